This design comes from an exercise in tuning for small area and a short achievable clock period on the open sky130 flow, not from production work.
RTL that was checked went through simulation tests only; none was proved equivalent to the original.
Order is by start time. A run may have started before the one above it ended, and the first run may already hold edits.
The series may have gaps, and a smaller design here may also do less where the tests do not look.
No functional check of the RTL was part of runs 2 to 4.
Power figures rest on the tool's default switching activity, not on a simulated workload.

**flow/config.mk**
```make
export PLATFORM = sky130hd
export DESIGN_NAME = ray_march_step
export DESIGN_NICKNAME = ray_march_step
export VERILOG_FILES = /design/flow/design.v
export SDC_FILE = /design/flow/constraint.sdc
export NUM_CORES = 4
export LEC_CHECK = 0
export CAP_MARGIN = 20
export CORE_MARGIN = 2
export CORE_UTILIZATION = 40
export SLEW_MARGIN = 20
```
**flow/constraint.sdc**
```tcl
create_clock -name core_clock -period 8.5 [get_ports {clk}]
set_input_delay 1.7000 -clock core_clock [delete_from_list [all_inputs] [get_ports {clk}]]
set_output_delay 1.7000 -clock core_clock [all_outputs]
set_load 0.01 [all_outputs]
```
**flow/run.sh**
```bash
#!/bin/bash
# synth_recipe.tcl (not shown) runs the flow's synth.tcl, then flattens the netlist and writes it again
# the make line also repeats each setting of config.mk as NAME=value (left out here)
make -C /OpenROAD-flow-scripts/flow DESIGN_CONFIG=/design/flow/config.mk WORK_HOME=/design/flow/orfs CLKGATE_MAP_FILE= SYNTH_SCRIPT=/design/flow/synth_recipe.tcl finish
```
**flow/design.v**
```verilog
package fixedpoint;
    localparam int WIDTH  = 32;
    localparam int FRAC   = 16;
    localparam int ADDR_W = 16;
    localparam int ITER_W = 8;
    localparam int MSG_W  = ADDR_W + 2*ITER_W + 14*WIDTH;
    localparam int PIX_W  = ADDR_W + 1 + ITER_W + WIDTH;
    typedef logic signed [WIDTH-1:0] number;
    localparam number ONE     = 32'sh0001_0000;
    localparam number NUM_MAX = 32'sh7fff_ffff;
    typedef struct packed {
        logic [ADDR_W-1:0] mem_addr;
        logic [ITER_W-1:0] march_iter;
        logic [ITER_W-1:0] mb_iter;
        number             pos_x;
        number             pos_y;
        number             pos_z;
        number             rayd_x;
        number             rayd_y;
        number             rayd_z;
        number             x_iter;
        number             y_iter;
        number             z_iter;
        number             r;
        number             dr;
        number             march_depth;
        number             logdist;
        number             epsilon;
    } message;
    typedef struct packed {
        logic [ADDR_W-1:0] addr;
        logic              hit;
        logic [ITER_W-1:0] steps;
        number             depth;
    } pix_entry;
    function automatic number fp_mul(input number a, input number b);
        logic signed [2*WIDTH-1:0] a_ext;
        logic signed [2*WIDTH-1:0] b_ext;
        logic signed [2*WIDTH-1:0] prod;
        a_ext = {{WIDTH{a[WIDTH-1]}}, a};
        b_ext = {{WIDTH{b[WIDTH-1]}}, b};
        prod  = a_ext * b_ext;
        fp_mul = prod[FRAC+WIDTH-1:FRAC];
    endfunction
endpackage
module march_pix_fifo #(
    parameter int FIFO_DEPTH = 4
) (
    input  logic     clk,
    input  logic     rst_n,
    input  logic     wr_en,
    input  fixedpoint::pix_entry wr_data,
    input  logic     rd_ready,
    output logic     rd_valid,
    output fixedpoint::pix_entry rd_data,
    output logic     overflow
);
    localparam int PTR_W = $clog2(FIFO_DEPTH);
    localparam int CNT_W = $clog2(FIFO_DEPTH) + 1;
    logic [FIFO_DEPTH*fixedpoint::PIX_W-1:0] mem_r;
    logic [PTR_W-1:0]   wr_ptr_r;
    logic [PTR_W-1:0]   rd_ptr_r;
    logic [CNT_W-1:0]   count_r;
    logic               empty_s;
    logic               full_s;
    logic               pop_s;
    logic               push_s;
    logic               drop_s;
    always_comb begin
        empty_s = (count_r == {CNT_W{1'b0}});
        full_s  = (count_r == CNT_W'(FIFO_DEPTH));
        pop_s   = !empty_s && rd_ready;
        push_s  = wr_en && (!full_s || pop_s);
        drop_s  = wr_en && full_s && !pop_s;
        if (empty_s) begin
            rd_valid = 1'b0;
            rd_data  = '0;
        end else begin
            rd_valid = 1'b1;
            rd_data  = mem_r[rd_ptr_r*fixedpoint::PIX_W +: fixedpoint::PIX_W];
        end
    end
    always_ff @(posedge clk or negedge rst_n) begin
        if (!rst_n) begin
            mem_r    <= '0;
            wr_ptr_r <= '0;
            rd_ptr_r <= '0;
            count_r  <= '0;
            overflow <= 1'b0;
        end else begin
            for (int i = 0; i < FIFO_DEPTH; i++) begin
                if (push_s && (wr_ptr_r == PTR_W'(i))) begin
                    mem_r[i*fixedpoint::PIX_W +: fixedpoint::PIX_W] <= wr_data;
                end
            end
            if (push_s) begin
                wr_ptr_r <= wr_ptr_r + PTR_W'(1);
            end
            if (pop_s) begin
                rd_ptr_r <= rd_ptr_r + PTR_W'(1);
            end
            case ({push_s, pop_s})
                2'b10:   count_r <= count_r + CNT_W'(1);
                2'b01:   count_r <= count_r - CNT_W'(1);
                default: count_r <= count_r;
            endcase
            if (drop_s) begin
                overflow <= 1'b1;
            end
        end
    end
endmodule
module ray_march_step #(
    parameter int MAX_ITER      = 64,
    parameter int MAX_DEPTH_INT = 16,
    parameter int FIFO_DEPTH    = 4
) (
    input  logic              clk,
    input  logic              rst_n,
    input  logic              in_valid,
    input  logic [fixedpoint::MSG_W-1:0]  data_in,
    output logic              loop_valid,
    output logic [fixedpoint::MSG_W-1:0]  loop_out,
    output logic              pix_valid,
    output logic [fixedpoint::ADDR_W-1:0] pix_addr,
    output logic              pix_hit,
    output logic [fixedpoint::ITER_W-1:0] pix_steps,
    output logic [fixedpoint::WIDTH-1:0] pix_depth,
    input  logic              pix_ready,
    output logic              fifo_overflow
);
    localparam int WIDTH  = fixedpoint::WIDTH;
    localparam int FRAC   = fixedpoint::FRAC;
    localparam int ADDR_W = fixedpoint::ADDR_W;
    localparam int ITER_W = fixedpoint::ITER_W;
    localparam fixedpoint::number             DEPTH_LIMIT = WIDTH'(MAX_DEPTH_INT) << FRAC;
    localparam logic [ITER_W-1:0] ITER_LIMIT  = ITER_W'(MAX_ITER);
    fixedpoint::message            in_msg_s;
    fixedpoint::message            loop_msg_r;
    fixedpoint::number             s1_dist_s;
    logic              s1_hit_s;
    logic              s1_valid_r;
    logic              s1_hit_r;
    fixedpoint::number             s1_dist_r;
    fixedpoint::message            s1_msg_r;
    logic [WIDTH:0]    depth_sum_s;
    fixedpoint::number             s2_depth_s;
    logic              s2_valid_r;
    logic              s2_hit_r;
    fixedpoint::number             s2_step_x_r;
    fixedpoint::number             s2_step_y_r;
    fixedpoint::number             s2_step_z_r;
    fixedpoint::number             s2_depth_r;
    fixedpoint::message            s2_msg_r;
    logic [ITER_W-1:0] iter_next_s;
    logic              term_s;
    logic              cont_s;
    logic              wr_en_s;
    fixedpoint::message            cont_msg_s;
    fixedpoint::pix_entry          wr_data_s;
    fixedpoint::pix_entry          head_s;
    assign in_msg_s = data_in;
    assign loop_out = loop_msg_r;
    always_comb begin
        if (in_msg_s.logdist[WIDTH-1]) begin
            s1_dist_s = '0;
        end else begin
            s1_dist_s = in_msg_s.logdist;
        end
        s1_hit_s = ($signed(s1_dist_s) < $signed(in_msg_s.epsilon));
    end
    always_ff @(posedge clk or negedge rst_n) begin
        if (!rst_n) begin
            s1_valid_r <= 1'b0;
            s1_hit_r   <= 1'b0;
            s1_dist_r  <= '0;
            s1_msg_r   <= '0;
        end else begin
            s1_valid_r <= in_valid;
            s1_hit_r   <= s1_hit_s;
            s1_dist_r  <= s1_dist_s;
            s1_msg_r   <= in_msg_s;
        end
    end
    always_comb begin
        depth_sum_s = {s1_msg_r.march_depth[WIDTH-1], s1_msg_r.march_depth}
                    + {s1_dist_r[WIDTH-1], s1_dist_r};
        if (depth_sum_s[WIDTH:WIDTH-1] == 2'b01) begin
            s2_depth_s = fixedpoint::NUM_MAX;
        end else begin
            s2_depth_s = depth_sum_s[WIDTH-1:0];
        end
    end
    always_ff @(posedge clk or negedge rst_n) begin
        if (!rst_n) begin
            s2_valid_r  <= 1'b0;
            s2_hit_r    <= 1'b0;
            s2_step_x_r <= '0;
            s2_step_y_r <= '0;
            s2_step_z_r <= '0;
            s2_depth_r  <= '0;
            s2_msg_r    <= '0;
        end else begin
            s2_valid_r  <= s1_valid_r;
            s2_hit_r    <= s1_hit_r;
            s2_step_x_r <= fixedpoint::fp_mul(s1_msg_r.rayd_x, s1_dist_r);
            s2_step_y_r <= fixedpoint::fp_mul(s1_msg_r.rayd_y, s1_dist_r);
            s2_step_z_r <= fixedpoint::fp_mul(s1_msg_r.rayd_z, s1_dist_r);
            s2_depth_r  <= s2_depth_s;
            s2_msg_r    <= s1_msg_r;
        end
    end
    always_comb begin
        iter_next_s = s2_msg_r.march_iter + ITER_W'(1);
        term_s      = s2_hit_r
                   || ($signed(s2_depth_r) >= $signed(DEPTH_LIMIT))
                   || (iter_next_s == ITER_LIMIT);
        cont_s      = s2_valid_r && !term_s;
        wr_en_s     = s2_valid_r && term_s;
        cont_msg_s             = s2_msg_r;
        cont_msg_s.pos_x       = s2_msg_r.pos_x + s2_step_x_r;
        cont_msg_s.pos_y       = s2_msg_r.pos_y + s2_step_y_r;
        cont_msg_s.pos_z       = s2_msg_r.pos_z + s2_step_z_r;
        cont_msg_s.x_iter      = s2_msg_r.pos_x + s2_step_x_r;
        cont_msg_s.y_iter      = s2_msg_r.pos_y + s2_step_y_r;
        cont_msg_s.z_iter      = s2_msg_r.pos_z + s2_step_z_r;
        cont_msg_s.march_depth = s2_depth_r;
        cont_msg_s.march_iter  = iter_next_s;
        cont_msg_s.r           = '0;
        cont_msg_s.dr          = fixedpoint::ONE;
        cont_msg_s.mb_iter     = '0;
        wr_data_s.addr  = s2_msg_r.mem_addr;
        wr_data_s.hit   = s2_hit_r;
        wr_data_s.steps = iter_next_s;
        wr_data_s.depth = s2_depth_r;
    end
    always_ff @(posedge clk or negedge rst_n) begin
        if (!rst_n) begin
            loop_valid <= 1'b0;
            loop_msg_r <= '0;
        end else begin
            loop_valid <= cont_s;
            loop_msg_r <= cont_s ? cont_msg_s : '0;
        end
    end
    march_pix_fifo #(
        .FIFO_DEPTH(FIFO_DEPTH)
    ) u_fifo (
        .clk      (clk),
        .rst_n    (rst_n),
        .wr_en    (wr_en_s),
        .wr_data  (wr_data_s),
        .rd_ready (pix_ready),
        .rd_valid (pix_valid),
        .rd_data  (head_s),
        .overflow (fifo_overflow)
    );
    assign pix_addr  = head_s.addr;
    assign pix_hit   = head_s.hit;
    assign pix_steps = head_s.steps;
    assign pix_depth = head_s.depth;
endmodule
```
==> out/qor.txt, run 1 <==
Drt initial violations: 5262
Setup Skew: 0.07627 ns
Worst Max-Slew Pin Slew: 1.055 ns
Vias: 83780
Via density: 4.843
Cts bufs inserted: 157
CTS sink count: 1304
Hold Fails Final Rpt: 0
Die Area: 0.3328 mm2
Max-Cap Viols: 0
Synth-to-layout area growth: 14.20%
Largest area contributor in the netlist: fa_1
Global Route Usage Sum: 22.13%
Port Buf Inserts: 784
Number of global-route vias before repair: 88660
Clock latency on the worst-skew pair: 0.88 ns
Antenna violations before repair: 52
First-pass GRT wire length: 554800 um
Max-slew violation count: 0
Fin crit share: 95.95%
Synth top area share: 37.64%
DRC viols: 0
Commonest non-fill, non-tap cell in the layout: fa_1
Post-Route WL: 358100 um
Sequential share of the synthesized area: 24.86%
Crit start category: flip-flop
Hold_buf cts: 0
Post-CTS setup buffer count: 0
# IOs: 1024
Max frequency: 122.6 MHz
Cells after Synth: 12240
CP Class: flip-flop to flip-flop
DIE WIDTH: 576.9 um
Crit path time final: 8.156 ns
Worst path required time: 9.26 ns
Crit path max fanout: 28
Cell area after synthesis: 0.1313 mm2
CTS tree: done
Status: complete, no violations
Post-DP HPWL: 284500 um
#FFs+latches synth: 1304
Setup violators final: 0
H-tree depth: 4
Per-cell routed wire length: 20.70 um
Row cnt: 210
Clock Path Buffers: 4
Die Ht: 576.9 um
Overflow after GRT: 0
Final #Nets: 16380
Crit. End Element: flip-flop
Initial core utilization: 40.16%
Type of the most critical hold path: flip-flop to flip-flop
Yosys cell types: 74
Most frequent cells in the layout: 2468 x fa_1, 2335 x inv_1, 1958 x and2_1
Clock transition at path regs: 0.06 ns
RD Place Congestion: 0.8833
Largest net degree at the start of global routing: 152
Main flop type after synthesis: dfrtp_1
Post-synth ARST share: 100.0%
Area contributors post-synth: fa_1 38%, dfrtp_1 25%, and2_1 9.3%, inv_1 6.7%, ha_1 5.9%
Sum Neg Setup Slack: 0 ns
Initial DRT Pass Iterations: 6
Yosys warnings: 2
Post-DRT Antenna Nets: 0
Core ar.: 0.3269 mm2
RSZ-0062 raised after global routing: false
Synth Area per Inst: 10.72 um2
Number of enable flip-flop cells after synthesis: 0
CTS root buf: clkbuf_16
Share of cells above drive strength 1: 7.138%
Worst path arrival time: 8.91 ns
Post-CTS resize count: 0
Rel. slew slack: 29.65%
## registers in the layout, summed over array words and instances (netlist names), 2 cells and up
| signal | cells |
|---|---|
| s2_depth_r | 32 |
| s2_msg_r | 280 |
| loop_msg_r | 313 |
| u_fifo.rd_ptr_r | 2 |
| u_fifo.mem_r | 228 |
| s2_step_z_r | 32 |
| s2_step_x_r | 32 |
| s1_dist_r | 31 |
| s1_msg_r | 312 |
| u_fifo.count_r | 3 |
| u_fifo.wr_ptr_r | 2 |
| s2_step_y_r | 32 |
## synth_stat cells (17+ instances only)
master	n
nor3_1	50
and2_1	1958
a21oi_1	163
o21ai_0	113
fa_1	2468
and3_1	22
a211oi_1	22
buf_2	33
a21o_1	114
nand2b_1	24
nand3_1	62
nand4_1	26
nor2b_1	56
xnor2_1	204
nor2_1	208
inv_1	2336
ha_1	615
xor2_1	86
buf_1	19
nand2_1	1092
dfrtp_1	1304
mux4_2	57
mux2_2	200
o21a_1	46
o211ai_1	17
o21bai_1	25
clkbuf_1	574
buf_4	168
## metrics by stage
step	utilization, %	std cells	worst slack [ns]	area, um2	hold WS [ns]
6_report	45.86	17300	0.3442	149900	0.3159
5_1_grt	45.85	17290	0.03025	149900	0.3391
4_1_cts	45.83	17280	0.3322	149800	0.3142
3_5_place_dp	44.15	17000	0.3837	144300	0.3347
3_3_place_gp	44.15	17000	0.4123	144300	0.3314
2_1_floorplan	-	12310	1.045	131500	0.3312
## area by class of cell
class | count | area (um2)
clock buffers | 217 | 4527
repair buffers | 1134 | 10940
clock inverters | 62 | 943.4
fillers | 30760 | 177000
multi-input cells | 7878 | 86490
flip-flops and latches | 1304 | 32740
well taps | 4346 | 5438
diodes | 21 | 52.55
inverters | 2336 | 8776
## critical path, stage by stage, from the launching register on
cell and delay (ns):
dfrtp_4 0.68, buf_4 0.29, and2_1 0.17, fa_1 0.54
inv_1 0.05, fa_1 0.49, fa_1 0.46, fa_1 0.54
inv_1 0.05, fa_1 0.48, fa_1 0.46, fa_1 0.42
fa_1 0.46, ha_1 0.34, a21o_1 0.19, a21o_1 0.17
a21o_1 0.22, a211oi_1 0.31, o31ai_1 0.20, a2111oi_4 0.55
o21ai_2 0.22, a311o_1 0.43, a21oi_2 0.16, xnor2_1 0.12
## layer usage
metal | wire [um] | up-vias | global-route usage [%] | share of wire, %
li1 | - | 37100 | - | -
met1 | 165200 | 44050 | 32.58 | 46
met2 | 161300 | 2193 | 34.19 | 45
met3 | 21660 | 404 | 3.558 | 6.0
met4 | 9850 | 26 | 5.373 | 2.8
met5 | 184 | - | 0 | 0.051
## worst paths after layout
| path | start | end | slack (ns) | cells past startpoint |
|---|---|---|---|---|
| worst max-delay path | s1_dist_r[2] | s2_step_z_r[26] | 0.34 | 23 |
| worst min-delay path | s1_msg_r[54] | s2_msg_r[54] | 0.32 | 0 |
| worst max register to register | s1_dist_r[2] | s2_step_z_r[26] | 0.34 | 23 |
| worst min register to register | s1_msg_r[54] | s2_msg_r[54] | 0.32 | 0 |
| max in group asynchronous | rst_n | loop_msg_r[418] | 5.79 | 3 |
| min in group asynchronous | rst_n | loop_msg_r[60] | 0.84 | 1 |
## logic make-up (layout without fill, tap and decap cells)
| kind of cell | count (synthesis) | in the layout | synth area share (%) |
|---|---|---|---|
| XOR/XNOR | 290 | 290 | 1.935 |
| flip-flops | 1304 | 1304 | 24.86 |
| AND/OR/NAND/NOR | 3555 | 3555 | 14.40 |
| multiplexers | 262 | 262 | 2.732 |
| buffers and inverters | 3130 | 3749 | 9.462 |
| other | 1 | 92 | 0.002857 |
| adder cells (fa/ha/maj) | 3083 | 3083 | 43.50 |
| AO/OA/AOI/OAI | 617 | 617 | 3.105 |
Power of run 1 is not shown: the default activity estimate is doubtful for this run.
==> run 2: too many edits to list; what changed since run 1 <==
flow/design.v: 262 -> 1613 lines; modules unchanged: 0
  march_pix_fifo: edited, 67 -> 42 lines
  rm_fa: new, 10 lines
  rm_ha: new, 9 lines
  rm_booth: new, 16 lines
  rm_madd: new, 1388 lines, shown in part
  ray_march_step: edited, 150 -> 140 lines
  code outside the modules changed too, not shown
==> module march_pix_fifo as of run 2 <==
module march_pix_fifo (
    input  logic        clk,
    input  logic        rst_n,
    input  logic        wr_en,
    input  logic [56:0] wr_data,
    input  logic        rd_ready,
    output logic        rd_valid,
    output logic [56:0] rd_data,
    output logic        overflow
);
    logic [4*57-1:0] mem_r;
    logic [1:0]  wr_ptr_r, rd_ptr_r;
    logic [2:0]  count_r;
    logic        empty_s, full_s, pop_s, push_s;
    always_comb begin
        empty_s  = (count_r == 3'd0);
        full_s   = count_r[2];
        pop_s    = !empty_s && rd_ready;
        push_s   = wr_en && (!full_s || pop_s);
        rd_valid = !empty_s;
        rd_data  = empty_s ? 57'd0 : mem_r[rd_ptr_r*57 +: 57];
    end
    always_ff @(posedge clk) begin
        for (int i = 0; i < 4; i++) begin
            if (push_s && (wr_ptr_r == 2'(i))) mem_r[i*57 +: 57] <= wr_data;
        end
    end
    always_ff @(posedge clk or negedge rst_n) begin
        if (!rst_n) begin
            wr_ptr_r <= '0;
            rd_ptr_r <= '0;
            count_r  <= '0;
            overflow <= 1'b0;
        end else begin
            if (push_s) wr_ptr_r <= wr_ptr_r + 2'd1;
            if (pop_s)  rd_ptr_r <= rd_ptr_r + 2'd1;
            if (push_s && !pop_s) count_r <= count_r + 3'd1;
            else if (pop_s && !push_s) count_r <= count_r - 3'd1;
            if (wr_en && full_s && !pop_s) overflow <= 1'b1;
        end
    end
endmodule
==> module rm_fa as of run 2 <==
module rm_fa (
    input  logic a,
    input  logic b,
    input  logic c,
    output logic s,
    output logic co
);
    assign s  = a ^ b ^ c;
    assign co = (a & b) | (a & c) | (b & c);
endmodule
==> module rm_ha as of run 2 <==
module rm_ha (
    input  logic a,
    input  logic b,
    output logic s,
    output logic co
);
    assign s  = a ^ b;
    assign co = a & b;
endmodule
==> module rm_booth as of run 2 <==
module rm_booth (
    input  logic [30:0] d,
    output logic [15:0] one,
    output logic [15:0] two,
    output logic [14:0] neg
);
    logic [32:0] e;
    assign e = {1'b0, 1'b0, d, 1'b0};
    always_comb begin
        for (int i = 0; i < 16; i++) begin
            one[i] = e[2*i+1] ^ e[2*i];
            two[i] = (e[2*i+2] & ~e[2*i+1] & ~e[2*i]) | (~e[2*i+2] & e[2*i+1] & e[2*i]);
            if (i < 15) neg[i] = e[2*i+2];
        end
    end
endmodule
==> module rm_madd as of run 2, first 34 of 1388 lines <==
module rm_madd (
    input  logic        clk,
    input  logic [31:0] a,
    input  logic [31:0] p,
    input  logic [15:0] one,
    input  logic [15:0] two,
    input  logic [14:0] neg,
    output logic [31:0] y
);
    wire w0 = (one[0] & a[0]) ^ neg[0];
    wire w1 = ((one[0] & a[1]) | (two[0] & a[0])) ^ neg[0];
    wire w2 = ((one[0] & a[2]) | (two[0] & a[1])) ^ neg[0];
    wire w3 = ((one[0] & a[3]) | (two[0] & a[2])) ^ neg[0];
    wire w4 = ((one[0] & a[4]) | (two[0] & a[3])) ^ neg[0];
    wire w5 = ((one[0] & a[5]) | (two[0] & a[4])) ^ neg[0];
    wire w6 = ((one[0] & a[6]) | (two[0] & a[5])) ^ neg[0];
    wire w7 = ((one[0] & a[7]) | (two[0] & a[6])) ^ neg[0];
    wire w8 = ((one[0] & a[8]) | (two[0] & a[7])) ^ neg[0];
    wire w9 = ((one[0] & a[9]) | (two[0] & a[8])) ^ neg[0];
    wire w10 = ((one[0] & a[10]) | (two[0] & a[9])) ^ neg[0];
    wire w11 = ((one[0] & a[11]) | (two[0] & a[10])) ^ neg[0];
    wire w12 = ((one[0] & a[12]) | (two[0] & a[11])) ^ neg[0];
    wire w13 = ((one[0] & a[13]) | (two[0] & a[12])) ^ neg[0];
    wire w14 = ((one[0] & a[14]) | (two[0] & a[13])) ^ neg[0];
    wire w15 = ((one[0] & a[15]) | (two[0] & a[14])) ^ neg[0];
    wire w16 = ((one[0] & a[16]) | (two[0] & a[15])) ^ neg[0];
    wire w17 = ((one[0] & a[17]) | (two[0] & a[16])) ^ neg[0];
    wire w18 = ((one[0] & a[18]) | (two[0] & a[17])) ^ neg[0];
    wire w19 = ((one[0] & a[19]) | (two[0] & a[18])) ^ neg[0];
    wire w20 = ((one[0] & a[20]) | (two[0] & a[19])) ^ neg[0];
    wire w21 = ((one[0] & a[21]) | (two[0] & a[20])) ^ neg[0];
    wire w22 = ((one[0] & a[22]) | (two[0] & a[21])) ^ neg[0];
    wire w23 = ((one[0] & a[23]) | (two[0] & a[22])) ^ neg[0];
    wire w24 = ((one[0] & a[24]) | (two[0] & a[23])) ^ neg[0];
==> module ray_march_step as of run 2 <==
module ray_march_step #(
    parameter int MAX_ITER      = 64,
    parameter int MAX_DEPTH_INT = 16,
    parameter int FIFO_DEPTH    = 4
) (
    input  logic              clk,
    input  logic              rst_n,
    input  logic              in_valid,
    input  logic [479:0]      data_in,
    output logic              loop_valid,
    output logic [479:0]      loop_out,
    output logic              pix_valid,
    output logic [15:0]       pix_addr,
    output logic              pix_hit,
    output logic [7:0]        pix_steps,
    output logic [31:0]       pix_depth,
    input  logic              pix_ready,
    output logic              fifo_overflow
);
    localparam logic [31:0] DEPTH_LIMIT = 32'(MAX_DEPTH_INT) << 16;
    localparam logic [7:0]  ITER_LIMIT  = 8'(MAX_ITER);
    logic        r1_valid;
    logic [15:0] r1_addr;
    logic [7:0]  r1_iter;
    logic [31:0] r1_px, r1_py, r1_pz, r1_dx, r1_dy, r1_dz;
    logic [31:0] r1_mdepth, r1_logd, r1_eps;
    logic [15:0] r1_one, r1_two;
    logic [14:0] r1_neg;
    logic [15:0] in_one, in_two;
    logic [14:0] in_neg;
    rm_booth u_enc (
        .d   (data_in[63] ? 31'd0 : data_in[62:32]),
        .one (in_one),
        .two (in_two),
        .neg (in_neg)
    );
    always_ff @(posedge clk or negedge rst_n) begin
        if (!rst_n) r1_valid <= 1'b0;
        else        r1_valid <= in_valid;
    end
    always_ff @(posedge clk) begin
        r1_addr   <= data_in[479:464];
        r1_iter   <= data_in[463:456];
        r1_px     <= data_in[447:416];
        r1_py     <= data_in[415:384];
        r1_pz     <= data_in[383:352];
        r1_dx     <= data_in[351:320];
        r1_dy     <= data_in[319:288];
        r1_dz     <= data_in[287:256];
        r1_mdepth <= data_in[95:64];
        r1_logd   <= data_in[63:32];
        r1_eps    <= data_in[31:0];
        r1_one    <= in_one;
        r1_two    <= in_two;
        r1_neg    <= in_neg;
    end
    logic [31:0] s1_dist, s1_sum, s1_depth;
    logic [7:0]  s1_iter;
    logic        s1_hit, s1_term;
    always_comb begin
        s1_dist  = r1_logd[31] ? 32'd0 : r1_logd;
        s1_hit   = $signed(s1_dist) < $signed(r1_eps);
        s1_sum   = r1_mdepth + s1_dist;
        s1_depth = (!r1_mdepth[31] && s1_sum[31]) ? 32'h7fff_ffff : s1_sum;
        s1_iter  = r1_iter + 8'd1;
        s1_term  = s1_hit || ($signed(s1_depth) >= $signed(DEPTH_LIMIT)) || (s1_iter == ITER_LIMIT);
    end
    logic [31:0] s2_px, s2_py, s2_pz;
    rm_madd u_mx (.clk(clk), .a(r1_dx), .p(r1_px), .one(r1_one), .two(r1_two), .neg(r1_neg), .y(s2_px));
    rm_madd u_my (.clk(clk), .a(r1_dy), .p(r1_py), .one(r1_one), .two(r1_two), .neg(r1_neg), .y(s2_py));
    rm_madd u_mz (.clk(clk), .a(r1_dz), .p(r1_pz), .one(r1_one), .two(r1_two), .neg(r1_neg), .y(s2_pz));
    logic        r2_valid, r2_term, r2_hit;
    logic [15:0] r2_addr;
    logic [7:0]  r2_iter;
    logic [31:0] r2_depth, r2_dx, r2_dy, r2_dz, r2_logd, r2_eps;
    always_ff @(posedge clk or negedge rst_n) begin
        if (!rst_n) r2_valid <= 1'b0;
        else        r2_valid <= r1_valid;
    end
    always_ff @(posedge clk) begin
        r2_term  <= s1_term;
        r2_hit   <= s1_hit;
        r2_addr  <= r1_addr;
        r2_iter  <= s1_iter;
        r2_depth <= s1_depth;
        r2_dx    <= r1_dx;
        r2_dy    <= r1_dy;
        r2_dz    <= r1_dz;
        r2_logd  <= r1_logd;
        r2_eps   <= r1_eps;
    end
    logic cont_s, wr_en_s;
    assign cont_s  = r2_valid && !r2_term;
    assign wr_en_s = r2_valid && r2_term;
    logic [15:0] r3_addr;
    logic [7:0]  r3_iter;
    logic [31:0] r3_px, r3_py, r3_pz, r3_dx, r3_dy, r3_dz, r3_depth, r3_logd, r3_eps;
    always_ff @(posedge clk or negedge rst_n) begin
        if (!rst_n) begin
            loop_valid <= 1'b0;
            r3_addr    <= '0;
            r3_iter    <= '0;
            r3_px      <= '0;
            r3_py      <= '0;
            r3_pz      <= '0;
            r3_dx      <= '0;
            r3_dy      <= '0;
            r3_dz      <= '0;
            r3_depth   <= '0;
            r3_logd    <= '0;
            r3_eps     <= '0;
        end else begin
            loop_valid <= cont_s;
            r3_addr    <= cont_s ? r2_addr  : '0;
            r3_iter    <= cont_s ? r2_iter  : '0;
            r3_px      <= cont_s ? s2_px    : '0;
            r3_py      <= cont_s ? s2_py    : '0;
            r3_pz      <= cont_s ? s2_pz    : '0;
            r3_dx      <= cont_s ? r2_dx    : '0;
            r3_dy      <= cont_s ? r2_dy    : '0;
            r3_dz      <= cont_s ? r2_dz    : '0;
            r3_depth   <= cont_s ? r2_depth : '0;
            r3_logd    <= cont_s ? r2_logd  : '0;
            r3_eps     <= cont_s ? r2_eps   : '0;
        end
    end
    assign loop_out = {r3_addr, r3_iter, 8'd0, r3_px, r3_py, r3_pz, r3_dx, r3_dy, r3_dz,
                       r3_px, r3_py, r3_pz, 32'd0, 15'd0, loop_valid, 16'd0,
                       r3_depth, r3_logd, r3_eps};
    march_pix_fifo u_fifo (
        .clk      (clk),
        .rst_n    (rst_n),
        .wr_en    (wr_en_s),
        .wr_data  ({r2_addr, r2_hit, r2_iter, r2_depth}),
        .rd_ready (pix_ready),
        .rd_valid (pix_valid),
        .rd_data  ({pix_addr, pix_hit, pix_steps, pix_depth}),
        .overflow (fifo_overflow)
    );
endmodule
--- a/flow/config.mk
+++ b/flow/config.mk
@@ -9,3 +9,5 @@
 export CORE_MARGIN = 2
 export CORE_UTILIZATION = 40
 export SLEW_MARGIN = 20
+export SYNTH_HIERARCHICAL = 1
+export SYNTH_MINIMUM_KEEP_SIZE = 0
==> run 2 against run 1 <==
  * Final cell count decreased by 25%
  * First-iteration DRC count increased by 87%
  * Still clean on timing, DRC and antenna
  * Count of clock-buffer cells in the layout increased by 45
  * Worst setup slack improved by 2.6 ns
  * Clock skew increased by 0.041 ns
  * Global-route usage is 7.0 points higher
  * Die area fell by 20%
==> out/qor.txt, run 2 <==
Largest area contributor in the netlist: fa_1
Cells after Synth: 9074 (-26%)
Most common library cells after synthesis: 1408 x xnor2_1, 1274 x a22oi_1, 1222 x fa_1
Worst Max-Slew Pin Slew: 1.181 ns (+0.1254 ns)
Vias: 78170 (-6.7%)
#FFs+latches synth: 1605 (+23%)
Synth top area share: 23.25% (-14 points)
Post-DP HPWL: 253100 um (-11%)
Main flop type after synthesis: dfxtp_1
Row cnt: 188 (-10%)
Clock transition at path regs: 0.06 ns (about the same)
# IOs: 1024 (unchanged)
Proportion of synthesized area in mux cells: 1.281% (-1.5 points)
Share of cells above drive strength 1: 7.103% (-0.035 points)
Largest net degree at the start of global routing: 135 (-11%)
Crit path time final: 5.508 ns (-2.647 ns)
RR Endpoint: u_my.r[30]
Core ar.: 0.2620 mm2 (-20%)
Port Buf Inserts: 784 (unchanged)
Yosys warnings: 10 (+8)
Post-CTS setup buffer count: 0 (unchanged)
Fin crit share: 64.80% (-31 points)
Synth Area per Inst: 11.59 um2 (+8.1%)
Sum Neg Setup Slack: 0 ns (unchanged)
Type of the most critical hold path: flip-flop to flip-flop
Worst path arrival time: 3.81 ns (-5.10 ns)
Largest family of logic cells by synthesized area: adder cells
Synth-to-layout area growth: 14.94%
Compound-Gate Fraction of Synth Area: 14.07% (+11 points)
Final #Nets: 11260 (-31%)
First-pass GRT wire length: 570600 um (+2.8%)
Max-Cap Viols: 0 (unchanged)
Via density: 6.045 (+25%)
Global Route Usage Sum: 29.12% (+7.0 points)
Crit start category: flip-flop
Hold_buf cts: 0 (unchanged)
Adder-cell share of the synthesized area: 26.91% (-17 points)
Register bank with the most flops: u_fifo.mem_r
Die Area: 0.2671 mm2 (-20%)
Sequential share of the synthesized area: 34.25% (+9.4 points)
Rel. slew slack: 21.29% (-8.4 points)
Clock Path Buffers: 4 (unchanged)
Worst path required time: 6.80 ns (-2.46 ns)
Filler cells: 23600 (-23%)
R2r setup slk: 3.65 ns (+3.31 ns)
Crit. End Element: primary output
Count leader, synth: xnor2_1
Peak per-stage delay on the critical path: 0.85 ns (+0.17 ns)
RSZ-0062 raised after global routing: false
Setup Skew: 0.1171 ns (+0.04084 ns)
Antenna violations before repair: 26 (-50%)
Reg2reg start: r1_one[5]
Max frequency: 181.5 MHz (+48%)
CP Class: flip-flop to primary output
H-tree depth: 4 (unchanged)
DIE WIDTH: 516.8 um (-10%)
Critical path's slowest cell: dfrtp_4
CTS root buf: clkbuf_16
Initial core utilization: 40.15% (about the same)
Clock latency on the worst-skew pair: 0.91 ns (+0.03 ns)
CP startpoint: u_fifo.rd_ptr_r[0]
R2R cell count: 8 (-65%)
Cell breakdown of the critical path: buf_4 -> mux4_2 -> and2_1 -> clkdlybuf4s50_1
Number of enable flip-flop cells after synthesis: 228 (+228)
CTS sink count: 1605 (+23%)
Largest register FFs: 228 (-27%)
Max-slew violation count: 0 (unchanged)
Die Ht: 516.8 um (-10%)
Drt initial violations: 9831 (+87%)
Simple-gate portion of the synthesized area: 5.818% (-8.6 points)
Area contributors post-synth: fa_1 23%, dfxtp_1 20%, xnor2_1 12%, a22oi_1 9.1%, dfrtp_1 7.7%
Per-cell routed wire length: 30.81 um (+49%)
Post-DRT Antenna Nets: 0 (unchanged)
XOR/XNOR Fraction of Synth Area: 12.56% (+11 points)
Cell area after synthesis: 0.1052 mm2 (-20%)
Cts bufs inserted: 187 (+19%)
Yosys cell types: 105 (+42%)
Setup violators final: 0 (unchanged)
Critical Path Sink: pix_depth[1]
Crit path max fanout: 31 (+11%)
Commonest non-fill, non-tap cell in the layout: xnor2_1
Overflow after GRT: 0 (unchanged)
Initial DRT Pass Iterations: 7 (+1)
CTS tree: done
Number of global-route vias before repair: 82480 (-7.0%)
Most frequent cells in the layout: 1408 x xnor2_1, 1274 x a22oi_1, 1222 x fa_1
Post-Route WL: 398400 um (+11%)
RD Place Congestion: 0.9113 (+3.2%)
DRC viols: 0 (unchanged)
Post-CTS resize count: 0 (unchanged)
Hold Fails Final Rpt: 0 (unchanged)
Status: complete, no violations
Post-synth ARST share: 20.12% (-80 points)
==> run 2: cell count changes after synthesis, sizes merged, moves of 152 or more <==
| cell | change |
|---|---|
| mux2 | -197 |
| dfrtp | -981 |
| fa | -1246 |
| dfxtp | +1054 |
| ha | -314 |
| inv | -2175 |
| edfxtp | +228 |
| and2 | -1572 |
| buf | +152 |
| nand2 | -867 |
| a22oi | +1272 |
| xnor2 | +1204 |
==> run 2: critical path, delay by kind of cell (launching register included) <==
kind	cells	cell delay, ns
muxes	1	0.68
and+or+nand+nor	1	0.20
DFF	1	0.85
buffers and inverters	2	1.18
==> run 2: cells by family (layout without fill, tap and decap cells) <==
logic type / after synthesis / count (layout)
multiplexers: 63 / 63
buffers and inverters: 1205 / 1465
XOR/XNOR: 1508 / 1508
AO/OA/AOI/OAI: 2052 / 2052
other: 1 / 84
AND/OR/NAND/NOR: 1109 / 1109
flip-flops: 1605 / 1605
adder cells (fa/ha/maj): 1531 / 1531
==> run 2: through the flow <==
stage               hold slack [ns]  utilization, %  instance area (um2)  std cells  worst slack, ns
CTS                          0.3259           46.13               120900      12920            2.804
floorplan                    0.3096               -               105500       9144            3.902
global placement             0.3121           43.75               114600      12580            3.786
detailed placement           0.3121           43.75               114600      12580            3.737
global route                 0.3303           46.14               120900      12930            2.743
finish                       0.3266           46.14               120900      12930            2.992
==> run 2: layout make-up <==
type	instances	area, um2	area share [%]
Multi-Input combinational cell	6334	64070	52.98
Sequential cell	1605	36200	29.94
Timing Repair Buffer	965	9361	7.742
Clock buffer	262	5383	4.452
Tap cell	3515	4398	3.637
Clock inverter	77	865.8	0.7161
Inverter	161	604.3	0.4998
Antenna cell	13	32.53	0.02690
==> run 2: modules after synthesis (local to each module, per instance) <==
module,cell area (um2),cells
rm_fa,20.02,1
rm_ha,12.51,1
ray_march_step,27650,2170
rm_booth,521.8,74
march_pix_fifo,9051,398
rm_madd,14050,1700
==> run 2: metal layers <==
metal  up-vias  part of all wire (%)  GRT usage [%]
met4        14                   5.0          12.79
met5         -                 0.044         0.2704
met3      1442                    12          9.066
li1      31290                     -              -
met2      5856                    44          44.05
met1     39570                    39          38.28
==> run 2: worst min-delay path by stage <==
| stage | startpoint | to | slack, ns | cells past startpoint |
|---|---|---|---|---|
| final | r1_addr[12] | r2_addr[12] | 0.33 | 0 |
| after global routing | r1_addr[5] | r2_addr[5] | 0.33 | 0 |
| after floorplan | r1_addr[0] | r2_addr[0] | 0.31 | 0 |
| after detailed placement | r1_addr[13] | r2_addr[13] | 0.31 | 0 |
| after CTS | r1_addr[6] | r2_addr[6] | 0.33 | 0 |
| after global placement | r1_addr[10] | r2_addr[10] | 0.31 | 0 |
Power of run 2 is not shown: the default activity estimate is doubtful for this run.
==> run 3: changes to the inputs <==
--- a/flow/design.v
+++ b/flow/design.v
@@ -1527,14 +1527,18 @@
         r1_two    <= in_two;
         r1_neg    <= in_neg;
     end
-    logic [31:0] s1_dist, s1_sum, s1_depth;
+    logic [31:0] s1_sum, s1_depth;
     logic [7:0]  s1_iter;
     logic        s1_hit, s1_term;
     always_comb begin
-        s1_dist  = r1_logd[31] ? 32'd0 : r1_logd;
-        s1_hit   = $signed(s1_dist) < $signed(r1_eps);
-        s1_sum   = r1_mdepth + s1_dist;
-        s1_depth = (!r1_mdepth[31] && s1_sum[31]) ? 32'h7fff_ffff : s1_sum;
+        s1_sum   = r1_mdepth + r1_logd;
+        if (r1_logd[31]) begin
+            s1_hit   = $signed(r1_eps) > 0;
+            s1_depth = r1_mdepth;
+        end else begin
+            s1_hit   = $signed(r1_logd) < $signed(r1_eps);
+            s1_depth = (!r1_mdepth[31] && s1_sum[31]) ? 32'h7fff_ffff : s1_sum;
+        end
         s1_iter  = r1_iter + 8'd1;
         s1_term  = s1_hit || ($signed(s1_depth) >= $signed(DEPTH_LIMIT)) || (s1_iter == ITER_LIMIT);
     end
--- a/flow/config.mk
+++ b/flow/config.mk
@@ -7,7 +7,8 @@
 export LEC_CHECK = 0
 export CAP_MARGIN = 20
 export CORE_MARGIN = 2
-export CORE_UTILIZATION = 40
+export CORE_UTILIZATION = 60
+export PLACE_DENSITY = 0.7
 export SLEW_MARGIN = 20
 export SYNTH_HIERARCHICAL = 1
 export SYNTH_MINIMUM_KEEP_SIZE = 0
==> run 3 against run 2 <==
  * Wire length down 10%
  * Area after synthesis down 1.5%
  * Final cell count down 11%
  * Still clean on timing, DRC and antenna
  * Critical endpoint is now pix_depth[11]
==> out/qor.txt, run 3 <==
DIE WIDTH: 419.6 um (-19%)
Type of the most critical hold path: flip-flop to flip-flop
Post-CTS setup buffer count: 0 (unchanged)
# IOs: 1024 (unchanged)
DRC viols: 0 (unchanged)
Compound-Gate Fraction of Synth Area: 13.64% (-0.43 points)
Cell area after synthesis: 0.1036 mm2 (-1.5%)
Status: complete, no violations
Largest family of logic cells by synthesized area: adder cells
Proportion of synthesized area in mux cells: 1.271% (-0.0097 points)
Post-DRT Antenna Nets: 0 (unchanged)
Worst path required time: 6.80 ns (about the same)
Commonest non-fill, non-tap cell in the layout: xnor2_1
Adder-cell share of the synthesized area: 27.72% (+0.81 points)
Synth-to-layout area growth: 13.62%
First-pass GRT wire length: 522300 um (-8.5%)
Clock transition at path regs: 0.06 ns (about the same)
Final Worst Setup Slack: 3.426 ns (+0.4341 ns)
DP Area: 0.1117 mm2 (-2.5%)
Setup Skew: 0.05504 ns (-0.06208 ns)
Initial core utilization: 60.41% (+20 points)
Row cnt: 152 (-19%)
Most common library cells after synthesis: 1391 x xnor2_1, 1273 x a22oi_1, 1223 x fa_1
Main flop type after synthesis: dfxtp_1
Setup violators final: 0 (unchanged)
RD Place Congestion: 0.9501 (+4.3%)
Sum Neg Setup Slack: 0 ns (unchanged)
Place WS: 3.995 ns (+0.2578 ns)
Clock latency on the worst-skew pair: 0.87 ns (-0.04 ns)
Hold Fails Final Rpt: 0 (unchanged)
CTS sink count: 1605 (unchanged)
Yosys warnings: 10 (unchanged)
Overflow after GRT: 0 (unchanged)
Cell breakdown of the critical path: buf_6 -> mux4_2 -> and2_1 -> clkdlybuf4s50_1
Antenna violations before repair: 29 (+12%)
Die Ht: 419.6 um (-19%)
M1 wire length: 128800 um (-17%)
Largest area contributor in the netlist: fa_1
Core ar.: 0.1715 mm2 (-35%)
Most frequent cells in the layout: 1391 x xnor2_1, 1273 x a22oi_1, 1223 x fa_1
Simple-gate portion of the synthesized area: 5.096% (-0.72 points)
Largest register FFs: 228 (unchanged)
CP Class: flip-flop to primary output
Initial DRT Pass Iterations: 10 (+3)
Met2 routed WL: 157600 um (-10%)
Clock Path Buffers: 3 (-1)
Max-Cap Viols: 0 (unchanged)
Per-cell routed wire length: 31.24 um (+1.4%)
Max-slew violation count: 0 (unchanged)
DR WL met3: 46410 um (-2.5%)
Worst path arrival time: 3.37 ns (-0.44 ns)
DR top layer: met5
Sequential share of the synthesized area: 34.77% (+0.52 points)
Number of enable flip-flop cells after synthesis: 228 (unchanged)
Count leader, synth: xnor2_1
Peak per-stage delay on the critical path: 0.60 ns (-0.25 ns)
Number of global-route vias before repair: 80580 (-2.3%)
Crit path max fanout: 50 (+61%)
Vias: 76660 (-1.9%)
Register bank with the most flops: u_fifo.mem_r
Rel. slew slack: 16.93% (-4.4 points)
Synth Area per Inst: 11.79 um2 (+1.7%)
Synth top area share: 23.62% (+0.37 points)
Critical path's slowest cell: mux4_2
#FFs+latches synth: 1605 (unchanged)
Post-Route WL: 358300 um (-10%)
Fin area: 0.1177 mm2 (-2.6%)
Cts bufs inserted: 169 (-9.6%)
RSZ-0062 raised after global routing: false
Share of cells above drive strength 1: 6.921% (-0.18 points)
Drt initial violations: 10500 (+6.8%)
Port Buf Inserts: 784 (unchanged)
H-tree depth: 4 (unchanged)
CTS root buf: clkbuf_16
Worst Max-Slew Pin Slew: 1.246 ns (+0.06544 ns)
Max frequency: 197.1 MHz (+8.6%)
Crit start category: flip-flop
Yosys cell types: 88 (-16%)
Post-CTS resize count: 0 (unchanged)
Worst Hold Slack: 0.3255 ns (-0.001158 ns)
XOR/XNOR Fraction of Synth Area: 12.53% (-0.022 points)
Crit path time final: 5.074 ns (-0.4341 ns)
Crit. End Element: primary output
Area contributors post-synth: fa_1 24%, dfxtp_1 20%, xnor2_1 12%, a22oi_1 9.2%, dfrtp_1 7.8%
Final #Nets: 11030 (-2.1%)
CTS tree: done
Global Route Usage Sum: 40.28% (+11 points)
Largest net degree at the start of global routing: 195 (+44%)
Die Area: 0.1761 mm2 (-34%)
Cells after Synth: 8787 (-3.2%)
Fin crit share: 59.70% (-5.1 points)
Post-synth ARST share: 20.12% (unchanged)
Post-DP HPWL: 221800 um (-12%)
Via density: 6.684 (+11%)
Hold_buf cts: 0 (unchanged)
==> run 3: cell types whose count changed after synthesis, sizes merged, moves of 21 or more <==
cell    delta
nor2b     -21
buf       -22
nand2     -27
nor2      -38
ha        +38
clkbuf    -25
==> run 3: path summary, 6_finish.rpt <==
check,endpoint,slack [ns],from,cells past startpoint
max,pix_depth[11],3.43,u_fifo.rd_ptr_r[0],4
min,r2_addr[1],0.33,r1_addr[1],0
max reg2reg,u_mx.r[106],3.79,r1_one[12],7
min reg2reg,r2_addr[1],0.33,r1_addr[1],0
max in group asynchronous,r3_px[22],6.42,rst_n,2
min in group asynchronous,r3_addr[12],0.74,rst_n,1
==> run 3: kinds of logic after synthesis <==
group	count (synthesis)
mux	60
fa+ha+maj	1562
other cells	1
buf+inv	1159
xor+xnor	1483
flops	1605
compound gates	1952
simple gates	965
==> run 3: per-stage QoR <==
stage | instances | utilization (%)
final | 11470 | 68.64
after global routing | 11460 | 68.63
after CTS | 11440 | 68.60
after detailed placement | 11120 | 65.13
after global placement | 11120 | 65.13
after floorplan | 8857 | -
==> run 3: Yosys stat by module (local to each module, per instance) <==
| module | flops+latches | area (um2) |
|---|---|---|
| rm_fa | 0 | 20.02 |
| rm_ha | 0 | 12.51 |
| march_pix_fifo | 236 | 9051 |
| ray_march_step | 892 | 26090 |
| rm_booth | 0 | 521.8 |
| rm_madd | 159 | 14050 |
==> run 3: layout make-up <==
cell class                 instances  area (um2)
inverter                         162       608.1
multi-input combinational       6093       62730
antenna                           28       70.07
clock buffer                     242        4962
fill                           12570       53800
clock inverter                    76       989.7
tap                             2310        2890
sequential                      1605       36200
timing repair buffer             953        9300
==> run 3: routing by layer <==
layer / up-vias / track usage (%)
li1: 30280 / -
met4: 10 / 24.64
met3: 1816 / 13.47
met5: - / 0.1389
met2: 6400 / 60.39
met1: 38150 / 50.55
==> run 3: worst max-delay path: cells and delay by family, from the launching register on <==
family | cells | cell delay [ns]
flip-flops | 1 | 0.55
multiplexers | 1 | 0.60
buffers and inverters | 2 | 1.10
AND/OR/NAND/NOR | 1 | 0.18
Power of run 3 is not shown: the default activity estimate is doubtful for this run.
==> run 4: changes to the inputs <==
--- a/flow/design.v
+++ b/flow/design.v
@@ -16,34 +16,46 @@
     output logic [56:0] rd_data,
     output logic        overflow
 );
-    logic [4*57-1:0] mem_r;
-    logic [1:0]  wr_ptr_r, rd_ptr_r;
-    logic [2:0]  count_r;
-    logic        empty_s, full_s, pop_s, push_s;
+    logic [3*57-1:0] ring_r;
+    logic [2:0]      rd_oh_r, wr_oh_r;    
+    logic [1:0]      rc_r;               
+    logic [56:0]     ring_head_s, head_next_s;
+    logic            keep_s, ring_nz_s, full_s, pop_s, push_s, to_ring_s;
     always_comb begin
-        empty_s  = (count_r == 3'd0);
-        full_s   = count_r[2];
-        pop_s    = !empty_s && rd_ready;
-        push_s   = wr_en && (!full_s || pop_s);
-        rd_valid = !empty_s;
-        rd_data  = empty_s ? 57'd0 : mem_r[rd_ptr_r*57 +: 57];
+        ring_head_s = ({57{rd_oh_r[0]}} & ring_r[0 +: 57])
+                    | ({57{rd_oh_r[1]}} & ring_r[57 +: 57])
+                    | ({57{rd_oh_r[2]}} & ring_r[114 +: 57]);
+        ring_nz_s   = (rc_r != 2'd0);
+        full_s      = rd_valid && (rc_r == 2'd3);
+        keep_s      = rd_valid && !rd_ready;
+        pop_s       = rd_valid && rd_ready;
+        push_s      = wr_en && (!full_s || pop_s);
+        to_ring_s   = push_s && (keep_s || ring_nz_s);
+        if (keep_s)         head_next_s = rd_data;
+        else if (ring_nz_s) head_next_s = ring_head_s;
+        else if (wr_en)     head_next_s = wr_data;
+        else                head_next_s = '0;
     end
     always_ff @(posedge clk) begin
-        for (int i = 0; i < 4; i++) begin
-            if (push_s && (wr_ptr_r == 2'(i))) mem_r[i*57 +: 57] <= wr_data;
+        for (int i = 0; i < 3; i++) begin
+            if (to_ring_s && wr_oh_r[i]) ring_r[i*57 +: 57] <= wr_data;
         end
     end
     always_ff @(posedge clk or negedge rst_n) begin
         if (!rst_n) begin
-            wr_ptr_r <= '0;
-            rd_ptr_r <= '0;
-            count_r  <= '0;
+            rd_data  <= '0;
+            rd_valid <= 1'b0;
+            rd_oh_r  <= 3'b001;
+            wr_oh_r  <= 3'b001;
+            rc_r     <= '0;
             overflow <= 1'b0;
         end else begin
-            if (push_s) wr_ptr_r <= wr_ptr_r + 2'd1;
-            if (pop_s)  rd_ptr_r <= rd_ptr_r + 2'd1;
-            if (push_s && !pop_s) count_r <= count_r + 3'd1;
-            else if (pop_s && !push_s) count_r <= count_r - 3'd1;
+            rd_data  <= head_next_s;
+            rd_valid <= keep_s || ring_nz_s || wr_en;
+            if (pop_s && ring_nz_s) rd_oh_r <= {rd_oh_r[1:0], rd_oh_r[2]};
+            if (to_ring_s)          wr_oh_r <= {wr_oh_r[1:0], wr_oh_r[2]};
+            if (to_ring_s && !(pop_s && ring_nz_s))      rc_r <= rc_r + 2'd1;
+            else if (!to_ring_s && pop_s && ring_nz_s)   rc_r <= rc_r - 2'd1;
             if (wr_en && full_s && !pop_s) overflow <= 1'b1;
         end
     end
==> flow/flow/run.sh (new file) <==
#!/bin/bash
# The standard layout, with plain buffers on the ports in place of the
# default delay-cell buffers. make's full output goes to standard_flow.log;
# each ORFS step also keeps its own log under orfs/logs/.
set -euo pipefail
bash standard.sh 'BUFFER_PORTS_ARGS=-buffer_cell sky130_fd_sc_hd__buf_1' finish > standard_flow.log 2>&1
==> flow/standard.sh (new file) <==
#!/bin/bash
# synth_recipe.tcl (not shown) runs the flow's synth.tcl, then flattens the netlist and writes it again
# the make line also repeats each setting of config.mk as NAME=value (left out here)
make -C /OpenROAD-flow-scripts/flow DESIGN_CONFIG=/design/flow/config.mk WORK_HOME=/design/flow/orfs CLKGATE_MAP_FILE= SYNTH_SCRIPT=/design/flow/synth_recipe.tcl "${@:-finish}"
--- a/flow/config.mk
+++ b/flow/config.mk
@@ -7,8 +7,11 @@
 export LEC_CHECK = 0
 export CAP_MARGIN = 20
 export CORE_MARGIN = 2
-export CORE_UTILIZATION = 60
-export PLACE_DENSITY = 0.7
+export CORE_UTILIZATION = 45
+export CTS_CLUSTER_DIAMETER = 100
+export CTS_CLUSTER_SIZE = 20
+export PLACE_DENSITY = 0.6
+export SETUP_SLACK_MARGIN = 5
 export SLEW_MARGIN = 20
 export SYNTH_HIERARCHICAL = 1
 export SYNTH_MINIMUM_KEEP_SIZE = 0
removed: flow/run.sh
==> run 4 against run 3 <==
  * Wire length is 19% higher
  * Die area is 34% higher
  * Non-clock buffer count is 270 higher
  * Count of clock-buffer cells in the layout is 85 lower
  * Final cell count is 9.8% higher
  * Via count is 5.5% higher
  * Critical path depth is 8 higher
  * Design area is 0.21% lower
  * Area after synthesis is 0.55% higher
  * Flip-flop and latch count is 2 higher
  * Critical path type is now flip-flop to flip-flop
  * Critical endpoint is now r3_pz[29]
==> out/qor.txt, run 4 <==
Status: complete, no violations
Critical path's slowest cell: fa_1
Synth top area share: 23.48% (-0.15 points)
Setup violators final: 0 (unchanged)
Global Route Usage Sum: 34.78% (-5.5 points)
Crit start category: flip-flop
Cts bufs inserted: 103 (-39%)
Clock Path Buffers: 3 (unchanged)
Min-delay src: r1_addr[7]
Clock transition at path regs: 0.09 ns (+0.03 ns)
RR Endpoint: r3_pz[29]
Yosys cell types: 92 (+4.5%)
DRC viols: 0 (unchanged)
Drt initial violations: 11180 (+6.5%)
Commonest non-fill, non-tap cell in the layout: xnor2_1
Port Buf Inserts: 784 (unchanged)
Largest area contributor in the netlist: fa_1
Crit path max fanout: 5 (-90%)
Number of global-route vias before repair: 82900 (+2.9%)
Sequential share of the synthesized area: 34.35% (-0.41 points)
Hold depth: 0 (unchanged)
Sum Neg Setup Slack: 0 ns (unchanged)
Crit. End Element: flip-flop
Final Worst Setup Slack: 4.734 ns (+1.308 ns)
Antenna violations before repair: 36 (+24%)
Clock latency on the worst-skew pair: 0.86 ns (about the same)
Main flop type after synthesis: dfxtp_1
Most common library cells after synthesis: 1386 x xnor2_1, 1272 x a22oi_1, 1222 x fa_1
Worst path arrival time: 4.46 ns (+1.09 ns)
RD Place Congestion: 0.9397 (-1.1%)
Core ar.: 0.2301 mm2 (+34%)
R2R cell count: 12 (+5)
CTS tree: done
Post-synth ARST share: 23.77% (+3.6 points)
Count leader, synth: xnor2_1
Filler cells: 20260 (+61%)
Cell area after synthesis: 0.1042 mm2 (+0.55%)
Initial DRT Pass Iterations: 11 (+1)
Worst path required time: 9.19 ns (+2.39 ns)
CTS sink count: 1607 (+0.12%)
DIE WIDTH: 485.2 um (+16%)
Vias: 80860 (+5.5%)
Final #Nets: 11500 (+4.3%)
Worst Max-Slew Pin Slew: 1.044 ns (-0.2025 ns)
Initial core utilization: 45.28% (-15 points)
Hold endpoint: r2_addr[7]
Row cnt: 176 (+16%)
Place WS: 4.008 ns (+0.01254 ns)
Largest register FFs: 171 (-25%)
Type of the most critical hold path: flip-flop to flip-flop
Peak per-stage delay on the critical path: 0.57 ns (-0.03 ns)
# IOs: 1024 (unchanged)
Max frequency: 265.5 MHz (+35%)
Max-slew violation count: 0 (unchanged)
Hold Fails Final Rpt: 0 (unchanged)
Synth Area per Inst: 11.44 um2 (-3.0%)
Reg2reg start: u_mz.r[67]
CP Class: flip-flop to flip-flop
H-tree depth: 3 (-1)
Cells after Synth: 9111 (+3.7%)
Number of enable flip-flop cells after synthesis: 171 (-25%)
Die Ht: 485.2 um (+16%)
Via density: 6.422 (-3.9%)
Area contributors post-synth: fa_1 23%, dfxtp_1 20%, xnor2_1 12%, a22oi_1 9.2%, dfrtp_1 9.1%
Most frequent cells in the layout: 1374 x xnor2_1, 1268 x a22oi_1, 1202 x fa_1
Rel. slew slack: 30.43% (+13 points)
Register bank with the most flops: u_fifo.ring_r
First-pass GRT wire length: 594200 um (+14%)
Post-Route WL: 427300 um (+19%)
R2r setup slk: 4.73 ns (+0.94 ns)
CTS root buf: clkbuf_16
Post-DRT Antenna Nets: 0 (unchanged)
#FFs+latches synth: 1607 (+0.12%)
Overflow after GRT: 0 (unchanged)
Yosys warnings: 10 (unchanged)
Largest net degree at the start of global routing: 119 (-39%)
Fin crit share: 44.31% (-15 points)
Die Area: 0.2354 mm2 (+34%)
Cell breakdown of the critical path: fa_1 -> fa_1 -> ha_4 -> nand4_1 -> nor2_4 -> nand2_2 -> o211ai_4 -> o21ai_4 -> o21ba_4 -> o31a_1 -> o311a_1 -> and2_1
Crit-path most repeated cell: fa_1
Crit path time final: 3.766 ns (-1.308 ns)
Post-DP HPWL: 245000 um (+10%)
Share of cells above drive strength 1: 9.789% (+2.9 points)
Max-Cap Viols: 0 (unchanged)
RSZ-0062 raised after global routing: true
Synth-to-layout area growth: 12.76%
Per-cell routed wire length: 33.94 um (+8.6%)
Setup Skew: 0.08591 ns (+0.03088 ns)
## run 4: changes by cell type after synthesis, sizes merged, moves of 55 or more
| cell | previous run | this run |
|---|---|---|
| nand2 | 198 | 256 |
| edfxtp | 228 | 171 |
| nor2 | 123 | 181 |
| o21ai | 147 | 213 |
| and2 | 378 | 323 |
| dfrtp | 323 | 380 |
| mux4 | 57 | 0 |
| a222oi | 1 | 57 |
## run 4: stage by stage
step                utilization [%]  hold WS (ns)  instances  instance area, um2
floorplan                         -        0.3096       9181              104500
global placement              47.01        0.3131      12130              108200
detailed placement            47.01        0.3121      12130              108200
CTS                           50.16        0.3321      12480              115400
global route                  51.05        0.3391      12580              117500
finish                        51.06        0.3290      12590              117500
## run 4: layout make-up
class	instances	area, um2	share of cell area, %
clock buffers	157	2810	2.392
well taps	3026	3786	3.222
inverters	182	683.2	0.5814
flip-flops and latches	1607	36000	30.64
diodes	13	32.53	0.02769
clock inverters	37	595.6	0.5069
repair buffers	1223	8677	7.385
multi-input cells	6346	64920	55.25
## run 4: repair_timing
| action | 4_1_cts | 5_1_grt |
|---|---|---|
| cloned | 11 | 11 |
| pin swaps | 82 | 132 |
| setup endpoints to repair | 434 | 106 |
| resized for setup | 346 | 231 |
| setup buffers | 148 | 87 |
| hold buffers | 0 | 0 |
## run 4: per-layer routing
metal | up-vias | share of wire [%] | GRT usage [%]
met4 | 26 | 7.0 | 19.00
met3 | 1859 | 14 | 12.90
met2 | 6492 | 43 | 51.77
met5 | - | 0.077 | 0
met1 | 40770 | 37 | 43.76
li1 | 31720 | - | -
## run 4: logic make-up after synthesis
kind of cell / after synthesis / share of synthesized area (%)
AOI/OAI and AO/OA: 2159 / 15.04
DFF: 1607 / 34.35
adders and majority gates: 1556 / 27.49
xor gates and xnor gates: 1473 / 12.38
buffers and inverters: 1229 / 5.196
and+or+nand+nor: 1074 / 5.421
muxes: 12 / 0.1189
other: 1 / 0.003599
## run 4: worst max-delay path by stage
stage,start,to,slack (ns)
floorplan,pix_ready,u_fifo.ring_r[0],4.54
global placement,r1_one[8],u_my.r[109],4.03
detailed placement,r1_one[7],u_my.r[109],4.01
CTS,u_mz.r[49],r3_pz[29],4.72
global route,u_mz.r[48],r3_pz[29],4.64
finish,u_mz.r[67],r3_pz[29],4.73
## run 4: per-module statistics from Yosys (local to each module, per instance)
module / area, um2 / cells / copies in the design
rm_madd: 14050 / 1700 / 3
rm_fa: 20.02 / 1 / 1221
march_pix_fifo: 9109 / 616 / 1
ray_march_step: 26600 / 1989 / 1
rm_booth: 521.8 / 74 / 1
rm_ha: 12.51 / 1 / 111
## run 4: worst max-delay path, delay by kind of cell (launching register included)
family / cells / cell delay [ns]
adder cells (fa/ha/maj): 3 / 1.36
AND/OR/NAND/NOR: 4 / 0.69
AO/OA/AOI/OAI: 5 / 1.26
flip-flops: 1 / 0.32
Power of run 4 is not shown: the default activity estimate is doubtful for this run.
==> run 5: changes to the inputs <==
--- a/flow/design.v
+++ b/flow/design.v
@@ -1478,10 +1478,13 @@
     rm_fa u_bs915 (.a(r[155]), .b(r[156]), .c(r[157]), .s(bs915), .co(bc915));
     wire bs916, bc916;
     rm_fa u_bs916 (.a(r[158]), .b(bc913), .c(bs915), .s(bs916), .co(bc916));
-    wire [47:0] ra = {bc914, bc912, bc910, bc908, bc906, bc904, bc902, bc900, bc898, bc896, bc894, bc892, bc890, bc888, bc886, bc884, bc882, bc880, bc878, bc876, bc874, bc872, bc870, bc868, bc866, bc864, bc862, bc860, bc858, bc856, bs855, r[34], r[29], r[27], r[25], r[23], r[21], r[19], r[17], r[15], r[13], r[11], r[10], r[7], r[5], r[3], r[2], r[0]};
-    wire [47:0] rb = {bs916, bs914, bs912, bs910, bs908, bs906, bs904, bs902, bs900, bs898, bs896, bs894, bs892, bs890, bs888, bs886, bs884, bs882, bs880, bs878, bs876, bs874, bs872, bs870, bs868, bs866, bs864, bs862, bs860, bs858, bs856, bs854, r[30], r[28], r[26], r[24], r[22], r[20], r[18], r[16], r[14], r[12], r[9], r[8], r[6], r[4], 1'b0, r[1]};
-    wire [47:0] sum = ra + rb;
-    assign y = sum[47:16];
+    wire [15:0] la = {r[29], r[27], r[25], r[23], r[21], r[19], r[17], r[15], r[13], r[11], r[10], r[7], r[5], r[3], r[2], r[0]};
+    wire [15:0] lb = {r[30], r[28], r[26], r[24], r[22], r[20], r[18], r[16], r[14], r[12], r[9], r[8], r[6], r[4], 1'b0, r[1]};
+    wire [16:0] lsum = {1'b0, la} + {1'b0, lb};
+    wire [32:0] ra = {bc914, bc912, bc910, bc908, bc906, bc904, bc902, bc900, bc898, bc896, bc894, bc892, bc890, bc888, bc886, bc884, bc882, bc880, bc878, bc876, bc874, bc872, bc870, bc868, bc866, bc864, bc862, bc860, bc858, bc856, bs855, r[34], lsum[16]};
+    wire [32:0] rb = {bs916, bs914, bs912, bs910, bs908, bs906, bs904, bs902, bs900, bs898, bs896, bs894, bs892, bs890, bs888, bs886, bs884, bs882, bs880, bs878, bs876, bs874, bs872, bs870, bs868, bs866, bs864, bs862, bs860, bs858, bs856, bs854, lsum[16]};
+    wire [32:0] sum = ra + rb;
+    assign y = sum[32:1];
 endmodule
 module ray_march_step #(
     parameter int MAX_ITER      = 64,
==> run 5 against run 4 <==
  * Maximum frequency decreased by 0.21%
  * Critical path type unchanged
  * Sequential share of layout area increased by 0.059 points
  * Core utilization increased by 0.17 points
  * Count of clock-buffer cells in the layout decreased by 2
  * Wire length decreased by 2.8%
  * Non-clock buffer count increased by 10
  * Design area about the same
  * Critical path depth unchanged
  * Worst setup slack got worse by 0.0079 ns
  * Highest routed layer unchanged
  * Area after synthesis decreased by 0.72%
  * Clock skew decreased by 0.019 ns
  * First-iteration DRC count decreased by 0.73%
  * Largest cell class unchanged
==> out/qor.txt, run 5 <==
Status: complete, no violations
Post-synth ARST share: 23.77% (unchanged)
Cell breakdown of the critical path: fa_1 -> fa_2 -> ha_4 -> a21oi_4 -> a21boi_1 -> o21ai_1 -> o211ai_1 -> a221o_1 -> nand2b_4 -> a221o_1 -> xor2_2 -> and2_1
Filler cells: 20070 (-0.95%)
Rel. slew slack: 29.50% (-0.93 points)
Most frequent cells in the layout: 1364 x xnor2_1, 1269 x a22oi_1, 1213 x fa_1
Synth Area per Inst: 11.51 um2 (+0.64%)
Worst path required time: 9.25 ns (+0.06 ns)
Commonest non-fill, non-tap cell in the layout: xnor2_1
Register bank with the most flops: u_fifo.ring_r
Port Buf Inserts: 784 (unchanged)
Die Ht: 483.5 um (-0.36%)
Sum Neg Setup Slack: 0 ns (unchanged)
CTS tree: done
Multi-input gate area: 0.06440 mm2 (-0.80%)
Max frequency: 264.9 MHz (-0.21%)
Peak per-stage delay on the critical path: 0.62 ns (+0.05 ns)
Yosys cell types: 88 (-4.3%)
Max-Cap Viols: 0 (unchanged)
Overflow after GRT: 0 (unchanged)
DRC viols: 0 (unchanged)
Largest net degree at the start of global routing: 170 (+43%)
Most common library cells after synthesis: 1371 x xnor2_1, 1272 x a22oi_1, 1225 x fa_1
Cell area after synthesis: 0.1035 mm2 (-0.72%)
Count leader, synth: xnor2_1
Crit path max fanout: 4 (-1)
Die Area: 0.2337 mm2 (-0.71%)
Number of global-route vias before repair: 82040 (-1.0%)
Crit start category: flip-flop
Per-cell routed wire length: 33.25 um (-2.0%)
Row cnt: 176 (unchanged)
R2R cell count: 12 (unchanged)
Clock latency on the worst-skew pair: 0.86 ns (about the same)
R2r setup slk: 4.73 ns (about the same)
Core ar.: 0.2292 mm2 (-0.38%)
Max-slew violation count: 0 (unchanged)
Post-Route WL: 415200 um (-2.8%)
Largest register FFs: 171 (unchanged)
Antenna violations before repair: 37 (+2.8%)
Hold endpoint: r2_addr[7]
RR Endpoint: r3_pz[24]
Hold depth: 0 (unchanged)
Register Area: 0.03605 mm2 (+0.13%)
Crit-path most repeated cell: a221o_1
First-pass GRT wire length: 576400 um (-3.0%)
Setup Skew: 0.06688 ns (-0.01904 ns)
#FFs+latches synth: 1607 (unchanged)
Clock transition at path regs: 0.09 ns (about the same)
Setup violators final: 0 (unchanged)
Post-DP HPWL: 230700 um (-5.8%)
CTS root buf: clkbuf_16
Via density: 6.365 (-0.90%)
Crit path max-delay family: compound AO/OA/AOI/OAI gates
Hold Fails Final Rpt: 0 (unchanged)
H-tree depth: 3 (unchanged)
Crit. End Element: flip-flop
Sequential share of the synthesized area: 34.60% (+0.25 points)
Yosys warnings: 10 (unchanged)
Vias: 79480 (-1.7%)
Number of enable flip-flop cells after synthesis: 171 (unchanged)
Initial core utilization: 45.13% (-0.15 points)
CTS sink count: 1607 (unchanged)
Min-delay src: r1_addr[7]
Post-DRT Antenna Nets: 0 (unchanged)
Worst Max-Slew Pin Slew: 1.055 ns (+0.01139 ns)
Worst path buffer plus inverter count: 0 (unchanged)
Worst path arrival time: 4.52 ns (+0.06 ns)
Cts bufs inserted: 103 (unchanged)
RSZ-0062 raised after global routing: true
Reg2reg start: u_mz.r[39]
Global Route Usage Sum: 33.75% (-1.0 points)
Critical path's slowest cell: fa_2
Largest area contributor in the netlist: fa_1
Hold_buf cts: 0 (unchanged)
Main flop type after synthesis: dfxtp_1
Crit path time final: 3.774 ns (+0.007930 ns)
Fin crit share: 44.40% (+0.093 points)
Type of the most critical hold path: flip-flop to flip-flop
CP Class: flip-flop to flip-flop
Final #Nets: 11390 (-0.96%)
Share of cells above drive strength 1: 10.39% (+0.61 points)
Synth top area share: 23.71% (+0.23 points)
Cells after Synth: 8988 (-1.4%)
Clock Path Buffers: 3 (unchanged)
Area contributors post-synth: fa_1 24%, dfxtp_1 20%, xnor2_1 12%, a22oi_1 9.2%, dfrtp_1 9.2%
Drt initial violations: 11100 (-0.73%)
DIE WIDTH: 483.5 um (-0.36%)
RD Place Congestion: 0.8935 (-4.9%)
Synth-to-layout area growth: 13.51%
Initial DRT Pass Iterations: 8 (-3)
# IOs: 1024 (unchanged)
## run 5: how the worst max path moves through the flow
stage,start,endpoint,cells past startpoint
2_1_floorplan,pix_ready,u_fifo.ring_r[0],3
3_3_place_gp,u_mz.r[3],r3_pz[31],15
3_5_place_dp,u_mz.r[3],r3_pz[31],15
4_1_cts,u_mz.r[127],r3_pz[30],10
5_1_grt,u_mx.r[3],r3_px[31],18
6_report,u_mz.r[39],r3_pz[24],12
## run 5: per-stage QoR
step	util, %	setup WS [ns]	cells	area (um2)	hold slack, ns
after floorplan	-	4.539	9058	103700	0.3096
after global placement	46.93	3.680	12000	107600	0.3161
after detailed placement	46.93	3.646	12000	107600	0.3147
after CTS	50.21	4.814	12370	115100	0.3353
after global routing	51.21	4.676	12480	117400	0.3394
final	51.23	4.726	12490	117400	0.3316
## run 5: Yosys stat by module, one instance, submodules excluded
module / copies in the design / cells inside / area, um2
rm_fa: 1221 / 1 / 20.02
march_pix_fifo: 1 / 616 / 9109
ray_march_step: 1 / 1989 / 26600
rm_madd: 3 / 1659 / 13800
rm_booth: 1 / 74 / 521.8
rm_ha: 111 / 1 / 12.51
## run 5: cells by family (layout without fill, tap and decap cells)
| family | count (synthesis) | in the layout | synth area share (%) |
|---|---|---|---|
| AOI/OAI and AO/OA | 2057 | 2058 | 14.51 |
| DFF | 1607 | 1607 | 34.60 |
| adders and majority gates | 1559 | 1559 | 27.75 |
| xor gates and xnor gates | 1467 | 1467 | 12.42 |
| buffers and inverters | 1226 | 1605 | 5.190 |
| and+or+nand+nor | 1056 | 1056 | 5.377 |
| muxes | 15 | 15 | 0.1488 |
| other | 1 | 95 | 0.003625 |
## run 5: metal layers
metal | up-vias | part of all wire [%] | track usage [%] | wire [um]
met5 | - | 0.049 | 0 | 203
met4 | 14 | 8.1 | 21.95 | 33570
met3 | 1799 | 13 | 11.49 | 52860
met2 | 6321 | 44 | 51.61 | 182000
met1 | 40040 | 35 | 40.60 | 146600
li1 | 31300 | - | - | -
## run 5: timing repair
item                                    CTS  global route
gates cloned                             23            15
pin swaps                                79           123
resized for setup                       342           286
setup buffers                           155            79
endpoints found under the setup margin  421           103
## run 5: cell type report
cell class	instances	share of cell area, %
multi-input combinational	6226	54.84
sequential	1607	30.70
timing repair buffer	1233	7.735
tap	3026	3.224
clock buffer	155	2.387
inverter	179	0.5722
clock inverter	38	0.4944
antenna	24	0.05114
Power of run 5 is not shown: the default activity estimate is doubtful for this run.
## Run 6: large edit since run 5, in outline
flow/design.v: 1632 -> 1865 lines; modules unchanged: 4
  rm_madd: edited, 1391 -> 1635 lines, shown in part
  ray_march_step: edited, 144 -> 133 lines
==> module rm_madd, changes in run 6, first 32 of 1477 lines <==
@@ -598,794 +598,1038 @@
     wire as526, ac526;
     rm_fa u_as526 (.a(ac516), .b(as524), .c(ac517), .s(as526), .co(ac526));
     wire as527, ac527;
-    rm_fa u_as527 (.a(p[1]), .b(w110), .c(w141), .s(as527), .co(ac527));
+    rm_fa u_as527 (.a(as525), .b(ac518), .c(as526), .s(as527), .co(ac527));
     wire as528, ac528;
-    rm_fa u_as528 (.a(w17), .b(w172), .c(w203), .s(as528), .co(ac528));
+    rm_fa u_as528 (.a(p[1]), .b(w110), .c(w141), .s(as528), .co(ac528));
     wire as529, ac529;
-    rm_fa u_as529 (.a(w234), .b(w265), .c(w48), .s(as529), .co(ac529));
+    rm_fa u_as529 (.a(w17), .b(w172), .c(w203), .s(as529), .co(ac529));
     wire as530, ac530;
-    rm_fa u_as530 (.a(w79), .b(ac520), .c(ac521), .s(as530), .co(ac530));
+    rm_fa u_as530 (.a(w234), .b(w265), .c(w48), .s(as530), .co(ac530));
     wire as531, ac531;
-    rm_fa u_as531 (.a(ac522), .b(as527), .c(as528), .s(as531), .co(ac531));
+    rm_fa u_as531 (.a(w79), .b(ac520), .c(ac521), .s(as531), .co(ac531));
     wire as532, ac532;
-    rm_fa u_as532 (.a(as529), .b(ac523), .c(as530), .s(as532), .co(ac532));
+    rm_fa u_as532 (.a(ac522), .b(as528), .c(as529), .s(as532), .co(ac532));
     wire as533, ac533;
-    rm_ha u_as533 (.a(ac524), .b(as531), .s(as533), .co(ac533));
+    rm_fa u_as533 (.a(as530), .b(ac523), .c(as531), .s(as533), .co(ac533));
     wire as534, ac534;
-    rm_fa u_as534 (.a(p[2]), .b(neg[9]), .c(w111), .s(as534), .co(ac534));
+    rm_fa u_as534 (.a(ac524), .b(as532), .c(ac525), .s(as534), .co(ac534));
     wire as535, ac535;
-    rm_fa u_as535 (.a(w142), .b(w173), .c(w18), .s(as535), .co(ac535));
+    rm_fa u_as535 (.a(as533), .b(ac526), .c(as534), .s(as535), .co(ac535));
     wire as536, ac536;
-    rm_fa u_as536 (.a(w204), .b(w235), .c(w266), .s(as536), .co(ac536));
==> module ray_march_step, changes in run 6 <==
@@ -26,6 +26,7 @@
     logic [31:0] r1_mdepth, r1_logd, r1_eps;
     logic [15:0] r1_one, r1_two;
     logic [14:0] r1_neg;
+    always_comb for (int i = 0; i < 15; i++) r1_neg[i] = r1_logd[2*i+1];
     logic [15:0] in_one, in_two;
     logic [14:0] in_neg;
     rm_booth u_enc (
@@ -52,7 +53,6 @@
         r1_eps    <= data_in[31:0];
         r1_one    <= in_one;
         r1_two    <= in_two;
-        r1_neg    <= in_neg;
     end
     logic [31:0] s1_sum, s1_depth;
     logic [7:0]  s1_iter;
@@ -100,36 +100,25 @@
     logic [7:0]  r3_iter;
     logic [31:0] r3_px, r3_py, r3_pz, r3_dx, r3_dy, r3_dz, r3_depth, r3_logd, r3_eps;
     always_ff @(posedge clk or negedge rst_n) begin
-        if (!rst_n) begin
-            loop_valid <= 1'b0;
-            r3_addr    <= '0;
-            r3_iter    <= '0;
-            r3_px      <= '0;
-            r3_py      <= '0;
-            r3_pz      <= '0;
-            r3_dx      <= '0;
-            r3_dy      <= '0;
-            r3_dz      <= '0;
-            r3_depth   <= '0;
-            r3_logd    <= '0;
-            r3_eps     <= '0;
-        end else begin
-            loop_valid <= cont_s;
-            r3_addr    <= cont_s ? r2_addr  : '0;
-            r3_iter    <= cont_s ? r2_iter  : '0;
-            r3_px      <= cont_s ? s2_px    : '0;
-            r3_py      <= cont_s ? s2_py    : '0;
-            r3_pz      <= cont_s ? s2_pz    : '0;
-            r3_dx      <= cont_s ? r2_dx    : '0;
-            r3_dy      <= cont_s ? r2_dy    : '0;
-            r3_dz      <= cont_s ? r2_dz    : '0;
-            r3_depth   <= cont_s ? r2_depth : '0;
-            r3_logd    <= cont_s ? r2_logd  : '0;
-            r3_eps     <= cont_s ? r2_eps   : '0;
-        end
+        if (!rst_n) loop_valid <= 1'b0;
+        else        loop_valid <= cont_s;
     end
-    assign loop_out = {r3_addr, r3_iter, 8'd0, r3_px, r3_py, r3_pz, r3_dx, r3_dy, r3_dz,
-                       r3_px, r3_py, r3_pz, 32'd0, 15'd0, loop_valid, 16'd0,
+    always_ff @(posedge clk) begin
+        r3_addr  <= r2_addr;
+        r3_iter  <= r2_iter;
+        r3_px    <= s2_px;
+        r3_py    <= s2_py;
+        r3_pz    <= s2_pz;
+        r3_dx    <= r2_dx;
+        r3_dy    <= r2_dy;
+        r3_dz    <= r2_dz;
+        r3_depth <= r2_depth;
+        r3_logd  <= r2_logd;
+        r3_eps   <= r2_eps;
+    end
+    assign loop_out = {480{loop_valid}} &
+                      {r3_addr, r3_iter, 8'd0, r3_px, r3_py, r3_pz, r3_dx, r3_dy, r3_dz,
+                       r3_px, r3_py, r3_pz, 32'd0, 15'd0, 1'b1, 16'd0,
                        r3_depth, r3_logd, r3_eps};
     march_pix_fifo u_fifo (
         .clk      (clk),
==> run 6 against run 5 <==
  * The run now fails in 5_1_grt
  * Synthesized cell count decreased by 5.6%
  * Area after synthesis is 5.9% lower
==> out/qor.txt, run 6 <==
Die Ht: 469 um (-3.0%)
Clock Path Buffers: 3 (unchanged)
Initial core utilization: 45.29% (+0.16 points)
Overflow after GRT: 5
Failed at: 5_1_grt
DIE WIDTH: 469 um (-3.0%)
# IOs: 1024 (unchanged)
Hold_buf cts: 0 (unchanged)
Status: stopped before the end
Cts bufs inserted: 94 (-8.7%)
RD Place Congestion: 0.8838 (-1.1%)
CTS sink count: 1487 (-7.5%)
H-tree depth: 3 (unchanged)
Error: [ERROR GRT-0232] Routing congestion too high. Check the congestion heatmap in the GUI.
Post-DP HPWL: 213900 um (-7.3%)
Synth Area per Inst: 11.47 um2 (-0.33%)
Yosys warnings: 10 (unchanged)
Largest net degree at the start of global routing: 79
Cells after Synth: 8482 (-5.6%)
Place WS: 3.853 ns (+0.2069 ns)
Global Route Usage Sum: 41.00%
Cell area after synthesis: 0.09730 mm2 (-5.9%)
Row cnt: 170 (-3.4%)
Port Buf Inserts: 784 (unchanged)
CTS root buf: clkbuf_16
## run 6: worst max path at each step
stage | start | end | slack (ns) | depth (start not counted)
floorplan | pix_ready | u_fifo.ring_r[0] | 4.54 | 3
global placement | r1_one[10] | u_mx.r[118] | 3.89 | 8
detailed placement | r1_two[11] | u_mx.r[118] | 3.85 | 8
CTS | loop_valid | loop_out[216] | 4.53 | 5
## run 6: layer usage
metal | GRT usage (%) | GRT overflow
met1 | 46.62 | 4
met2 | 57.11 | 1
met3 | 22.43 | 0
met4 | 30.65 | 0
met5 | 4.069 | 0
## run 6: what timing repair did
action / in CTS
gates resized for setup: 1141
endpoints found under the setup margin: 802
setup buffers: 279
cloned: 125
pin swaps: 187
## run 6: metrics by stage
| stage | instance area, um2 | hold slack, ns | instances |
|---|---|---|---|
| after detailed placement | 101200 | 0.3121 | 11330 |
| after floorplan | 97830 | 0.3096 | 8552 |
| after global placement | 101200 | 0.3103 | 11330 |
| after CTS | 115400 | 0.3071 | 11890 |
==> run 7: changes to the inputs <==
--- a/flow/design.v
+++ b/flow/design.v
@@ -695,779 +695,791 @@
     wire as526, ac526;
     rm_fa u_as526 (.a(ac516), .b(as524), .c(ac517), .s(as526), .co(ac526));
     wire as527, ac527;
-    rm_fa u_as527 (.a(as525), .b(ac518), .c(as526), .s(as527), .co(ac527));
+    rm_fa u_as527 (.a(p[1]), .b(w110), .c(w141), .s(as527), .co(ac527));
     wire as528, ac528;
-    rm_fa u_as528 (.a(p[1]), .b(w110), .c(w141), .s(as528), .co(ac528));
+    rm_fa u_as528 (.a(w17), .b(w172), .c(w203), .s(as528), .co(ac528));
     wire as529, ac529;
-    rm_fa u_as529 (.a(w17), .b(w172), .c(w203), .s(as529), .co(ac529));
+    rm_fa u_as529 (.a(w234), .b(w265), .c(w48), .s(as529), .co(ac529));
     wire as530, ac530;
-    rm_fa u_as530 (.a(w234), .b(w265), .c(w48), .s(as530), .co(ac530));
+    rm_fa u_as530 (.a(w79), .b(ac520), .c(ac521), .s(as530), .co(ac530));
     wire as531, ac531;
-    rm_fa u_as531 (.a(w79), .b(ac520), .c(ac521), .s(as531), .co(ac531));
+    rm_fa u_as531 (.a(ac522), .b(as527), .c(as528), .s(as531), .co(ac531));
     wire as532, ac532;
-    rm_fa u_as532 (.a(ac522), .b(as528), .c(as529), .s(as532), .co(ac532));
+    rm_fa u_as532 (.a(as529), .b(ac523), .c(as530), .s(as532), .co(ac532));
     wire as533, ac533;
-    rm_fa u_as533 (.a(as530), .b(ac523), .c(as531), .s(as533), .co(ac533));
+    rm_ha u_as533 (.a(ac524), .b(as531), .s(as533), .co(ac533));
     wire as534, ac534;
-    rm_fa u_as534 (.a(ac524), .b(as532), .c(ac525), .s(as534), .co(ac534));
+    rm_fa u_as534 (.a(p[2]), .b(neg[9]), .c(w111), .s(as534), .co(ac534));
     wire as535, ac535;
-    rm_fa u_as535 (.a(as533), .b(ac526), .c(as534), .s(as535), .co(ac535));
+    rm_fa u_as535 (.a(w142), .b(w173), .c(w18), .s(as535), .co(ac535));
     wire as536, ac536;
-    rm_fa u_as536 (.a(p[2]), .b(neg[9]), .c(w111), .s(as536), .co(ac536));
+    rm_fa u_as536 (.a(w204), .b(w235), .c(w266), .s(as536), .co(ac536));
     wire as537, ac537;
-    rm_fa u_as537 (.a(w142), .b(w173), .c(w18), .s(as537), .co(ac537));
+    rm_fa u_as537 (.a(w296), .b(w49), .c(w80), .s(as537), .co(ac537));
     wire as538, ac538;
-    rm_fa u_as538 (.a(w204), .b(w235), .c(w266), .s(as538), .co(ac538));
+    rm_fa u_as538 (.a(ac527), .b(ac528), .c(ac529), .s(as538), .co(ac538));
     wire as539, ac539;
-    rm_fa u_as539 (.a(w296), .b(w49), .c(w80), .s(as539), .co(ac539));
+    rm_fa u_as539 (.a(as534), .b(as535), .c(as536), .s(as539), .co(ac539));
     wire as540, ac540;
-    rm_fa u_as540 (.a(ac528), .b(ac529), .c(ac530), .s(as540), .co(ac540));
+    rm_fa u_as540 (.a(as537), .b(ac530), .c(as538), .s(as540), .co(ac540));
     wire as541, ac541;
-    rm_fa u_as541 (.a(as536), .b(as537), .c(as538), .s(as541), .co(ac541));
+    rm_ha u_as541 (.a(ac531), .b(as539), .s(as541), .co(ac541));
     wire as542, ac542;
-    rm_fa u_as542 (.a(as539), .b(ac531), .c(as540), .s(as542), .co(ac542));
+    rm_fa u_as542 (.a(p[3]), .b(w112), .c(w143), .s(as542), .co(ac542));
     wire as543, ac543;
-    rm_fa u_as543 (.a(ac532), .b(as541), .c(ac533), .s(as543), .co(ac543));
+    rm_fa u_as543 (.a(w174), .b(w19), .c(w205), .s(as543), .co(ac543));
     wire as544, ac544;
-    rm_fa u_as544 (.a(as542), .b(ac534), .c(as543), .s(as544), .co(ac544));
+    rm_fa u_as544 (.a(w236), .b(w267), .c(w297), .s(as544), .co(ac544));
     wire as545, ac545;
-    rm_fa u_as545 (.a(p[3]), .b(w112), .c(w143), .s(as545), .co(ac545));
+    rm_fa u_as545 (.a(w50), .b(w81), .c(ac534), .s(as545), .co(ac545));
     wire as546, ac546;
-    rm_fa u_as546 (.a(w174), .b(w19), .c(w205), .s(as546), .co(ac546));
+    rm_fa u_as546 (.a(ac535), .b(ac536), .c(ac537), .s(as546), .co(ac546));
     wire as547, ac547;
-    rm_fa u_as547 (.a(w236), .b(w267), .c(w297), .s(as547), .co(ac547));
+    rm_fa u_as547 (.a(as542), .b(as543), .c(as544), .s(as547), .co(ac547));
     wire as548, ac548;
-    rm_fa u_as548 (.a(w50), .b(w81), .c(ac536), .s(as548), .co(ac548));
+    rm_fa u_as548 (.a(ac538), .b(as545), .c(as546), .s(as548), .co(ac548));
     wire as549, ac549;
-    rm_fa u_as549 (.a(ac537), .b(ac538), .c(ac539), .s(as549), .co(ac549));
+    rm_ha u_as549 (.a(ac539), .b(as547), .s(as549), .co(ac549));
     wire as550, ac550;
-    rm_fa u_as550 (.a(as545), .b(as546), .c(as547), .s(as550), .co(ac550));
+    rm_fa u_as550 (.a(p[4]), .b(neg[10]), .c(w113), .s(as550), .co(ac550));
     wire as551, ac551;
-    rm_fa u_as551 (.a(ac540), .b(as548), .c(as549), .s(as551), .co(ac551));
+    rm_fa u_as551 (.a(w144), .b(w175), .c(w20), .s(as551), .co(ac551));
     wire as552, ac552;
-    rm_fa u_as552 (.a(ac541), .b(as550), .c(ac542), .s(as552), .co(ac552));
+    rm_fa u_as552 (.a(w206), .b(w237), .c(w268), .s(as552), .co(ac552));
     wire as553, ac553;
-    rm_fa u_as553 (.a(as551), .b(ac543), .c(as552), .s(as553), .co(ac553));
+    rm_fa u_as553 (.a(w298), .b(w326), .c(w51), .s(as553), .co(ac553));
     wire as554, ac554;
-    rm_fa u_as554 (.a(p[4]), .b(neg[10]), .c(w113), .s(as554), .co(ac554));
+    rm_fa u_as554 (.a(w82), .b(ac542), .c(ac543), .s(as554), .co(ac554));
     wire as555, ac555;
-    rm_fa u_as555 (.a(w144), .b(w175), .c(w20), .s(as555), .co(ac555));
+    rm_fa u_as555 (.a(ac544), .b(as550), .c(as551), .s(as555), .co(ac555));
     wire as556, ac556;
-    rm_fa u_as556 (.a(w206), .b(w237), .c(w268), .s(as556), .co(ac556));
+    rm_fa u_as556 (.a(as552), .b(as553), .c(ac545), .s(as556), .co(ac556));
     wire as557, ac557;
-    rm_fa u_as557 (.a(w298), .b(w326), .c(w51), .s(as557), .co(ac557));
+    rm_fa u_as557 (.a(ac546), .b(as554), .c(ac547), .s(as557), .co(ac557));
     wire as558, ac558;
-    rm_fa u_as558 (.a(w82), .b(ac545), .c(ac546), .s(as558), .co(ac558));
+    rm_ha u_as558 (.a(as555), .b(ac549), .s(as558), .co(ac558));
     wire as559, ac559;
-    rm_fa u_as559 (.a(ac547), .b(as554), .c(as555), .s(as559), .co(ac559));
+    rm_fa u_as559 (.a(p[5]), .b(w114), .c(w145), .s(as559), .co(ac559));
     wire as560, ac560;
-    rm_fa u_as560 (.a(as556), .b(as557), .c(ac548), .s(as560), .co(ac560));
+    rm_fa u_as560 (.a(w176), .b(w207), .c(w21), .s(as560), .co(ac560));
     wire as561, ac561;
-    rm_fa u_as561 (.a(ac549), .b(as558), .c(ac550), .s(as561), .co(ac561));
+    rm_fa u_as561 (.a(w238), .b(w269), .c(w299), .s(as561), .co(ac561));
     wire as562, ac562;
-    rm_fa u_as562 (.a(as559), .b(ac551), .c(as560), .s(as562), .co(ac562));
+    rm_fa u_as562 (.a(w327), .b(w52), .c(w83), .s(as562), .co(ac562));
     wire as563, ac563;
-    rm_fa u_as563 (.a(as561), .b(ac552), .c(as562), .s(as563), .co(ac563));
+    rm_fa u_as563 (.a(ac550), .b(ac551), .c(ac552), .s(as563), .co(ac563));
     wire as564, ac564;
-    rm_fa u_as564 (.a(p[5]), .b(w114), .c(w145), .s(as564), .co(ac564));
+    rm_fa u_as564 (.a(ac553), .b(as559), .c(as560), .s(as564), .co(ac564));
     wire as565, ac565;
-    rm_fa u_as565 (.a(w176), .b(w207), .c(w21), .s(as565), .co(ac565));
+    rm_fa u_as565 (.a(as561), .b(as562), .c(ac554), .s(as565), .co(ac565));
     wire as566, ac566;
-    rm_fa u_as566 (.a(w238), .b(w269), .c(w299), .s(as566), .co(ac566));
+    rm_fa u_as566 (.a(as563), .b(ac555), .c(as564), .s(as566), .co(ac566));
     wire as567, ac567;
-    rm_fa u_as567 (.a(w327), .b(w52), .c(w83), .s(as567), .co(ac567));
+    rm_ha u_as567 (.a(ac556), .b(as565), .s(as567), .co(ac567));
     wire as568, ac568;
-    rm_fa u_as568 (.a(ac554), .b(ac555), .c(ac556), .s(as568), .co(ac568));
+    rm_fa u_as568 (.a(p[6]), .b(neg[11]), .c(w115), .s(as568), .co(ac568));
     wire as569, ac569;
-    rm_fa u_as569 (.a(ac557), .b(as564), .c(as565), .s(as569), .co(ac569));
+    rm_fa u_as569 (.a(w146), .b(w177), .c(w208), .s(as569), .co(ac569));
     wire as570, ac570;
-    rm_fa u_as570 (.a(as566), .b(as567), .c(ac558), .s(as570), .co(ac570));
+    rm_fa u_as570 (.a(w22), .b(w239), .c(w270), .s(as570), .co(ac570));
     wire as571, ac571;
-    rm_fa u_as571 (.a(as568), .b(ac559), .c(as569), .s(as571), .co(ac571));
+    rm_fa u_as571 (.a(w300), .b(w328), .c(w354), .s(as571), .co(ac571));
     wire as572, ac572;
-    rm_fa u_as572 (.a(ac560), .b(as570), .c(ac561), .s(as572), .co(ac572));
+    rm_fa u_as572 (.a(w53), .b(w84), .c(ac559), .s(as572), .co(ac572));
     wire as573, ac573;
-    rm_fa u_as573 (.a(as571), .b(ac562), .c(as572), .s(as573), .co(ac573));
+    rm_fa u_as573 (.a(ac560), .b(ac561), .c(ac562), .s(as573), .co(ac573));
     wire as574, ac574;
-    rm_fa u_as574 (.a(p[6]), .b(neg[11]), .c(w115), .s(as574), .co(ac574));
+    rm_fa u_as574 (.a(as568), .b(as569), .c(as570), .s(as574), .co(ac574));
     wire as575, ac575;
-    rm_fa u_as575 (.a(w146), .b(w177), .c(w208), .s(as575), .co(ac575));
+    rm_fa u_as575 (.a(as571), .b(ac563), .c(as572), .s(as575), .co(ac575));
     wire as576, ac576;
-    rm_fa u_as576 (.a(w22), .b(w239), .c(w270), .s(as576), .co(ac576));
+    rm_fa u_as576 (.a(as573), .b(ac564), .c(as574), .s(as576), .co(ac576));
     wire as577, ac577;
-    rm_fa u_as577 (.a(w300), .b(w328), .c(w354), .s(as577), .co(ac577));
+    rm_ha u_as577 (.a(ac565), .b(ac566), .s(as577), .co(ac577));
     wire as578, ac578;
-    rm_fa u_as578 (.a(w53), .b(w84), .c(ac564), .s(as578), .co(ac578));
+    rm_fa u_as578 (.a(p[7]), .b(w116), .c(w147), .s(as578), .co(ac578));
     wire as579, ac579;
-    rm_fa u_as579 (.a(ac565), .b(ac566), .c(ac567), .s(as579), .co(ac579));
+    rm_fa u_as579 (.a(w178), .b(w209), .c(w23), .s(as579), .co(ac579));
     wire as580, ac580;
-    rm_fa u_as580 (.a(as574), .b(as575), .c(as576), .s(as580), .co(ac580));
+    rm_fa u_as580 (.a(w240), .b(w271), .c(w301), .s(as580), .co(ac580));
     wire as581, ac581;
-    rm_fa u_as581 (.a(as577), .b(ac568), .c(as578), .s(as581), .co(ac581));
+    rm_fa u_as581 (.a(w329), .b(w355), .c(w54), .s(as581), .co(ac581));
     wire as582, ac582;
-    rm_fa u_as582 (.a(as579), .b(ac569), .c(as580), .s(as582), .co(ac582));
+    rm_fa u_as582 (.a(w85), .b(ac568), .c(ac569), .s(as582), .co(ac582));
     wire as583, ac583;
-    rm_fa u_as583 (.a(ac570), .b(ac571), .c(as581), .s(as583), .co(ac583));
+    rm_fa u_as583 (.a(ac570), .b(ac571), .c(as578), .s(as583), .co(ac583));
     wire as584, ac584;
-    rm_fa u_as584 (.a(p[7]), .b(w116), .c(w147), .s(as584), .co(ac584));
+    rm_fa u_as584 (.a(as579), .b(as580), .c(as581), .s(as584), .co(ac584));
     wire as585, ac585;
-    rm_fa u_as585 (.a(w178), .b(w209), .c(w23), .s(as585), .co(ac585));
+    rm_fa u_as585 (.a(ac572), .b(ac573), .c(as582), .s(as585), .co(ac585));
     wire as586, ac586;
-    rm_fa u_as586 (.a(w240), .b(w271), .c(w301), .s(as586), .co(ac586));
+    rm_fa u_as586 (.a(ac574), .b(as583), .c(as584), .s(as586), .co(ac586));
     wire as587, ac587;
-    rm_fa u_as587 (.a(w329), .b(w355), .c(w54), .s(as587), .co(ac587));
+    rm_ha u_as587 (.a(ac575), .b(ac576), .s(as587), .co(ac587));
     wire as588, ac588;
-    rm_fa u_as588 (.a(w85), .b(ac574), .c(ac575), .s(as588), .co(ac588));
+    rm_fa u_as588 (.a(p[8]), .b(neg[12]), .c(w117), .s(as588), .co(ac588));
     wire as589, ac589;
-    rm_fa u_as589 (.a(ac576), .b(ac577), .c(as584), .s(as589), .co(ac589));
+    rm_fa u_as589 (.a(w148), .b(w179), .c(w210), .s(as589), .co(ac589));
     wire as590, ac590;
-    rm_fa u_as590 (.a(as585), .b(as586), .c(as587), .s(as590), .co(ac590));
+    rm_fa u_as590 (.a(w24), .b(w241), .c(w272), .s(as590), .co(ac590));
     wire as591, ac591;
-    rm_fa u_as591 (.a(ac578), .b(ac579), .c(as588), .s(as591), .co(ac591));
+    rm_fa u_as591 (.a(w302), .b(w330), .c(w356), .s(as591), .co(ac591));
     wire as592, ac592;
-    rm_fa u_as592 (.a(ac580), .b(as589), .c(as590), .s(as592), .co(ac592));
+    rm_fa u_as592 (.a(w380), .b(w55), .c(w86), .s(as592), .co(ac592));
     wire as593, ac593;
-    rm_fa u_as593 (.a(ac581), .b(ac582), .c(as591), .s(as593), .co(ac593));
+    rm_fa u_as593 (.a(ac578), .b(ac579), .c(ac580), .s(as593), .co(ac593));
     wire as594, ac594;
-    rm_ha u_as594 (.a(as592), .b(ac583), .s(as594), .co(ac594));
+    rm_fa u_as594 (.a(ac581), .b(as588), .c(as589), .s(as594), .co(ac594));
     wire as595, ac595;
-    rm_fa u_as595 (.a(p[8]), .b(neg[12]), .c(w117), .s(as595), .co(ac595));
+    rm_fa u_as595 (.a(as590), .b(as591), .c(as592), .s(as595), .co(ac595));
     wire as596, ac596;
-    rm_fa u_as596 (.a(w148), .b(w179), .c(w210), .s(as596), .co(ac596));
+    rm_fa u_as596 (.a(ac582), .b(as593), .c(ac583), .s(as596), .co(ac596));
     wire as597, ac597;
-    rm_fa u_as597 (.a(w24), .b(w241), .c(w272), .s(as597), .co(ac597));
+    rm_fa u_as597 (.a(ac584), .b(as594), .c(as595), .s(as597), .co(ac597));
     wire as598, ac598;
-    rm_fa u_as598 (.a(w302), .b(w330), .c(w356), .s(as598), .co(ac598));
+    rm_ha u_as598 (.a(ac585), .b(ac586), .s(as598), .co(ac598));
     wire as599, ac599;
-    rm_fa u_as599 (.a(w380), .b(w55), .c(w86), .s(as599), .co(ac599));
+    rm_fa u_as599 (.a(p[9]), .b(w118), .c(w149), .s(as599), .co(ac599));
     wire as600, ac600;
-    rm_fa u_as600 (.a(ac584), .b(ac585), .c(ac586), .s(as600), .co(ac600));
+    rm_fa u_as600 (.a(w180), .b(w211), .c(w242), .s(as600), .co(ac600));
     wire as601, ac601;
-    rm_fa u_as601 (.a(ac587), .b(as595), .c(as596), .s(as601), .co(ac601));
+    rm_fa u_as601 (.a(w25), .b(w273), .c(w303), .s(as601), .co(ac601));
     wire as602, ac602;
-    rm_fa u_as602 (.a(as597), .b(as598), .c(as599), .s(as602), .co(ac602));
+    rm_fa u_as602 (.a(w331), .b(w357), .c(w381), .s(as602), .co(ac602));
     wire as603, ac603;
-    rm_fa u_as603 (.a(ac588), .b(as600), .c(ac589), .s(as603), .co(ac603));
+    rm_fa u_as603 (.a(w56), .b(w87), .c(ac588), .s(as603), .co(ac603));
     wire as604, ac604;
-    rm_fa u_as604 (.a(ac590), .b(as601), .c(as602), .s(as604), .co(ac604));
+    rm_fa u_as604 (.a(ac589), .b(ac590), .c(ac591), .s(as604), .co(ac604));
     wire as605, ac605;
-    rm_fa u_as605 (.a(ac591), .b(ac592), .c(as603), .s(as605), .co(ac605));
+    rm_fa u_as605 (.a(ac592), .b(as599), .c(as600), .s(as605), .co(ac605));
     wire as606, ac606;
-    rm_fa u_as606 (.a(p[9]), .b(w118), .c(w149), .s(as606), .co(ac606));
+    rm_fa u_as606 (.a(as601), .b(as602), .c(ac593), .s(as606), .co(ac606));
     wire as607, ac607;
-    rm_fa u_as607 (.a(w180), .b(w211), .c(w242), .s(as607), .co(ac607));
+    rm_fa u_as607 (.a(as603), .b(as604), .c(ac594), .s(as607), .co(ac607));
     wire as608, ac608;
-    rm_fa u_as608 (.a(w25), .b(w273), .c(w303), .s(as608), .co(ac608));
+    rm_fa u_as608 (.a(ac595), .b(as605), .c(as606), .s(as608), .co(ac608));
     wire as609, ac609;
-    rm_fa u_as609 (.a(w331), .b(w357), .c(w381), .s(as609), .co(ac609));
+    rm_ha u_as609 (.a(ac596), .b(ac597), .s(as609), .co(ac609));
     wire as610, ac610;
-    rm_fa u_as610 (.a(w56), .b(w87), .c(ac595), .s(as610), .co(ac610));
+    rm_fa u_as610 (.a(p[10]), .b(neg[13]), .c(w119), .s(as610), .co(ac610));
     wire as611, ac611;
-    rm_fa u_as611 (.a(ac596), .b(ac597), .c(ac598), .s(as611), .co(ac611));
+    rm_fa u_as611 (.a(w150), .b(w181), .c(w212), .s(as611), .co(ac611));
     wire as612, ac612;
-    rm_fa u_as612 (.a(ac599), .b(as606), .c(as607), .s(as612), .co(ac612));
+    rm_fa u_as612 (.a(w243), .b(w26), .c(w274), .s(as612), .co(ac612));
     wire as613, ac613;
-    rm_fa u_as613 (.a(as608), .b(as609), .c(ac600), .s(as613), .co(ac613));
+    rm_fa u_as613 (.a(w304), .b(w332), .c(w358), .s(as613), .co(ac613));
     wire as614, ac614;
-    rm_fa u_as614 (.a(as610), .b(as611), .c(ac601), .s(as614), .co(ac614));
+    rm_fa u_as614 (.a(w382), .b(w404), .c(w57), .s(as614), .co(ac614));
     wire as615, ac615;
-    rm_fa u_as615 (.a(ac602), .b(as612), .c(as613), .s(as615), .co(ac615));
+    rm_fa u_as615 (.a(w88), .b(ac599), .c(ac600), .s(as615), .co(ac615));
     wire as616, ac616;
-    rm_fa u_as616 (.a(ac603), .b(ac604), .c(as614), .s(as616), .co(ac616));
+    rm_fa u_as616 (.a(ac601), .b(ac602), .c(as610), .s(as616), .co(ac616));
     wire as617, ac617;
-    rm_ha u_as617 (.a(ac605), .b(as615), .s(as617), .co(ac617));
+    rm_fa u_as617 (.a(as611), .b(as612), .c(as613), .s(as617), .co(ac617));
     wire as618, ac618;
-    rm_fa u_as618 (.a(p[10]), .b(neg[13]), .c(w119), .s(as618), .co(ac618));
+    rm_fa u_as618 (.a(as614), .b(ac603), .c(ac604), .s(as618), .co(ac618));
     wire as619, ac619;
-    rm_fa u_as619 (.a(w150), .b(w181), .c(w212), .s(as619), .co(ac619));
+    rm_fa u_as619 (.a(as615), .b(ac605), .c(as616), .s(as619), .co(ac619));
     wire as620, ac620;
-    rm_fa u_as620 (.a(w243), .b(w26), .c(w274), .s(as620), .co(ac620));
+    rm_fa u_as620 (.a(as617), .b(ac606), .c(as618), .s(as620), .co(ac620));
     wire as621, ac621;
-    rm_fa u_as621 (.a(w304), .b(w332), .c(w358), .s(as621), .co(ac621));
+    rm_ha u_as621 (.a(ac607), .b(as619), .s(as621), .co(ac621));
     wire as622, ac622;
-    rm_fa u_as622 (.a(w382), .b(w404), .c(w57), .s(as622), .co(ac622));
+    rm_fa u_as622 (.a(p[11]), .b(w120), .c(w151), .s(as622), .co(ac622));
     wire as623, ac623;
-    rm_fa u_as623 (.a(w88), .b(ac606), .c(ac607), .s(as623), .co(ac623));
+    rm_fa u_as623 (.a(w182), .b(w213), .c(w244), .s(as623), .co(ac623));
     wire as624, ac624;
-    rm_fa u_as624 (.a(ac608), .b(ac609), .c(as618), .s(as624), .co(ac624));
+    rm_fa u_as624 (.a(w27), .b(w275), .c(w305), .s(as624), .co(ac624));
     wire as625, ac625;
-    rm_fa u_as625 (.a(as619), .b(as620), .c(as621), .s(as625), .co(ac625));
+    rm_fa u_as625 (.a(w333), .b(w359), .c(w383), .s(as625), .co(ac625));
     wire as626, ac626;
-    rm_fa u_as626 (.a(as622), .b(ac610), .c(ac611), .s(as626), .co(ac626));
+    rm_fa u_as626 (.a(w405), .b(w58), .c(w89), .s(as626), .co(ac626));
     wire as627, ac627;
-    rm_fa u_as627 (.a(as623), .b(ac612), .c(as624), .s(as627), .co(ac627));
+    rm_fa u_as627 (.a(ac610), .b(ac611), .c(ac612), .s(as627), .co(ac627));
     wire as628, ac628;
-    rm_fa u_as628 (.a(as625), .b(ac613), .c(as626), .s(as628), .co(ac628));
+    rm_fa u_as628 (.a(ac613), .b(ac614), .c(as622), .s(as628), .co(ac628));
     wire as629, ac629;
-    rm_fa u_as629 (.a(ac614), .b(as627), .c(ac615), .s(as629), .co(ac629));
+    rm_fa u_as629 (.a(as623), .b(as624), .c(as625), .s(as629), .co(ac629));
     wire as630, ac630;
-    rm_fa u_as630 (.a(p[11]), .b(w120), .c(w151), .s(as630), .co(ac630));
+    rm_fa u_as630 (.a(as626), .b(ac615), .c(as627), .s(as630), .co(ac630));
     wire as631, ac631;
-    rm_fa u_as631 (.a(w182), .b(w213), .c(w244), .s(as631), .co(ac631));
+    rm_fa u_as631 (.a(ac616), .b(ac617), .c(as628), .s(as631), .co(ac631));
     wire as632, ac632;
-    rm_fa u_as632 (.a(w27), .b(w275), .c(w305), .s(as632), .co(ac632));
+    rm_fa u_as632 (.a(as629), .b(ac618), .c(ac619), .s(as632), .co(ac632));
     wire as633, ac633;
-    rm_fa u_as633 (.a(w333), .b(w359), .c(w383), .s(as633), .co(ac633));
+    rm_ha u_as633 (.a(as630), .b(as631), .s(as633), .co(ac633));
     wire as634, ac634;
-    rm_fa u_as634 (.a(w405), .b(w58), .c(w89), .s(as634), .co(ac634));
+    rm_fa u_as634 (.a(p[12]), .b(neg[14]), .c(w121), .s(as634), .co(ac634));
     wire as635, ac635;
-    rm_fa u_as635 (.a(ac618), .b(ac619), .c(ac620), .s(as635), .co(ac635));
+    rm_fa u_as635 (.a(w152), .b(w183), .c(w214), .s(as635), .co(ac635));
     wire as636, ac636;
-    rm_fa u_as636 (.a(ac621), .b(ac622), .c(as630), .s(as636), .co(ac636));
+    rm_fa u_as636 (.a(w245), .b(w276), .c(w28), .s(as636), .co(ac636));
     wire as637, ac637;
-    rm_fa u_as637 (.a(as631), .b(as632), .c(as633), .s(as637), .co(ac637));
+    rm_fa u_as637 (.a(w306), .b(w334), .c(w360), .s(as637), .co(ac637));
     wire as638, ac638;
-    rm_fa u_as638 (.a(as634), .b(ac623), .c(as635), .s(as638), .co(ac638));
+    rm_fa u_as638 (.a(w384), .b(w406), .c(w426), .s(as638), .co(ac638));
     wire as639, ac639;
-    rm_fa u_as639 (.a(ac624), .b(ac625), .c(as636), .s(as639), .co(ac639));
+    rm_fa u_as639 (.a(w59), .b(w90), .c(ac622), .s(as639), .co(ac639));
     wire as640, ac640;
-    rm_fa u_as640 (.a(as637), .b(ac626), .c(ac627), .s(as640), .co(ac640));
+    rm_fa u_as640 (.a(ac623), .b(ac624), .c(ac625), .s(as640), .co(ac640));
     wire as641, ac641;
-    rm_fa u_as641 (.a(as638), .b(as639), .c(ac628), .s(as641), .co(ac641));
+    rm_fa u_as641 (.a(ac626), .b(as634), .c(as635), .s(as641), .co(ac641));
     wire as642, ac642;
-    rm_fa u_as642 (.a(p[12]), .b(neg[14]), .c(w121), .s(as642), .co(ac642));
+    rm_fa u_as642 (.a(as636), .b(as637), .c(as638), .s(as642), .co(ac642));
     wire as643, ac643;
-    rm_fa u_as643 (.a(w152), .b(w183), .c(w214), .s(as643), .co(ac643));
+    rm_fa u_as643 (.a(ac627), .b(as639), .c(as640), .s(as643), .co(ac643));
     wire as644, ac644;
-    rm_fa u_as644 (.a(w245), .b(w276), .c(w28), .s(as644), .co(ac644));
+    rm_fa u_as644 (.a(ac628), .b(ac629), .c(as641), .s(as644), .co(ac644));
     wire as645, ac645;
-    rm_fa u_as645 (.a(w306), .b(w334), .c(w360), .s(as645), .co(ac645));
+    rm_fa u_as645 (.a(as642), .b(ac630), .c(ac631), .s(as645), .co(ac645));
     wire as646, ac646;
-    rm_fa u_as646 (.a(w384), .b(w406), .c(w426), .s(as646), .co(ac646));
+    rm_ha u_as646 (.a(as643), .b(as644), .s(as646), .co(ac646));
     wire as647, ac647;
-    rm_fa u_as647 (.a(w59), .b(w90), .c(ac630), .s(as647), .co(ac647));
+    rm_fa u_as647 (.a(p[13]), .b(w122), .c(w153), .s(as647), .co(ac647));
     wire as648, ac648;
-    rm_fa u_as648 (.a(ac631), .b(ac632), .c(ac633), .s(as648), .co(ac648));
+    rm_fa u_as648 (.a(w184), .b(w215), .c(w246), .s(as648), .co(ac648));
     wire as649, ac649;
-    rm_fa u_as649 (.a(ac634), .b(as642), .c(as643), .s(as649), .co(ac649));
+    rm_fa u_as649 (.a(w277), .b(w29), .c(w307), .s(as649), .co(ac649));
     wire as650, ac650;
-    rm_fa u_as650 (.a(as644), .b(as645), .c(as646), .s(as650), .co(ac650));
+    rm_fa u_as650 (.a(w335), .b(w361), .c(w385), .s(as650), .co(ac650));
     wire as651, ac651;
-    rm_fa u_as651 (.a(ac635), .b(as647), .c(as648), .s(as651), .co(ac651));
+    rm_fa u_as651 (.a(w407), .b(w427), .c(w60), .s(as651), .co(ac651));
     wire as652, ac652;
-    rm_fa u_as652 (.a(ac636), .b(ac637), .c(as649), .s(as652), .co(ac652));
+    rm_fa u_as652 (.a(w91), .b(ac634), .c(ac635), .s(as652), .co(ac652));
     wire as653, ac653;
-    rm_fa u_as653 (.a(as650), .b(ac638), .c(ac639), .s(as653), .co(ac653));
+    rm_fa u_as653 (.a(ac636), .b(ac637), .c(ac638), .s(as653), .co(ac653));
     wire as654, ac654;
-    rm_fa u_as654 (.a(as651), .b(as652), .c(ac640), .s(as654), .co(ac654));
+    rm_fa u_as654 (.a(as647), .b(as648), .c(as649), .s(as654), .co(ac654));
     wire as655, ac655;
-    rm_fa u_as655 (.a(p[13]), .b(w122), .c(w153), .s(as655), .co(ac655));
+    rm_fa u_as655 (.a(as650), .b(as651), .c(ac639), .s(as655), .co(ac655));
     wire as656, ac656;
-    rm_fa u_as656 (.a(w184), .b(w215), .c(w246), .s(as656), .co(ac656));
+    rm_fa u_as656 (.a(ac640), .b(as652), .c(as653), .s(as656), .co(ac656));
     wire as657, ac657;
-    rm_fa u_as657 (.a(w277), .b(w29), .c(w307), .s(as657), .co(ac657));
+    rm_fa u_as657 (.a(ac641), .b(ac642), .c(as654), .s(as657), .co(ac657));
     wire as658, ac658;
-    rm_fa u_as658 (.a(w335), .b(w361), .c(w385), .s(as658), .co(ac658));
+    rm_fa u_as658 (.a(ac643), .b(as655), .c(ac644), .s(as658), .co(ac658));
     wire as659, ac659;
-    rm_fa u_as659 (.a(w407), .b(w427), .c(w60), .s(as659), .co(ac659));
+    rm_ha u_as659 (.a(as656), .b(as657), .s(as659), .co(ac659));
     wire as660, ac660;
-    rm_fa u_as660 (.a(w91), .b(ac642), .c(ac643), .s(as660), .co(ac660));
+    rm_fa u_as660 (.a(p[14]), .b(w123), .c(w154), .s(as660), .co(ac660));
     wire as661, ac661;
-    rm_fa u_as661 (.a(ac644), .b(ac645), .c(ac646), .s(as661), .co(ac661));
+    rm_fa u_as661 (.a(w185), .b(w216), .c(w247), .s(as661), .co(ac661));
     wire as662, ac662;
-    rm_fa u_as662 (.a(as655), .b(as656), .c(as657), .s(as662), .co(ac662));
+    rm_fa u_as662 (.a(w278), .b(w30), .c(w308), .s(as662), .co(ac662));
     wire as663, ac663;
-    rm_fa u_as663 (.a(as658), .b(as659), .c(ac647), .s(as663), .co(ac663));
+    rm_fa u_as663 (.a(w336), .b(w362), .c(w386), .s(as663), .co(ac663));
     wire as664, ac664;
-    rm_fa u_as664 (.a(ac648), .b(as660), .c(as661), .s(as664), .co(ac664));
+    rm_fa u_as664 (.a(w408), .b(w428), .c(w446), .s(as664), .co(ac664));
     wire as665, ac665;
-    rm_fa u_as665 (.a(ac649), .b(ac650), .c(as662), .s(as665), .co(ac665));
+    rm_fa u_as665 (.a(w61), .b(w92), .c(ac647), .s(as665), .co(ac665));
     wire as666, ac666;
-    rm_fa u_as666 (.a(ac651), .b(as663), .c(ac652), .s(as666), .co(ac666));
+    rm_fa u_as666 (.a(ac648), .b(ac649), .c(ac650), .s(as666), .co(ac666));
     wire as667, ac667;
-    rm_fa u_as667 (.a(as664), .b(as665), .c(ac653), .s(as667), .co(ac667));
+    rm_fa u_as667 (.a(ac651), .b(as660), .c(as661), .s(as667), .co(ac667));
     wire as668, ac668;
-    rm_fa u_as668 (.a(p[14]), .b(w123), .c(w154), .s(as668), .co(ac668));
+    rm_fa u_as668 (.a(as662), .b(as663), .c(as664), .s(as668), .co(ac668));
     wire as669, ac669;
-    rm_fa u_as669 (.a(w185), .b(w216), .c(w247), .s(as669), .co(ac669));
+    rm_fa u_as669 (.a(ac652), .b(ac653), .c(as665), .s(as669), .co(ac669));
     wire as670, ac670;
-    rm_fa u_as670 (.a(w278), .b(w30), .c(w308), .s(as670), .co(ac670));
+    rm_fa u_as670 (.a(as666), .b(ac654), .c(as667), .s(as670), .co(ac670));
     wire as671, ac671;
-    rm_fa u_as671 (.a(w336), .b(w362), .c(w386), .s(as671), .co(ac671));
+    rm_fa u_as671 (.a(as668), .b(ac655), .c(ac656), .s(as671), .co(ac671));
     wire as672, ac672;
-    rm_fa u_as672 (.a(w408), .b(w428), .c(w446), .s(as672), .co(ac672));
+    rm_fa u_as672 (.a(ac657), .b(as669), .c(as670), .s(as672), .co(ac672));
     wire as673, ac673;
-    rm_fa u_as673 (.a(w61), .b(w92), .c(ac655), .s(as673), .co(ac673));
+    rm_fa u_as673 (.a(p[15]), .b(w124), .c(w155), .s(as673), .co(ac673));
     wire as674, ac674;
-    rm_fa u_as674 (.a(ac656), .b(ac657), .c(ac658), .s(as674), .co(ac674));
+    rm_fa u_as674 (.a(w186), .b(w217), .c(w248), .s(as674), .co(ac674));
     wire as675, ac675;
-    rm_fa u_as675 (.a(ac659), .b(as668), .c(as669), .s(as675), .co(ac675));
+    rm_fa u_as675 (.a(w279), .b(w309), .c(w31), .s(as675), .co(ac675));
     wire as676, ac676;
-    rm_fa u_as676 (.a(as670), .b(as671), .c(as672), .s(as676), .co(ac676));
+    rm_fa u_as676 (.a(w337), .b(w363), .c(w387), .s(as676), .co(ac676));
     wire as677, ac677;
-    rm_fa u_as677 (.a(ac660), .b(ac661), .c(as673), .s(as677), .co(ac677));
+    rm_fa u_as677 (.a(w409), .b(w429), .c(w447), .s(as677), .co(ac677));
     wire as678, ac678;
-    rm_fa u_as678 (.a(as674), .b(ac662), .c(as675), .s(as678), .co(ac678));
+    rm_fa u_as678 (.a(w62), .b(w93), .c(ac660), .s(as678), .co(ac678));
     wire as679, ac679;
-    rm_fa u_as679 (.a(as676), .b(ac663), .c(ac664), .s(as679), .co(ac679));
+    rm_fa u_as679 (.a(ac661), .b(ac662), .c(ac663), .s(as679), .co(ac679));
     wire as680, ac680;
-    rm_fa u_as680 (.a(ac665), .b(as677), .c(as678), .s(as680), .co(ac680));
+    rm_fa u_as680 (.a(ac664), .b(as673), .c(as674), .s(as680), .co(ac680));
     wire as681, ac681;
-    rm_fa u_as681 (.a(p[15]), .b(w124), .c(w155), .s(as681), .co(ac681));
+    rm_fa u_as681 (.a(as675), .b(as676), .c(as677), .s(as681), .co(ac681));
     wire as682, ac682;
-    rm_fa u_as682 (.a(w186), .b(w217), .c(w248), .s(as682), .co(ac682));
+    rm_fa u_as682 (.a(ac665), .b(ac666), .c(as678), .s(as682), .co(ac682));
     wire as683, ac683;
-    rm_fa u_as683 (.a(w279), .b(w309), .c(w31), .s(as683), .co(ac683));
+    rm_fa u_as683 (.a(as679), .b(ac667), .c(ac668), .s(as683), .co(ac683));
     wire as684, ac684;
-    rm_fa u_as684 (.a(w337), .b(w363), .c(w387), .s(as684), .co(ac684));
+    rm_fa u_as684 (.a(as680), .b(as681), .c(ac669), .s(as684), .co(ac684));
     wire as685, ac685;
-    rm_fa u_as685 (.a(w409), .b(w429), .c(w447), .s(as685), .co(ac685));
-    wire as686, ac686;
-    rm_fa u_as686 (.a(w62), .b(w93), .c(ac668), .s(as686), .co(ac686));
+    rm_fa u_as685 (.a(ac670), .b(as682), .c(as683), .s(as685), .co(ac685));
+    wire as686 = 1'b1 ^ p[16] ^ w125;
+    wire ac686 = (1'b1 & p[16]) | (1'b1 & w125) | (p[16] & w125);
     wire as687, ac687;
-    rm_fa u_as687 (.a(ac669), .b(ac670), .c(ac671), .s(as687), .co(ac687));
+    rm_fa u_as687 (.a(w156), .b(w187), .c(w218), .s(as687), .co(ac687));
     wire as688, ac688;
-    rm_fa u_as688 (.a(ac672), .b(as681), .c(as682), .s(as688), .co(ac688));
+    rm_fa u_as688 (.a(w249), .b(w280), .c(w310), .s(as688), .co(ac688));
     wire as689, ac689;
-    rm_fa u_as689 (.a(as683), .b(as684), .c(as685), .s(as689), .co(ac689));
+    rm_fa u_as689 (.a(w32), .b(w338), .c(w364), .s(as689), .co(ac689));
     wire as690, ac690;
-    rm_fa u_as690 (.a(ac673), .b(ac674), .c(as686), .s(as690), .co(ac690));
+    rm_fa u_as690 (.a(w388), .b(w410), .c(w430), .s(as690), .co(ac690));
     wire as691, ac691;
-    rm_fa u_as691 (.a(as687), .b(ac675), .c(ac676), .s(as691), .co(ac691));
+    rm_fa u_as691 (.a(w448), .b(w63), .c(w94), .s(as691), .co(ac691));
     wire as692, ac692;
-    rm_fa u_as692 (.a(as688), .b(as689), .c(ac677), .s(as692), .co(ac692));
+    rm_fa u_as692 (.a(ac673), .b(ac674), .c(ac675), .s(as692), .co(ac692));
     wire as693, ac693;
-    rm_fa u_as693 (.a(ac678), .b(as690), .c(as691), .s(as693), .co(ac693));
-    wire as694 = 1'b1 ^ p[16] ^ w125;
-    wire ac694 = (1'b1 & p[16]) | (1'b1 & w125) | (p[16] & w125);
+    rm_fa u_as693 (.a(ac676), .b(ac677), .c(as686), .s(as693), .co(ac693));
+    wire as694, ac694;
+    rm_fa u_as694 (.a(as687), .b(as688), .c(as689), .s(as694), .co(ac694));
     wire as695, ac695;
-    rm_fa u_as695 (.a(w156), .b(w187), .c(w218), .s(as695), .co(ac695));
+    rm_fa u_as695 (.a(as690), .b(as691), .c(ac678), .s(as695), .co(ac695));
     wire as696, ac696;
-    rm_fa u_as696 (.a(w249), .b(w280), .c(w310), .s(as696), .co(ac696));
+    rm_fa u_as696 (.a(ac679), .b(as692), .c(ac680), .s(as696), .co(ac696));
     wire as697, ac697;
-    rm_fa u_as697 (.a(w32), .b(w338), .c(w364), .s(as697), .co(ac697));
+    rm_fa u_as697 (.a(ac681), .b(as693), .c(as694), .s(as697), .co(ac697));
     wire as698, ac698;
-    rm_fa u_as698 (.a(w388), .b(w410), .c(w430), .s(as698), .co(ac698));
+    rm_fa u_as698 (.a(ac682), .b(as695), .c(ac683), .s(as698), .co(ac698));
     wire as699, ac699;
-    rm_fa u_as699 (.a(w448), .b(w63), .c(w94), .s(as699), .co(ac699));
-    wire as700, ac700;
-    rm_fa u_as700 (.a(ac681), .b(ac682), .c(ac683), .s(as700), .co(ac700));
+    rm_ha u_as699 (.a(as696), .b(as697), .s(as699), .co(ac699));
+    wire as700 = 1'b1 ^ p[17] ^ w126;
+    wire ac700 = (1'b1 & p[17]) | (1'b1 & w126) | (p[17] & w126);
     wire as701, ac701;
-    rm_fa u_as701 (.a(ac684), .b(ac685), .c(as694), .s(as701), .co(ac701));
+    rm_fa u_as701 (.a(w157), .b(w188), .c(w219), .s(as701), .co(ac701));
     wire as702, ac702;
-    rm_fa u_as702 (.a(as695), .b(as696), .c(as697), .s(as702), .co(ac702));
+    rm_fa u_as702 (.a(w250), .b(w281), .c(w311), .s(as702), .co(ac702));
     wire as703, ac703;
-    rm_fa u_as703 (.a(as698), .b(as699), .c(ac686), .s(as703), .co(ac703));
+    rm_fa u_as703 (.a(w339), .b(w365), .c(w389), .s(as703), .co(ac703));
     wire as704, ac704;
-    rm_fa u_as704 (.a(ac687), .b(as700), .c(ac688), .s(as704), .co(ac704));
+    rm_fa u_as704 (.a(w411), .b(w431), .c(w449), .s(as704), .co(ac704));
     wire as705, ac705;
-    rm_fa u_as705 (.a(ac689), .b(as701), .c(as702), .s(as705), .co(ac705));
+    rm_fa u_as705 (.a(w64), .b(w95), .c(ac686), .s(as705), .co(ac705));
     wire as706, ac706;
-    rm_fa u_as706 (.a(ac690), .b(as703), .c(ac691), .s(as706), .co(ac706));
+    rm_fa u_as706 (.a(ac687), .b(ac688), .c(ac689), .s(as706), .co(ac706));
     wire as707, ac707;
-    rm_fa u_as707 (.a(as704), .b(as705), .c(ac692), .s(as707), .co(ac707));
+    rm_fa u_as707 (.a(ac690), .b(ac691), .c(as700), .s(as707), .co(ac707));
     wire as708, ac708;
-    rm_ha u_as708 (.a(ac693), .b(as706), .s(as708), .co(ac708));
-    wire as709 = 1'b1 ^ p[17] ^ w126;
-    wire ac709 = (1'b1 & p[17]) | (1'b1 & w126) | (p[17] & w126);
+    rm_fa u_as708 (.a(as701), .b(as702), .c(as703), .s(as708), .co(ac708));
+    wire as709, ac709;
+    rm_fa u_as709 (.a(as704), .b(ac692), .c(as705), .s(as709), .co(ac709));
     wire as710, ac710;
-    rm_fa u_as710 (.a(w157), .b(w188), .c(w219), .s(as710), .co(ac710));
+    rm_fa u_as710 (.a(as706), .b(ac693), .c(ac694), .s(as710), .co(ac710));
     wire as711, ac711;
-    rm_fa u_as711 (.a(w250), .b(w281), .c(w311), .s(as711), .co(ac711));
+    rm_fa u_as711 (.a(as707), .b(as708), .c(ac695), .s(as711), .co(ac711));
     wire as712, ac712;
-    rm_fa u_as712 (.a(w339), .b(w365), .c(w389), .s(as712), .co(ac712));
+    rm_fa u_as712 (.a(ac696), .b(ac697), .c(as709), .s(as712), .co(ac712));
     wire as713, ac713;
-    rm_fa u_as713 (.a(w411), .b(w431), .c(w449), .s(as713), .co(ac713));
+    rm_ha u_as713 (.a(as710), .b(ac699), .s(as713), .co(ac713));
     wire as714, ac714;
-    rm_fa u_as714 (.a(w64), .b(w95), .c(ac694), .s(as714), .co(ac714));
+    rm_fa u_as714 (.a(p[18]), .b(w127), .c(w158), .s(as714), .co(ac714));
     wire as715, ac715;
-    rm_fa u_as715 (.a(ac695), .b(ac696), .c(ac697), .s(as715), .co(ac715));
+    rm_fa u_as715 (.a(w189), .b(w220), .c(w251), .s(as715), .co(ac715));
     wire as716, ac716;
-    rm_fa u_as716 (.a(ac698), .b(ac699), .c(as709), .s(as716), .co(ac716));
+    rm_fa u_as716 (.a(w282), .b(w312), .c(w340), .s(as716), .co(ac716));
     wire as717, ac717;
-    rm_fa u_as717 (.a(as710), .b(as711), .c(as712), .s(as717), .co(ac717));
+    rm_fa u_as717 (.a(w366), .b(w390), .c(w412), .s(as717), .co(ac717));
     wire as718, ac718;
-    rm_fa u_as718 (.a(as713), .b(ac700), .c(as714), .s(as718), .co(ac718));
+    rm_fa u_as718 (.a(w432), .b(w450), .c(w65), .s(as718), .co(ac718));
     wire as719, ac719;
-    rm_fa u_as719 (.a(as715), .b(ac701), .c(ac702), .s(as719), .co(ac719));
+    rm_fa u_as719 (.a(w96), .b(ac700), .c(ac701), .s(as719), .co(ac719));
     wire as720, ac720;
-    rm_fa u_as720 (.a(as716), .b(as717), .c(ac703), .s(as720), .co(ac720));
+    rm_fa u_as720 (.a(ac702), .b(ac703), .c(ac704), .s(as720), .co(ac720));
     wire as721, ac721;
-    rm_fa u_as721 (.a(ac704), .b(ac705), .c(as718), .s(as721), .co(ac721));
+    rm_fa u_as721 (.a(as714), .b(as715), .c(as716), .s(as721), .co(ac721));
     wire as722, ac722;
-    rm_fa u_as722 (.a(as719), .b(ac706), .c(as720), .s(as722), .co(ac722));
+    rm_fa u_as722 (.a(as717), .b(as718), .c(ac705), .s(as722), .co(ac722));
     wire as723, ac723;
-    rm_fa u_as723 (.a(p[18]), .b(w127), .c(w158), .s(as723), .co(ac723));
+    rm_fa u_as723 (.a(ac706), .b(as719), .c(as720), .s(as723), .co(ac723));
     wire as724, ac724;
-    rm_fa u_as724 (.a(w189), .b(w220), .c(w251), .s(as724), .co(ac724));
+    rm_fa u_as724 (.a(ac707), .b(ac708), .c(as721), .s(as724), .co(ac724));
     wire as725, ac725;
-    rm_fa u_as725 (.a(w282), .b(w312), .c(w340), .s(as725), .co(ac725));
+    rm_fa u_as725 (.a(ac709), .b(as722), .c(ac710), .s(as725), .co(ac725));
     wire as726, ac726;
-    rm_fa u_as726 (.a(w366), .b(w390), .c(w412), .s(as726), .co(ac726));
-    wire as727, ac727;
-    rm_fa u_as727 (.a(w432), .b(w450), .c(w65), .s(as727), .co(ac727));
+    rm_fa u_as726 (.a(as723), .b(as724), .c(ac711), .s(as726), .co(ac726));
+    wire as727 = 1'b1 ^ p[19] ^ w128;
+    wire ac727 = (1'b1 & p[19]) | (1'b1 & w128) | (p[19] & w128);
     wire as728, ac728;
-    rm_fa u_as728 (.a(w96), .b(ac709), .c(ac710), .s(as728), .co(ac728));
+    rm_fa u_as728 (.a(w159), .b(w190), .c(w221), .s(as728), .co(ac728));
     wire as729, ac729;
-    rm_fa u_as729 (.a(ac711), .b(ac712), .c(ac713), .s(as729), .co(ac729));
+    rm_fa u_as729 (.a(w252), .b(w283), .c(w313), .s(as729), .co(ac729));
     wire as730, ac730;
-    rm_fa u_as730 (.a(as723), .b(as724), .c(as725), .s(as730), .co(ac730));
+    rm_fa u_as730 (.a(w341), .b(w367), .c(w391), .s(as730), .co(ac730));
     wire as731, ac731;
-    rm_fa u_as731 (.a(as726), .b(as727), .c(ac714), .s(as731), .co(ac731));
+    rm_fa u_as731 (.a(w413), .b(w433), .c(w451), .s(as731), .co(ac731));
     wire as732, ac732;
-    rm_fa u_as732 (.a(ac715), .b(as728), .c(as729), .s(as732), .co(ac732));
+    rm_fa u_as732 (.a(w97), .b(ac714), .c(ac715), .s(as732), .co(ac732));
     wire as733, ac733;
-    rm_fa u_as733 (.a(ac716), .b(ac717), .c(as730), .s(as733), .co(ac733));
+    rm_fa u_as733 (.a(ac716), .b(ac717), .c(ac718), .s(as733), .co(ac733));
     wire as734, ac734;
-    rm_fa u_as734 (.a(ac718), .b(as731), .c(ac719), .s(as734), .co(ac734));
+    rm_fa u_as734 (.a(as727), .b(as728), .c(as729), .s(as734), .co(ac734));
     wire as735, ac735;
-    rm_fa u_as735 (.a(as732), .b(as733), .c(ac720), .s(as735), .co(ac735));
-    wire as736 = 1'b1 ^ p[19] ^ w128;
-    wire ac736 = (1'b1 & p[19]) | (1'b1 & w128) | (p[19] & w128);
+    rm_fa u_as735 (.a(as730), .b(as731), .c(ac719), .s(as735), .co(ac735));
+    wire as736, ac736;
+    rm_fa u_as736 (.a(ac720), .b(as732), .c(as733), .s(as736), .co(ac736));
     wire as737, ac737;
-    rm_fa u_as737 (.a(w159), .b(w190), .c(w221), .s(as737), .co(ac737));
+    rm_fa u_as737 (.a(ac721), .b(as734), .c(ac722), .s(as737), .co(ac737));
     wire as738, ac738;
-    rm_fa u_as738 (.a(w252), .b(w283), .c(w313), .s(as738), .co(ac738));
+    rm_fa u_as738 (.a(ac723), .b(as735), .c(ac724), .s(as738), .co(ac738));
     wire as739, ac739;
-    rm_fa u_as739 (.a(w341), .b(w367), .c(w391), .s(as739), .co(ac739));
+    rm_ha u_as739 (.a(as736), .b(ac725), .s(as739), .co(ac739));
     wire as740, ac740;
-    rm_fa u_as740 (.a(w413), .b(w433), .c(w451), .s(as740), .co(ac740));
+    rm_fa u_as740 (.a(p[20]), .b(w129), .c(w160), .s(as740), .co(ac740));
     wire as741, ac741;
-    rm_fa u_as741 (.a(w97), .b(ac723), .c(ac724), .s(as741), .co(ac741));
+    rm_fa u_as741 (.a(w191), .b(w222), .c(w253), .s(as741), .co(ac741));
     wire as742, ac742;
-    rm_fa u_as742 (.a(ac725), .b(ac726), .c(ac727), .s(as742), .co(ac742));
+    rm_fa u_as742 (.a(w284), .b(w314), .c(w342), .s(as742), .co(ac742));
     wire as743, ac743;
-    rm_fa u_as743 (.a(as736), .b(as737), .c(as738), .s(as743), .co(ac743));
+    rm_fa u_as743 (.a(w368), .b(w392), .c(w414), .s(as743), .co(ac743));
     wire as744, ac744;
-    rm_fa u_as744 (.a(as739), .b(as740), .c(ac728), .s(as744), .co(ac744));
+    rm_fa u_as744 (.a(w434), .b(w452), .c(w98), .s(as744), .co(ac744));
     wire as745, ac745;
-    rm_fa u_as745 (.a(ac729), .b(as741), .c(as742), .s(as745), .co(ac745));
+    rm_fa u_as745 (.a(ac727), .b(ac728), .c(ac729), .s(as745), .co(ac745));
     wire as746, ac746;
-    rm_fa u_as746 (.a(ac730), .b(as743), .c(ac731), .s(as746), .co(ac746));
+    rm_fa u_as746 (.a(ac730), .b(ac731), .c(as740), .s(as746), .co(ac746));
     wire as747, ac747;
-    rm_fa u_as747 (.a(ac732), .b(as744), .c(ac733), .s(as747), .co(ac747));
+    rm_fa u_as747 (.a(as741), .b(as742), .c(as743), .s(as747), .co(ac747));
     wire as748, ac748;
-    rm_fa u_as748 (.a(as745), .b(ac734), .c(as746), .s(as748), .co(ac748));
+    rm_fa u_as748 (.a(as744), .b(ac732), .c(ac733), .s(as748), .co(ac748));
     wire as749, ac749;
-    rm_fa u_as749 (.a(p[20]), .b(w129), .c(w160), .s(as749), .co(ac749));
+    rm_fa u_as749 (.a(as745), .b(ac734), .c(as746), .s(as749), .co(ac749));
     wire as750, ac750;
-    rm_fa u_as750 (.a(w191), .b(w222), .c(w253), .s(as750), .co(ac750));
+    rm_fa u_as750 (.a(as747), .b(ac735), .c(ac736), .s(as750), .co(ac750));
     wire as751, ac751;
-    rm_fa u_as751 (.a(w284), .b(w314), .c(w342), .s(as751), .co(ac751));
-    wire as752, ac752;
-    rm_fa u_as752 (.a(w368), .b(w392), .c(w414), .s(as752), .co(ac752));
+    rm_fa u_as751 (.a(as748), .b(as749), .c(ac737), .s(as751), .co(ac751));
+    wire as752 = 1'b1 ^ p[21] ^ w130;
+    wire ac752 = (1'b1 & p[21]) | (1'b1 & w130) | (p[21] & w130);
     wire as753, ac753;
-    rm_fa u_as753 (.a(w434), .b(w452), .c(w98), .s(as753), .co(ac753));
+    rm_fa u_as753 (.a(w161), .b(w192), .c(w223), .s(as753), .co(ac753));
     wire as754, ac754;
-    rm_fa u_as754 (.a(ac736), .b(ac737), .c(ac738), .s(as754), .co(ac754));
+    rm_fa u_as754 (.a(w254), .b(w285), .c(w315), .s(as754), .co(ac754));
     wire as755, ac755;
-    rm_fa u_as755 (.a(ac739), .b(ac740), .c(as749), .s(as755), .co(ac755));
+    rm_fa u_as755 (.a(w343), .b(w369), .c(w393), .s(as755), .co(ac755));
     wire as756, ac756;
-    rm_fa u_as756 (.a(as750), .b(as751), .c(as752), .s(as756), .co(ac756));
+    rm_fa u_as756 (.a(w415), .b(w435), .c(w453), .s(as756), .co(ac756));
     wire as757, ac757;
-    rm_fa u_as757 (.a(as753), .b(ac741), .c(ac742), .s(as757), .co(ac757));
+    rm_fa u_as757 (.a(ac740), .b(ac741), .c(ac742), .s(as757), .co(ac757));
     wire as758, ac758;
-    rm_fa u_as758 (.a(as754), .b(ac743), .c(as755), .s(as758), .co(ac758));
+    rm_fa u_as758 (.a(ac743), .b(ac744), .c(as752), .s(as758), .co(ac758));
     wire as759, ac759;
-    rm_fa u_as759 (.a(as756), .b(ac744), .c(ac745), .s(as759), .co(ac759));
+    rm_fa u_as759 (.a(as753), .b(as754), .c(as755), .s(as759), .co(ac759));
     wire as760, ac760;
-    rm_fa u_as760 (.a(as757), .b(as758), .c(ac746), .s(as760), .co(ac760));
-    wire as761 = 1'b1 ^ p[21] ^ w130;
-    wire ac761 = (1'b1 & p[21]) | (1'b1 & w130) | (p[21] & w130);
+    rm_fa u_as760 (.a(as756), .b(ac745), .c(as757), .s(as760), .co(ac760));
+    wire as761, ac761;
+    rm_fa u_as761 (.a(ac746), .b(ac747), .c(as758), .s(as761), .co(ac761));
     wire as762, ac762;
-    rm_fa u_as762 (.a(w161), .b(w192), .c(w223), .s(as762), .co(ac762));
+    rm_fa u_as762 (.a(as759), .b(ac748), .c(ac749), .s(as762), .co(ac762));
     wire as763, ac763;
-    rm_fa u_as763 (.a(w254), .b(w285), .c(w315), .s(as763), .co(ac763));
+    rm_ha u_as763 (.a(as760), .b(as761), .s(as763), .co(ac763));
     wire as764, ac764;
-    rm_fa u_as764 (.a(w343), .b(w369), .c(w393), .s(as764), .co(ac764));
+    rm_fa u_as764 (.a(p[22]), .b(w131), .c(w162), .s(as764), .co(ac764));
     wire as765, ac765;
-    rm_fa u_as765 (.a(w415), .b(w435), .c(w453), .s(as765), .co(ac765));
+    rm_fa u_as765 (.a(w193), .b(w224), .c(w255), .s(as765), .co(ac765));
     wire as766, ac766;
-    rm_fa u_as766 (.a(ac749), .b(ac750), .c(ac751), .s(as766), .co(ac766));
+    rm_fa u_as766 (.a(w286), .b(w316), .c(w344), .s(as766), .co(ac766));
     wire as767, ac767;
-    rm_fa u_as767 (.a(ac752), .b(ac753), .c(as761), .s(as767), .co(ac767));
+    rm_fa u_as767 (.a(w370), .b(w394), .c(w416), .s(as767), .co(ac767));
     wire as768, ac768;
-    rm_fa u_as768 (.a(as762), .b(as763), .c(as764), .s(as768), .co(ac768));
+    rm_fa u_as768 (.a(w436), .b(w454), .c(ac752), .s(as768), .co(ac768));
     wire as769, ac769;
-    rm_fa u_as769 (.a(as765), .b(ac754), .c(as766), .s(as769), .co(ac769));
+    rm_fa u_as769 (.a(ac753), .b(ac754), .c(ac755), .s(as769), .co(ac769));
     wire as770, ac770;
-    rm_fa u_as770 (.a(ac755), .b(ac756), .c(as767), .s(as770), .co(ac770));
+    rm_fa u_as770 (.a(ac756), .b(as764), .c(as765), .s(as770), .co(ac770));
     wire as771, ac771;
-    rm_fa u_as771 (.a(as768), .b(ac757), .c(ac758), .s(as771), .co(ac771));
+    rm_fa u_as771 (.a(as766), .b(as767), .c(ac757), .s(as771), .co(ac771));
     wire as772, ac772;
-    rm_fa u_as772 (.a(as769), .b(as770), .c(ac759), .s(as772), .co(ac772));
+    rm_fa u_as772 (.a(as768), .b(as769), .c(ac758), .s(as772), .co(ac772));
     wire as773, ac773;
-    rm_fa u_as773 (.a(p[22]), .b(w131), .c(w162), .s(as773), .co(ac773));
+    rm_fa u_as773 (.a(ac759), .b(as770), .c(ac760), .s(as773), .co(ac773));
     wire as774, ac774;
-    rm_fa u_as774 (.a(w193), .b(w224), .c(w255), .s(as774), .co(ac774));
-    wire as775, ac775;
-    rm_fa u_as775 (.a(w286), .b(w316), .c(w344), .s(as775), .co(ac775));
+    rm_fa u_as774 (.a(as771), .b(ac761), .c(as772), .s(as774), .co(ac774));
+    wire as775 = 1'b1 ^ p[23] ^ w163;
+    wire ac775 = (1'b1 & p[23]) | (1'b1 & w163) | (p[23] & w163);
     wire as776, ac776;
-    rm_fa u_as776 (.a(w370), .b(w394), .c(w416), .s(as776), .co(ac776));
+    rm_fa u_as776 (.a(w194), .b(w225), .c(w256), .s(as776), .co(ac776));
     wire as777, ac777;
-    rm_fa u_as777 (.a(w436), .b(w454), .c(ac761), .s(as777), .co(ac777));
+    rm_fa u_as777 (.a(w287), .b(w317), .c(w345), .s(as777), .co(ac777));
     wire as778, ac778;
-    rm_fa u_as778 (.a(ac762), .b(ac763), .c(ac764), .s(as778), .co(ac778));
+    rm_fa u_as778 (.a(w371), .b(w395), .c(w417), .s(as778), .co(ac778));
     wire as779, ac779;
-    rm_fa u_as779 (.a(ac765), .b(as773), .c(as774), .s(as779), .co(ac779));
+    rm_fa u_as779 (.a(w437), .b(w455), .c(ac764), .s(as779), .co(ac779));
     wire as780, ac780;
-    rm_fa u_as780 (.a(as775), .b(as776), .c(ac766), .s(as780), .co(ac780));
+    rm_fa u_as780 (.a(ac765), .b(ac766), .c(ac767), .s(as780), .co(ac780));
     wire as781, ac781;
-    rm_fa u_as781 (.a(as777), .b(as778), .c(ac767), .s(as781), .co(ac781));
+    rm_fa u_as781 (.a(as775), .b(as776), .c(as777), .s(as781), .co(ac781));
     wire as782, ac782;
-    rm_fa u_as782 (.a(ac768), .b(as779), .c(ac769), .s(as782), .co(ac782));
+    rm_fa u_as782 (.a(as778), .b(ac768), .c(ac769), .s(as782), .co(ac782));
     wire as783, ac783;
-    rm_fa u_as783 (.a(as780), .b(ac770), .c(as781), .s(as783), .co(ac783));
-    wire as784 = 1'b1 ^ p[23] ^ w163;
-    wire ac784 = (1'b1 & p[23]) | (1'b1 & w163) | (p[23] & w163);
+    rm_fa u_as783 (.a(as779), .b(as780), .c(ac770), .s(as783), .co(ac783));
+    wire as784, ac784;
+    rm_fa u_as784 (.a(as781), .b(ac771), .c(as782), .s(as784), .co(ac784));
     wire as785, ac785;
-    rm_fa u_as785 (.a(w194), .b(w225), .c(w256), .s(as785), .co(ac785));
+    rm_ha u_as785 (.a(ac772), .b(as783), .s(as785), .co(ac785));
     wire as786, ac786;
-    rm_fa u_as786 (.a(w287), .b(w317), .c(w345), .s(as786), .co(ac786));
+    rm_fa u_as786 (.a(p[24]), .b(w164), .c(w195), .s(as786), .co(ac786));
     wire as787, ac787;
-    rm_fa u_as787 (.a(w371), .b(w395), .c(w417), .s(as787), .co(ac787));
+    rm_fa u_as787 (.a(w226), .b(w257), .c(w288), .s(as787), .co(ac787));
     wire as788, ac788;
-    rm_fa u_as788 (.a(w437), .b(w455), .c(ac773), .s(as788), .co(ac788));
+    rm_fa u_as788 (.a(w318), .b(w346), .c(w372), .s(as788), .co(ac788));
     wire as789, ac789;
-    rm_fa u_as789 (.a(ac774), .b(ac775), .c(ac776), .s(as789), .co(ac789));
+    rm_fa u_as789 (.a(w396), .b(w418), .c(w438), .s(as789), .co(ac789));
     wire as790, ac790;
-    rm_fa u_as790 (.a(as784), .b(as785), .c(as786), .s(as790), .co(ac790));
+    rm_fa u_as790 (.a(w456), .b(ac775), .c(ac776), .s(as790), .co(ac790));
     wire as791, ac791;
-    rm_fa u_as791 (.a(as787), .b(ac777), .c(ac778), .s(as791), .co(ac791));
+    rm_fa u_as791 (.a(ac777), .b(ac778), .c(as786), .s(as791), .co(ac791));
     wire as792, ac792;
-    rm_fa u_as792 (.a(as788), .b(as789), .c(ac779), .s(as792), .co(ac792));
+    rm_fa u_as792 (.a(as787), .b(as788), .c(as789), .s(as792), .co(ac792));
     wire as793, ac793;
-    rm_fa u_as793 (.a(as790), .b(ac780), .c(as791), .s(as793), .co(ac793));
+    rm_fa u_as793 (.a(ac779), .b(ac780), .c(as790), .s(as793), .co(ac793));
     wire as794, ac794;
-    rm_fa u_as794 (.a(ac781), .b(as792), .c(ac782), .s(as794), .co(ac794));
+    rm_fa u_as794 (.a(ac781), .b(as791), .c(as792), .s(as794), .co(ac794));
     wire as795, ac795;
-    rm_ha u_as795 (.a(ac783), .b(as793), .s(as795), .co(ac795));
-    wire as796, ac796;
-    rm_fa u_as796 (.a(p[24]), .b(w164), .c(w195), .s(as796), .co(ac796));
+    rm_fa u_as795 (.a(ac782), .b(ac783), .c(as793), .s(as795), .co(ac795));
+    wire as796 = 1'b1 ^ p[25] ^ w196;
+    wire ac796 = (1'b1 & p[25]) | (1'b1 & w196) | (p[25] & w196);
     wire as797, ac797;
-    rm_fa u_as797 (.a(w226), .b(w257), .c(w288), .s(as797), .co(ac797));
+    rm_fa u_as797 (.a(w227), .b(w258), .c(w289), .s(as797), .co(ac797));
     wire as798, ac798;
-    rm_fa u_as798 (.a(w318), .b(w346), .c(w372), .s(as798), .co(ac798));
+    rm_fa u_as798 (.a(w319), .b(w347), .c(w373), .s(as798), .co(ac798));
     wire as799, ac799;
-    rm_fa u_as799 (.a(w396), .b(w418), .c(w438), .s(as799), .co(ac799));
+    rm_fa u_as799 (.a(w397), .b(w419), .c(w439), .s(as799), .co(ac799));
     wire as800, ac800;
-    rm_fa u_as800 (.a(w456), .b(ac784), .c(ac785), .s(as800), .co(ac800));
+    rm_fa u_as800 (.a(w457), .b(ac786), .c(ac787), .s(as800), .co(ac800));
     wire as801, ac801;
-    rm_fa u_as801 (.a(ac786), .b(ac787), .c(as796), .s(as801), .co(ac801));
+    rm_fa u_as801 (.a(ac788), .b(ac789), .c(as796), .s(as801), .co(ac801));
     wire as802, ac802;
     rm_fa u_as802 (.a(as797), .b(as798), .c(as799), .s(as802), .co(ac802));
     wire as803, ac803;
-    rm_fa u_as803 (.a(ac788), .b(ac789), .c(as800), .s(as803), .co(ac803));
+    rm_fa u_as803 (.a(ac790), .b(as800), .c(ac791), .s(as803), .co(ac803));
     wire as804, ac804;
-    rm_fa u_as804 (.a(ac790), .b(as801), .c(as802), .s(as804), .co(ac804));
+    rm_fa u_as804 (.a(ac792), .b(as801), .c(as802), .s(as804), .co(ac804));
     wire as805, ac805;
-    rm_fa u_as805 (.a(ac791), .b(ac792), .c(as803), .s(as805), .co(ac805));
-    wire as806 = 1'b1 ^ p[25] ^ w196;
-    wire ac806 = (1'b1 & p[25]) | (1'b1 & w196) | (p[25] & w196);
+    rm_ha u_as805 (.a(ac793), .b(ac794), .s(as805), .co(ac805));
+    wire as806, ac806;
+    rm_fa u_as806 (.a(p[26]), .b(w197), .c(w228), .s(as806), .co(ac806));
     wire as807, ac807;
-    rm_fa u_as807 (.a(w227), .b(w258), .c(w289), .s(as807), .co(ac807));
+    rm_fa u_as807 (.a(w259), .b(w290), .c(w320), .s(as807), .co(ac807));
     wire as808, ac808;
-    rm_fa u_as808 (.a(w319), .b(w347), .c(w373), .s(as808), .co(ac808));
+    rm_fa u_as808 (.a(w348), .b(w374), .c(w398), .s(as808), .co(ac808));
     wire as809, ac809;
-    rm_fa u_as809 (.a(w397), .b(w419), .c(w439), .s(as809), .co(ac809));
+    rm_fa u_as809 (.a(w420), .b(w440), .c(w458), .s(as809), .co(ac809));
     wire as810, ac810;
-    rm_fa u_as810 (.a(w457), .b(ac796), .c(ac797), .s(as810), .co(ac810));
+    rm_fa u_as810 (.a(ac796), .b(ac797), .c(ac798), .s(as810), .co(ac810));
     wire as811, ac811;
-    rm_fa u_as811 (.a(ac798), .b(ac799), .c(as806), .s(as811), .co(ac811));
+    rm_fa u_as811 (.a(ac799), .b(as806), .c(as807), .s(as811), .co(ac811));
     wire as812, ac812;
-    rm_fa u_as812 (.a(as807), .b(as808), .c(as809), .s(as812), .co(ac812));
+    rm_fa u_as812 (.a(as808), .b(as809), .c(ac800), .s(as812), .co(ac812));
     wire as813, ac813;
-    rm_fa u_as813 (.a(ac800), .b(as810), .c(ac801), .s(as813), .co(ac813));
+    rm_fa u_as813 (.a(as810), .b(ac801), .c(ac802), .s(as813), .co(ac813));
     wire as814, ac814;
-    rm_fa u_as814 (.a(ac802), .b(as811), .c(as812), .s(as814), .co(ac814));
-    wire as815, ac815;
-    rm_fa u_as815 (.a(ac803), .b(ac804), .c(as813), .s(as815), .co(ac815));
+    rm_fa u_as814 (.a(as811), .b(as812), .c(ac803), .s(as814), .co(ac814));
+    wire as815 = 1'b1 ^ p[27] ^ w229;
+    wire ac815 = (1'b1 & p[27]) | (1'b1 & w229) | (p[27] & w229);
     wire as816, ac816;
-    rm_ha u_as816 (.a(as814), .b(ac805), .s(as816), .co(ac816));
+    rm_fa u_as816 (.a(w260), .b(w291), .c(w321), .s(as816), .co(ac816));
     wire as817, ac817;
-    rm_fa u_as817 (.a(p[26]), .b(w197), .c(w228), .s(as817), .co(ac817));
+    rm_fa u_as817 (.a(w349), .b(w375), .c(w399), .s(as817), .co(ac817));
     wire as818, ac818;
-    rm_fa u_as818 (.a(w259), .b(w290), .c(w320), .s(as818), .co(ac818));
+    rm_fa u_as818 (.a(w421), .b(w441), .c(w459), .s(as818), .co(ac818));
     wire as819, ac819;
-    rm_fa u_as819 (.a(w348), .b(w374), .c(w398), .s(as819), .co(ac819));
+    rm_fa u_as819 (.a(ac806), .b(ac807), .c(ac808), .s(as819), .co(ac819));
     wire as820, ac820;
-    rm_fa u_as820 (.a(w420), .b(w440), .c(w458), .s(as820), .co(ac820));
+    rm_fa u_as820 (.a(ac809), .b(as815), .c(as816), .s(as820), .co(ac820));
     wire as821, ac821;
-    rm_fa u_as821 (.a(ac806), .b(ac807), .c(ac808), .s(as821), .co(ac821));
+    rm_fa u_as821 (.a(as817), .b(as818), .c(ac810), .s(as821), .co(ac821));
     wire as822, ac822;
-    rm_fa u_as822 (.a(ac809), .b(as817), .c(as818), .s(as822), .co(ac822));
+    rm_fa u_as822 (.a(as819), .b(ac811), .c(as820), .s(as822), .co(ac822));
     wire as823, ac823;
-    rm_fa u_as823 (.a(as819), .b(as820), .c(ac810), .s(as823), .co(ac823));
+    rm_ha u_as823 (.a(ac812), .b(as821), .s(as823), .co(ac823));
     wire as824, ac824;
-    rm_fa u_as824 (.a(as821), .b(ac811), .c(ac812), .s(as824), .co(ac824));
+    rm_fa u_as824 (.a(p[28]), .b(w230), .c(w261), .s(as824), .co(ac824));
     wire as825, ac825;
-    rm_fa u_as825 (.a(as822), .b(as823), .c(ac813), .s(as825), .co(ac825));
+    rm_fa u_as825 (.a(w292), .b(w322), .c(w350), .s(as825), .co(ac825));
     wire as826, ac826;
-    rm_fa u_as826 (.a(ac814), .b(as824), .c(ac815), .s(as826), .co(ac826));
-    wire as827 = 1'b1 ^ p[27] ^ w229;
-    wire ac827 = (1'b1 & p[27]) | (1'b1 & w229) | (p[27] & w229);
+    rm_fa u_as826 (.a(w376), .b(w400), .c(w422), .s(as826), .co(ac826));
+    wire as827, ac827;
+    rm_fa u_as827 (.a(w442), .b(w460), .c(ac815), .s(as827), .co(ac827));
     wire as828, ac828;
-    rm_fa u_as828 (.a(w260), .b(w291), .c(w321), .s(as828), .co(ac828));
+    rm_fa u_as828 (.a(ac816), .b(ac817), .c(ac818), .s(as828), .co(ac828));
     wire as829, ac829;
-    rm_fa u_as829 (.a(w349), .b(w375), .c(w399), .s(as829), .co(ac829));
+    rm_fa u_as829 (.a(as824), .b(as825), .c(as826), .s(as829), .co(ac829));
     wire as830, ac830;
-    rm_fa u_as830 (.a(w421), .b(w441), .c(w459), .s(as830), .co(ac830));
+    rm_fa u_as830 (.a(ac819), .b(as827), .c(as828), .s(as830), .co(ac830));
     wire as831, ac831;
-    rm_fa u_as831 (.a(ac817), .b(ac818), .c(ac819), .s(as831), .co(ac831));
-    wire as832, ac832;
-    rm_fa u_as832 (.a(ac820), .b(as827), .c(as828), .s(as832), .co(ac832));
+    rm_fa u_as831 (.a(ac820), .b(as829), .c(ac821), .s(as831), .co(ac831));
+    wire as832 = 1'b1 ^ p[29] ^ w262;
+    wire ac832 = (1'b1 & p[29]) | (1'b1 & w262) | (p[29] & w262);
     wire as833, ac833;
-    rm_fa u_as833 (.a(as829), .b(as830), .c(ac821), .s(as833), .co(ac833));
+    rm_fa u_as833 (.a(w293), .b(w323), .c(w351), .s(as833), .co(ac833));
     wire as834, ac834;
-    rm_fa u_as834 (.a(as831), .b(ac822), .c(as832), .s(as834), .co(ac834));
+    rm_fa u_as834 (.a(w377), .b(w401), .c(w423), .s(as834), .co(ac834));
     wire as835, ac835;
-    rm_fa u_as835 (.a(ac823), .b(as833), .c(ac824), .s(as835), .co(ac835));
+    rm_fa u_as835 (.a(w443), .b(w461), .c(ac824), .s(as835), .co(ac835));
     wire as836, ac836;
-    rm_fa u_as836 (.a(as834), .b(ac825), .c(as835), .s(as836), .co(ac836));
+    rm_fa u_as836 (.a(ac825), .b(ac826), .c(as832), .s(as836), .co(ac836));
     wire as837, ac837;
-    rm_fa u_as837 (.a(p[28]), .b(w230), .c(w261), .s(as837), .co(ac837));
+    rm_fa u_as837 (.a(as833), .b(as834), .c(ac827), .s(as837), .co(ac837));
     wire as838, ac838;
-    rm_fa u_as838 (.a(w292), .b(w322), .c(w350), .s(as838), .co(ac838));
+    rm_fa u_as838 (.a(ac828), .b(as835), .c(ac829), .s(as838), .co(ac838));
     wire as839, ac839;
-    rm_fa u_as839 (.a(w376), .b(w400), .c(w422), .s(as839), .co(ac839));
+    rm_ha u_as839 (.a(as836), .b(ac830), .s(as839), .co(ac839));
     wire as840, ac840;
-    rm_fa u_as840 (.a(w442), .b(w460), .c(ac827), .s(as840), .co(ac840));
+    rm_fa u_as840 (.a(p[30]), .b(w263), .c(w294), .s(as840), .co(ac840));
     wire as841, ac841;
-    rm_fa u_as841 (.a(ac828), .b(ac829), .c(ac830), .s(as841), .co(ac841));
+    rm_fa u_as841 (.a(w324), .b(w352), .c(w378), .s(as841), .co(ac841));
     wire as842, ac842;
-    rm_fa u_as842 (.a(as837), .b(as838), .c(as839), .s(as842), .co(ac842));
+    rm_fa u_as842 (.a(w402), .b(w424), .c(w444), .s(as842), .co(ac842));
     wire as843, ac843;
-    rm_fa u_as843 (.a(ac831), .b(as840), .c(as841), .s(as843), .co(ac843));
+    rm_fa u_as843 (.a(w462), .b(ac832), .c(ac833), .s(as843), .co(ac843));
     wire as844, ac844;
-    rm_fa u_as844 (.a(ac832), .b(as842), .c(ac833), .s(as844), .co(ac844));
+    rm_fa u_as844 (.a(ac834), .b(as840), .c(as841), .s(as844), .co(ac844));
     wire as845, ac845;
-    rm_fa u_as845 (.a(ac834), .b(as843), .c(ac835), .s(as845), .co(ac845));
-    wire as846 = 1'b1 ^ p[29] ^ w262;
-    wire ac846 = (1'b1 & p[29]) | (1'b1 & w262) | (p[29] & w262);
-    wire as847, ac847;
-    rm_fa u_as847 (.a(w293), .b(w323), .c(w351), .s(as847), .co(ac847));
+    rm_fa u_as845 (.a(as842), .b(ac835), .c(as843), .s(as845), .co(ac845));
+    wire as846, ac846;
+    rm_fa u_as846 (.a(ac836), .b(as844), .c(ac837), .s(as846), .co(ac846));
+    wire as847 = 1'b1 ^ p[31] ^ w295;
+    wire ac847 = (1'b1 & p[31]) | (1'b1 & w295) | (p[31] & w295);
     wire as848, ac848;
-    rm_fa u_as848 (.a(w377), .b(w401), .c(w423), .s(as848), .co(ac848));
+    rm_fa u_as848 (.a(w325), .b(w353), .c(w379), .s(as848), .co(ac848));
     wire as849, ac849;
-    rm_fa u_as849 (.a(w443), .b(w461), .c(ac837), .s(as849), .co(ac849));
+    rm_fa u_as849 (.a(w403), .b(w425), .c(w445), .s(as849), .co(ac849));
     wire as850, ac850;
-    rm_fa u_as850 (.a(ac838), .b(ac839), .c(as846), .s(as850), .co(ac850));
+    rm_fa u_as850 (.a(w463), .b(ac840), .c(ac841), .s(as850), .co(ac850));
     wire as851, ac851;
-    rm_fa u_as851 (.a(as847), .b(as848), .c(ac840), .s(as851), .co(ac851));
+    rm_fa u_as851 (.a(ac842), .b(as847), .c(as848), .s(as851), .co(ac851));
     wire as852, ac852;
-    rm_fa u_as852 (.a(ac841), .b(as849), .c(ac842), .s(as852), .co(ac852));
+    rm_fa u_as852 (.a(as849), .b(ac843), .c(as850), .s(as852), .co(ac852));
     wire as853, ac853;
-    rm_fa u_as853 (.a(as850), .b(ac843), .c(as851), .s(as853), .co(ac853));
-    wire as854, ac854;
-    rm_fa u_as854 (.a(as852), .b(ac844), .c(as853), .s(as854), .co(ac854));
-    wire as855, ac855;
-    rm_fa u_as855 (.a(p[30]), .b(w263), .c(w294), .s(as855), .co(ac855));
-    wire as856, ac856;
-    rm_fa u_as856 (.a(w324), .b(w352), .c(w378), .s(as856), .co(ac856));
-    wire as857, ac857;
-    rm_fa u_as857 (.a(w402), .b(w424), .c(w444), .s(as857), .co(ac857));
-    wire as858, ac858;
-    rm_fa u_as858 (.a(w462), .b(ac846), .c(ac847), .s(as858), .co(ac858));
-    wire as859, ac859;
-    rm_fa u_as859 (.a(ac848), .b(as855), .c(as856), .s(as859), .co(ac859));
-    wire as860, ac860;
-    rm_fa u_as860 (.a(as857), .b(ac849), .c(as858), .s(as860), .co(ac860));
-    wire as861, ac861;
-    rm_fa u_as861 (.a(ac850), .b(as859), .c(ac851), .s(as861), .co(ac861));
-    wire as862, ac862;
-    rm_fa u_as862 (.a(ac852), .b(as860), .c(ac853), .s(as862), .co(ac862));
-    wire as863 = 1'b1 ^ p[31] ^ w295;
-    wire ac863 = (1'b1 & p[31]) | (1'b1 & w295) | (p[31] & w295);
-    wire as864, ac864;
-    rm_fa u_as864 (.a(w325), .b(w353), .c(w379), .s(as864), .co(ac864));
-    wire as865, ac865;
-    rm_fa u_as865 (.a(w403), .b(w425), .c(w445), .s(as865), .co(ac865));
-    wire as866, ac866;
-    rm_fa u_as866 (.a(w463), .b(ac855), .c(ac856), .s(as866), .co(ac866));
-    wire as867, ac867;
-    rm_fa u_as867 (.a(ac857), .b(as863), .c(as864), .s(as867), .co(ac867));
-    wire as868, ac868;
-    rm_fa u_as868 (.a(as865), .b(ac858), .c(as866), .s(as868), .co(ac868));
-    wire as869, ac869;
-    rm_fa u_as869 (.a(ac859), .b(as867), .c(ac860), .s(as869), .co(ac869));
-    wire as870, ac870;
-    rm_fa u_as870 (.a(as868), .b(ac861), .c(as869), .s(as870), .co(ac870));
-    logic [123:0] r;
+    rm_ha u_as853 (.a(ac844), .b(as851), .s(as853), .co(ac853));
+    logic [158:0] r;
     always_ff @(posedge clk) begin
-        r <= {as870, ac862, as862, ac854, as861, as854, ac845, as845, ac836, as844, as836, ac826, as826, ac816, as825, as816, as815, ac794, ac795, as805, ac793, as804, as794, as795, ac772, as783, as782, ac771, as772, ac760, as771, as760, ac748, as759, ac747, as748, ac735, as747, as735, ac722, as734, ac721, as722, ac707, ac708, as721, as707, as708, as693, ac680, as692, ac679, ac667, as680, as679, ac666, as667, ac654, as666, as654, ac641, as653, as641, ac629, as640, as629, ac617, as628, ac616, as617, as616, ac594, as605, ac593, as604, as594, as593, ac573, as583, ac572, as582, as573, ac563, as563, ac553, as553, ac544, as544, ac535, as535, ac527, as527, ac519, as519, ac512, as512, ac505, as505, as504, as499, ac493, as493, ac488, as488, as487, as483, as482, as479, ac475, as475, as474, as472, as471, as469, as468, as467, as466, as465, ac464, as464, w33, w1, w0, neg[0]};
+        r <= {ac846, as852, ac845, as853, as846, ac839, as845, ac838, ac831, as839, as838, as837, as831, ac823, as830, ac822, ac814, as823, as822, ac813, as814, ac805, as813, ac804, ac795, as805, as804, as803, as795, ac784, ac785, as794, as784, ac774, ac773, as785, as774, as773, ac762, ac763, ac751, as762, as763, ac750, as751, ac739, as750, ac738, ac726, as739, as738, as737, as726, ac713, as725, ac712, as713, as712, as711, ac698, as698, ac685, as699, ac684, as685, ac672, as684, ac671, as672, as671, ac658, ac659, as658, ac645, as659, ac646, as645, ac632, as646, ac633, as632, as633, ac620, ac621, as620, as621, ac608, ac609, as608, as609, ac598, as607, as598, ac587, as597, as596, as587, ac577, as586, as585, as577, ac567, as576, as575, as567, as566, ac558, ac557, as558, as557, as556, ac548, as548, ac540, as549, ac541, as540, ac532, as541, ac533, ac526, as532, ac525, as533, ac519, as526, ac518, as525, as519, ac512, as512, ac505, as505, as504, as499, ac493, as493, ac488, as488, as487, as483, as482, as479, ac475, as475, as474, as472, as471, as469, as468, as467, as466, as465, ac464, as464, w33, w1, w0, neg[0]};
     end
+    wire bs854, bc854;
+    rm_fa u_bs854 (.a(r[31]), .b(r[32]), .c(r[33]), .s(bs854), .co(bc854));
+    wire bs855, bc855;
+    rm_fa u_bs855 (.a(r[35]), .b(r[36]), .c(r[37]), .s(bs855), .co(bc855));
+    wire bs856, bc856;
+    rm_ha u_bs856 (.a(r[38]), .b(bc854), .s(bs856), .co(bc856));
+    wire bs857, bc857;
+    rm_fa u_bs857 (.a(r[39]), .b(r[40]), .c(r[41]), .s(bs857), .co(bc857));
+    wire bs858, bc858;
+    rm_fa u_bs858 (.a(r[42]), .b(bc855), .c(bs857), .s(bs858), .co(bc858));
+    wire bs859, bc859;
+    rm_fa u_bs859 (.a(r[43]), .b(r[44]), .c(r[45]), .s(bs859), .co(bc859));
+    wire bs860, bc860;
+    rm_fa u_bs860 (.a(r[46]), .b(bc857), .c(bs859), .s(bs860), .co(bc860));
+    wire bs861, bc861;
+    rm_fa u_bs861 (.a(r[47]), .b(r[48]), .c(r[49]), .s(bs861), .co(bc861));
+    wire bs862, bc862;
+    rm_fa u_bs862 (.a(r[50]), .b(bc859), .c(bs861), .s(bs862), .co(bc862));
+    wire bs863, bc863;
+    rm_fa u_bs863 (.a(r[51]), .b(r[52]), .c(r[53]), .s(bs863), .co(bc863));
+    wire bs864, bc864;
+    rm_fa u_bs864 (.a(r[54]), .b(bc861), .c(bs863), .s(bs864), .co(bc864));
+    wire bs865, bc865;
+    rm_fa u_bs865 (.a(r[55]), .b(r[56]), .c(r[57]), .s(bs865), .co(bc865));
+    wire bs866, bc866;
+    rm_fa u_bs866 (.a(r[58]), .b(bc863), .c(bs865), .s(bs866), .co(bc866));
+    wire bs867, bc867;
+    rm_fa u_bs867 (.a(r[59]), .b(r[60]), .c(r[61]), .s(bs867), .co(bc867));
+    wire bs868, bc868;
+    rm_fa u_bs868 (.a(r[62]), .b(bc865), .c(bs867), .s(bs868), .co(bc868));
+    wire bs869, bc869;
+    rm_fa u_bs869 (.a(r[63]), .b(r[64]), .c(r[65]), .s(bs869), .co(bc869));
+    wire bs870, bc870;
+    rm_fa u_bs870 (.a(r[66]), .b(bc867), .c(bs869), .s(bs870), .co(bc870));
     wire bs871, bc871;
-    rm_fa u_bs871 (.a(r[43]), .b(r[44]), .c(r[45]), .s(bs871), .co(bc871));
+    rm_fa u_bs871 (.a(r[67]), .b(r[68]), .c(r[69]), .s(bs871), .co(bc871));
     wire bs872, bc872;
-    rm_ha u_bs872 (.a(r[47]), .b(r[48]), .s(bs872), .co(bc872));
+    rm_fa u_bs872 (.a(r[70]), .b(bc869), .c(bs871), .s(bs872), .co(bc872));
     wire bs873, bc873;
-    rm_fa u_bs873 (.a(r[49]), .b(r[50]), .c(r[51]), .s(bs873), .co(bc873));
+    rm_fa u_bs873 (.a(r[71]), .b(r[72]), .c(r[73]), .s(bs873), .co(bc873));
     wire bs874, bc874;
-    rm_ha u_bs874 (.a(r[52]), .b(bc872), .s(bs874), .co(bc874));
+    rm_fa u_bs874 (.a(r[74]), .b(bc871), .c(bs873), .s(bs874), .co(bc874));
     wire bs875, bc875;
-    rm_fa u_bs875 (.a(r[53]), .b(r[54]), .c(bc873), .s(bs875), .co(bc875));
+    rm_fa u_bs875 (.a(r[75]), .b(r[76]), .c(r[77]), .s(bs875), .co(bc875));
     wire bs876, bc876;
-    rm_fa u_bs876 (.a(r[55]), .b(r[56]), .c(r[57]), .s(bs876), .co(bc876));
+    rm_fa u_bs876 (.a(r[78]), .b(bc873), .c(bs875), .s(bs876), .co(bc876));
     wire bs877, bc877;
-    rm_ha u_bs877 (.a(r[58]), .b(bs876), .s(bs877), .co(bc877));
+    rm_fa u_bs877 (.a(r[79]), .b(r[80]), .c(r[81]), .s(bs877), .co(bc877));
     wire bs878, bc878;
-    rm_fa u_bs878 (.a(r[59]), .b(r[60]), .c(r[61]), .s(bs878), .co(bc878));
+    rm_fa u_bs878 (.a(r[82]), .b(bc875), .c(bs877), .s(bs878), .co(bc878));
     wire bs879, bc879;
-    rm_ha u_bs879 (.a(bc876), .b(bs878), .s(bs879), .co(bc879));
+    rm_fa u_bs879 (.a(r[83]), .b(r[84]), .c(r[85]), .s(bs879), .co(bc879));
     wire bs880, bc880;
-    rm_fa u_bs880 (.a(r[62]), .b(r[63]), .c(r[64]), .s(bs880), .co(bc880));
+    rm_fa u_bs880 (.a(r[86]), .b(bc877), .c(bs879), .s(bs880), .co(bc880));
     wire bs881, bc881;
-    rm_ha u_bs881 (.a(bc878), .b(bs880), .s(bs881), .co(bc881));
+    rm_fa u_bs881 (.a(r[87]), .b(r[88]), .c(r[89]), .s(bs881), .co(bc881));
     wire bs882, bc882;
-    rm_fa u_bs882 (.a(r[65]), .b(r[66]), .c(r[67]), .s(bs882), .co(bc882));
+    rm_fa u_bs882 (.a(r[90]), .b(bc879), .c(bs881), .s(bs882), .co(bc882));
     wire bs883, bc883;
-    rm_ha u_bs883 (.a(bc880), .b(bs882), .s(bs883), .co(bc883));
+    rm_fa u_bs883 (.a(r[91]), .b(r[92]), .c(r[93]), .s(bs883), .co(bc883));
     wire bs884, bc884;
-    rm_fa u_bs884 (.a(r[68]), .b(r[69]), .c(r[70]), .s(bs884), .co(bc884));
+    rm_fa u_bs884 (.a(r[94]), .b(bc881), .c(bs883), .s(bs884), .co(bc884));
     wire bs885, bc885;
-    rm_fa u_bs885 (.a(r[71]), .b(bc882), .c(bs884), .s(bs885), .co(bc885));
+    rm_fa u_bs885 (.a(r[95]), .b(r[96]), .c(r[97]), .s(bs885), .co(bc885));
     wire bs886, bc886;
-    rm_fa u_bs886 (.a(r[72]), .b(r[73]), .c(r[74]), .s(bs886), .co(bc886));
+    rm_fa u_bs886 (.a(r[98]), .b(bc883), .c(bs885), .s(bs886), .co(bc886));
     wire bs887, bc887;
-    rm_fa u_bs887 (.a(r[75]), .b(bc884), .c(bs886), .s(bs887), .co(bc887));
+    rm_fa u_bs887 (.a(r[100]), .b(r[101]), .c(r[102]), .s(bs887), .co(bc887));
     wire bs888, bc888;
-    rm_fa u_bs888 (.a(r[76]), .b(r[77]), .c(bc886), .s(bs888), .co(bc888));
+    rm_fa u_bs888 (.a(r[99]), .b(bc885), .c(bs887), .s(bs888), .co(bc888));
     wire bs889, bc889;
-    rm_fa u_bs889 (.a(r[78]), .b(r[79]), .c(r[80]), .s(bs889), .co(bc889));
+    rm_fa u_bs889 (.a(r[103]), .b(r[104]), .c(r[105]), .s(bs889), .co(bc889));
     wire bs890, bc890;
-    rm_ha u_bs890 (.a(r[81]), .b(bs889), .s(bs890), .co(bc890));
+    rm_fa u_bs890 (.a(r[106]), .b(bc887), .c(bs889), .s(bs890), .co(bc890));
     wire bs891, bc891;
-    rm_fa u_bs891 (.a(r[82]), .b(r[83]), .c(r[84]), .s(bs891), .co(bc891));
+    rm_fa u_bs891 (.a(r[107]), .b(r[108]), .c(r[109]), .s(bs891), .co(bc891));
     wire bs892, bc892;
-    rm_fa u_bs892 (.a(r[85]), .b(bc889), .c(bs891), .s(bs892), .co(bc892));
+    rm_fa u_bs892 (.a(r[110]), .b(bc889), .c(bs891), .s(bs892), .co(bc892));
     wire bs893, bc893;
-    rm_fa u_bs893 (.a(r[86]), .b(r[87]), .c(r[88]), .s(bs893), .co(bc893));
+    rm_fa u_bs893 (.a(r[111]), .b(r[112]), .c(r[113]), .s(bs893), .co(bc893));
     wire bs894, bc894;
-    rm_ha u_bs894 (.a(bc891), .b(bs893), .s(bs894), .co(bc894));
+    rm_fa u_bs894 (.a(r[114]), .b(bc891), .c(bs893), .s(bs894), .co(bc894));
     wire bs895, bc895;
-    rm_fa u_bs895 (.a(r[89]), .b(r[90]), .c(r[91]), .s(bs895), .co(bc895));
+    rm_fa u_bs895 (.a(r[115]), .b(r[116]), .c(r[117]), .s(bs895), .co(bc895));
     wire bs896, bc896;
-    rm_fa u_bs896 (.a(r[92]), .b(bc893), .c(bs895), .s(bs896), .co(bc896));
+    rm_fa u_bs896 (.a(r[118]), .b(bc893), .c(bs895), .s(bs896), .co(bc896));
     wire bs897, bc897;
-    rm_fa u_bs897 (.a(r[93]), .b(r[94]), .c(r[95]), .s(bs897), .co(bc897));
+    rm_fa u_bs897 (.a(r[119]), .b(r[120]), .c(r[121]), .s(bs897), .co(bc897));
     wire bs898, bc898;
-    rm_ha u_bs898 (.a(bc895), .b(bs897), .s(bs898), .co(bc898));
+    rm_fa u_bs898 (.a(r[122]), .b(bc895), .c(bs897), .s(bs898), .co(bc898));
     wire bs899, bc899;
-    rm_fa u_bs899 (.a(r[96]), .b(r[97]), .c(r[98]), .s(bs899), .co(bc899));
+    rm_fa u_bs899 (.a(r[123]), .b(r[124]), .c(r[125]), .s(bs899), .co(bc899));
     wire bs900, bc900;
-    rm_fa u_bs900 (.a(r[99]), .b(bc897), .c(bs899), .s(bs900), .co(bc900));
+    rm_fa u_bs900 (.a(r[126]), .b(bc897), .c(bs899), .s(bs900), .co(bc900));
     wire bs901, bc901;
-    rm_fa u_bs901 (.a(r[100]), .b(r[101]), .c(bc899), .s(bs901), .co(bc901));
+    rm_fa u_bs901 (.a(r[127]), .b(r[128]), .c(r[129]), .s(bs901), .co(bc901));
     wire bs902, bc902;
-    rm_fa u_bs902 (.a(r[102]), .b(r[103]), .c(r[104]), .s(bs902), .co(bc902));
+    rm_fa u_bs902 (.a(r[130]), .b(bc899), .c(bs901), .s(bs902), .co(bc902));
     wire bs903, bc903;
-    rm_fa u_bs903 (.a(r[105]), .b(r[106]), .c(bs902), .s(bs903), .co(bc903));
+    rm_fa u_bs903 (.a(r[131]), .b(r[132]), .c(r[133]), .s(bs903), .co(bc903));
     wire bs904, bc904;
-    rm_fa u_bs904 (.a(r[107]), .b(r[108]), .c(bc902), .s(bs904), .co(bc904));
+    rm_fa u_bs904 (.a(r[134]), .b(bc901), .c(bs903), .s(bs904), .co(bc904));
     wire bs905, bc905;
-    rm_fa u_bs905 (.a(r[109]), .b(r[110]), .c(r[111]), .s(bs905), .co(bc905));
+    rm_fa u_bs905 (.a(r[135]), .b(r[136]), .c(r[137]), .s(bs905), .co(bc905));
     wire bs906, bc906;
-    rm_ha u_bs906 (.a(r[112]), .b(r[113]), .s(bs906), .co(bc906));
+    rm_fa u_bs906 (.a(r[138]), .b(bc903), .c(bs905), .s(bs906), .co(bc906));
     wire bs907, bc907;
-    rm_fa u_bs907 (.a(r[114]), .b(r[115]), .c(r[116]), .s(bs907), .co(bc907));
+    rm_fa u_bs907 (.a(r[139]), .b(r[140]), .c(r[141]), .s(bs907), .co(bc907));
     wire bs908, bc908;
-    rm_ha u_bs908 (.a(r[117]), .b(r[118]), .s(bs908), .co(bc908));
+    rm_fa u_bs908 (.a(r[142]), .b(bc905), .c(bs907), .s(bs908), .co(bc908));
     wire bs909, bc909;
-    rm_fa u_bs909 (.a(r[119]), .b(r[120]), .c(r[121]), .s(bs909), .co(bc909));
+    rm_fa u_bs909 (.a(r[143]), .b(r[144]), .c(r[145]), .s(bs909), .co(bc909));
     wire bs910, bc910;
-    rm_ha u_bs910 (.a(r[122]), .b(r[123]), .s(bs910), .co(bc910));
-    wire [47:0] ra = {bs910, bc908, bs908, bc906, bs906, bs905, bc903, bc901, bc900, bc898, bs898, bc894, bs894, bc890, bs890, bc887, bc885, bc883, bc881, bc879, bc877, bs877, bc874, bs873, bs872, r[46], r[41], r[39], r[37], r[35], r[33], r[31], r[29], r[27], r[25], r[23], r[21], r[19], r[17], r[15], r[13], r[11], r[10], r[7], r[5], r[3], r[2], r[0]};
-    wire [47:0] rb = {bc909, bs909, bc907, bs907, bc905, bc904, bs904, bs903, bs901, bs900, bc896, bs896, bc892, bs892, bc888, bs888, bs887, bs885, bs883, bs881, bs879, bc875, bs875, bs874, bc871, bs871, r[42], r[40], r[38], r[36], r[34], r[32], r[30], r[28], r[26], r[24], r[22], r[20], r[18], r[16], r[14], r[12], r[9], r[8], r[6], r[4], 1'b0, r[1]};
+    rm_fa u_bs910 (.a(r[146]), .b(bc907), .c(bs909), .s(bs910), .co(bc910));
+    wire bs911, bc911;
+    rm_fa u_bs911 (.a(r[147]), .b(r[148]), .c(r[149]), .s(bs911), .co(bc911));
+    wire bs912, bc912;
+    rm_fa u_bs912 (.a(r[150]), .b(bc909), .c(bs911), .s(bs912), .co(bc912));
+    wire bs913, bc913;
+    rm_fa u_bs913 (.a(r[151]), .b(r[152]), .c(r[153]), .s(bs913), .co(bc913));
+    wire bs914, bc914;
+    rm_fa u_bs914 (.a(r[154]), .b(bc911), .c(bs913), .s(bs914), .co(bc914));
+    wire bs915, bc915;
+    rm_fa u_bs915 (.a(r[155]), .b(r[156]), .c(r[157]), .s(bs915), .co(bc915));
+    wire bs916, bc916;
+    rm_fa u_bs916 (.a(r[158]), .b(bc913), .c(bs915), .s(bs916), .co(bc916));
+    wire [47:0] ra = {bc914, bc912, bc910, bc908, bc906, bc904, bc902, bc900, bc898, bc896, bc894, bc892, bc890, bc888, bc886, bc884, bc882, bc880, bc878, bc876, bc874, bc872, bc870, bc868, bc866, bc864, bc862, bc860, bc858, bc856, bs855, r[34], r[29], r[27], r[25], r[23], r[21], r[19], r[17], r[15], r[13], r[11], r[10], r[7], r[5], r[3], r[2], r[0]};
+    wire [47:0] rb = {bs916, bs914, bs912, bs910, bs908, bs906, bs904, bs902, bs900, bs898, bs896, bs894, bs892, bs890, bs888, bs886, bs884, bs882, bs880, bs878, bs876, bs874, bs872, bs870, bs868, bs866, bs864, bs862, bs860, bs858, bs856, bs854, r[30], r[28], r[26], r[24], r[22], r[20], r[18], r[16], r[14], r[12], r[9], r[8], r[6], r[4], 1'b0, r[1]};
     wire [47:0] pp = ra ^ rb;
     wire [47:0] gg = ra & rb;
     wire kg0 = gg[1] | (pp[1] & gg[0]);
@@ -1832,25 +1844,36 @@
     logic [7:0]  r3_iter;
     logic [31:0] r3_px, r3_py, r3_pz, r3_dx, r3_dy, r3_dz, r3_depth, r3_logd, r3_eps;
     always_ff @(posedge clk or negedge rst_n) begin
-        if (!rst_n) loop_valid <= 1'b0;
-        else        loop_valid <= cont_s;
-    end
-    always_ff @(posedge clk) begin
-        r3_addr  <= r2_addr;
-        r3_iter  <= r2_iter;
-        r3_px    <= s2_px;
-        r3_py    <= s2_py;
-        r3_pz    <= s2_pz;
-        r3_dx    <= r2_dx;
-        r3_dy    <= r2_dy;
-        r3_dz    <= r2_dz;
-        r3_depth <= r2_depth;
-        r3_logd  <= r2_logd;
-        r3_eps   <= r2_eps;
+        if (!rst_n) begin
+            loop_valid <= 1'b0;
+            r3_addr    <= '0;
+            r3_iter    <= '0;
+            r3_px      <= '0;
+            r3_py      <= '0;
+            r3_pz      <= '0;
+            r3_dx      <= '0;
+            r3_dy      <= '0;
+            r3_dz      <= '0;
+            r3_depth   <= '0;
+            r3_logd    <= '0;
+            r3_eps     <= '0;
+        end else begin
+            loop_valid <= cont_s;
+            r3_addr    <= cont_s ? r2_addr  : '0;
+            r3_iter    <= cont_s ? r2_iter  : '0;
+            r3_px      <= cont_s ? s2_px    : '0;
+            r3_py      <= cont_s ? s2_py    : '0;
+            r3_pz      <= cont_s ? s2_pz    : '0;
+            r3_dx      <= cont_s ? r2_dx    : '0;
+            r3_dy      <= cont_s ? r2_dy    : '0;
+            r3_dz      <= cont_s ? r2_dz    : '0;
+            r3_depth   <= cont_s ? r2_depth : '0;
+            r3_logd    <= cont_s ? r2_logd  : '0;
+            r3_eps     <= cont_s ? r2_eps   : '0;
+        end
     end
-    assign loop_out = {480{loop_valid}} &
-                      {r3_addr, r3_iter, 8'd0, r3_px, r3_py, r3_pz, r3_dx, r3_dy, r3_dz,
-                       r3_px, r3_py, r3_pz, 32'd0, 15'd0, 1'b1, 16'd0,
+    assign loop_out = {r3_addr, r3_iter, 8'd0, r3_px, r3_py, r3_pz, r3_dx, r3_dy, r3_dz,
+                       r3_px, r3_py, r3_pz, 32'd0, 15'd0, loop_valid, 16'd0,
                        r3_depth, r3_logd, r3_eps};
     march_pix_fifo u_fifo (
         .clk      (clk),
==> run 7 against run 6 <==
  * Now clean on timing, DRC and antenna
  * Area after synthesis up 4.1%
  * Synthesized cell count is 1.5% higher
==> out/qor.txt, run 7 <==
Cells after Synth: 8607 (+1.5%)
Via density: 6.374
Initial core utilization: 45.19% (-0.11 points)
Largest net degree at the start of global routing: 160
M1 wire length: 145200 um
Setup violators final: 0
R2R cell count: 12
DRC viols: 0
Hold depth: 0
RSZ-0062 raised after global routing: true
Post-DRT Antenna Nets: 0
Clock Path Buffers: 3 (unchanged)
Register bank with the most flops: u_fifo.ring_r
CTS tree: done
Commonest non-fill, non-tap cell in the layout: xnor2_1
Sequential power share: 21.5%
Sw frac: 45.17%
Antenna violations before repair: 64
CTS sink count: 1592 (+7.1%)
First-pass GRT wire length: 574100 um
Type of the most critical hold path: flip-flop to flip-flop
H-tree depth: 3 (unchanged)
Final #Nets: 11080
Met2 routed WL: 179000 um
Max frequency: 246.3 MHz
Cts bufs inserted: 100 (+6.4%)
CP Class: flip-flop to flip-flop
Critical path's slowest cell: or4_4
Die Area: 0.2290 mm2
Most frequent cells in the layout: 1345 x xnor2_1, 1269 x a22oi_1, 1219 x fa_1
Clock transition at path regs: 0.08 ns
Worst Max-Slew Pin Slew: 1.078 ns
Worst path required time: 9.27 ns
Vias: 77340
Number of global-route vias before repair: 79340
Fin area: 0.1154 mm2
CTS root buf: clkbuf_16
Final Power: 49710 uW
Core ar.: 0.2242 mm2
Crit path max fanout: 3
Gate power share: 67.8%
Die Ht: 478.5 um (+2.0%)
Overflow after GRT: 0
CP startpoint: u_mz.r[49]
Register Area: 0.03575 mm2
Hold Fails Final Rpt: 0
Max-slew violation count: 0
DP Area: 0.1056 mm2 (+4.4%)
Largest register FFs: 171
Status: complete, no violations
Crit start category: flip-flop
Post-DP HPWL: 234200 um (+9.5%)
Synth Area per Inst: 11.77 um2 (+2.6%)
Global Route Usage Sum: 34.72%
Row cnt: 174 (+2.4%)
Max-Cap Viols: 0
Crit. End Element: flip-flop
Worst vdd ir: 0.0004279 V
Reg2reg start: u_mz.r[49]
Yosys warnings: 10 (unchanged)
Multi-input gate area: 0.06245 mm2
Fin crit share: 47.77%
Post-Route WL: 413900 um
Port Buf Inserts: 784 (unchanged)
Placed cells: 11650 (+2.8%)
Clock group share of total power: 10.7%
Int Pwr: 27260 uW
RD Place Congestion: 0.9009 (+1.9%)
Crit path time final: 4.061 ns
Setup Skew: 0.08314 ns
Peak per-stage delay on the critical path: 0.60 ns
Share of cells above drive strength 1: 9.966%
Initial DRT Pass Iterations: 14
Final non-filler cell total: 12130
Synth-to-layout area growth: 13.87%
Leak: 0.04412 uW
Rel. slew slack: 28.11%
Min-delay src: r1_addr[3]
Cell area after synthesis: 0.1013 mm2 (+4.1%)
# IOs: 1024 (unchanged)
Filler cells: 19450
NetSw: 22450 uW
Clock latency on the worst-skew pair: 0.87 ns
Drt initial violations: 11270
DR WL met3: 54730 um
Worst Hold Slack: 0.3277 ns
Per-cell routed wire length: 34.11 um
Sum Neg Setup Slack: 0 ns
Hold_buf cts: 0 (unchanged)
Pwr per Cell Area: 430.8 mW/mm2
DIE WIDTH: 478.5 um (+2.0%)
Worst path arrival time: 4.83 ns
DR top layer: met5
Cell breakdown of the critical path: fa_1 -> fa_2 -> ha_4 -> nand4_1 -> or4_4 -> a211oi_4 -> buf_12 -> nor3_4 -> o221a_4 -> o21bai_4 -> xor2_4 -> and2_1
[run 7: critical path: cells and delay by family, from the launching register on]
| kind | cells | cell delay [ns] |
|---|---|---|
| compound gates | 3 | 0.75 |
| buf+inv | 1 | 0.16 |
| fa+ha+maj | 3 | 1.34 |
| simple gates | 4 | 0.98 |
| flops | 1 | 0.33 |
| xor+xnor | 1 | 0.43 |
[run 7: what timing repair did]
action                                  CTS  global route
setup buffers                           173            63
pin swaps                                80            67
endpoints found under the setup margin  478           177
endpoints found under the hold margin     0             0
gates resized for setup                 365           163
cloned                                   23            20
[run 7: power by group through the flow]
stage          registers [uW]  logic, uW  clock network (uW)
6_report                10700      33700                5320
3_5_place_dp            11000      27400                   0
4_1_cts                 10700      31200                5440
3_3_place_gp            10900      27100                   0
5_1_grt                 10800      36700                5720
2_1_floorplan           10600      19200                   0
[run 7: cell type report]
type / count / share of cell area [%]
Clock buffer: 158 / 2.456
Antenna cell: 21 / 0.04554
Multi-Input combinational cell: 5932 / 54.13
Sequential cell: 1592 / 30.98
Tap cell: 2992 / 3.244
Clock inverter: 31 / 0.4196
Inverter: 155 / 0.5042
Timing Repair Buffer: 1253 / 8.223
[run 7: stage by stage]
stage	util, %	worst slack, ns
after floorplan	-	4.539
after global placement	47.10	3.764
after detailed placement	47.10	3.734
after CTS	50.61	4.688
after global routing	51.44	4.359
final	51.46	4.439
[run 7: path summary, 6_finish.rpt]
check                                  end  slack (ns)
worst max-delay path             r3_pz[28]        4.44
worst min-delay path            r2_addr[3]        0.33
worst max register to register   r3_pz[28]        4.44
worst min register to register  r2_addr[3]        0.33
max in group asynchronous        r3_dx[23]        5.82
min in group asynchronous        r3_py[14]        0.92
[run 7: per-layer routing]
layer  track usage [%]  up-vias
met5            0.3728        -
met4             21.60       56
met3             12.11     2062
met2             52.68     6558
met1             42.27    38620
li1                  -    30050

==> separate check: timing with driven ports <==
The flow's constraints put no driver on any port. The routed layouts listed below were extracted and timed again, unchanged, in two steps. Step 1 sets driving cells, clkbuf_16 on the clock port and buf_2 on the other inputs (assumed; they add their load-dependent delay and slew). Step 2 times the ports against the registers' clock, not the clock port: input delays grow and output delays shrink by t, the midpoint of the rising clock arrivals with the driver on. Three values: ideal ports, drivers, drivers and shift; two values: the first two.
| run | shift t [ns] | setup WS [ns] | worst data-port slew with drivers (ns) |
|---|---|---|---|
| run 1 | 0.947 | 0.344 / 0.344 / 0.344 | 0.15 |
| run 2 | 0.948 | 2.992 / 2.898 / 3.649 | 0.15 |
| run 3 | 0.935 | 3.426 / 3.331 / 3.793 | 0.15 |
| run 4 | 0.919 | 4.734 / 4.734 / 4.668 | 0.19 |
| run 5 | 0.917 | 4.726 / 4.726 / 4.247 | 0.16 |
| run 7 | 0.927 | 4.439 / 4.439 / 4.439 | 0.30 |
After both steps every run listed still meets setup and hold. For run 5, which loses most, drivers alone change the setup slack by 0.000 ns; drivers and shift together by -0.479 ns.
